What follows belongs to an exercise in optimizing a design on an open flow for small area, a short achievable clock period and few clock cycles; a production flow would make more cautious choices.
RTL that was checked went through simulation tests only; none was proved equivalent to the original.
Order is by start time. A run may have started before the one above it ended, and the first run may already hold edits.
The series may have gaps, and a smaller design here may also do less where the tests do not look.
No functional check of the RTL was part of runs 1 to 6, 11, 12 and 15.

==> flow/design.v <==
`timescale 1ns / 1ps
package bum_pkg;
  localparam int unsigned HistoryDepth = 64;
  localparam int unsigned MvW          = 16;
  localparam int unsigned TimeW        = 32;
  localparam int unsigned CfgAddrW     = 3;
  localparam int unsigned InDataW      = 48;
  localparam int unsigned OutDataW     = 24;
  localparam int unsigned Lanes        = 16;
  localparam int unsigned Blocks       = HistoryDepth / Lanes;
  localparam logic [MvW-1:0] CriticalReset = 16'd7000;
  localparam logic [MvW-1:0] WarningReset  = 16'd11500;
  localparam logic [MvW-1:0] DeadbandReset = 16'd50;
  localparam logic [MvW-1:0] WindowReset   = 16'd2000;
  localparam logic           AutoReset     = 1'b1;
  localparam logic FuncSample = 1'b0;
  localparam logic FuncCheck  = 1'b1;
  typedef enum logic [1:0] {
    LVL_UNKNOWN  = 2'd0,
    LVL_CRITICAL = 2'd1,
    LVL_WARNING  = 2'd2,
    LVL_NORMAL   = 2'd3
  } level_e;
  typedef enum logic [CfgAddrW-1:0] {
    CFG_CRITICAL     = 3'd0,
    CFG_WARNING      = 3'd1,
    CFG_DEADBAND     = 3'd2,
    CFG_WINDOW       = 3'd3,
    CFG_AUTO_DISABLE = 3'd4
  } cfg_addr_e;
endpackage
`timescale 1ns / 1ps
module bum_history #(
  localparam int unsigned Depth  = bum_pkg::HistoryDepth,
  localparam int unsigned Lanes  = bum_pkg::Lanes,
  localparam int unsigned Blocks = bum_pkg::Blocks,
  localparam int unsigned IdxW   = $clog2(Depth),
  localparam int unsigned LaneW  = $clog2(Lanes),
  localparam int unsigned BlkW   = $clog2(Blocks),
  localparam int unsigned MvW    = bum_pkg::MvW,
  localparam int unsigned TimeW  = bum_pkg::TimeW
) (
  input  logic                  clk_i,
  input  logic                  wr_en_i,
  input  logic [IdxW-1:0]       wr_slot_i,
  input  logic [TimeW-1:0]      wr_now_i,
  input  logic [MvW-1:0]        wr_mv_i,
  input  logic [BlkW-1:0]       cmp_blk_i,
  input  logic [IdxW-1:0]       cmp_wp_i,     
  input  logic                  cmp_full_i,   
  input  logic [TimeW-1:0]      cmp_now_i,    
  input  logic [15:0]           cmp_him1_i,   
  input  logic [15:0]           cmp_blo_i,    
  input  logic                  cmp_wrap_i,   
  output logic [Lanes-1:0]      cmp_mask_o,
  input  logic [BlkW-1:0]       sum_blk_i,
  input  logic [Lanes-1:0]      sum_mask_i,
  output logic [MvW+LaneW:0]    sum_o,
  output logic [LaneW:0]        cnt_o
);
  function automatic logic ge16(input logic [15:0] a, input logic [15:0] b);
    logic [15:0] g, e;
    logic [7:0]  g1, e1;
    logic [3:0]  g2, e2;
    logic [1:0]  g3, e3;
    g = a & ~b;
    e = ~(a ^ b);
    for (int k = 0; k < 8; k++) begin
      g1[k] = g[2*k+1] | (e[2*k+1] & g[2*k]);
      e1[k] = e[2*k+1] & e[2*k];
    end
    for (int k = 0; k < 4; k++) begin
      g2[k] = g1[2*k+1] | (e1[2*k+1] & g1[2*k]);
      e2[k] = e1[2*k+1] & e1[2*k];
    end
    for (int k = 0; k < 2; k++) begin
      g3[k] = g2[2*k+1] | (e2[2*k+1] & g2[2*k]);
      e3[k] = e2[2*k+1] & e2[2*k];
    end
    ge16 = g3[1] | (e3[1] & (g3[0] | e3[0]));
  endfunction
  logic [TimeW-1:0] ts [Depth];
  logic [MvW-1:0]   mv [Depth];
  for (genvar i = 0; i < Depth; i++) begin : g_ent
    logic [TimeW-1:0] ts_q;
    logic [MvW-1:0]   mv_q;
    always_ff @(posedge clk_i) begin
      if (wr_en_i && (wr_slot_i == IdxW'(i))) begin
        ts_q <= wr_now_i;
        mv_q <= wr_mv_i;
      end
    end
    assign ts[i] = ts_q;
    assign mv[i] = mv_q;
  end
  logic [MvW-1:0] lane_mv [Lanes];
  for (genvar l = 0; l < Lanes; l++) begin : g_lane
    logic [TimeW-1:0] st;
    logic [MvW-1:0]   sv;
    logic             le, ge, hit, vld;
    always_comb begin
      st = ts[l];
      for (int b = 1; b < Blocks; b++) begin
        if (cmp_blk_i == BlkW'(b)) st = ts[b*Lanes + l];
      end
      sv = mv[l];
      for (int b = 1; b < Blocks; b++) begin
        if (sum_blk_i == BlkW'(b)) sv = mv[b*Lanes + l];
      end
    end
    assign le  = ge16(cmp_now_i[15:0], st[15:0]);
    assign ge  = ge16(st[15:0], cmp_blo_i);
    assign hit = ((st[31:16] == cmp_now_i[31:16]) && le) || ((st[31:16] == cmp_him1_i) && !le);
    assign vld = cmp_full_i || (cmp_blk_i < cmp_wp_i[IdxW-1:LaneW]) ||
                 ((cmp_blk_i == cmp_wp_i[IdxW-1:LaneW]) && (LaneW'(l) < cmp_wp_i[LaneW-1:0]));
    assign lane_mv[l] = sv;
    assign cmp_mask_o[l] = vld && hit && (cmp_wrap_i ? (ge || le) : (ge && le));
  end
  always_comb begin
    sum_o = '0;
    cnt_o = '0;
    for (int l = 0; l < Lanes; l++) begin
      sum_o = sum_o + (sum_mask_i[l] ? (MvW+LaneW+1)'(lane_mv[l]) : '0);
      cnt_o = cnt_o + (LaneW+1)'(sum_mask_i[l]);
    end
  end
endmodule
`timescale 1ns / 1ps
module battery_undervoltage_monitor #(
  parameter int unsigned HistoryDepth = bum_pkg::HistoryDepth
) (
  input  logic                           clk_i,
  input  logic                           rst_ni,
  input  logic                           s_axis_tvalid_i,
  output logic                           s_axis_tready_o,
  input  logic [bum_pkg::InDataW-1:0]    s_axis_tdata_i,
  input  logic                           s_axis_tuser_i,
  output logic                           m_axis_tvalid_o,
  input  logic                           m_axis_tready_i,
  output logic [bum_pkg::OutDataW-1:0]   m_axis_tdata_o,
  input  logic                           cfg_valid_i,
  output logic                           cfg_ready_o,
  input  logic [bum_pkg::CfgAddrW-1:0]   cfg_addr_i,
  input  logic [bum_pkg::MvW-1:0]        cfg_data_i
);
  localparam int unsigned MvW    = bum_pkg::MvW;
  localparam int unsigned TimeW  = bum_pkg::TimeW;
  localparam int unsigned Lanes  = bum_pkg::Lanes;
  localparam int unsigned Blocks = bum_pkg::Blocks;
  localparam int unsigned IdxW   = $clog2(bum_pkg::HistoryDepth);
  localparam int unsigned LaneW  = $clog2(Lanes);
  localparam int unsigned BlkW   = $clog2(Blocks);
  localparam int unsigned AccW   = MvW + IdxW;
  localparam int unsigned ResW   = MvW + 5;
  localparam int unsigned NSlot  = 8;    
  localparam int unsigned SlotW  = $clog2(NSlot);
  localparam int unsigned CntW   = $clog2(NSlot + 1);
  logic [MvW-1:0] critical_q, warning_q, deadband_q, window_q;
  logic           auto_q;
  always_ff @(posedge clk_i or negedge rst_ni) begin
    if (!rst_ni) begin
      critical_q <= bum_pkg::CriticalReset;
      warning_q  <= bum_pkg::WarningReset;
      deadband_q <= bum_pkg::DeadbandReset;
      window_q   <= bum_pkg::WindowReset;
      auto_q     <= bum_pkg::AutoReset;
    end else if (cfg_valid_i) begin
      case (cfg_addr_i)
        bum_pkg::CFG_CRITICAL:     critical_q <= cfg_data_i;
        bum_pkg::CFG_WARNING:      warning_q  <= cfg_data_i;
        bum_pkg::CFG_DEADBAND:     deadband_q <= cfg_data_i;
        bum_pkg::CFG_WINDOW:       window_q   <= cfg_data_i;
        bum_pkg::CFG_AUTO_DISABLE: auto_q     <= cfg_data_i[0];
        default: ;
      endcase
    end
  end
  logic [MvW-1:0]   s_mv;
  logic [TimeW-1:0] s_now;
  logic             tready_q, accept;
  logic [MvW:0]     lo_full, hi_full;
  logic [MvW-1:0]   lo_bound, hi_bound;
  logic [1:0]       s_cls;
  assign s_mv   = s_axis_tdata_i[MvW-1:0];
  assign s_now  = s_axis_tdata_i[bum_pkg::InDataW-1:MvW];
  assign accept = s_axis_tvalid_i && tready_q;
  assign lo_full  = {1'b0, s_mv} - {1'b0, deadband_q};
  assign hi_full  = {1'b0, s_mv} + {1'b0, deadband_q};
  assign lo_bound = lo_full[MvW] ? '0 : lo_full[MvW-1:0];
  assign hi_bound = hi_full[MvW] ? '1 : hi_full[MvW-1:0];
  always_comb begin
    if (s_mv == '0) begin
      s_cls = bum_pkg::LVL_UNKNOWN;
    end else if (s_mv <= critical_q) begin
      s_cls = bum_pkg::LVL_CRITICAL;
    end else if (s_mv <= warning_q) begin
      s_cls = bum_pkg::LVL_WARNING;
    end else begin
      s_cls = bum_pkg::LVL_NORMAL;
    end
  end
  logic             iv_q, iu_q;
  logic [TimeW-1:0] inow_q;
  logic [MvW-1:0]   imv_q, ilo_q, ihi_q;
  logic [1:0]       icls_q;
  logic             hold, proc, is_samp, is_chk, nxt_chk;
  always_ff @(posedge clk_i or negedge rst_ni) begin
    if (!rst_ni) begin
      iv_q <= 1'b0;
    end else begin
      iv_q <= accept || (iv_q && hold);
    end
  end
  always_ff @(posedge clk_i) begin
    if (accept) begin
      iu_q   <= s_axis_tuser_i;
      inow_q <= s_now;
    end
  end
  always_ff @(posedge clk_i) begin
    imv_q  <= s_mv;
    ilo_q  <= lo_bound;
    ihi_q  <= hi_bound;
    icls_q <= s_cls;
  end
  logic [MvW-1:0]   held_q;
  logic [1:0]       lvl_q;
  logic             take, store, changed, alert, gate;
  logic [IdxW-1:0]  wp_q, wp_d;
  logic             full_q, full_d;
  logic             sw_act_q;
  assign hold    = iv_q && iu_q && sw_act_q;
  assign proc    = iv_q && !hold;
  assign is_samp = proc && !iu_q;
  assign is_chk  = proc && iu_q;
  assign take    = (held_q < ilo_q) || (held_q > ihi_q);
  assign store   = is_samp && take;
  assign changed = icls_q != lvl_q;
  assign alert   = changed && ((icls_q == bum_pkg::LVL_CRITICAL) ||
                               (icls_q == bum_pkg::LVL_WARNING));
  assign gate    = (lvl_q == bum_pkg::LVL_CRITICAL) && auto_q;
  assign wp_d    = wp_q + IdxW'(store);
  assign full_d  = full_q || (store && (wp_q == '1));
  always_ff @(posedge clk_i or negedge rst_ni) begin
    if (!rst_ni) begin
      held_q <= '0;
      lvl_q  <= bum_pkg::LVL_UNKNOWN;
      wp_q   <= '0;
      full_q <= 1'b0;
    end else begin
      if (store) begin
        held_q <= imv_q;
        lvl_q  <= icls_q;
      end
      wp_q   <= wp_d;
      full_q <= full_d;
    end
  end
  logic [1:0]       sw_g_q;
  logic [BlkW-1:0]  sw_blk_q;
  logic [IdxW-1:0]  sw_wp_q;
  logic             sw_full_q, sw_gate_q;
  logic [SlotW-1:0] sw_slot_q;
  logic [TimeW-1:0] ctx_now_q, src_now;
  logic [15:0]      ctx_him1_q, ctx_blo_q;
  logic             ctx_wrap_q;
  logic             cmp_active, sw_act_d, sw_load;
  logic [SlotW-1:0] wf_q;
  assign cmp_active = is_chk || sw_act_q;
  assign sw_act_d   = is_chk || (sw_act_q && (sw_g_q != 2'(Blocks - 1)));
  assign nxt_chk    = accept ? s_axis_tuser_i : hold;
  assign sw_load    = nxt_chk && !sw_act_d;
  assign src_now    = accept ? s_now : inow_q;
  always_ff @(posedge clk_i or negedge rst_ni) begin
    if (!rst_ni) begin
      sw_act_q <= 1'b0;
      sw_g_q   <= '0;
    end else begin
      sw_act_q <= sw_act_d;
      if (is_chk) begin
        sw_g_q <= 2'd1;
      end else if (sw_act_q) begin
        sw_g_q <= sw_g_q + 2'd1;
      end
    end
  end
  always_ff @(posedge clk_i) begin
    if (sw_load) begin
      sw_blk_q   <= wp_d[IdxW-1:LaneW];
      sw_wp_q    <= wp_d;
      sw_full_q  <= full_d;
      ctx_now_q  <= src_now;
      ctx_him1_q <= src_now[31:16] - 16'd1;
      ctx_blo_q  <= src_now[15:0] - window_q;
      ctx_wrap_q <= src_now[15:0] < window_q;
    end else if (cmp_active) begin
      sw_blk_q   <= sw_blk_q + BlkW'(1);
    end
    if (is_chk) begin
      sw_gate_q <= gate;
      sw_slot_q <= wf_q;
    end
  end
  logic [Lanes-1:0]    cmp_mask;
  logic [MvW+LaneW:0]  blk_sum;
  logic [LaneW:0]      blk_cnt;
  logic                m_v_q, m_first_q, m_last_q, m_gate_q;
  logic [BlkW-1:0]     m_blk_q;
  logic [Lanes-1:0]    m_mask_q;
  logic [SlotW-1:0]    m_slot_q;
  logic                s_v_q, s_first_q, s_last_q, s_gate_q;
  logic [SlotW-1:0]    s_slot_q;
  logic [MvW+LaneW:0]  s_sum_q;
  logic [LaneW:0]      s_cnt_q;
  logic                a_v_q;
  logic [SlotW-1:0]    a_slot_q;
  logic [AccW-1:0]     acc_sum_q, acc_cap_q;
  logic                dis;
  bum_history u_history (
    .clk_i      (clk_i),
    .wr_en_i    (store),
    .wr_slot_i  (wp_q),
    .wr_now_i   (inow_q),
    .wr_mv_i    (imv_q),
    .cmp_blk_i  (sw_blk_q),
    .cmp_wp_i   (sw_wp_q),
    .cmp_full_i (sw_full_q),
    .cmp_now_i  (ctx_now_q),
    .cmp_him1_i (ctx_him1_q),
    .cmp_blo_i  (ctx_blo_q),
    .cmp_wrap_i (ctx_wrap_q),
    .cmp_mask_o (cmp_mask),
    .sum_blk_i  (m_blk_q),
    .sum_mask_i (m_mask_q),
    .sum_o      (blk_sum),
    .cnt_o      (blk_cnt)
  );
  always_ff @(posedge clk_i or negedge rst_ni) begin
    if (!rst_ni) begin
      m_v_q <= 1'b0;
      s_v_q <= 1'b0;
      a_v_q <= 1'b0;
    end else begin
      m_v_q <= cmp_active;
      s_v_q <= m_v_q;
      a_v_q <= s_v_q && s_last_q && s_gate_q;
    end
  end
  always_ff @(posedge clk_i) begin
    m_first_q <= is_chk;
    m_last_q  <= sw_act_q && (sw_g_q == 2'(Blocks - 1));
    m_gate_q  <= sw_gate_q;
    m_slot_q  <= sw_slot_q;
    m_blk_q   <= sw_blk_q;
    m_mask_q  <= cmp_mask;
    s_first_q <= m_first_q;
    s_last_q  <= m_last_q;
    s_gate_q  <= m_gate_q;
    s_slot_q  <= m_slot_q;
    s_sum_q   <= blk_sum;
    s_cnt_q   <= blk_cnt;
    a_slot_q  <= s_slot_q;
    if (s_v_q) begin
      acc_sum_q <= (s_first_q ? '0 : acc_sum_q) + AccW'(s_sum_q);
      acc_cap_q <= (s_first_q ? '0 : acc_cap_q) + AccW'(critical_q) * AccW'(s_cnt_q);
    end
  end
  assign dis = (acc_sum_q != '0) && (acc_sum_q <= acc_cap_q);
  logic [ResW-1:0]  slot_q [NSlot];
  logic [NSlot-1:0] slot_rdy_q;
  logic [SlotW-1:0] rf_q;
  logic [CntW-1:0]  cnt_q, cnt_d;
  logic [ResW-1:0]  res, head;
  logic             head_rdy, head_fin, move, ov_q;
  logic [ResW-1:0]  o_q;
  assign res = iu_q ? {held_q, 3'b000, lvl_q} :
                      {store ? imv_q : held_q, 1'b0, store && alert, store && changed,
                       store ? icls_q : lvl_q};
  assign head_fin = a_v_q && (a_slot_q == rf_q);
  assign head_rdy = slot_rdy_q[rf_q] || head_fin;
  assign move     = head_rdy && (!ov_q || m_axis_tready_i);
  always_comb begin
    head    = slot_q[rf_q];
    head[4] = head_fin ? dis : head[4];
  end
  for (genvar k = 0; k < NSlot; k++) begin : g_slot
    always_ff @(posedge clk_i) begin
      if (proc && (wf_q == SlotW'(k))) begin
        slot_q[k] <= res;
      end else if (a_v_q && (a_slot_q == SlotW'(k))) begin
        slot_q[k][4] <= dis;
      end
    end
    always_ff @(posedge clk_i or negedge rst_ni) begin
      if (!rst_ni) begin
        slot_rdy_q[k] <= 1'b0;
      end else if (move && (rf_q == SlotW'(k))) begin
        slot_rdy_q[k] <= 1'b0;
      end else if (proc && (wf_q == SlotW'(k))) begin
        slot_rdy_q[k] <= !iu_q || !gate;
      end else if (a_v_q && (a_slot_q == SlotW'(k))) begin
        slot_rdy_q[k] <= 1'b1;
      end
    end
  end
  assign cnt_d = cnt_q + CntW'(accept) - CntW'(move);
  always_ff @(posedge clk_i or negedge rst_ni) begin
    if (!rst_ni) begin
      wf_q     <= '0;
      rf_q     <= '0;
      cnt_q    <= '0;
      ov_q     <= 1'b0;
      tready_q <= 1'b1;
    end else begin
      if (proc) wf_q <= wf_q + SlotW'(1);
      if (move) rf_q <= rf_q + SlotW'(1);
      cnt_q    <= cnt_d;
      ov_q     <= move || (ov_q && !m_axis_tready_i);
      tready_q <= (cnt_d < CntW'(NSlot)) && !(nxt_chk && sw_act_d);
    end
  end
  always_ff @(posedge clk_i) begin
    if (move) o_q <= head;
  end
  assign s_axis_tready_o = tready_q;
  assign cfg_ready_o     = 1'b1;
  assign m_axis_tvalid_o = ov_q;
  assign m_axis_tdata_o  = {3'b000, o_q};
endmodule
==> flow/run.sh <==
#!/bin/bash
# synth_recipe.tcl (not shown) runs the flow's synth.tcl, then flattens the netlist and writes it again
# the make line also repeats each setting of config.mk as NAME=value (left out here)
make -C /OpenROAD-flow-scripts/flow DESIGN_CONFIG=/design/flow/config.mk WORK_HOME=/design/flow/orfs CLKGATE_MAP_FILE= SYNTH_SCRIPT=/design/flow/synth_recipe.tcl finish
==> flow/config.mk <==
export PLATFORM = sky130hd
export DESIGN_NAME = battery_undervoltage_monitor
export DESIGN_NICKNAME = battery_undervoltage_monitor
export VERILOG_FILES = /design/flow/design.v
export SDC_FILE = /design/flow/constraint.sdc
export NUM_CORES = 4
export LEC_CHECK = 0
export CAP_MARGIN = 20
export CORE_MARGIN = 2
export CORE_UTILIZATION = 40
export SLEW_MARGIN = 20
==> flow/constraint.sdc <==
create_clock -name core_clock -period 10.0 [get_ports {clk_i}]
set_input_delay 2.0000 -clock core_clock [delete_from_list [all_inputs] [get_ports {clk_i}]]
set_output_delay 2.0000 -clock core_clock [all_outputs]
set_load 0.01 [all_outputs]
==> results of run 1 <==
-- cells by family (layout without fill, tap and decap cells) --
family	after synthesis	in the layout
other	2	17
AOI/OAI and AO/OA	1735	1735
DFF	3642	3642
xor gates and xnor gates	890	890
muxes	743	743
adders and majority gates	1051	1051
buffers and inverters	1327	1862
and+or+nand+nor	2616	2616
-- final cells by class --
class,count,area (um2),area share (%)
sequential,3642,108000,55.9
multi-input combinational,7039,59100,30.7
clock buffer,500,10300,5.36
tap,5687,7120,3.70
timing repair buffer,380,3390,1.76
inverter,778,2930,1.52
clock inverter,204,2040,1.06
antenna,13,32.5,0.0169
-- worst max-delay path, cell delays in order (launching register included) --
cell,delay [ns]
sky130_fd_sc_hd__dfxtp_4,0.96
sky130_fd_sc_hd__buf_12,0.35
sky130_fd_sc_hd__buf_4,0.63
sky130_fd_sc_hd__mux4_2,0.58
sky130_fd_sc_hd__and2_1,0.19
sky130_fd_sc_hd__fa_1,0.53
sky130_fd_sc_hd__inv_1,0.08
sky130_fd_sc_hd__fa_1,0.56
sky130_fd_sc_hd__inv_1,0.05
sky130_fd_sc_hd__fa_1,0.51
sky130_fd_sc_hd__fa_1,0.43
sky130_fd_sc_hd__fa_1,0.51
sky130_fd_sc_hd__inv_1,0.06
sky130_fd_sc_hd__fa_1,0.48
sky130_fd_sc_hd__inv_1,0.05
sky130_fd_sc_hd__ha_1,0.32
sky130_fd_sc_hd__and4_1,0.21
sky130_fd_sc_hd__o21ai_0,0.08
sky130_fd_sc_hd__o21ai_0,0.15
sky130_fd_sc_hd__or4_1,0.47
sky130_fd_sc_hd__a31oi_1,0.19
sky130_fd_sc_hd__o21bai_1,0.09
sky130_fd_sc_hd__xor2_1,0.15
-- registers in the layout, summed over array words and instances, names as in the netlist, 5 cells and up --
register	flops
u_history.g_ent.mv_q	1024
ihi_q	16
ilo_q	16
window_q	16
m_mask_q	16
acc_sum_q	22
acc_cap_q	22
s_sum_q	21
critical_q	16
held_q	16
u_history.g_ent.ts_q	2048
imv_q	16
ctx_blo_q	16
ctx_him1_q	16
o_q	21
wp_q	6
inow_q	32
warning_q	16
s_cnt_q	5
deadband_q	16
ctx_now_q	32
slot_rdy_q	8
sw_wp_q	6
slot_q	168
-- Yosys cell counts (all sizes together), types with 99 or more instances --
cell type,n,share of area (%)
a21o,115,0.50
nand4,169,0.62
o21ai,410,1.2
mux2i,386,2.3
clkbuf,314,0.69
and2,104,0.38
a211oi,290,1.3
nor2,362,0.79
buf,235,0.73
o31a,164,0.84
xor2,366,1.9
a21oi,328,0.97
xnor2,524,2.7
mux4,258,3.4
dfxtp,141,1.6
o31ai,111,0.49
ha,755,5.5
fa,296,3.5
nand2,984,2.2
inv,778,1.7
nor2b,585,2.1
mux2,99,0.65
edfxtp,3384,59
-- through the flow --
step | instances | utilization (%)
2_1_floorplan | 12008 | -
3_3_place_gp | 17523 | 42.2
3_5_place_dp | 17526 | 42.2
4_1_cts | 18230 | 45.1
5_1_grt | 18231 | 45.1
6_report | 18243 | 45.1
-- layer usage --
metal	global-route usage [%]	wire length, um	part of all wire (%)	vias to the layer above
met1	31.7	214000	42	52195
li1	-	-	-	44694
met2	37.6	238000	47	3964
met5	0	41	0.0081	-
met3	3.39	38800	7.6	781
met4	7.51	18200	3.6	6
-- path summary, 6_finish.rpt --
kind	start	to	slack [ns]
max	m_blk_q[0]$_DFF_P_	s_sum_q[19]$_DFF_P_	2.21
min	m_first_q$_DFF_P_	s_first_q$_DFF_P_	0.33
max reg2reg	m_blk_q[0]$_DFF_P_	s_sum_q[19]$_DFF_P_	2.21
min reg2reg	m_first_q$_DFF_P_	s_first_q$_DFF_P_	0.33
max in group asynchronous	rst_ni	s_v_q$_DFF_PN0_	7.62
min in group asynchronous	rst_ni	window_q[1]$_DFFE_PN0P_	1.00
==> notes.md, run 1 <==
Timing
The final max-slew violation count came to 0. The post-layout worst setup margin is 2.21 ns. Setup violations remaining at the end of the flow were counted as 0. The maximum clock frequency is 128 MHz. Setup repair after global routing left no endpoint under its margin. In the finished design, the share of the clock period the worst path needs comes to 77.9%. The clock tree skew after final layout is 0.0533 ns.

The final worst hold slack is 0.332 ns. Measured against its own limit, the worst slew margin works out to 15.4%. Setup total negative slack on the finished layout was measured at 0 ns.

The post-layout minimum cycle time is 7.79 ns. The hold violation total from the final report is 0. At the pin with the least slew margin, the transition time is 1.23 ns.

Setup path
For the worst setup path, the data required time is 10.82 ns. The arrival time of the worst setup path is 8.61 ns. The number of cells on the worst reg-to-reg path is 22. The biggest fanout along the worst timing path is 43. The critical path startpoint category is a register. The category of the most critical setup path is reg -> reg. The critical path capture point type is a register.

Synthesis
In the synthesized netlist the dominant register cell turns out to be sky130_fd_sc_hd__edfxtp_1. The simple-gate area share of the yosys netlist is 7.51%. In this run, synthesis produced a sequential element count of 3642. After synthesis, flip-flops and latches occupy 62.7% of the total area. The synthesized area is 0.171 mm2. After synthesis, the netlist uses 86 different library cells. The xor and xnor area share after synthesis is 4.55%. The count of warnings emitted by yosys is 6. The synthesized netlist devotes 6.78% of its cell area to compound gates.

The arithmetic-cell share of the synthesized area counting full adders, half adders and majority gates is 8.98%. The portion of synthesized area spent on multiplexers is 6.31%. The fraction of registers with async set or reset after synthesis is 3.21%. The main combinational cell family by area after synthesis is adder cells. The synthesized design contains 3384 enable-type register cells.

The average instance in the mapped netlist occupies 14.3 um2. The number of standard cells after synthesis is 12006.

Outcome
The run finished with no timing, DRC or antenna violations.

Die
For this configuration, the core starts out at a cell density of 40.1%. The core outline area is 0.427 mm2. The floorplan step defined a die boundary enclosing 0.433 mm2. The width of the die is 658 um. The cell row count is 240. Pin placement for this block handled 100 I/O pins. From bottom edge to top edge, the die measures 658 um.

Detailed routing
Using the TritonRoute via totals, the vias-per-cell ratio works out to 5.57. The detailed router finished its first iteration with 11018 violations. The remaining design rule violation count is 0.

Dividing the detail-routed wire length by the instance count gives 27.9 um. The first TritonRoute pass finished after 8 iterations. The routed layout has 101640 vias. For this block, the routed nets add up to 508000 um of wire. The count of nets left with antenna violations after detail routing is 0.

GRT
The aggregate global routing overflow is 0. Entering global routing, the biggest net connects 152 pins. The total global-route track usage is 23.0%. The wire length of the first global-routing pass is 724000 um. The initial antenna violation count is 35.

The number of global-route vias before repair is 99345.

Worst hold path
The type of the tightest min-delay check is reg -> reg. The number of cells on the worst hold path is 0.

Placement
The weighted congestion at the end of routability-driven global placement is 0.860. Timing analysis after detailed placement gives a worst setup slack of 2.11 ns. During placement, the flow inserted port buffers numbering 95. Once placement finished, the instance area stood at 0.180 mm2.

The wire-length estimate of the detail-placed layout is 297000 um.

Clock tree
TritonCTS built the clock tree. The post-cts resize count is 0. No sink is reached through more buffers than the 4 on the longest clock path. The hold buffer count at cts is 0. The total CTS buffers is 381. The number of sinks driven by the clock tree is 3642. The tree is rooted in a sky130_fd_sc_hd__clkbuf_16. The clock insertion delay at the later pin of the skew report is 0.99 ns. Clock-pin slew was measured on the worst setup and hold paths at 0.06 ns. The H-tree depth reported by CTS is 5. The post-CTS setup buffer count is 0.

Job
Max-cap violations in this run came to 0.

Cells and area
After routing the design area is 0.192 mm2. The fill cell total of the finished layout is 37654. In the final design database the tool counted 13346 nets. Relative to the synthesized area, the layout overhead comes to 12.4%.

Leaving out fill and tap cells, the most frequent cell in the layout is sky130_fd_sc_hd__edfxtp_1. In the layout the commonest cells are 3384 x sky130_fd_sc_hd__edfxtp_1, 983 x sky130_fd_sc_hd__nand2_1, 769 x sky130_fd_sc_hd__inv_1. In the final layout, the share of cells above drive strength 1 is 11.1%.
Power of run 1 is not shown: the default activity estimate is doubtful for this run.
==> run 2, diff against run 1 <==
--- a/flow/design.v
+++ b/flow/design.v
@@ -36,5 +36,5 @@
   localparam int unsigned Blocks = bum_pkg::Blocks,
+  localparam int unsigned Groups = Lanes / 4,
   localparam int unsigned IdxW   = $clog2(Depth),
   localparam int unsigned LaneW  = $clog2(Lanes),
-  localparam int unsigned BlkW   = $clog2(Blocks),
   localparam int unsigned MvW    = bum_pkg::MvW,
@@ -42,19 +42,16 @@
 ) (
-  input  logic                  clk_i,
-  input  logic                  wr_en_i,
-  input  logic [IdxW-1:0]       wr_slot_i,
-  input  logic [TimeW-1:0]      wr_now_i,
-  input  logic [MvW-1:0]        wr_mv_i,
-  input  logic [BlkW-1:0]       cmp_blk_i,
-  input  logic [IdxW-1:0]       cmp_wp_i,     
-  input  logic                  cmp_full_i,   
-  input  logic [TimeW-1:0]      cmp_now_i,    
-  input  logic [15:0]           cmp_him1_i,   
-  input  logic [15:0]           cmp_blo_i,    
-  input  logic                  cmp_wrap_i,   
-  output logic [Lanes-1:0]      cmp_mask_o,
-  input  logic [BlkW-1:0]       sum_blk_i,
-  input  logic [Lanes-1:0]      sum_mask_i,
-  output logic [MvW+LaneW:0]    sum_o,
-  output logic [LaneW:0]        cnt_o
+  input  logic                     clk_i,
+  input  logic                     wr_en_i,
+  input  logic [IdxW-1:0]          wr_slot_i,
+  input  logic [TimeW-1:0]         wr_now_i,
+  input  logic [MvW-1:0]           wr_mv_i,
+  input  logic [Blocks*Lanes-1:0]  cmp_sel_i,
+  input  logic [TimeW-1:0]         cmp_now_i,    
+  input  logic [15:0]              cmp_him1_i,   
+  input  logic [15:0]              cmp_blo_i,    
+  input  logic                     cmp_wrap_i,   
+  output logic [Lanes-1:0]         cmp_mask_o,
+  input  logic [Blocks*Lanes-1:0]  sum_sel_i,
+  output logic [Groups*(MvW+2)-1:0] sum_o,
+  output logic [LaneW:0]           cnt_o
 );
@@ -96,2 +93,3 @@
   logic [MvW-1:0] lane_mv [Lanes];
+  logic [Lanes-1:0] lane_hit;
   for (genvar l = 0; l < Lanes; l++) begin : g_lane
@@ -101,9 +99,9 @@
     always_comb begin
-      st = ts[l];
-      for (int b = 1; b < Blocks; b++) begin
-        if (cmp_blk_i == BlkW'(b)) st = ts[b*Lanes + l];
-      end
-      sv = mv[l];
-      for (int b = 1; b < Blocks; b++) begin
-        if (sum_blk_i == BlkW'(b)) sv = mv[b*Lanes + l];
+      st  = '0;
+      sv  = '0;
+      vld = 1'b0;
+      for (int b = 0; b < Blocks; b++) begin
+        st  = st | ({TimeW{cmp_sel_i[b*Lanes + l]}} & ts[b*Lanes + l]);
+        sv  = sv | ({MvW{sum_sel_i[b*Lanes + l]}} & mv[b*Lanes + l]);
+        vld = vld | cmp_sel_i[b*Lanes + l];
       end
@@ -113,13 +111,15 @@
     assign hit = ((st[31:16] == cmp_now_i[31:16]) && le) || ((st[31:16] == cmp_him1_i) && !le);
-    assign vld = cmp_full_i || (cmp_blk_i < cmp_wp_i[IdxW-1:LaneW]) ||
-                 ((cmp_blk_i == cmp_wp_i[IdxW-1:LaneW]) && (LaneW'(l) < cmp_wp_i[LaneW-1:0]));
-    assign lane_mv[l] = sv;
     assign cmp_mask_o[l] = vld && hit && (cmp_wrap_i ? (ge || le) : (ge && le));
+    assign lane_mv[l]  = sv;
+    assign lane_hit[l] = |{sum_sel_i[0*Lanes + l], sum_sel_i[1*Lanes + l],
+                           sum_sel_i[2*Lanes + l], sum_sel_i[3*Lanes + l]};
+  end
+  for (genvar g = 0; g < Groups; g++) begin : g_grp
+    assign sum_o[g*(MvW+2) +: MvW+2] = (MvW+2)'(lane_mv[4*g]) + (MvW+2)'(lane_mv[4*g+1]) +
+                      (MvW+2)'(lane_mv[4*g+2]) + (MvW+2)'(lane_mv[4*g+3]);
   end
   always_comb begin
-    sum_o = '0;
     cnt_o = '0;
     for (int l = 0; l < Lanes; l++) begin
-      sum_o = sum_o + (sum_mask_i[l] ? (MvW+LaneW+1)'(lane_mv[l]) : '0);
-      cnt_o = cnt_o + (LaneW+1)'(sum_mask_i[l]);
+      cnt_o = cnt_o + (LaneW+1)'(lane_hit[l]);
     end
@@ -154,3 +154,4 @@
   localparam int unsigned ResW   = MvW + 5;
-  localparam int unsigned NSlot  = 8;    
+  localparam int unsigned Groups = Lanes / 4;
+  localparam int unsigned NSlot  = 9;    
   localparam int unsigned SlotW  = $clog2(NSlot);
@@ -228,6 +229,11 @@
   logic             take, store, changed, alert, gate;
-  logic [IdxW-1:0]  wp_q, wp_d;
-  logic             full_q, full_d;
-  logic             sw_act_q;
-  assign hold    = iv_q && iu_q && sw_act_q;
+  logic [IdxW-1:0]  wp_q;
+  logic             full_q;
+  logic             pend_q;
+  logic [IdxW-1:0]  pend_slot_q;
+  logic [TimeW-1:0] pend_now_q;
+  logic [MvW-1:0]   pend_mv_q;
+  logic             cmp_v_q;
+  logic [1:0]       cmp_g_q;
+  assign hold    = iv_q && iu_q && cmp_v_q && (cmp_g_q != 2'(Blocks - 1));
   assign proc    = iv_q && !hold;
@@ -241,4 +247,2 @@
   assign gate    = (lvl_q == bum_pkg::LVL_CRITICAL) && auto_q;
-  assign wp_d    = wp_q + IdxW'(store);
-  assign full_d  = full_q || (store && (wp_q == '1));
   always_ff @(posedge clk_i or negedge rst_ni) begin
@@ -249,2 +253,3 @@
       full_q <= 1'b0;
+      pend_q <= 1'b0;
     end else begin
@@ -253,33 +258,46 @@
         lvl_q  <= icls_q;
+        wp_q   <= wp_q + IdxW'(1);
+        if (wp_q == '1) full_q <= 1'b1;
+      end
+      pend_q <= store;
+    end
+  end
+  always_ff @(posedge clk_i) begin
+    pend_slot_q <= wp_q;
+    pend_now_q  <= inow_q;
+    pend_mv_q   <= imv_q;
+  end
+  logic [BlkW-1:0]          cmp_blk_q, cmp_blk_d;
+  logic [IdxW-1:0]          snap_wp_q, snap_wp_d;
+  logic                     snap_full_q, snap_full_d;
+  logic                     cmp_gate_q;
+  logic [SlotW-1:0]         cmp_slot_q;
+  logic [TimeW-1:0]         ctx_now_q;
+  logic [15:0]              ctx_him1_q, ctx_blo_q;
+  logic                     ctx_wrap_q;
+  logic                     cmp_v_d;
+  logic [1:0]               cmp_g_d;
+  logic [Blocks*Lanes-1:0]  cmp_sel_q, cmp_sel_d;
+  logic [SlotW-1:0]         wf_q;
+  assign cmp_v_d     = is_chk || (cmp_v_q && (cmp_g_q != 2'(Blocks - 1)));
+  assign cmp_g_d     = is_chk ? 2'd0 : cmp_g_q + 2'd1;
+  assign cmp_blk_d   = is_chk ? wp_q[IdxW-1:LaneW] : cmp_blk_q + BlkW'(1);
+  assign snap_wp_d   = is_chk ? wp_q : snap_wp_q;
+  assign snap_full_d = is_chk ? full_q : snap_full_q;
+  assign nxt_chk     = accept ? s_axis_tuser_i : hold;
+  always_comb begin
+    for (int b = 0; b < Blocks; b++) begin
+      for (int l = 0; l < Lanes; l++) begin
+        cmp_sel_d[b*Lanes + l] = cmp_v_d && (cmp_blk_d == BlkW'(b)) &&
+                                 (snap_full_d || (IdxW'(b*Lanes + l) < snap_wp_d));
       end
-      wp_q   <= wp_d;
-      full_q <= full_d;
     end
   end
-  logic [1:0]       sw_g_q;
-  logic [BlkW-1:0]  sw_blk_q;
-  logic [IdxW-1:0]  sw_wp_q;
-  logic             sw_full_q, sw_gate_q;
-  logic [SlotW-1:0] sw_slot_q;
-  logic [TimeW-1:0] ctx_now_q, src_now;
-  logic [15:0]      ctx_him1_q, ctx_blo_q;
-  logic             ctx_wrap_q;
-  logic             cmp_active, sw_act_d, sw_load;
-  logic [SlotW-1:0] wf_q;
-  assign cmp_active = is_chk || sw_act_q;
-  assign sw_act_d   = is_chk || (sw_act_q && (sw_g_q != 2'(Blocks - 1)));
-  assign nxt_chk    = accept ? s_axis_tuser_i : hold;
-  assign sw_load    = nxt_chk && !sw_act_d;
-  assign src_now    = accept ? s_now : inow_q;
   always_ff @(posedge clk_i or negedge rst_ni) begin
     if (!rst_ni) begin
-      sw_act_q <= 1'b0;
-      sw_g_q   <= '0;
+      cmp_v_q   <= 1'b0;
+      cmp_sel_q <= '0;
     end else begin
-      sw_act_q <= sw_act_d;
-      if (is_chk) begin
-        sw_g_q <= 2'd1;
-      end else if (sw_act_q) begin
-        sw_g_q <= sw_g_q + 2'd1;
-      end
+      cmp_v_q   <= cmp_v_d;
+      cmp_sel_q <= cmp_sel_d;
     end
@@ -287,42 +305,36 @@
   always_ff @(posedge clk_i) begin
-    if (sw_load) begin
-      sw_blk_q   <= wp_d[IdxW-1:LaneW];
-      sw_wp_q    <= wp_d;
-      sw_full_q  <= full_d;
-      ctx_now_q  <= src_now;
-      ctx_him1_q <= src_now[31:16] - 16'd1;
-      ctx_blo_q  <= src_now[15:0] - window_q;
-      ctx_wrap_q <= src_now[15:0] < window_q;
-    end else if (cmp_active) begin
-      sw_blk_q   <= sw_blk_q + BlkW'(1);
-    end
+    cmp_g_q     <= cmp_g_d;
+    cmp_blk_q   <= cmp_blk_d;
+    snap_wp_q   <= snap_wp_d;
+    snap_full_q <= snap_full_d;
     if (is_chk) begin
-      sw_gate_q <= gate;
-      sw_slot_q <= wf_q;
-    end
-  end
-  logic [Lanes-1:0]    cmp_mask;
-  logic [MvW+LaneW:0]  blk_sum;
-  logic [LaneW:0]      blk_cnt;
-  logic                m_v_q, m_first_q, m_last_q, m_gate_q;
-  logic [BlkW-1:0]     m_blk_q;
-  logic [Lanes-1:0]    m_mask_q;
-  logic [SlotW-1:0]    m_slot_q;
-  logic                s_v_q, s_first_q, s_last_q, s_gate_q;
-  logic [SlotW-1:0]    s_slot_q;
-  logic [MvW+LaneW:0]  s_sum_q;
-  logic [LaneW:0]      s_cnt_q;
-  logic                a_v_q;
-  logic [SlotW-1:0]    a_slot_q;
-  logic [AccW-1:0]     acc_sum_q, acc_cap_q;
-  logic                dis;
+      cmp_gate_q <= gate;
+      cmp_slot_q <= wf_q;
+      ctx_now_q  <= inow_q;
+      ctx_him1_q <= inow_q[31:16] - 16'd1;
+      ctx_blo_q  <= inow_q[15:0] - window_q;
+      ctx_wrap_q <= inow_q[15:0] < window_q;
+    end
+  end
+  logic [Lanes-1:0]         cmp_mask;
+  logic [Groups*(MvW+2)-1:0] grp_sum;
+  logic [LaneW:0]           blk_cnt;
+  logic                     m_v_q, m_first_q, m_last_q, m_gate_q;
+  logic [SlotW-1:0]         m_slot_q;
+  logic [Blocks*Lanes-1:0]  m_sel_q;
+  logic                     g_v_q, g_first_q, g_last_q, g_gate_q;
+  logic [SlotW-1:0]         g_slot_q;
+  logic [Groups*(MvW+2)-1:0] g_sum_q;
+  logic [LaneW:0]           g_cnt_q;
+  logic                     a_v_q;
+  logic [SlotW-1:0]         a_slot_q;
+  logic [AccW-1:0]          acc_sum_q, acc_cap_q, blk_total;
+  logic                     dis;
   bum_history u_history (
     .clk_i      (clk_i),
-    .wr_en_i    (store),
-    .wr_slot_i  (wp_q),
-    .wr_now_i   (inow_q),
-    .wr_mv_i    (imv_q),
-    .cmp_blk_i  (sw_blk_q),
-    .cmp_wp_i   (sw_wp_q),
-    .cmp_full_i (sw_full_q),
+    .wr_en_i    (pend_q),
+    .wr_slot_i  (pend_slot_q),
+    .wr_now_i   (pend_now_q),
+    .wr_mv_i    (pend_mv_q),
+    .cmp_sel_i  (cmp_sel_q),
     .cmp_now_i  (ctx_now_q),
@@ -332,5 +344,4 @@
     .cmp_mask_o (cmp_mask),
-    .sum_blk_i  (m_blk_q),
-    .sum_mask_i (m_mask_q),
-    .sum_o      (blk_sum),
+    .sum_sel_i  (m_sel_q),
+    .sum_o      (grp_sum),
     .cnt_o      (blk_cnt)
@@ -339,9 +350,19 @@
     if (!rst_ni) begin
-      m_v_q <= 1'b0;
-      s_v_q <= 1'b0;
-      a_v_q <= 1'b0;
+      m_v_q   <= 1'b0;
+      m_sel_q <= '0;
+      g_v_q   <= 1'b0;
+      a_v_q   <= 1'b0;
     end else begin
-      m_v_q <= cmp_active;
-      s_v_q <= m_v_q;
-      a_v_q <= s_v_q && s_last_q && s_gate_q;
+      m_v_q <= cmp_v_q;
+      for (int b = 0; b < Blocks; b++) begin
+        m_sel_q[b*Lanes +: Lanes] <= cmp_sel_q[b*Lanes +: Lanes] & cmp_mask;
+      end
+      g_v_q <= m_v_q;
+      a_v_q <= g_v_q && g_last_q && g_gate_q;
+    end
+  end
+  always_comb begin
+    blk_total = '0;
+    for (int g = 0; g < Groups; g++) begin
+      blk_total = blk_total + AccW'(g_sum_q[g*(MvW+2) +: MvW+2]);
     end
@@ -349,18 +370,16 @@
   always_ff @(posedge clk_i) begin
-    m_first_q <= is_chk;
-    m_last_q  <= sw_act_q && (sw_g_q == 2'(Blocks - 1));
-    m_gate_q  <= sw_gate_q;
-    m_slot_q  <= sw_slot_q;
-    m_blk_q   <= sw_blk_q;
-    m_mask_q  <= cmp_mask;
-    s_first_q <= m_first_q;
-    s_last_q  <= m_last_q;
-    s_gate_q  <= m_gate_q;
-    s_slot_q  <= m_slot_q;
-    s_sum_q   <= blk_sum;
-    s_cnt_q   <= blk_cnt;
-    a_slot_q  <= s_slot_q;
-    if (s_v_q) begin
-      acc_sum_q <= (s_first_q ? '0 : acc_sum_q) + AccW'(s_sum_q);
-      acc_cap_q <= (s_first_q ? '0 : acc_cap_q) + AccW'(critical_q) * AccW'(s_cnt_q);
+    m_first_q <= cmp_g_q == 2'd0;
+    m_last_q  <= cmp_g_q == 2'(Blocks - 1);
+    m_gate_q  <= cmp_gate_q;
+    m_slot_q  <= cmp_slot_q;
+    g_first_q <= m_first_q;
+    g_last_q  <= m_last_q;
+    g_gate_q  <= m_gate_q;
+    g_slot_q  <= m_slot_q;
+    g_sum_q   <= grp_sum;
+    g_cnt_q   <= blk_cnt;
+    a_slot_q  <= g_slot_q;
+    if (g_v_q) begin
+      acc_sum_q <= (g_first_q ? '0 : acc_sum_q) + blk_total;
+      acc_cap_q <= (g_first_q ? '0 : acc_cap_q) + AccW'(critical_q) * AccW'(g_cnt_q);
     end
@@ -414,7 +433,8 @@
     end else begin
-      if (proc) wf_q <= wf_q + SlotW'(1);
-      if (move) rf_q <= rf_q + SlotW'(1);
+      if (proc) wf_q <= (wf_q == SlotW'(NSlot - 1)) ? '0 : wf_q + SlotW'(1);
+      if (move) rf_q <= (rf_q == SlotW'(NSlot - 1)) ? '0 : rf_q + SlotW'(1);
       cnt_q    <= cnt_d;
       ov_q     <= move || (ov_q && !m_axis_tready_i);
-      tready_q <= (cnt_d < CntW'(NSlot)) && !(nxt_chk && sw_act_d);
+      tready_q <= (cnt_d < CntW'(NSlot)) &&
+                  !(nxt_chk && cmp_v_d && (cmp_g_d != 2'(Blocks - 1)));
     end
==> run 2 against run 1 <==
  * Core utilization grew 0.36 points
  * Still clean on timing, DRC and antenna
  * Clock skew grew 0.046 ns
  * Critical endpoint is now g_sum_q[70]$_DFF_P_
  * Highest routed layer unchanged
  * Routed wire length grew 1.3%
  * Sequential share of layout area increased by 3.5 points
  * Worst hold slack worse by 0.020 ns
  * Synthesized area decreased by 1.2%
  * First-iteration DRC count rose by 15%
  * Flip-flop and latch count increased by 244
  * Non-clock buffer count is 4 higher
  * Critical path type unchanged
==> notes.md, run 2 <==
Clock tree
The root buffer cell chosen for the clock tree is sky130_fd_sc_hd__clkbuf_16. The clock insertion delay at the later pin of the skew report was 1.01 ns (+0.02 ns). The clock transition time at the flip-flop clock pins of the worst setup and hold paths is 0.06 ns (about the same). The hold buffer count at cts is 0 (unchanged). The maximum clock insertion buffer count is 4 (unchanged). The post-cts resize count is 0 (unchanged). The total CTS buffers came to 391 (+2.6%). The number of sinks driven by the clock tree is 3886 (+6.7%). The H-tree depth reported by CTS is 5 (unchanged). TritonCTS built the clock tree. The post-CTS setup buffer count is 0 (unchanged).

Cells and area
The count of placed standard cells in the final layout, fillers left out is 18039 (-1.1%). The flip-flop count of the largest register, all copies and words added came to 2048 (unchanged). The final standard cell utilization of the core is 45.5% (+0.36 points). Relative to the synthesized area, the layout overhead comes to 13.0%. The fill cell total of the finished layout is 37274 (-1.0%). The largest registers in the layout are u_history.g_ent.ts_q: 2048 flops, u_history.g_ent.mv_q: 1024 flops, slot_q: 189 flops. The most common cell after layout, fill and taps aside is sky130_fd_sc_hd__edfxtp_1. The final-stage net count is 13174 (-1.3%). The register name with the most flops is u_history.g_ent.ts_q. The area of the multi-input gates is 0.0518 mm2 (-12%). The fraction of final layout cells sized beyond drive strength 1 is 9.21% (-1.9 points).

The storage element area was 0.114 mm2 (+5.6%). The top cell types in the final layout, fill and taps aside, are 3429 x sky130_fd_sc_hd__edfxtp_1, 1383 x sky130_fd_sc_hd__a22oi_1, 1000 x sky130_fd_sc_hd__nand2_1.

Detailed routing
The number of optimization iterations in the first detailed-route pass came to 6 (-2). The post-detailed-route wirelength per cell is 28.6 um (+2.4%). The count of nets left with antenna violations after detail routing is 0 (unchanged). The via count is 103876 (+2.2%). The number of vias per cell after detailed routing is 5.76 (+3.4%). The remaining design rule violation count is 0 (unchanged). The detailed-route wire length is 515000 um (+1.3%). The number of DRC markers in iteration 0 is 12686 (+15%).

GRT
The maximum number of pins on one net before global-route repair came to 115 (-24%). The aggregate global routing overflow is 0 (unchanged). The wire length of the first global-routing pass is 729000 um (+0.77%). The total global-route track usage was 23.6% (+0.58 points). The number of global-route vias before repair was 101529 (+2.2%). The initial antenna violation count was 36 (+2.9%).

Setup path
The biggest fanout along the worst timing path is 17 (-60%). For this design, the slowest cell found on the critical path is sky130_fd_sc_hd__dfrtp_1. STA classifies the critical path startpoint as a register.

The total buffers and inverters traversed by the critical path is 1 (-5). The arrival time of the worst setup path is 6.28 ns (-2.33 ns). The critical path's largest stage delay is 0.59 ns (-0.37 ns). Walking the worst path, the cells encountered are a22oi_1, nand2_1, ha_1, fa_1, a21oi_1, o21ai_0, o41ai_1, o21ba_2, xor2_1, fa_1, inv_1, ha_1, nand3_1, nand2_1, a41o_1, o41a_1, a41o_1, nor4b_2, a211o_1.

The required time at the endpoint of the critical path is 10.90 ns (+0.08 ns). STA classifies the critical path endpoint as a register. Among cell families on the critical path, the largest total delay comes from compound AO/OA/AOI/OAI gates. The category of the most critical setup path is reg -> reg.

Synthesis
The mean instance size in the synthesized netlist was 14.4 um2 (+1.0%). The xor and xnor area share after synthesis is 3.43% (-1.1 points). The commonest cells after synthesis are 3429 x sky130_fd_sc_hd__edfxtp_1, 1383 x sky130_fd_sc_hd__a22oi_1, 1000 x sky130_fd_sc_hd__nand2_1. The compound-gate portion of the synthesized area is 11.8% (+5.0 points). The fraction of registers with async set or reset after synthesis is 6.36% (+3.1 points).

The proportion of synthesized chip area in sequential cells is 67.1% (+4.3 points). The arithmetic-cell share of the synthesized area counting full adders, half adders and majority gates is 8.65% (-0.33 points). In the post-synthesis netlist, the biggest area contributors are sky130_fd_sc_hd__edfxtp_1 61%, sky130_fd_sc_hd__ha_1 6.3%, sky130_fd_sc_hd__a22oi_1 6.1%, sky130_fd_sc_hd__dfrtp_1 3.3%, sky130_fd_sc_hd__dfxtp_1 2.5%. By area, the combinational part of the netlist is dominated by compound AO/OA/AOI/OAI gates. The count of warnings emitted by yosys is 6 (unchanged). The number of synthesized flops with an enable pin came to 3429 (+1.3%). The fraction of synthesized area in multiplexers is 0.494% (-5.8 points).

The number of standard cells after synthesis came to 11735 (-2.3%). The most used flip-flop cell after synthesis is sky130_fd_sc_hd__edfxtp_1. The synthesized area is 0.169 mm2 (-1.2%). The synthesized design spends more area on one cell type than any other, namely sky130_fd_sc_hd__edfxtp_1. The count of cell types in the netlist was 98 (+14%). The cell with the most instances after synthesis is sky130_fd_sc_hd__edfxtp_1. The simple-gate area share of the yosys netlist is 5.92% (-1.6 points). The top cell type's share of synthesized area is 60.9% (+1.5 points). The register bit total from synthesis was 3886 (+6.7%).

Timing
The final max-slew violation count is 0 (unchanged). The post-layout minimum cycle time came to 5.38 ns (-2.42 ns). The hold violation total from the final report is 0 (unchanged). The maximum clock frequency is 186 MHz (+45%). Setup repair after global routing left no endpoint under its margin.

The fraction of the cycle the final worst path needs came to 53.8% (-24 points). The clock tree skew after final layout is 0.0996 ns (+0.0463 ns). The slew at the pin closest to its max-slew limit is 1.20 ns (-0.0307 ns). The final setup violation count is 0 (unchanged). The total negative slack for setup checks is 0 ns (unchanged).

The final worst hold slack is 0.311 ns (-0.0205 ns). The normalized max-slew margin is 19.8% (+4.4 points).

Worst hold path
The tightest min-delay check is of the reg -> reg type.

Placement
The weighted congestion at the end of routability-driven global placement is 0.900 (+4.7%). The count of port buffers added during placement is 95 (unchanged). The total placed cells including tap cells came to 17296 (-1.3%). The sum of net half-perimeters after detailed placement is 301000 um (+1.4%).

Die
The boundary pin count came to 100 (unchanged). The die span in y is 654 um (-0.62%). The area of the die is 0.428 mm2 (-1.2%).

The cell row count is 238 (-0.83%). The initial cell density of the core is 40.2% (+0.087 points). The width of the die is 654 um (-0.62%). The core outline area is 0.420 mm2 (-1.5%).

Job
The max-cap check violation count is 0 (unchanged).

Outcome
The flow ran to the end and the layout has no timing, DRC or antenna violations.
==> run 2: cell count changes in the layout (fill, tap and decap cells not counted), moves of 120 or more <==
cell | previous run | this run
sky130_fd_sc_hd__a22oi_1 | 12 | 1383
sky130_fd_sc_hd__a221oi_1 | 8 | 130
sky130_fd_sc_hd__dfrtp_1 | 89 | 220
sky130_fd_sc_hd__nor2b_1 | 585 | 89
sky130_fd_sc_hd__o31a_1 | 164 | 8
sky130_fd_sc_hd__xor2_1 | 366 | 246
sky130_fd_sc_hd__a22o_1 | 1 | 121
sky130_fd_sc_hd__mux4_2 | 258 | 1
sky130_fd_sc_hd__mux2i_1 | 385 | 17
sky130_fd_sc_hd__a211oi_1 | 288 | 68
sky130_fd_sc_hd__o21ai_0 | 393 | 266
==> run 2: final timing paths <==
check | startpoint | to | slack [ns] | cells after the start
min reg2reg | g_slot_q[2]$_DFF_P_ | a_slot_q[2]$_DFF_P_ | 0.31 | 0
max in group asynchronous | rst_ni | m_sel_q[54]$_DFF_PN0_ | 7.43 | 2
max reg2reg | m_sel_q[12]$_DFF_PN0_ | g_sum_q[70]$_DFF_P_ | 4.62 | 19
min in group asynchronous | rst_ni | wf_q[3]$_DFFE_PN0P_ | 1.07 | 1
min | g_slot_q[2]$_DFF_P_ | a_slot_q[2]$_DFF_P_ | 0.31 | 0
max | m_sel_q[12]$_DFF_PN0_ | g_sum_q[70]$_DFF_P_ | 4.62 | 19
==> run 2: cell families after synthesis <==
kind of cell	after synthesis
AND/OR/NAND/NOR	2134
multiplexers	75
AO/OA/AOI/OAI	2774
XOR/XNOR	662
other	2
buffers and inverters	1153
flip-flops	3886
adder cells (fa/ha/maj)	1049
==> run 2: final cells by class <==
type                            instances  share of cell area [%]
Clock buffer                          521                    5.67
Antenna cell                           13                  0.0170
Sequential cell                      3886                    59.4
Multi-Input combinational cell       6698                    27.1
Tap cell                             5640                    3.69
Timing Repair Buffer                  384                    1.67
Clock inverter                        206                    1.10
Inverter                              691                    1.36
==> run 2: through the flow <==
stage	setup slack, ns	area (um2)
5_1_grt	4.22	191000
3_3_place_gp	4.51	178000
4_1_cts	4.72	191000
2_1_floorplan	5.22	169000
6_report	4.62	191000
3_5_place_dp	4.46	178000
==> run 2: metal layers <==
layer / share of wire (%) / vias to the layer above / track usage (%)
li1: - / 45557 / -
met4: 4.7 / 18 / 10.0
met1: 41 / 52541 / 32.4
met3: 9.0 / 992 / 4.28
met2: 45 / 4768 / 37.0
met5: 0.022 / - / 0
Power of run 2 is not shown: the default activity estimate is doubtful for this run.
==> run 3, diff against run 2 <==
--- a/flow/design.v
+++ b/flow/design.v
@@ -36,3 +36,4 @@
   localparam int unsigned Blocks = bum_pkg::Blocks,
-  localparam int unsigned Groups = Lanes / 4,
+  localparam int unsigned SumRows = 4,
+  localparam int unsigned SumW   = MvW + 4,
   localparam int unsigned IdxW   = $clog2(Depth),
@@ -54,3 +55,3 @@
   input  logic [Blocks*Lanes-1:0]  sum_sel_i,
-  output logic [Groups*(MvW+2)-1:0] sum_o,
+  output logic [SumRows*SumW-1:0] sum_o,    
   output logic [LaneW:0]           cnt_o
@@ -116,5 +117,26 @@
   end
-  for (genvar g = 0; g < Groups; g++) begin : g_grp
-    assign sum_o[g*(MvW+2) +: MvW+2] = (MvW+2)'(lane_mv[4*g]) + (MvW+2)'(lane_mv[4*g+1]) +
-                      (MvW+2)'(lane_mv[4*g+2]) + (MvW+2)'(lane_mv[4*g+3]);
+  function automatic logic [2*SumW-1:0] csa(input logic [SumW-1:0] a, input logic [SumW-1:0] b,
+                                            input logic [SumW-1:0] c);
+    logic [SumW-1:0] s, cy;
+    s   = a ^ b ^ c;
+    cy  = ((a & b) | (a & c) | (b & c)) << 1;
+    csa = {cy, s};
+  endfunction
+  logic [SumW-1:0] r0 [16];
+  logic [SumW-1:0] r1 [11];
+  logic [SumW-1:0] r2 [8];
+  logic [SumW-1:0] r3 [6];
+  logic [SumW-1:0] r4 [4];
+  always_comb begin
+    for (int l = 0; l < 16; l++) r0[l] = SumW'(lane_mv[l]);
+    for (int k = 0; k < 5; k++) {r1[2*k+1], r1[2*k]} = csa(r0[3*k], r0[3*k+1], r0[3*k+2]);
+    r1[10] = r0[15];
+    for (int k = 0; k < 3; k++) {r2[2*k+1], r2[2*k]} = csa(r1[3*k], r1[3*k+1], r1[3*k+2]);
+    r2[6] = r1[9];
+    r2[7] = r1[10];
+    for (int k = 0; k < 2; k++) {r3[2*k+1], r3[2*k]} = csa(r2[3*k], r2[3*k+1], r2[3*k+2]);
+    r3[4] = r2[6];
+    r3[5] = r2[7];
+    for (int k = 0; k < 2; k++) {r4[2*k+1], r4[2*k]} = csa(r3[3*k], r3[3*k+1], r3[3*k+2]);
+    for (int k = 0; k < SumRows; k++) sum_o[k*SumW +: SumW] = r4[k];
   end
@@ -154,3 +176,5 @@
   localparam int unsigned ResW   = MvW + 5;
-  localparam int unsigned Groups = Lanes / 4;
+  localparam int unsigned SumRows = 4;
+  localparam int unsigned SumW   = MvW + LaneW;
+  localparam int unsigned DW     = AccW + 2;
   localparam int unsigned NSlot  = 9;    
@@ -297,7 +321,5 @@
     if (!rst_ni) begin
-      cmp_v_q   <= 1'b0;
-      cmp_sel_q <= '0;
+      cmp_v_q <= 1'b0;
     end else begin
-      cmp_v_q   <= cmp_v_d;
-      cmp_sel_q <= cmp_sel_d;
+      cmp_v_q <= cmp_v_d;
     end
@@ -305,2 +327,3 @@
   always_ff @(posedge clk_i) begin
+    cmp_sel_q   <= cmp_sel_d;
     cmp_g_q     <= cmp_g_d;
@@ -319,3 +342,3 @@
   logic [Lanes-1:0]         cmp_mask;
-  logic [Groups*(MvW+2)-1:0] grp_sum;
+  logic [SumRows*SumW-1:0] grp_sum;
   logic [LaneW:0]           blk_cnt;
@@ -326,7 +349,8 @@
   logic [SlotW-1:0]         g_slot_q;
-  logic [Groups*(MvW+2)-1:0] g_sum_q;
+  logic [SumRows*SumW-1:0] g_sum_q;
   logic [LaneW:0]           g_cnt_q;
-  logic                     a_v_q;
+  logic                     a_v_q, a_nz_q;
   logic [SlotW-1:0]         a_slot_q;
-  logic [AccW-1:0]          acc_sum_q, acc_cap_q, blk_total;
+  logic [DW-1:0]            acc_s0_q, acc_s1_q, acc_c0_q, acc_c1_q;
+  logic [DW-1:0]            acc_s0_d, acc_s1_d, acc_c0_d, acc_c1_d, diff;
   logic                     dis;
@@ -351,3 +375,2 @@
       m_v_q   <= 1'b0;
-      m_sel_q <= '0;
       g_v_q   <= 1'b0;
@@ -356,5 +379,2 @@
       m_v_q <= cmp_v_q;
-      for (int b = 0; b < Blocks; b++) begin
-        m_sel_q[b*Lanes +: Lanes] <= cmp_sel_q[b*Lanes +: Lanes] & cmp_mask;
-      end
       g_v_q <= m_v_q;
@@ -363,9 +383,32 @@
   end
+  function automatic logic [2*DW-1:0] csa(input logic [DW-1:0] a, input logic [DW-1:0] b,
+                                          input logic [DW-1:0] c);
+    logic [DW-1:0] s, cy;
+    s   = a ^ b ^ c;
+    cy  = ((a & b) | (a & c) | (b & c)) << 1;
+    csa = {cy, s};
+  endfunction
   always_comb begin
-    blk_total = '0;
-    for (int g = 0; g < Groups; g++) begin
-      blk_total = blk_total + AccW'(g_sum_q[g*(MvW+2) +: MvW+2]);
-    end
+    logic [DW-1:0] p0, p1, q0, q1, t0, t1, t2, t3, u0, u1, u2, u3, u4, u5, u6;
+    logic [DW-1:0] pp [5];
+    p0 = g_first_q ? '0 : acc_s0_q;
+    p1 = g_first_q ? '0 : acc_s1_q;
+    {t1, t0} = csa(p0, p1, DW'(g_sum_q[0*SumW +: SumW]));
+    {t3, t2} = csa(DW'(g_sum_q[1*SumW +: SumW]), DW'(g_sum_q[2*SumW +: SumW]),
+                   DW'(g_sum_q[3*SumW +: SumW]));
+    {u1, u0} = csa(t0, t1, t2);
+    {acc_s1_d, acc_s0_d} = csa(u0, u1, t3);
+    q0 = g_first_q ? '0 : acc_c0_q;
+    q1 = g_first_q ? '0 : acc_c1_q;
+    for (int j = 0; j <= LaneW; j++) pp[j] = g_cnt_q[j] ? (DW'(critical_q) << j) : '0;
+    {u3, u2} = csa(q0, q1, pp[0]);
+    {u5, u4} = csa(pp[1], pp[2], pp[3]);
+    {t1, t0} = csa(u2, u3, u4);
+    {t3, t2} = csa(u5, pp[4], t0);
+    {acc_c1_d, acc_c0_d} = csa(t1, t2, t3);
   end
   always_ff @(posedge clk_i) begin
+    for (int b = 0; b < Blocks; b++) begin
+      m_sel_q[b*Lanes +: Lanes] <= cmp_sel_q[b*Lanes +: Lanes] & cmp_mask;
+    end
     m_first_q <= cmp_g_q == 2'd0;
@@ -382,7 +425,11 @@
     if (g_v_q) begin
-      acc_sum_q <= (g_first_q ? '0 : acc_sum_q) + blk_total;
-      acc_cap_q <= (g_first_q ? '0 : acc_cap_q) + AccW'(critical_q) * AccW'(g_cnt_q);
+      acc_s0_q <= acc_s0_d;
+      acc_s1_q <= acc_s1_d;
+      acc_c0_q <= acc_c0_d;
+      acc_c1_q <= acc_c1_d;
+      a_nz_q   <= (!g_first_q && a_nz_q) || (g_sum_q != '0);
     end
   end
-  assign dis = (acc_sum_q != '0) && (acc_sum_q <= acc_cap_q);
+  assign diff = acc_c0_q + acc_c1_q - acc_s0_q - acc_s1_q;
+  assign dis  = a_nz_q && !diff[DW-1];
   logic [ResW-1:0]  slot_q [NSlot];
--- a/flow/config.mk
+++ b/flow/config.mk
@@ -9,3 +9,3 @@
 export CORE_MARGIN = 2
-export CORE_UTILIZATION = 40
+export CORE_UTILIZATION = 60
 export SLEW_MARGIN = 20
==> run 3 against run 2 <==
  * Clock-buffer cell count fell by 16
  * Core utilization rose by 22 points
  * Final area fell by 1.6%
  * Worst hold slack improved by 0.014 ns
  * Die area fell by 33%
  * Clock skew fell by 0.049 ns
  * Critical path type unchanged
  * Highest routed layer unchanged
==> notes.md, run 3 <==
Outcome
The run finished with no timing, DRC or antenna violations.

Synthesis
The register bit total from synthesis is 3932 (+1.2%). The biggest area contributor in the post-synthesis netlist is sky130_fd_sc_hd__edfxtp_1. The count of warnings emitted by yosys is 12 (+6). The top cell type's share of synthesized area is 62.0% (+1.1 points).

The number of standard cells after synthesis was 11283 (-3.9%). The number of synthesized flops with an enable pin came to 3477 (+1.4%). By area the synthesized netlist is led by sky130_fd_sc_hd__edfxtp_1 62%, sky130_fd_sc_hd__a22oi_1 5.6%, sky130_fd_sc_hd__ha_1 5.3%, sky130_fd_sc_hd__fa_1 4.6%, sky130_fd_sc_hd__dfxtp_1 4.0%. The most frequently used flop master after synthesis is sky130_fd_sc_hd__edfxtp_1. The fraction of registers with async set or reset after synthesis is 3.03% (-3.3 points). The mean instance size in the synthesized netlist is 14.9 um2 (+3.6%). The count of cell types in the netlist came to 85 (-13%).

The synthesized area is 0.168 mm2 (-0.42%). The proportion of synthesized chip area in sequential cells is 67.8% (+0.74 points). The cell with the most instances after synthesis is sky130_fd_sc_hd__edfxtp_1.

In the synthesized netlist, the cells that appear most often are 3477 x sky130_fd_sc_hd__edfxtp_1, 1261 x sky130_fd_sc_hd__a22oi_1, 820 x sky130_fd_sc_hd__inv_1.

Die
The width of the die is 534 um (-18%). The area of the die came to 0.285 mm2 (-33%). The initial cell density of the core is 60.3% (+20 points). The cell row count is 194 (-18%).

The boundary pin count is 100 (unchanged). The core outline area was 0.279 mm2 (-34%). The die span in y is 534 um (-18%).

Timing
The clock tree skew after final layout is 0.0510 ns (-0.0486 ns). The total negative slack for setup checks is 0 ns (unchanged). The post-layout minimum cycle time is 4.63 ns (-0.746 ns). The final setup violation count came to 0 (unchanged).

The hold violation total from the final report is 0 (unchanged). The normalized max-slew margin is 18.7% (-1.2 points). The fraction of the cycle the final worst path needs came to 46.3% (-7.5 points).

The slew at the pin closest to its max-slew limit came to 1.22 ns (+0.0173 ns). The maximum clock frequency was 216 MHz (+16%). Setup repair after global routing left no endpoint under its margin. The final max-slew violation count is 0 (unchanged).

Clock tree
TritonCTS built the clock tree. The H-tree depth reported by CTS is 5 (unchanged). The post-CTS setup buffer count is 0 (unchanged). The total CTS buffers is 395 (+1.0%).

The hold buffer count at cts was 0 (unchanged). The clock transition time at the flip-flop clock pins of the worst setup and hold paths is 0.06 ns (about the same). The number of sinks driven by the clock tree is 3932 (+1.2%). The clock insertion delay at the later pin of the skew report came to 0.98 ns (-0.03 ns).

The post-cts resize count is 0 (unchanged). The maximum clock insertion buffer count is 4 (unchanged). The cell sitting at the root of the clock tree is a sky130_fd_sc_hd__clkbuf_16.

Detailed routing
The post-detailed-route wirelength per cell is 32.7 um (+15%). The detailed-route wire length is 514000 um (-0.26%). The number of optimization iterations in the first detailed-route pass is 6 (unchanged).

The number of vias per cell after detailed routing was 6.52 (+13%). The via count was 102304 (-1.5%). The remaining design rule violation count is 0 (unchanged). The number of DRC markers in iteration 0 was 13150 (+3.7%). The count of nets left with antenna violations after detail routing is 0 (unchanged).

Setup path
The critical path's most frequent cell is sky130_fd_sc_hd__fa_1. Grouping stages by cell kind, the critical path spends the most delay in adder cells. The critical path startpoint category is a register.

The slowest stage of the critical path belongs to the cell sky130_fd_sc_hd__or4_1. The endpoint identified for the worst register-to-register timing path is g_cnt_q[4]$_DFF_P_. The biggest fanout along the worst timing path was 17 (unchanged).

In this run the critical register-to-register path is launched from m_sel_q[33]$_DFF_P_. The setup path with the least slack is of type reg -> reg. The worst setup path is captured at a register. The worst-case register-to-register setup slack is 5.37 ns (+0.75 ns). The total buffers and inverters traversed by the critical path came to 3 (+2).

The critical path's largest stage delay is 0.62 ns (+0.03 ns). The required time at the endpoint of the critical path was 10.90 ns (about the same). The arrival time of the worst setup path is 5.53 ns (-0.75 ns). Traced cell by cell, the critical path runs through or4_1, ha_1, fa_1, fa_1, inv_1, fa_1, inv_1, fa_1, fa_1, inv_1, fa_1, nor2b_1, o21a_1.

The number of cells on the worst reg-to-reg path is 13 (-6).

Placement
The sum of net half-perimeters after detailed placement was 317000 um (+5.3%). The count of port buffers added during placement is 95 (unchanged). The total placed cells including tap cells came to 14933 (-14%).

The weighted congestion at the end of routability-driven global placement is 0.946 (+5.2%).

GRT
The initial antenna violation count came to 32 (-11%). The aggregate global routing overflow is 0 (unchanged). The maximum number of pins on one net before global-route repair is 91 (-21%). The wire length of the first global-routing pass is 726000 um (-0.46%). The number of global-route vias before repair is 101748 (+0.22%).

The total global-route track usage is 35.8% (+12 points).

Worst hold path
The number of cells on the worst hold path was 0 (unchanged). The startpoint of the lowest-slack hold path is g_slot_q[3]$_DFF_P_. The type of the tightest min-delay check is reg -> reg.

For hold timing, the worst endpoint is a_slot_q[3]$_DFF_P_.

Job
The max-cap check violation count was 0 (unchanged).

Cells and area
The flip-flop count of the largest register, all copies and words added is 2048 (unchanged). The final-stage net count was 12778 (-3.0%). The layout overhead on the synthesized area is 11.7%. The largest registers in the layout are u_history.g_ent.ts_q: 2048 flops, u_history.g_ent.mv_q: 1024 flops, slot_q: 189 flops.

Leaving out fill and tap cells, the most frequent cells in the layout are 3477 x sky130_fd_sc_hd__edfxtp_1, 1261 x sky130_fd_sc_hd__a22oi_1, 812 x sky130_fd_sc_hd__nand2_1. Leaving out fill and tap cells, the most frequent cell in the layout is sky130_fd_sc_hd__edfxtp_1. The fraction of final layout cells sized beyond drive strength 1 came to 9.78% (+0.57 points). Ranked by flip-flop count, first place goes to u_history.g_ent.ts_q. The count of placed standard cells in the final layout, fillers left out is 15687 (-13%).
## run 3: cell types whose count changed in the layout (fill, tap and decap cells not counted), sizes merged, moves of 46 or more
cell    change
a21oi     -101
a221oi     +46
a22o       +69
a22oi     -123
dfrtp     -128
dfxtp     +126
edfxtp     +48
fa        +185
ha        -135
inv       +136
nand2     -179
o21ai      -65
xnor2      -61
## run 3: layout make-up
class | count | area, um2
fillers | 19481 | 91200
clock inverters | 237 | 2260
well taps | 3724 | 4660
clock buffers | 505 | 10700
diodes | 12 | 30.0
flip-flops and latches | 3932 | 114000
repair buffers | 396 | 3210
inverters | 827 | 3110
multi-input cells | 6054 | 49800
## run 3: stage by stage
stage | hold WS, ns | utilization [%] | worst slack, ns | area, um2
2_1_floorplan | 0.310 | - | 5.14 | 168000
3_3_place_gp | 0.312 | 62.7 | 4.55 | 175000
5_1_grt | 0.330 | 67.3 | 5.17 | 188000
4_1_cts | 0.326 | 67.3 | 5.39 | 188000
3_5_place_dp | 0.312 | 62.7 | 4.52 | 175000
6_report | 0.325 | 67.3 | 5.37 | 188000
## run 3: worst max path at each step
| stage | to | slack [ns] | cells past startpoint | start |
|---|---|---|---|---|
| global placement | ilo_q[12]$_SDFF_PN0_ | 4.55 | 10 | s_axis_tdata_i[2] |
| detailed placement | ilo_q[12]$_SDFF_PN0_ | 4.52 | 10 | s_axis_tdata_i[2] |
| CTS | g_cnt_q[4]$_DFF_P_ | 5.39 | 13 | m_sel_q[33]$_DFF_P_ |
| floorplan | tready_q$_DFF_PN1_ | 5.14 | 10 | m_axis_tready_i |
| finish | g_cnt_q[4]$_DFF_P_ | 5.37 | 13 | m_sel_q[33]$_DFF_P_ |
| global route | cmp_sel_q[19]$_DFF_P_ | 5.17 | 12 | cmp_g_q[0]$_DFF_P_ |
## run 3: cells by family after synthesis
group                    synth area share, %
AO/OA/AOI/OAI                           10.9
multiplexers                           0.451
AND/OR/NAND/NOR                         5.13
adder cells (fa/ha/maj)                 9.89
flip-flops                              67.8
XOR/XNOR                                2.91
buffers and inverters                   2.96
other                                0.00446
## run 3: layer usage
metal | GRT usage, % | up-vias | part of all wire (%)
met2 | 55.9 | 5659 | 46
met1 | 48.9 | 52027 | 38
met5 | 0 | - | 0.027
met3 | 6.70 | 1133 | 10
met4 | 17.7 | 20 | 5.7
li1 | - | 43465 | -
Power of run 3 is not shown: the default activity estimate is doubtful for this run.
==> run 4, diff against run 3 <==
--- a/flow/config.mk
+++ b/flow/config.mk
@@ -10,2 +10,3 @@
 export CORE_UTILIZATION = 60
+export SETUP_SLACK_MARGIN = 5
 export SLEW_MARGIN = 20
==> run 4 against run 3 <==
  * Final area is the same
  * Critical endpoint unchanged
  * Largest cell class unchanged
  * Worst hold slack is the same
  * Highest routed layer unchanged
  * Critical path depth is the same
==> notes.md, run 4 <==
Die
The boundary pin count is 100 (unchanged). The area of the die is 0.285 mm2 (unchanged). The core outline area is 0.279 mm2 (unchanged). The cell row count came to 194 (unchanged).

The die span in y is 534 um (unchanged). The initial cell density of the core is 60.3% (unchanged). The width of the die is 534 um (unchanged).

Timing
The final setup violation count is 0 (unchanged). The fraction of the cycle the final worst path needs came to 46.3% (unchanged). The post-layout minimum cycle time is 4.63 ns (unchanged).

Setup repair after global routing left no endpoint under its margin. The maximum clock frequency was 216 MHz (unchanged). The final max-slew violation count is 0 (unchanged).

The clock tree skew after final layout is 0.0510 ns (unchanged). The final worst hold slack came to 0.325 ns (unchanged). The slew at the pin closest to its max-slew limit is 1.22 ns (unchanged). The hold violation total from the final report is 0 (unchanged). The total negative slack for setup checks is 0 ns (unchanged). The normalized max-slew margin came to 18.7% (unchanged).

Setup path
The required time at the endpoint of the critical path is 10.90 ns (about the same). STA classifies the critical path startpoint as a register. The biggest fanout along the worst timing path was 17 (unchanged). The critical path capture point type is a register.

The critical path is of the reg -> reg type. The arrival time of the worst setup path was 5.53 ns (about the same).

Cells and area
The register name with the most flops is u_history.g_ent.ts_q. Leaving out fill and tap cells, the most frequent cells in the layout are 3477 x sky130_fd_sc_hd__edfxtp_1, 1261 x sky130_fd_sc_hd__a22oi_1, 812 x sky130_fd_sc_hd__nand2_1. The layout overhead on the synthesized area is 11.7% (unchanged). The largest registers in the layout are u_history.g_ent.ts_q: 2048 flops, u_history.g_ent.mv_q: 1024 flops, slot_q: 189 flops. The count of placed standard cells in the final layout, fillers left out is 15687 (unchanged). The fraction of final layout cells sized beyond drive strength 1 was 9.78% (unchanged). The final standard cell utilization of the core is 67.3% (unchanged). The library cell used most frequently in the layout, excluding fill and tap cells, is sky130_fd_sc_hd__edfxtp_1. The final-stage net count is 12778 (unchanged).

The flip-flop count of the largest register, all copies and words added was 2048 (unchanged).

Synthesis
The arithmetic-cell share of the synthesized area counting full adders, half adders and majority gates came to 9.89% (unchanged). The proportion of synthesized chip area in sequential cells came to 67.8% (unchanged). The xor and xnor area share after synthesis is 2.91% (unchanged).

After synthesis, the largest family of logic cells by area is compound AO/OA/AOI/OAI gates. The mean instance size in the synthesized netlist came to 14.9 um2 (unchanged). The most frequently used flop master after synthesis is sky130_fd_sc_hd__edfxtp_1. The count of warnings emitted by yosys is 12 (unchanged). The cell with the most instances after synthesis is sky130_fd_sc_hd__edfxtp_1. The number of standard cells after synthesis is 11283 (unchanged).

The top cell type's share of synthesized area is 62.0% (unchanged). Yosys attributes the largest share of cell area to sky130_fd_sc_hd__edfxtp_1 62%, sky130_fd_sc_hd__a22oi_1 5.6%, sky130_fd_sc_hd__ha_1 5.3%, sky130_fd_sc_hd__fa_1 4.6%, sky130_fd_sc_hd__dfxtp_1 4.0%. The compound-gate portion of the synthesized area came to 10.9% (unchanged). The register bit total from synthesis was 3932 (unchanged). The count of cell types in the netlist was 85 (unchanged). The simple-gate area share of the yosys netlist was 5.13% (unchanged). By count the netlist is led by 3477 x sky130_fd_sc_hd__edfxtp_1, 1261 x sky130_fd_sc_hd__a22oi_1, 820 x sky130_fd_sc_hd__inv_1.

The number of synthesized flops with an enable pin is 3477 (unchanged). The fraction of registers with async set or reset after synthesis is 3.03% (unchanged). The synthesized area is 0.168 mm2 (unchanged). The cell taking the most area after synthesis is sky130_fd_sc_hd__edfxtp_1.

The fraction of synthesized area in multiplexers is 0.451% (unchanged).

Detailed routing
The number of vias per cell after detailed routing was 6.52 (unchanged). The number of optimization iterations in the first detailed-route pass was 6 (unchanged). The post-detailed-route wirelength per cell is 32.7 um (unchanged). The detailed-route wire length was 514000 um (unchanged).

The count of nets left with antenna violations after detail routing is 0 (unchanged). The number of DRC markers in iteration 0 is 13150 (unchanged). The remaining design rule violation count is 0 (unchanged). The via count was 102304 (unchanged).

Clock tree
The H-tree depth reported by CTS came to 5 (unchanged). The post-CTS setup buffer count was 0 (unchanged). The post-cts resize count is 0 (unchanged).

The clock transition time at the flip-flop clock pins of the worst setup and hold paths is 0.06 ns (about the same). The number of sinks driven by the clock tree was 3932 (unchanged). The root buffer selected by CTS is sky130_fd_sc_hd__clkbuf_16. The maximum clock insertion buffer count was 4 (unchanged). The total CTS buffers is 395 (unchanged). The clock insertion delay at the later pin of the skew report came to 0.98 ns (about the same). The hold buffer count at cts is 0 (unchanged). TritonCTS built the clock tree.

GRT
The number of global-route vias before repair came to 101748 (unchanged). The total global-route track usage came to 35.8% (unchanged). The wire length of the first global-routing pass is 726000 um (unchanged). The maximum number of pins on one net before global-route repair was 91 (unchanged).

The initial antenna violation count is 32 (unchanged). The aggregate global routing overflow came to 0 (unchanged).

Placement
The weighted congestion at the end of routability-driven global placement is 0.946 (unchanged). The count of port buffers added during placement is 95 (unchanged). The total placed cells including tap cells is 14933 (unchanged). The sum of net half-perimeters after detailed placement is 317000 um (unchanged).

Job
The max-cap check violation count is 0 (unchanged).

Worst hold path
The worst hold path belongs to the class reg -> reg.

Outcome
The flow ran to the end and the layout has no timing, DRC or antenna violations.
==> run 4: cell counts in the layout (fill, tap and decap cells not counted) <==
No cell type changed its count.
==> run 4: cell type report <==
cell class / count / area [um2]
Sequential cell: 3932 / 114000
Tap cell: 3724 / 4660
Clock inverter: 237 / 2260
Multi-Input combinational cell: 6054 / 49800
Clock buffer: 505 / 10700
Antenna cell: 12 / 30.0
Fill cell: 19481 / 91200
Timing Repair Buffer: 396 / 3210
Inverter: 827 / 3110
==> run 4: final timing paths <==
path / startpoint / depth (start not counted) / end / slack, ns
max: m_sel_q[33]$_DFF_P_ / 13 / g_cnt_q[4]$_DFF_P_ / 5.37
max reg2reg: m_sel_q[33]$_DFF_P_ / 13 / g_cnt_q[4]$_DFF_P_ / 5.37
min in group asynchronous: rst_ni / 1 / window_q[1]$_DFFE_PN0P_ / 1.01
min reg2reg: g_slot_q[3]$_DFF_P_ / 0 / a_slot_q[3]$_DFF_P_ / 0.32
max in group asynchronous: rst_ni / 2 / g_v_q$_DFF_PN0_ / 7.45
min: g_slot_q[3]$_DFF_P_ / 0 / a_slot_q[3]$_DFF_P_ / 0.32
==> run 4: metal layers <==
layer | wire (um) | global-route usage (%)
met5 | 137 | 0
met3 | 51900 | 6.70
met2 | 235000 | 55.9
met1 | 197000 | 48.9
met4 | 29300 | 17.7
==> run 4: cell families (layout without fill, tap and decap cells) <==
| family | Yosys count | count (layout) |
|---|---|---|
| AND/OR/NAND/NOR | 1833 | 1833 |
| XOR/XNOR | 559 | 559 |
| other | 2 | 16 |
| buffers and inverters | 1299 | 1965 |
| adder cells (fa/ha/maj) | 1099 | 1099 |
| multiplexers | 67 | 67 |
| flip-flops | 3932 | 3932 |
| AO/OA/AOI/OAI | 2492 | 2492 |
==> run 4: stage by stage <==
step / worst slack [ns] / cell area (um2)
2_1_floorplan: 5.14 / 168000
3_3_place_gp: 4.55 / 175000
3_5_place_dp: 4.52 / 175000
4_1_cts: 5.39 / 188000
5_1_grt: 5.17 / 188000
6_report: 5.37 / 188000
==> run 4: worst max-delay path, cell delays in order (launching register included) <==
cell	delay (ns)
sky130_fd_sc_hd__dfxtp_1	0.50
sky130_fd_sc_hd__or4_1	0.62
sky130_fd_sc_hd__ha_1	0.34
sky130_fd_sc_hd__fa_1	0.58
sky130_fd_sc_hd__fa_1	0.53
sky130_fd_sc_hd__inv_1	0.05
sky130_fd_sc_hd__fa_1	0.47
sky130_fd_sc_hd__inv_1	0.05
sky130_fd_sc_hd__fa_1	0.49
sky130_fd_sc_hd__fa_1	0.19
sky130_fd_sc_hd__inv_1	0.06
sky130_fd_sc_hd__fa_1	0.46
sky130_fd_sc_hd__nor2b_1	0.13
sky130_fd_sc_hd__o21a_1	0.11
Power of run 4 is not shown: the default activity estimate is doubtful for this run.
==> run 5, diff against run 4 <==
--- a/flow/design.v
+++ b/flow/design.v
@@ -55,2 +55,3 @@
   input  logic [Blocks*Lanes-1:0]  sum_sel_i,
+  input  logic [Lanes-1:0]         sum_mask_i,   
   output logic [SumRows*SumW-1:0] sum_o,    
@@ -94,3 +95,2 @@
   logic [MvW-1:0] lane_mv [Lanes];
-  logic [Lanes-1:0] lane_hit;
   for (genvar l = 0; l < Lanes; l++) begin : g_lane
@@ -114,4 +114,2 @@
     assign lane_mv[l]  = sv;
-    assign lane_hit[l] = |{sum_sel_i[0*Lanes + l], sum_sel_i[1*Lanes + l],
-                           sum_sel_i[2*Lanes + l], sum_sel_i[3*Lanes + l]};
   end
@@ -143,6 +141,9 @@
   always_comb begin
-    cnt_o = '0;
-    for (int l = 0; l < Lanes; l++) begin
-      cnt_o = cnt_o + (LaneW+1)'(lane_hit[l]);
-    end
+    logic [1:0] c2 [8];
+    logic [2:0] c4 [4];
+    logic [3:0] c8 [2];
+    for (int k = 0; k < 8; k++) c2[k] = 2'(sum_mask_i[2*k]) + 2'(sum_mask_i[2*k+1]);
+    for (int k = 0; k < 4; k++) c4[k] = 3'(c2[2*k]) + 3'(c2[2*k+1]);
+    for (int k = 0; k < 2; k++) c8[k] = 4'(c4[2*k]) + 4'(c4[2*k+1]);
+    cnt_o = 5'(c8[0]) + 5'(c8[1]);
   end
@@ -205,4 +206,2 @@
   logic             tready_q, accept;
-  logic [MvW:0]     lo_full, hi_full;
-  logic [MvW-1:0]   lo_bound, hi_bound;
   logic [1:0]       s_cls;
@@ -211,6 +210,2 @@
   assign accept = s_axis_tvalid_i && tready_q;
-  assign lo_full  = {1'b0, s_mv} - {1'b0, deadband_q};
-  assign hi_full  = {1'b0, s_mv} + {1'b0, deadband_q};
-  assign lo_bound = lo_full[MvW] ? '0 : lo_full[MvW-1:0];
-  assign hi_bound = hi_full[MvW] ? '1 : hi_full[MvW-1:0];
   always_comb begin
@@ -228,3 +223,3 @@
   logic [TimeW-1:0] inow_q;
-  logic [MvW-1:0]   imv_q, ilo_q, ihi_q;
+  logic [MvW-1:0]   imv_q;
   logic [1:0]       icls_q;
@@ -246,4 +241,2 @@
     imv_q  <= s_mv;
-    ilo_q  <= lo_bound;
-    ihi_q  <= hi_bound;
     icls_q <= s_cls;
@@ -251,2 +244,3 @@
   logic [MvW-1:0]   held_q;
+  logic [MvW:0]     hlo_q, hhi_q;
   logic [1:0]       lvl_q;
@@ -265,3 +259,4 @@
   assign is_chk  = proc && iu_q;
-  assign take    = (held_q < ilo_q) || (held_q > ihi_q);
+  assign take    = (!hlo_q[MvW] && (imv_q < hlo_q[MvW-1:0])) ||
+                   (!hhi_q[MvW] && (imv_q > hhi_q[MvW-1:0]));
   assign store   = is_samp && take;
@@ -289,2 +284,6 @@
   always_ff @(posedge clk_i) begin
+    hlo_q <= store ? ({1'b0, imv_q} - {1'b0, deadband_q}) : ({1'b0, held_q} - {1'b0, deadband_q});
+    hhi_q <= store ? ({1'b0, imv_q} + {1'b0, deadband_q}) : ({1'b0, held_q} + {1'b0, deadband_q});
+  end
+  always_ff @(posedge clk_i) begin
     pend_slot_q <= wp_q;
@@ -305,3 +304,6 @@
   logic [SlotW-1:0]         wf_q;
-  assign cmp_v_d     = is_chk || (cmp_v_q && (cmp_g_q != 2'(Blocks - 1)));
+  logic                     cmp_more;
+  logic [Blocks*Lanes-1:0]  start_sel, cont_sel;
+  assign cmp_more    = cmp_v_q && (cmp_g_q != 2'(Blocks - 1));
+  assign cmp_v_d     = is_chk || cmp_more;
   assign cmp_g_d     = is_chk ? 2'd0 : cmp_g_q + 2'd1;
@@ -314,6 +316,9 @@
       for (int l = 0; l < Lanes; l++) begin
-        cmp_sel_d[b*Lanes + l] = cmp_v_d && (cmp_blk_d == BlkW'(b)) &&
-                                 (snap_full_d || (IdxW'(b*Lanes + l) < snap_wp_d));
+        start_sel[b*Lanes + l] = (wp_q[IdxW-1:LaneW] == BlkW'(b)) &&
+                                 (full_q || (IdxW'(b*Lanes + l) < wp_q));
+        cont_sel[b*Lanes + l]  = cmp_more && ((cmp_blk_q + BlkW'(1)) == BlkW'(b)) &&
+                                 (snap_full_q || (IdxW'(b*Lanes + l) < snap_wp_q));
       end
     end
+    cmp_sel_d = ({(Blocks*Lanes){is_chk}} & start_sel) | cont_sel;
   end
@@ -347,2 +352,3 @@
   logic [Blocks*Lanes-1:0]  m_sel_q;
+  logic [Lanes-1:0]         m_mask_q;
   logic                     g_v_q, g_first_q, g_last_q, g_gate_q;
@@ -369,2 +375,3 @@
     .sum_sel_i  (m_sel_q),
+    .sum_mask_i (m_mask_q),
     .sum_o      (grp_sum),
@@ -413,2 +420,3 @@
     end
+    m_mask_q  <= cmp_mask;
     m_first_q <= cmp_g_q == 2'd0;
@@ -441,5 +449,19 @@
   logic [ResW-1:0]  o_q;
-  assign res = iu_q ? {held_q, 3'b000, lvl_q} :
-                      {store ? imv_q : held_q, 1'b0, store && alert, store && changed,
-                       store ? icls_q : lvl_q};
+  logic             w_v_q, w_chk_q, w_gate_q, w_chg_q, w_alert_q;
+  logic [SlotW-1:0] w_slot_q;
+  always_ff @(posedge clk_i or negedge rst_ni) begin
+    if (!rst_ni) begin
+      w_v_q <= 1'b0;
+    end else begin
+      w_v_q <= proc;
+    end
+  end
+  always_ff @(posedge clk_i) begin
+    w_chk_q   <= iu_q;
+    w_gate_q  <= gate;
+    w_chg_q   <= store && changed;
+    w_alert_q <= store && alert;
+    w_slot_q  <= wf_q;
+  end
+  assign res = {held_q, 1'b0, w_alert_q, w_chg_q, lvl_q};
   assign head_fin = a_v_q && (a_slot_q == rf_q);
@@ -453,3 +475,3 @@
     always_ff @(posedge clk_i) begin
-      if (proc && (wf_q == SlotW'(k))) begin
+      if (w_v_q && (w_slot_q == SlotW'(k))) begin
         slot_q[k] <= res;
@@ -464,4 +486,4 @@
         slot_rdy_q[k] <= 1'b0;
-      end else if (proc && (wf_q == SlotW'(k))) begin
-        slot_rdy_q[k] <= !iu_q || !gate;
+      end else if (w_v_q && (w_slot_q == SlotW'(k))) begin
+        slot_rdy_q[k] <= !w_chk_q || !w_gate_q;
       end else if (a_v_q && (a_slot_q == SlotW'(k))) begin
--- a/flow/config.mk
+++ b/flow/config.mk
@@ -10,3 +10,2 @@
 export CORE_UTILIZATION = 60
-export SETUP_SLACK_MARGIN = 5
 export SLEW_MARGIN = 20
==> run 5 against run 4 <==
  * First-iteration DRC count is 4.2% higher
  * Via count up 1.2%
  * Critical path type unchanged
  * Largest cell class unchanged
  * Synthesized cell count is 1.2% higher
==> notes.md, run 5 <==
Die
The initial cell density of the core is 60.2% (-0.11 points). The area of the die was 0.287 mm2 (+0.76%). The boundary pin count came to 100 (unchanged). The core outline area is 0.282 mm2 (+0.95%).

The die span in y is 536 um (+0.38%). The cell row count came to 195 (+0.52%). The width of the die is 536 um (+0.38%).

Outcome
The flow ran to the end and the layout has no timing, DRC or antenna violations.

Setup path
The cell type of the slowest stage on the worst timing path is sky130_fd_sc_hd__buf_4. The critical path startpoint category is a register. The most numerous cell type found on the critical path is sky130_fd_sc_hd__a21oi_1. The capture point of the critical path is hhi_q[16]$_DFF_P_.

The kind of cell with the highest combined delay along the critical path is compound AO/OA/AOI/OAI gates. The number of cells on the worst reg-to-reg path is 18 (+5). The required time at the endpoint of the critical path was 10.87 ns (-0.03 ns). The biggest fanout along the worst timing path is 41 (+24). The critical path's largest stage delay is 0.57 ns (-0.05 ns). The timing startpoint of the critical path is imv_q[6]$_DFF_P_. The worst-case register-to-register setup slack was 4.63 ns (-0.74 ns). STA classifies the critical path endpoint as a register. The worst reg2reg path startpoint is imv_q[6]$_DFF_P_. The arrival time of the worst setup path is 6.24 ns (+0.71 ns). The worst setup path is of the reg -> reg kind.

The total buffers and inverters traversed by the critical path is 1 (-2). The cell count along the critical path was 18 (+5). Traced cell by cell, the critical path runs through ha_1, or4_1, o211ai_1, a21oi_1, nor3_1, o2111ai_1, nand3_2, buf_4, mux2_2, ha_1, or3_1, a21oi_1, o31ai_1, a221oi_1, a221oi_1, a221o_1, a21oi_1, o21bai_1. The reg-to-reg critical path endpoint is hhi_q[16]$_DFF_P_.

Synthesis
The synthesized design spends more area on one cell type than any other, namely sky130_fd_sc_hd__edfxtp_1. The number of synthesized flops with an enable pin came to 3475 (-0.058%). The register bit total from synthesis is 3958 (+0.66%). The synthesized area is 0.170 mm2 (+0.76%). The number of standard cells after synthesis was 11413 (+1.2%). The cell with the most instances after synthesis is sky130_fd_sc_hd__edfxtp_1. The proportion of synthesized chip area in sequential cells was 67.6% (-0.22 points). The commonest cells after synthesis are 3475 x sky130_fd_sc_hd__edfxtp_1, 1288 x sky130_fd_sc_hd__a22oi_1, 822 x sky130_fd_sc_hd__nand2_1.

Ranked by total cell area, the synthesized netlist is headed by sky130_fd_sc_hd__edfxtp_1 62%, sky130_fd_sc_hd__a22oi_1 5.7%, sky130_fd_sc_hd__ha_1 5.3%, sky130_fd_sc_hd__fa_1 4.5%, sky130_fd_sc_hd__dfxtp_1 4.3%. The top cell type's share of synthesized area came to 61.5% (-0.51 points). The most frequently used flop master after synthesis is sky130_fd_sc_hd__edfxtp_1.

The count of warnings emitted by yosys is 15 (+3). The mean instance size in the synthesized netlist is 14.9 um2 (-0.38%). The fraction of registers with async set or reset after synthesis was 3.03% (+0.0054 points). The count of cell types in the netlist is 86 (+1.2%).

Cells and area
The fill cell total of the finished layout is 19696 (+1.1%). The most common cell after layout, fill and taps aside is sky130_fd_sc_hd__edfxtp_1. The layout overhead on the synthesized area is 11.4%. In the layout the commonest cells are 3475 x sky130_fd_sc_hd__edfxtp_1, 1288 x sky130_fd_sc_hd__a22oi_1, 822 x sky130_fd_sc_hd__nand2_1. The count of placed standard cells in the final layout, fillers left out is 15765 (+0.50%).

The final-stage net count is 12844 (+0.52%). The fraction of final layout cells sized beyond drive strength 1 is 9.59% (-0.19 points). The register name with the most flops is u_history.g_ent.ts_q. The largest registers in the layout are u_history.g_ent.ts_q: 2048 flops, u_history.g_ent.mv_q: 1024 flops, slot_q: 189 flops. The flip-flop count of the largest register, all copies and words added came to 2048 (unchanged).

Timing
The total negative slack for setup checks is 0 ns (unchanged). The clock tree skew after final layout is 0.0681 ns (+0.0172 ns). Setup repair after global routing left no endpoint under its margin.

The final max-slew violation count is 0 (unchanged). The normalized max-slew margin is 18.1% (-0.62 points). The slew at the pin closest to its max-slew limit is 1.23 ns (+0.00936 ns). The hold violation total from the final report is 0 (unchanged). The fraction of the cycle the final worst path needs is 53.7% (+7.4 points). The maximum clock frequency came to 186 MHz (-14%). The final setup violation count came to 0 (unchanged). The post-layout minimum cycle time is 5.37 ns (+0.742 ns).

GRT
The maximum number of pins on one net before global-route repair is 90 (-1.1%). The number of global-route vias before repair came to 102305 (+0.55%). The aggregate global routing overflow is 0 (unchanged). The wire length of the first global-routing pass is 743000 um (+2.3%).

The total global-route track usage was 36.7% (+0.92 points). The initial antenna violation count is 30 (-6.3%).

Detailed routing
The number of optimization iterations in the first detailed-route pass was 6 (unchanged). The via count is 103549 (+1.2%). The post-detailed-route wirelength per cell came to 33.6 um (+2.7%). The number of vias per cell after detailed routing came to 6.57 (+0.72%). The count of nets left with antenna violations after detail routing came to 0 (unchanged).

The number of DRC markers in iteration 0 came to 13701 (+4.2%). The remaining design rule violation count is 0 (unchanged). The detailed-route wire length was 530000 um (+3.2%).

Worst hold path
In this run the worst hold path is classified as reg -> reg.

Placement
The weighted congestion at the end of routability-driven global placement is 0.930 (-1.7%). The total placed cells including tap cells is 15008 (+0.50%). The count of port buffers added during placement is 95 (unchanged). The sum of net half-perimeters after detailed placement is 327000 um (+3.0%).

Clock tree
The hold buffer count at cts is 0 (unchanged). The clock transition time at the flip-flop clock pins of the worst setup and hold paths came to 0.07 ns (about the same). The cell sitting at the root of the clock tree is a sky130_fd_sc_hd__clkbuf_16. The maximum clock insertion buffer count was 4 (unchanged). The total CTS buffers is 400 (+1.3%).

The H-tree depth reported by CTS is 5 (unchanged). The post-CTS setup buffer count is 0 (unchanged). TritonCTS built the clock tree.

The post-cts resize count is 0 (unchanged). The number of sinks driven by the clock tree is 3958 (+0.66%). The clock insertion delay at the later pin of the skew report is 0.99 ns (about the same).

Job
The max-cap check violation count is 0 (unchanged).
-- run 5: cell count changes after synthesis, moves of 29 or more --
cell                      previous run  this run
sky130_fd_sc_hd__nor2_1            281       226
sky130_fd_sc_hd__buf_2              46        82
sky130_fd_sc_hd__buf_1              38        73
sky130_fd_sc_hd__nand4_1           128       163
sky130_fd_sc_hd__xnor2_1           355       324
sky130_fd_sc_hd__a31oi_1            46        17
sky130_fd_sc_hd__inv_1             820       791
-- run 5: cells by family (layout without fill, tap and decap cells) --
group	count (synthesis)	in the layout	share of synthesized area (%)
buffers and inverters	1343	1941	3.11
other	2	13	0.00443
adders and majority gates	1104	1104	9.85
xor gates and xnor gates	552	552	2.85
AOI/OAI and AO/OA	2483	2483	10.8
muxes	61	61	0.407
DFF	3958	3958	67.6
and+or+nand+nor	1910	1910	5.42
-- run 5: metal layers --
metal / routed length (um) / GRT usage (%) / vias up
met4: 29300 / 17.5 / 10
met1: 205000 / 50.3 / 52907
met2: 242000 / 57.2 / 5832
li1: - / - / 43706
met3: 53100 / 7.10 / 1094
met5: 69 / 0 / -
-- run 5: layout make-up --
type | count | area, um2 | share of cell area, %
clock buffers | 537 | 10900 | 5.79
diodes | 9 | 22.5 | 0.0119
multi-input cells | 6114 | 50300 | 26.6
clock inverters | 211 | 2120 | 1.12
well taps | 3743 | 4680 | 2.48
inverters | 792 | 2970 | 1.57
flip-flops and latches | 3958 | 115000 | 60.7
repair buffers | 401 | 3250 | 1.72
-- run 5: worst min path at each step --
stage | startpoint | end | cells after the start
after floorplan | g_slot_q[0]$_DFF_P_ | a_slot_q[0]$_DFF_P_ | 0
after global placement | m_gate_q$_DFF_P_ | g_gate_q$_DFF_P_ | 0
after detailed placement | m_gate_q$_DFF_P_ | g_gate_q$_DFF_P_ | 0
after CTS | m_gate_q$_DFF_P_ | g_gate_q$_DFF_P_ | 0
after global routing | m_slot_q[1]$_DFF_P_ | g_slot_q[1]$_DFF_P_ | 0
final | g_slot_q[2]$_DFF_P_ | a_slot_q[2]$_DFF_P_ | 0
-- run 5: metrics by stage --
stage / instance area, um2 / utilization, % / hold slack [ns] / setup slack [ns]
after global routing: 189000 / 67.1 / 0.330 / 4.33
final: 189000 / 67.1 / 0.326 / 4.63
after global placement: 176000 / 62.4 / 0.311 / 4.66
after detailed placement: 176000 / 62.4 / 0.312 / 4.66
after floorplan: 170000 / - / 0.310 / 5.57
after CTS: 189000 / 67.1 / 0.326 / 4.67
Power of run 5 is not shown: the default activity estimate is doubtful for this run.
==> run 6, diff against run 5 <==
--- a/flow/design.v
+++ b/flow/design.v
@@ -432,9 +432,7 @@
     a_slot_q  <= g_slot_q;
-    if (g_v_q) begin
-      acc_s0_q <= acc_s0_d;
-      acc_s1_q <= acc_s1_d;
-      acc_c0_q <= acc_c0_d;
-      acc_c1_q <= acc_c1_d;
-      a_nz_q   <= (!g_first_q && a_nz_q) || (g_sum_q != '0);
-    end
+    acc_s0_q  <= acc_s0_d;
+    acc_s1_q  <= acc_s1_d;
+    acc_c0_q  <= acc_c0_d;
+    acc_c1_q  <= acc_c1_d;
+    a_nz_q    <= (!g_first_q && a_nz_q) || (g_sum_q != '0);
   end
==> flow/flow/run.sh (new file) <==
#!/bin/bash
set -euo pipefail
MARGIN=${SETUP_MARGIN_NS:-6.3}
bash standard.sh SETUP_SLACK_MARGIN=$MARGIN finish > standard_flow.log 2>&1
==> flow/standard.sh (new file) <==
#!/bin/bash
# synth_recipe.tcl (not shown) runs the flow's synth.tcl, then flattens the netlist and writes it again
# the make line also repeats each setting of config.mk as NAME=value (left out here)
make -C /OpenROAD-flow-scripts/flow DESIGN_CONFIG=/design/flow/config.mk WORK_HOME=/design/flow/orfs CLKGATE_MAP_FILE= SYNTH_SCRIPT=/design/flow/synth_recipe.tcl "${@:-finish}"
removed: flow/run.sh
==> run 6 against run 5 <==
  * Via count is 0.44% higher
  * Core utilization up 0.62 points
  * Global-route usage barely moved
  * Synthesized area down 0.39%
  * Critical path depth is 1 higher
  * Critical path type unchanged
  * Highest routed layer unchanged
  * Die area decreased by 0.39%
  * Final area increased by 0.14%
  * Register-to-register slack better by 0.85 ns
  * Worst setup slack gained 0.85 ns
  * Maximum frequency increased by 19%
==> notes.md, run 6 <==
Outcome
The flow ran to the end and the layout has no timing, DRC or antenna violations.

Synthesis
By instance count, the leading cell after synthesis is sky130_fd_sc_hd__edfxtp_1. The register bit total from synthesis is 3958 (unchanged). The most frequently used flop master after synthesis is sky130_fd_sc_hd__edfxtp_1. The cell taking the most area after synthesis is sky130_fd_sc_hd__edfxtp_1. Ranked by instance count, the synthesized netlist is headed by 3383 x sky130_fd_sc_hd__edfxtp_1, 1272 x sky130_fd_sc_hd__a22oi_1, 824 x sky130_fd_sc_hd__nand2_1.

Ranked by total cell area, the synthesized netlist is headed by sky130_fd_sc_hd__edfxtp_1 60%, sky130_fd_sc_hd__a22oi_1 5.7%, sky130_fd_sc_hd__dfxtp_1 5.4%, sky130_fd_sc_hd__ha_1 5.3%, sky130_fd_sc_hd__fa_1 4.6%. The synthesized area came to 0.169 mm2 (-0.39%). The top cell type's share of synthesized area is 60.1% (-1.4 points). The fraction of registers with async set or reset after synthesis was 3.03% (unchanged). The count of warnings emitted by yosys came to 15 (unchanged). The number of standard cells after synthesis is 11402 (-0.096%). The count of cell types in the netlist is 96 (+12%).

The mean instance size in the synthesized netlist is 14.8 um2 (-0.30%). The proportion of synthesized chip area in sequential cells is 67.3% (-0.28 points). The number of synthesized flops with an enable pin is 3383 (-2.6%).

Clock tree
The H-tree depth reported by CTS was 5 (unchanged). The maximum clock insertion buffer count was 4 (unchanged). The total CTS buffers came to 398 (-0.50%). The number of sinks driven by the clock tree is 3958 (unchanged).

The TritonCTS clock tree is built. The clock transition time at the flip-flop clock pins of the worst setup and hold paths is 0.06 ns (about the same). The clock insertion delay at the later pin of the skew report was 0.96 ns (-0.03 ns). The tree is rooted in a sky130_fd_sc_hd__clkbuf_16.

Setup path
The dominant delay contributor by cell family on the critical path is compound AO/OA/AOI/OAI gates. The arrival time of the worst setup path was 5.36 ns (-0.88 ns). The critical path startpoint category is a register. The slowest stage of the critical path belongs to the cell sky130_fd_sc_hd__a2111o_1.

Walking the worst path, the cells encountered are ha_4, nor2b_4, o211ai_1, a2111o_1, a31oi_1, o21ai_1, a32oi_4, buf_6, buf_6, mux2_4, ha_4, or2_1, a2bb2oi_2, a21o_1, o41ai_4, buf_4, o41ai_4, or4_1, and3_1. The required time at the endpoint of the critical path was 10.83 ns (-0.04 ns). The biggest fanout along the worst timing path came to 5 (-88%). The category of the most critical setup path is reg -> reg.

The total buffers and inverters traversed by the critical path was 3 (+2). The critical path's largest stage delay is 0.44 ns (-0.13 ns). The worst setup path is captured at a register.

Placement
The weighted congestion at the end of routability-driven global placement is 0.948 (+2.0%). The count of port buffers added during placement was 95 (unchanged). The sum of net half-perimeters after detailed placement is 329000 um (+0.69%).

Cells and area
The library cells used most frequently in the layout, excluding fill and tap cells, are 3383 x sky130_fd_sc_hd__edfxtp_1, 1272 x sky130_fd_sc_hd__a22oi_1, 823 x sky130_fd_sc_hd__nand2_1. In the final layout, the registers with the most flip-flops are u_history.g_ent.ts_q: 2048 flops, u_history.g_ent.mv_q: 1024 flops, slot_q: 189 flops. The most common cell after layout, fill and taps aside is sky130_fd_sc_hd__edfxtp_1. The flip-flop count of the largest register, all copies and words added is 2048 (unchanged). The layout overhead on the synthesized area is 12.0%. The register name with the most flops is u_history.g_ent.ts_q. The fill cell total of the finished layout is 19401 (-1.5%).

The storage element area is 0.114 mm2 (-0.78%). The fraction of final layout cells sized beyond drive strength 1 is 11.2% (+1.6 points). The area of the multi-input gates is 0.0512 mm2 (+1.8%). The final-stage net count is 12879 (+0.27%).

Die
The area of the die was 0.286 mm2 (-0.39%). The die span in y is 535 um (-0.20%). The core outline area is 0.280 mm2 (-0.77%). The initial cell density of the core is 60.4% (+0.23 points). The cell row count was 194 (-0.51%). The width of the die is 535 um (-0.20%).

The boundary pin count was 100 (unchanged).

GRT
The met3 global-route usage is 6.93% (-0.17 points). The wire length of the first global-routing pass is 743000 um (about the same). In this run the most used layer during global routing was met2. The number of global-route vias before repair came to 102679 (+0.37%). The aggregate global routing overflow came to 0 (unchanged). The met1 routing resource usage after global routing is 49.7% (-0.56 points). The maximum number of pins on one net before global-route repair is 91 (+1.1%). The initial antenna violation count came to 26 (-13%). The met2 usage is 57.2% (-0.066 points). The total global-route track usage is 36.7% (about the same).

Detailed routing
The remaining design rule violation count was 0 (unchanged). The detailed-route wire length was 530000 um (about the same). The count of nets left with antenna violations after detail routing was 0 (unchanged). The post-detailed-route wirelength per cell is 33.6 um (-0.13%). The number of optimization iterations in the first detailed-route pass is 7 (+1).

The number of DRC markers in iteration 0 came to 13821 (+0.88%). The via count was 104005 (+0.44%). The number of vias per cell after detailed routing is 6.59 (+0.34%).

Timing
The fraction of the cycle the final worst path needs is 45.2% (-8.5 points). The slew at the pin closest to its max-slew limit was 1.21 ns (-0.0155 ns). The final setup violation count came to 0 (unchanged). Setup repair after global routing could not meet its margin everywhere. The normalized max-slew margin is 19.1% (+1.0 points). The post-layout minimum cycle time is 4.52 ns (-0.848 ns).

The hold violation total from the final report was 0 (unchanged). The clock tree skew after final layout was 0.0653 ns (-0.00285 ns). The maximum clock frequency is 221 MHz (+19%). The total negative slack for setup checks was 0 ns (unchanged).

The final max-slew violation count is 0 (unchanged).

Job
The max-cap check violation count is 0 (unchanged).

Worst hold path
The tightest min-delay check is of the reg -> reg type.
run 6: timing repair:
item                                    in CTS  in global routing
endpoints found under the setup margin     138                103
pin swaps                                   48                 32
gates cloned                                 2                  0
resized for setup                          141                104
hold buffers                                 0                  0
setup buffers                               31                 20
run 6: cell families after synthesis:
kind of cell | after synthesis | synth area share (%)
AO/OA/AOI/OAI | 2485 | 10.9
XOR/XNOR | 567 | 2.94
adder cells (fa/ha/maj) | 1103 | 9.88
buffers and inverters | 1341 | 3.21
flip-flops | 3958 | 67.3
multiplexers | 68 | 0.454
other | 2 | 0.00444
AND/OR/NAND/NOR | 1878 | 5.31
run 6: routing by layer:
metal  part of all wire, %  routed length [um]
met1                    38              201000
met2                    46              242000
met3                    10               54700
met4                   6.1               32400
met5                 0.028                 146
run 6: worst reg2reg max path: stages, from the launching register on:
cell and delay, ns:
sky130_fd_sc_hd__dfxtp_4 0.37, sky130_fd_sc_hd__ha_4 0.26, sky130_fd_sc_hd__nor2b_4 0.12, sky130_fd_sc_hd__o211ai_1 0.08, sky130_fd_sc_hd__a2111o_1 0.44, sky130_fd_sc_hd__a31oi_1 0.22, sky130_fd_sc_hd__o21ai_1 0.13, sky130_fd_sc_hd__a32oi_4 0.30
sky130_fd_sc_hd__buf_6 0.17, sky130_fd_sc_hd__buf_6 0.09, sky130_fd_sc_hd__mux2_4 0.32, sky130_fd_sc_hd__ha_4 0.23, sky130_fd_sc_hd__or2_1 0.21, sky130_fd_sc_hd__a2bb2oi_2 0.17, sky130_fd_sc_hd__a21o_1 0.19, sky130_fd_sc_hd__o41ai_4 0.27
sky130_fd_sc_hd__buf_4 0.19, sky130_fd_sc_hd__o41ai_4 0.07, sky130_fd_sc_hd__or4_1 0.41, sky130_fd_sc_hd__and3_1 0.17
run 6: layout make-up:
type	instances	share of cell area (%)
diodes	13	0.0172
clock buffers	534	5.71
clock inverters	206	1.09
inverters	792	1.57
multi-input cells	6106	27.0
flip-flops and latches	3958	60.2
well taps	3724	2.46
repair buffers	447	1.96
run 6: metrics by stage:
stage	cell area [um2]	setup slack, ns	std cells	hold slack, ns	utilization [%]
floorplan	169000	5.83	11404	0.310	-
global placement	175000	4.85	14974	0.311	62.6
detailed placement	175000	4.83	14974	0.312	62.6
CTS	189000	5.48	15747	0.315	67.5
global route	189000	5.35	15769	0.327	67.7
finish	189000	5.48	15780	0.316	67.7
run 6: path summary, 6_finish.rpt:
| path | from | to | slack (ns) | cells after the start |
|---|---|---|---|---|
| hold / removal | g_slot_q[0]$_DFF_P_ | a_slot_q[0]$_DFF_P_ | 0.32 | 0 |
| setup / recovery | imv_q[1]$_DFF_P_ | hhi_q[13]$_DFF_P_ | 5.48 | 19 |
| setup reg to reg | imv_q[1]$_DFF_P_ | hhi_q[13]$_DFF_P_ | 5.48 | 19 |
| hold reg to reg | g_slot_q[0]$_DFF_P_ | a_slot_q[0]$_DFF_P_ | 0.32 | 0 |
| min in group asynchronous | rst_ni | warning_q[4]$_DFFE_PN0P_ | 1.03 | 1 |
| max in group asynchronous | rst_ni | deadband_q[13]$_DFFE_PN0P_ | 7.47 | 2 |
Power of run 6 is not shown: the default activity estimate is doubtful for this run.
==> run 7, diff against run 6 <==
--- a/flow/design.v
+++ b/flow/design.v
@@ -283,5 +283,16 @@
   end
-  always_ff @(posedge clk_i) begin
-    hlo_q <= store ? ({1'b0, imv_q} - {1'b0, deadband_q}) : ({1'b0, held_q} - {1'b0, deadband_q});
-    hhi_q <= store ? ({1'b0, imv_q} + {1'b0, deadband_q}) : ({1'b0, held_q} + {1'b0, deadband_q});
+  logic [MvW:0] samp_lo, samp_hi;
+  assign samp_lo = {1'b0, imv_q} - {1'b0, deadband_q};
+  assign samp_hi = {1'b0, imv_q} + {1'b0, deadband_q};
+  always_ff @(posedge clk_i or negedge rst_ni) begin
+    if (!rst_ni) begin
+      hlo_q <= {1'b0, 16'd0} - {1'b0, bum_pkg::DeadbandReset};
+      hhi_q <= {1'b0, 16'd0} + {1'b0, bum_pkg::DeadbandReset};
+    end else if (!is_samp) begin
+      hlo_q <= {1'b0, held_q} - {1'b0, deadband_q};
+      hhi_q <= {1'b0, held_q} + {1'b0, deadband_q};
+    end else if (take) begin
+      hlo_q <= samp_lo;
+      hhi_q <= samp_hi;
+    end
   end
==> flow/run.sh (new file) <==
#!/bin/bash
# synth_recipe.tcl (not shown) runs the flow's synth.tcl, then flattens the netlist and writes it again
# the make line also repeats each setting of config.mk as NAME=value (left out here)
make -C /OpenROAD-flow-scripts/flow DESIGN_CONFIG=/design/flow/config.mk WORK_HOME=/design/flow/orfs CLKGATE_MAP_FILE= SYNTH_SCRIPT=/design/flow/synth_recipe.tcl finish
removed: flow/flow/run.sh
removed: flow/standard.sh
==> run 7 against run 6 <==
  * Maximum frequency fell by 2.0%
  * Non-clock buffer count fell by 78
  * Worst hold slack improved by 0.0066 ns
  * Via count fell by 0.20%
  * Highest routed layer unchanged
  * Routed wire length fell by 0.31%
  * Flip-flop and latch count did not move
  * Largest cell class unchanged
  * Worst setup slack got worse by 0.090 ns
  * Final cell count fell by 0.11%
  * Synthesized area barely moved
  * First-iteration DRC count fell by 0.16%
  * Sequential share of layout area rose by 0.51 points
==> notes.md, run 7 <==
Detailed routing
The number of vias per cell after detailed routing is 6.59 (about the same). The detailed-route wire length is 528000 um (-0.31%). The remaining design rule violation count came to 0 (unchanged).

The via count is 103800 (-0.20%). The number of DRC markers in iteration 0 is 13799 (-0.16%). The count of nets left with antenna violations after detail routing came to 0 (unchanged). The number of optimization iterations in the first detailed-route pass was 6 (-1). The post-detailed-route wirelength per cell is 33.5 um (-0.20%).

Synthesis
The proportion of synthesized chip area in sequential cells came to 67.4% (+0.11 points). The register bit total from synthesis is 3958 (unchanged). After synthesis, the cell types taking the most area are sky130_fd_sc_hd__edfxtp_1 60%, sky130_fd_sc_hd__a22oi_1 5.7%, sky130_fd_sc_hd__ha_1 5.3%, sky130_fd_sc_hd__dfxtp_1 5.0%, sky130_fd_sc_hd__fa_1 4.6%. The number of standard cells after synthesis is 11476 (+0.65%). The top cell type's share of synthesized area was 60.1% (about the same). The number of synthesized flops with an enable pin is 3383 (unchanged). The fraction of registers with async set or reset after synthesis is 3.87% (+0.83 points). The count of cell types in the netlist is 88 (-8.3%).

The count of warnings emitted by yosys is 15 (unchanged). The most frequently used flop master after synthesis is sky130_fd_sc_hd__edfxtp_1. Ranked by instance count, the synthesized netlist is headed by 3383 x sky130_fd_sc_hd__edfxtp_1, 1274 x sky130_fd_sc_hd__a22oi_1, 815 x sky130_fd_sc_hd__nand2_1.

The synthesized area is 0.169 mm2 (about the same). The cell with the most instances after synthesis is sky130_fd_sc_hd__edfxtp_1. The largest total area in the synthesized netlist belongs to sky130_fd_sc_hd__edfxtp_1. The mean instance size in the synthesized netlist is 14.7 um2 (-0.64%).

Timing
The post-layout minimum cycle time came to 4.61 ns (+0.0900 ns). The final setup violation count is 0 (unchanged). The hold violation total from the final report was 0 (unchanged). The fraction of the cycle the final worst path needs is 46.1% (+0.90 points). The final max-slew violation count was 0 (unchanged). The maximum clock frequency came to 217 MHz (-2.0%). The slew at the pin closest to its max-slew limit is 1.27 ns (+0.0609 ns).

The clock tree skew after final layout is 0.0556 ns (-0.00965 ns). The normalized max-slew margin is 15.0% (-4.1 points). Setup repair after global routing left no endpoint under its margin. The total negative slack for setup checks is 0 ns (unchanged).

Die
The boundary pin count is 100 (unchanged). The area of the die is 0.286 mm2 (about the same). The die span in y was 535 um (about the same). The width of the die is 535 um (about the same).

The core outline area came to 0.280 mm2 (unchanged). The initial cell density of the core is 60.4% (about the same). The cell row count is 194 (unchanged).

Setup path
The arrival time of the worst setup path came to 5.43 ns (+0.07 ns). The critical path capture point type is a register. The required time at the endpoint of the critical path was 10.82 ns (about the same).

The category of the most critical setup path is reg -> reg. The biggest fanout along the worst timing path is 8 (+3). The critical path startpoint category is a register.

Cells and area
The library cell used most frequently in the layout, excluding fill and tap cells, is sky130_fd_sc_hd__edfxtp_1. In the final layout, the registers with the most flip-flops are u_history.g_ent.ts_q: 2048 flops, u_history.g_ent.mv_q: 1024 flops, slot_q: 189 flops. Ranked by flip-flop count, first place goes to u_history.g_ent.ts_q. The flip-flop count of the largest register, all copies and words added was 2048 (unchanged). The fraction of final layout cells sized beyond drive strength 1 is 9.38% (-1.8 points). Relative to the synthesized area, the layout overhead comes to 11.3%.

In the layout the commonest cells are 3383 x sky130_fd_sc_hd__edfxtp_1, 1274 x sky130_fd_sc_hd__a22oi_1, 815 x sky130_fd_sc_hd__nand2_1. The final-stage net count is 12858 (-0.16%).

Worst hold path
The path class of the tightest hold or removal check is reg -> reg.

Clock tree
The H-tree depth reported by CTS is 5 (unchanged). The root buffer selected by CTS is sky130_fd_sc_hd__clkbuf_16. The post-CTS setup buffer count is 0 (-100%).

The maximum clock insertion buffer count is 4 (unchanged). The clock insertion delay at the later pin of the skew report is 0.98 ns (+0.02 ns). The hold buffer count at cts is 0 (unchanged).

The clock transition time at the flip-flop clock pins of the worst setup and hold paths came to 0.06 ns (about the same). TritonCTS built the clock tree. The number of sinks driven by the clock tree is 3958 (unchanged).

The total CTS buffers is 395 (-0.75%). The post-cts resize count is 0 (-100%).

GRT
The met1 routing resource usage after global routing was 48.7% (-0.97 points). The number of global-route vias before repair is 102243 (-0.42%). The aggregate global routing overflow came to 0 (unchanged).

The maximum number of pins on one net before global-route repair is 104 (+14%). The met3 global-route usage came to 6.43% (-0.50 points). The total global-route track usage is 36.7% (-0.048 points). The met2 usage is 58.0% (+0.83 points). The wire length of the first global-routing pass is 742000 um (-0.11%).

The initial antenna violation count is 32 (+23%). The global routing stage identified its most utilized layer as met2.

Outcome
The flow ran to the end and the layout has no timing, DRC or antenna violations.

Placement
The weighted congestion at the end of routability-driven global placement is 0.932 (-1.7%). The count of port buffers added during placement is 95 (unchanged). The sum of net half-perimeters after detailed placement is 318000 um (-3.4%).

Job
The max-cap check violation count is 0 (unchanged).
[run 7: stage by stage]
step	hold WS (ns)	instances	util [%]	setup WS [ns]	instance area (um2)
after floorplan	0.310	11478	-	5.24	169000
after global placement	0.311	15008	62.6	5.31	175000
after detailed placement	0.312	15009	62.6	5.28	175000
after CTS	0.323	15749	67.2	5.33	188000
after global routing	0.329	15751	67.2	5.00	188000
final	0.323	15763	67.3	5.39	188000
[run 7: layout make-up]
cell class                      count  area (um2)
Antenna cell                       13        32.5
Multi-Input combinational cell   6155       50400
Timing Repair Buffer              369        3040
Inverter                          804        3020
Fill cell                       19459       91600
Clock buffer                      531       10900
Sequential cell                  3958      114000
Tap cell                         3724        4660
Clock inverter                    209        1990
[run 7: worst paths after layout]
| kind | start | slack [ns] | endpoint | depth (start not counted) |
|---|---|---|---|---|
| min in group asynchronous | rst_ni | 1.18 | hhi_q[14]$_DFFE_PN0P_ | 1 |
| setup / recovery | acc_c0_q[4]$_DFF_P_ | 5.39 | slot_q[6][4]$_SDFFE_PP0P_ | 14 |
| hold reg to reg | g_slot_q[3]$_DFF_P_ | 0.32 | a_slot_q[3]$_DFF_P_ | 0 |
| max in group asynchronous | rst_ni | 7.34 | lvl_q[1]$_DFFE_PN0P_ | 2 |
| hold / removal | g_slot_q[3]$_DFF_P_ | 0.32 | a_slot_q[3]$_DFF_P_ | 0 |
| setup reg to reg | acc_c0_q[4]$_DFF_P_ | 5.39 | slot_q[6][4]$_SDFFE_PP0P_ | 14 |
[run 7: critical path, stage by stage (launching register included)]
cell and delay (ns):
sky130_fd_sc_hd__dfxtp_1 0.32, sky130_fd_sc_hd__inv_1 0.06, sky130_fd_sc_hd__fa_1 0.46, sky130_fd_sc_hd__fa_1 0.52, sky130_fd_sc_hd__inv_1 0.04, sky130_fd_sc_hd__ha_1 0.30
sky130_fd_sc_hd__a21oi_1 0.13, sky130_fd_sc_hd__o221ai_1 0.14, sky130_fd_sc_hd__a21oi_1 0.25, sky130_fd_sc_hd__o21ai_0 0.17, sky130_fd_sc_hd__a41oi_1 0.26, sky130_fd_sc_hd__o221ai_1 0.17
sky130_fd_sc_hd__xnor2_1 0.84, sky130_fd_sc_hd__nand2_1 0.41, sky130_fd_sc_hd__o41ai_1 0.41
[run 7: cells by family after synthesis]
group                    after synthesis  share of synthesized area, %
AND/OR/NAND/NOR                     1880                          5.25
multiplexers                          66                         0.441
AO/OA/AOI/OAI                       2522                          10.9
flip-flops                          3958                          67.4
buffers and inverters               1365                          3.10
other                                  2                       0.00444
XOR/XNOR                             581                          3.01
adder cells (fa/ha/maj)             1102                          9.87
[run 7: layer usage]
metal	routed length, um	share of wire [%]	vias up
met5	122	0.023	-
met2	246000	47	5918
met4	33100	6.3	3
met1	199000	38	52938
met3	50300	9.5	1263
li1	-	-	43678
Testbench counts for the RTL of run 7, summed over its fixed seeds: cycles 10,414.
Power of run 7 is not shown: the default activity estimate is doubtful for this run.
==> run 8, diff against run 7 <==
--- a/flow/design.v
+++ b/flow/design.v
@@ -308,5 +308,5 @@
   logic [SlotW-1:0]         cmp_slot_q;
-  logic [TimeW-1:0]         ctx_now_q;
-  logic [15:0]              ctx_him1_q, ctx_blo_q;
-  logic                     ctx_wrap_q;
+  logic [TimeW-1:0]         ctx_now_q, cmpv_now_q, new_now;
+  logic [15:0]              ctx_him1_q, ctx_blo_q, cmpv_him1_q, cmpv_blo_q, new_him1, new_blo;
+  logic                     ctx_wrap_q, cmpv_wrap_q, new_wrap;
   logic                     cmp_v_d;
@@ -351,8 +351,16 @@
       cmp_slot_q <= wf_q;
-      ctx_now_q  <= inow_q;
-      ctx_him1_q <= inow_q[31:16] - 16'd1;
-      ctx_blo_q  <= inow_q[15:0] - window_q;
-      ctx_wrap_q <= inow_q[15:0] < window_q;
-    end
-  end
+      ctx_now_q  <= new_now;
+      ctx_him1_q <= new_him1;
+      ctx_blo_q  <= new_blo;
+      ctx_wrap_q <= new_wrap;
+    end
+    cmpv_now_q  <= is_chk ? new_now  : (cmp_more ? ctx_now_q  : '0);
+    cmpv_him1_q <= is_chk ? new_him1 : (cmp_more ? ctx_him1_q : '0);
+    cmpv_blo_q  <= is_chk ? new_blo  : (cmp_more ? ctx_blo_q  : '0);
+    cmpv_wrap_q <= is_chk ? new_wrap : (cmp_more && ctx_wrap_q);
+  end
+  assign new_now  = inow_q;
+  assign new_him1 = inow_q[31:16] - 16'd1;
+  assign new_blo  = inow_q[15:0] - window_q;
+  assign new_wrap = inow_q[15:0] < window_q;
   logic [Lanes-1:0]         cmp_mask;
@@ -380,6 +388,6 @@
     .cmp_sel_i  (cmp_sel_q),
-    .cmp_now_i  (ctx_now_q),
-    .cmp_him1_i (ctx_him1_q),
-    .cmp_blo_i  (ctx_blo_q),
-    .cmp_wrap_i (ctx_wrap_q),
+    .cmp_now_i  (cmpv_now_q),
+    .cmp_him1_i (cmpv_him1_q),
+    .cmp_blo_i  (cmpv_blo_q),
+    .cmp_wrap_i (cmpv_wrap_q),
     .cmp_mask_o (cmp_mask),
@@ -454,2 +462,3 @@
   logic [SlotW-1:0] rf_q;
+  logic [NSlot-1:0] rf_oh_q;        
   logic [CntW-1:0]  cnt_q, cnt_d;
@@ -476,6 +485,9 @@
   assign head_fin = a_v_q && (a_slot_q == rf_q);
-  assign head_rdy = slot_rdy_q[rf_q] || head_fin;
+  assign head_rdy = |(slot_rdy_q & rf_oh_q) || head_fin;
   assign move     = head_rdy && (!ov_q || m_axis_tready_i);
   always_comb begin
-    head    = slot_q[rf_q];
+    head = '0;
+    for (int k = 0; k < NSlot; k++) begin
+      head = head | ({ResW{rf_oh_q[k]}} & slot_q[k]);
+    end
     head[4] = head_fin ? dis : head[4];
@@ -493,3 +505,3 @@
         slot_rdy_q[k] <= 1'b0;
-      end else if (move && (rf_q == SlotW'(k))) begin
+      end else if (move && rf_oh_q[k]) begin
         slot_rdy_q[k] <= 1'b0;
@@ -503,2 +515,11 @@
   assign cnt_d = cnt_q + CntW'(accept) - CntW'(move);
+  logic room, cmp_more_d;
+  always_comb begin
+    if (accept) begin
+      room = move ? (cnt_q <= CntW'(NSlot - 1)) : (cnt_q <= CntW'(NSlot - 2));
+    end else begin
+      room = move || (cnt_q <= CntW'(NSlot - 1));
+    end
+  end
+  assign cmp_more_d = is_chk || (cmp_more && (cmp_g_q != 2'(Blocks - 2)));
   always_ff @(posedge clk_i or negedge rst_ni) begin
@@ -507,2 +528,3 @@
       rf_q     <= '0;
+      rf_oh_q  <= NSlot'(1);
       cnt_q    <= '0;
@@ -512,7 +534,9 @@
       if (proc) wf_q <= (wf_q == SlotW'(NSlot - 1)) ? '0 : wf_q + SlotW'(1);
-      if (move) rf_q <= (rf_q == SlotW'(NSlot - 1)) ? '0 : rf_q + SlotW'(1);
+      if (move) begin
+        rf_q    <= (rf_q == SlotW'(NSlot - 1)) ? '0 : rf_q + SlotW'(1);
+        rf_oh_q <= {rf_oh_q[NSlot-2:0], rf_oh_q[NSlot-1]};
+      end
       cnt_q    <= cnt_d;
       ov_q     <= move || (ov_q && !m_axis_tready_i);
-      tready_q <= (cnt_d < CntW'(NSlot)) &&
-                  !(nxt_chk && cmp_v_d && (cmp_g_d != 2'(Blocks - 1)));
+      tready_q <= room && !(nxt_chk && cmp_more_d);
     end
==> flow/flow/run.sh (new file) <==
#!/bin/bash
set -euo pipefail
MARGIN=${SETUP_MARGIN_NS:-6.5}
bash standard.sh SETUP_SLACK_MARGIN=$MARGIN finish > standard_flow.log 2>&1
==> flow/standard.sh (new file) <==
#!/bin/bash
# synth_recipe.tcl (not shown) runs the flow's synth.tcl, then flattens the netlist and writes it again
# the make line also repeats each setting of config.mk as NAME=value (left out here)
make -C /OpenROAD-flow-scripts/flow DESIGN_CONFIG=/design/flow/config.mk WORK_HOME=/design/flow/orfs CLKGATE_MAP_FILE= SYNTH_SCRIPT=/design/flow/synth_recipe.tcl "${@:-finish}"
--- a/flow/config.mk
+++ b/flow/config.mk
@@ -10,2 +10,4 @@
 export CORE_UTILIZATION = 60
+export CTS_CLUSTER_DIAMETER = 100
+export CTS_CLUSTER_SIZE = 30
 export SLEW_MARGIN = 20
removed: flow/run.sh
==> run 8 against run 7 <==
  * Core utilization is 2.5 points lower
  * Global-route usage is 0.22 points lower
  * Maximum frequency is 28% higher
  * Still clean on timing, DRC and antenna
  * Flip-flop and latch count is 74 higher
==> notes.md, run 8 <==
Outcome
The flow ran to the end and the layout has no timing, DRC or antenna violations.

Cells and area
The layout overhead on the synthesized area is 7.40%. The storage element area came to 0.116 mm2 (+1.4%). The most common cell after layout, fill and taps aside is sky130_fd_sc_hd__edfxtp_1. The fill cell total of the finished layout is 20607 (+5.9%).

The flip-flop count of the largest register, all copies and words added came to 2048 (unchanged). Counting flops per register, the top entry is u_history.g_ent.ts_q. The area of the multi-input gates was 0.0525 mm2 (+4.2%). The fraction of final layout cells sized beyond drive strength 1 came to 8.29% (-1.1 points). In the layout the commonest cells are 3383 x sky130_fd_sc_hd__edfxtp_1, 1266 x sky130_fd_sc_hd__a22oi_1, 875 x sky130_fd_sc_hd__nand2_1. The final-stage net count is 13102 (+1.9%). The largest registers in the layout are u_history.g_ent.ts_q: 2048 flops, u_history.g_ent.mv_q: 1024 flops, slot_q: 189 flops.

Setup path
The biggest fanout along the worst timing path is 2 (-6). The dominant delay contributor by cell family on the critical path is flip-flops. The required time at the endpoint of the critical path is 8.00 ns (-2.82 ns).

The number of cells on the worst reg-to-reg path is 9 (-5). For this design, the slowest cell found on the critical path is sky130_fd_sc_hd__dfstp_2. STA classifies the critical path endpoint as an output pin.

The critical path startpoint category is a register. The category of the most critical setup path is reg -> out. The critical path's largest stage delay came to 0.57 ns (-0.27 ns).

The critical path goes through buf_6. The cell count along the critical path came to 1 (-13). The arrival time of the worst setup path is 1.59 ns (-3.84 ns). The total buffers and inverters traversed by the critical path is 1 (-1).

Worst hold path
The number of cells on the worst hold path is 0 (unchanged). The tightest min-delay check is of the reg -> reg type.

Synthesis
After synthesis, the largest family of logic cells by area is compound AO/OA/AOI/OAI gates. The arithmetic-cell share of the synthesized area counting full adders, half adders and majority gates is 9.71% (-0.16 points). After synthesis, the cell types taking the most area are sky130_fd_sc_hd__edfxtp_1 59%, sky130_fd_sc_hd__dfxtp_1 5.7%, sky130_fd_sc_hd__a22oi_1 5.5%, sky130_fd_sc_hd__ha_1 5.2%, sky130_fd_sc_hd__fa_1 4.5%. The number of synthesized flops with an enable pin was 3383 (unchanged). The top cell type's share of synthesized area is 59.1% (-1.1 points). The register bit total from synthesis came to 4032 (+1.9%). The fraction of synthesized area in multiplexers came to 0.423% (-0.019 points). The compound-gate portion of the synthesized area came to 11.3% (+0.40 points). The count of cell types in the netlist is 88 (unchanged).

The simple-gate area share of the yosys netlist is 6.05% (+0.80 points). The most frequently used flop master after synthesis is sky130_fd_sc_hd__edfxtp_1. The count of warnings emitted by yosys was 15 (unchanged). By count the netlist is led by 3383 x sky130_fd_sc_hd__edfxtp_1, 1267 x sky130_fd_sc_hd__a22oi_1, 878 x sky130_fd_sc_hd__nand2_1. The proportion of synthesized chip area in sequential cells is 67.1% (-0.31 points).

The number of standard cells after synthesis was 11899 (+3.7%). The fraction of registers with async set or reset after synthesis is 4.02% (+0.15 points). The cell taking the most area after synthesis is sky130_fd_sc_hd__edfxtp_1. The xor and xnor area share after synthesis was 2.28% (-0.73 points). The cell with the most instances after synthesis is sky130_fd_sc_hd__edfxtp_1.

The synthesized area is 0.172 mm2 (+1.8%). The mean instance size in the synthesized netlist came to 14.5 um2 (-1.8%).

Die
The cell row count was 196 (+1.0%). The width of the die is 539 um (+0.90%). The initial cell density of the core is 60.3% (-0.11 points). The boundary pin count is 100 (unchanged).

The area of the die is 0.291 mm2 (+1.8%). The die span in y is 539 um (+0.90%). The core outline area is 0.285 mm2 (+2.0%).

Timing
The maximum clock frequency came to 278 MHz (+28%). The hold violation total from the final report is 0 (unchanged). Setup repair after global routing could not meet its margin everywhere. The clock tree skew after final layout is 0.0314 ns (-0.0242 ns). The total negative slack for setup checks is 0 ns (unchanged).

The post-layout minimum cycle time is 3.59 ns (-1.02 ns). The normalized max-slew margin came to 18.3% (+3.3 points). The final max-slew violation count is 0 (unchanged).

The fraction of the cycle the final worst path needs came to 35.9% (-10 points). The slew at the pin closest to its max-slew limit was 1.23 ns (-0.0493 ns). The final setup violation count was 0 (unchanged).

Clock tree
The hold buffer count at cts was 0 (unchanged). The maximum clock insertion buffer count is 4 (unchanged). The clock insertion delay at the later pin of the skew report came to 0.93 ns (-0.05 ns). The clock transition time at the flip-flop clock pins of the worst setup and hold paths is 0.11 ns (+0.05 ns). The root buffer selected by CTS is sky130_fd_sc_hd__clkbuf_16. The H-tree depth reported by CTS is 4 (-1).

The number of sinks driven by the clock tree came to 4032 (+1.9%). The total CTS buffers is 162 (-59%). TritonCTS built the clock tree.

Placement
The weighted congestion at the end of routability-driven global placement is 0.973 (+4.4%). The count of port buffers added during placement is 95 (unchanged). The sum of net half-perimeters after detailed placement is 339000 um (+6.5%).

Detailed routing
The post-detailed-route wirelength per cell is 34.0 um (+1.6%). The number of vias per cell after detailed routing is 6.71 (+1.8%). The number of DRC markers in iteration 0 is 15193 (+10%). The via count is 106166 (+2.3%). The count of nets left with antenna violations after detail routing came to 0 (unchanged). The number of optimization iterations in the first detailed-route pass is 7 (+1). The detailed-route wire length came to 539000 um (+2.0%). The remaining design rule violation count is 0 (unchanged).

GRT
The number of global-route vias before repair came to 102851 (+0.59%). The wire length of the first global-routing pass is 752000 um (+1.4%). The total global-route track usage is 36.5% (-0.22 points). The maximum number of pins on one net before global-route repair is 95 (-8.7%). The initial antenna violation count is 36 (+13%). The aggregate global routing overflow came to 0 (unchanged).

Job
The max-cap check violation count came to 0 (unchanged).
## run 8: logic make-up after synthesis
| logic type | after synthesis |
|---|---|
| xor+xnor | 448 |
| buf+inv | 1399 |
| other cells | 2 |
| simple gates | 2155 |
| compound gates | 2693 |
| fa+ha+maj | 1104 |
| mux | 66 |
| flops | 4032 |
## run 8: what timing repair did
action | 4_1_cts | 5_1_grt
pin swaps | 6 | 17
resized for setup | 254 | 134
setup endpoints to repair | 229 | 199
setup buffers | 14 | 16
cloned | 0 | 2
## run 8: metal layers
layer	GRT usage [%]	vias to the layer above	share of wire (%)
li1	-	44856	-
met1	49.7	54124	38
met2	57.7	6114	46
met3	5.83	1070	10
met4	17.7	2	5.7
met5	0	-	0.0022
## run 8: per-stage QoR
stage	utilization [%]	hold slack (ns)	instance area (um2)	worst slack, ns	instances
4_1_cts	64.5	0.329	184000	6.34	15800
6_report	64.8	0.332	185000	6.41	15833
2_1_floorplan	-	0.310	172000	6.34	11901
3_3_place_gp	62.6	0.311	178000	5.57	15490
3_5_place_dp	62.6	0.312	179000	5.60	15491
5_1_grt	64.8	0.331	185000	6.37	15819
## run 8: final timing paths
kind	start	end	slack, ns
max	tready_q$_DFF_PN1_	s_axis_tready_o	6.41
min	m_first_q$_DFF_P_	g_first_q$_DFF_P_	0.33
max reg2reg	cmpv_now_q[24]$_DFF_P_	m_sel_q[42]$_DFF_P_	6.43
min reg2reg	m_first_q$_DFF_P_	g_first_q$_DFF_P_	0.33
max in group asynchronous	rst_ni	warning_q[8]$_DFFE_PN0P_	7.46
min in group asynchronous	rst_ni	hhi_q[12]$_DFFE_PN0P_	1.20
## run 8: final cells by class
type / instances / share of cell area, %
Clock buffer: 267 / 2.48
Tap cell: 3762 / 2.55
Clock inverter: 28 / 0.177
Antenna cell: 15 / 0.0203
Timing Repair inverter: 1 / 0.00271
Timing Repair Buffer: 430 / 2.04
Multi-Input combinational cell: 6470 / 28.4
Sequential cell: 4032 / 62.6
Inverter: 828 / 1.70
Testbench counts for the RTL of run 8, summed over its fixed seeds: cycles 10,414.
Power of run 8 is not shown: the default activity estimate is doubtful for this run.
==> run 9, diff against run 8 <==
--- a/flow/config.mk
+++ b/flow/config.mk
@@ -10,4 +10,2 @@
 export CORE_UTILIZATION = 60
-export CTS_CLUSTER_DIAMETER = 100
-export CTS_CLUSTER_SIZE = 30
 export SLEW_MARGIN = 20
==> run 9 against run 8 <==
  * Routed wire length grew 1.4%
  * Worst hold slack lost 0.0096 ns
  * Register-to-register slack is essentially flat
  * Core utilization grew 3.1 points
  * Final cell count grew 3.0%
  * Die area is the same
  * Highest routed layer unchanged
  * Critical path type unchanged
==> notes.md, run 9 <==
Synthesis
The number of standard cells after synthesis is 11899 (unchanged). The proportion of synthesized chip area in sequential cells is 67.1% (unchanged). The register bit total from synthesis is 4032 (unchanged). Yosys attributes the largest share of cell area to sky130_fd_sc_hd__edfxtp_1 59%, sky130_fd_sc_hd__dfxtp_1 5.7%, sky130_fd_sc_hd__a22oi_1 5.5%, sky130_fd_sc_hd__ha_1 5.2%, sky130_fd_sc_hd__fa_1 4.5%. The top cell type's share of synthesized area is 59.1% (unchanged).

The fraction of registers with async set or reset after synthesis is 4.02% (unchanged). The cell taking the most area after synthesis is sky130_fd_sc_hd__edfxtp_1. In the synthesized netlist, the cells that appear most often are 3383 x sky130_fd_sc_hd__edfxtp_1, 1267 x sky130_fd_sc_hd__a22oi_1, 878 x sky130_fd_sc_hd__nand2_1. The number of synthesized flops with an enable pin is 3383 (unchanged). Yosys instantiated no cell more often than sky130_fd_sc_hd__edfxtp_1. The count of cell types in the netlist came to 88 (unchanged). The count of warnings emitted by yosys is 15 (unchanged). Among all flip-flop cells after synthesis, the most frequent one is sky130_fd_sc_hd__edfxtp_1.

The mean instance size in the synthesized netlist is 14.5 um2 (unchanged). The synthesized area is 0.172 mm2 (unchanged).

Detailed routing
After detailed routing, no signal wire sits above met5. The wire length on met2 is 251000 um (+0.66%). The number of optimization iterations in the first detailed-route pass came to 7 (unchanged).

The met1 wire length is 205000 um (+0.84%). The number of vias per cell after detailed routing is 6.64 (-1.0%). The remaining design rule violation count is 0 (unchanged). The number of DRC markers in iteration 0 was 14807 (-2.5%). The post-detailed-route wirelength per cell is 33.5 um (-1.5%).

The via count is 108173 (+1.9%). The count of nets left with antenna violations after detail routing is 0 (unchanged). The met3 wirelength from detailed routing was 56600 um (+3.8%). The detailed-route wire length was 547000 um (+1.4%).

Timing
The final setup violation count is 0 (unchanged). The final worst hold slack was 0.323 ns (-0.00955 ns). The total negative slack for setup checks is 0 ns (unchanged). The final max-slew violation count is 0 (unchanged). The normalized max-slew margin was 20.3% (+2.0 points). The fraction of the cycle the final worst path needs was 35.9% (about the same). Setup repair after global routing could not meet its margin everywhere.

The clock tree skew after final layout is 0.0413 ns (+0.00985 ns). The hold violation total from the final report is 0 (unchanged). The maximum clock frequency was 279 MHz (about the same). The post-layout minimum cycle time was 3.59 ns (-0.00255 ns). The slew at the pin closest to its max-slew limit is 1.20 ns (-0.0302 ns).

Worst hold path
The type of the tightest min-delay check is reg -> reg.

Cells and area
The final non-filler cell area was 0.194 mm2 (+4.8%). The flip-flop count of the largest register, all copies and words added is 2048 (unchanged). The top cell types in the final layout, fill and taps aside, are 3383 x sky130_fd_sc_hd__edfxtp_1, 1266 x sky130_fd_sc_hd__a22oi_1, 876 x sky130_fd_sc_hd__nand2_1. Leaving out fill and tap cells, the most frequent cell in the layout is sky130_fd_sc_hd__edfxtp_1. The fraction of final layout cells sized beyond drive strength 1 is 11.6% (+3.3 points). The final-stage net count was 13350 (+1.9%).

In the final layout, the registers with the most flip-flops are u_history.g_ent.ts_q: 2048 flops, u_history.g_ent.mv_q: 1024 flops, slot_q: 189 flops. The register name with the most flops is u_history.g_ent.ts_q. The layout overhead on the synthesized area is 12.6%.

Clock tree
The clock transition time at the flip-flop clock pins of the worst setup and hold paths came to 0.06 ns (-0.05 ns). The hold buffer count at cts is 0 (unchanged). The total CTS buffers is 407 (+150%). The number of sinks driven by the clock tree is 4032 (unchanged). The root buffer selected by CTS is sky130_fd_sc_hd__clkbuf_16. The H-tree depth reported by CTS is 5 (+1). TritonCTS built the clock tree.

The maximum clock insertion buffer count is 4 (unchanged). The clock insertion delay at the later pin of the skew report is 0.97 ns (+0.04 ns).

Setup path
The cell type of the slowest stage on the worst timing path is sky130_fd_sc_hd__dfstp_2. The critical path startpoint category is a register. The dominant delay contributor by cell family on the critical path is flip-flops. The worst setup path is captured at an output pin. The signal on the critical path passes through buf_6. The total buffers and inverters traversed by the critical path was 1 (unchanged). The biggest fanout along the worst timing path is 2 (unchanged).

The critical path's largest stage delay is 0.55 ns (-0.02 ns). The arrival time of the worst setup path is 1.59 ns (about the same). The required time at the endpoint of the critical path is 8.00 ns (about the same). The category of the most critical setup path is reg -> out.

Placement
The sum of net half-perimeters after detailed placement came to 339000 um (unchanged). The weighted congestion at the end of routability-driven global placement was 0.973 (unchanged). The instance area after placement was 0.179 mm2 (unchanged).

The count of port buffers added during placement came to 95 (unchanged).

Job
The max-cap check violation count is 0 (unchanged).

Die
The initial cell density of the core is 60.3% (unchanged). The core outline area is 0.285 mm2 (unchanged). The area of the die was 0.291 mm2 (unchanged). The boundary pin count is 100 (unchanged). The die span in y came to 539 um (unchanged). The width of the die is 539 um (unchanged). The cell row count is 196 (unchanged).

GRT
The wire length of the first global-routing pass is 766000 um (+1.8%). The initial antenna violation count is 36 (unchanged). The total global-route track usage came to 37.1% (+0.59 points). The number of global-route vias before repair is 105902 (+3.0%).

The aggregate global routing overflow is 0 (unchanged). The maximum number of pins on one net before global-route repair is 95 (unchanged).

Outcome
The run finished with no timing, DRC or antenna violations.
## run 9: cell counts after synthesis
No cell type changed its count.
## run 9: final timing paths
kind | from | to | slack, ns | cells past startpoint
hold / removal | g_slot_q[1]$_DFF_P_ | a_slot_q[1]$_DFF_P_ | 0.32 | 0
min in group asynchronous | rst_ni | deadband_q[15]$_DFFE_PN0P_ | 1.18 | 1
max in group asynchronous | rst_ni | critical_q[10]$_DFFE_PN0P_ | 7.49 | 2
setup reg to reg | cmpv_now_q[24]$_DFF_P_ | m_sel_q[42]$_DFF_P_ | 6.43 | 9
setup / recovery | tready_q$_DFF_PN1_ | s_axis_tready_o | 6.41 | 1
hold reg to reg | g_slot_q[1]$_DFF_P_ | a_slot_q[1]$_DFF_P_ | 0.32 | 0
## run 9: kinds of logic after synthesis
family	count (synthesis)	synth area share, %
DFF	4032	67.1
AOI/OAI and AO/OA	2693	11.3
and+or+nand+nor	2155	6.05
buffers and inverters	1399	3.12
adders and majority gates	1104	9.71
xor gates and xnor gates	448	2.28
muxes	66	0.423
other	2	0.00437
## run 9: routing by layer
layer / global-route usage, % / vias up
met3: 6.72 / 1243
met4: 19.2 / 4
met5: 0 / -
met1: 49.9 / 54886
met2: 58.1 / 6400
li1: - / 45640
## run 9: stage by stage
stage | setup slack, ns | utilization [%] | instances
after CTS | 6.34 | 67.6 | 16269
after global routing | 6.37 | 67.9 | 16291
final | 6.41 | 67.9 | 16301
after detailed placement | 5.60 | 62.6 | 15491
after global placement | 5.57 | 62.6 | 15490
after floorplan | 6.34 | - | 11901
## run 9: cell type report
cell class                      count  area (um2)
Antenna cell                       11        27.5
Clock buffer                      536       11300
Clock inverter                    228        2430
Fill cell                       19694       91600
Inverter                          828        3140
Multi-Input combinational cell   6470       52500
Sequential cell                  4032      116000
Tap cell                         3762        4710
Timing Repair Buffer              433        3800
Timing Repair inverter              1        5.00
## run 9: timing repair
action	4_1_cts	5_1_grt
pin swaps	6	19
setup endpoints to repair	220	193
endpoints found under the hold margin	0	0
resized for setup	254	128
cloned	0	2
setup buffers	14	18
Power of run 9 is not shown: the default activity estimate is doubtful for this run.
==> run 10, diff against run 9 <==
--- a/flow/config.mk
+++ b/flow/config.mk
@@ -10,2 +10,4 @@
 export CORE_UTILIZATION = 60
+export CTS_CLUSTER_DIAMETER = 80
+export CTS_CLUSTER_SIZE = 24
 export SLEW_MARGIN = 20
==> run 10 against run 9 <==
  * Largest cell class unchanged
  * Critical path depth did not move
  * Highest routed layer unchanged
  * Register-to-register slack improved by 0.07 ns
  * Worst hold slack improved by 0.0092 ns
==> notes.md, run 10 <==
Outcome
The run finished with no timing, DRC or antenna violations.

Synthesis
The number of standard cells after synthesis is 11899 (unchanged). By area, the combinational part of the netlist is dominated by compound AO/OA/AOI/OAI gates. The count of warnings emitted by yosys is 15 (unchanged).

The cell with the most instances after synthesis is sky130_fd_sc_hd__edfxtp_1. The xor and xnor area share after synthesis is 2.28% (unchanged). The register bit total from synthesis is 4032 (unchanged). The mean instance size in the synthesized netlist is 14.5 um2 (unchanged). The fraction of registers with async set or reset after synthesis is 4.02% (unchanged). The arithmetic-cell share of the synthesized area counting full adders, half adders and majority gates is 9.71% (unchanged). The number of synthesized flops with an enable pin is 3383 (unchanged). The top cell type's share of synthesized area was 59.1% (unchanged). The synthesized area was 0.172 mm2 (unchanged). Among all flip-flop cells after synthesis, the most frequent one is sky130_fd_sc_hd__edfxtp_1.

The simple-gate area share of the yosys netlist was 6.05% (unchanged). After synthesis, the cell types taking the most area are sky130_fd_sc_hd__edfxtp_1 59%, sky130_fd_sc_hd__dfxtp_1 5.7%, sky130_fd_sc_hd__a22oi_1 5.5%, sky130_fd_sc_hd__ha_1 5.2%, sky130_fd_sc_hd__fa_1 4.5%. The proportion of synthesized chip area in sequential cells is 67.1% (unchanged). The biggest area contributor in the post-synthesis netlist is sky130_fd_sc_hd__edfxtp_1. The commonest cells after synthesis are 3383 x sky130_fd_sc_hd__edfxtp_1, 1267 x sky130_fd_sc_hd__a22oi_1, 878 x sky130_fd_sc_hd__nand2_1. The fraction of synthesized area in multiplexers came to 0.423% (unchanged). The compound-gate portion of the synthesized area is 11.3% (unchanged).

The count of cell types in the netlist is 88 (unchanged).

Job
The max-cap check violation count is 0 (unchanged).

Detailed routing
The remaining design rule violation count came to 0 (unchanged). The number of optimization iterations in the first detailed-route pass is 8 (+1). The post-detailed-route wirelength per cell is 34.0 um (+1.4%). The count of nets left with antenna violations after detail routing is 0 (unchanged). The number of DRC markers in iteration 0 came to 14716 (-0.61%).

The detailed-route wire length is 541000 um (-1.0%). The via count came to 106802 (-1.3%). The number of vias per cell after detailed routing is 6.71 (+1.1%).

Setup path
The critical path goes through buf_6. By startpoint and endpoint, the worst setup path is classified as reg -> out. The biggest fanout along the worst timing path is 2 (unchanged). The critical path startpoint category is a register. The required time at the endpoint of the critical path is 8.00 ns (about the same). The total buffers and inverters traversed by the critical path is 1 (unchanged).

The arrival time of the worst setup path was 1.59 ns (about the same). The critical path capture point type is an output pin. The worst-case register-to-register setup slack came to 6.50 ns (+0.07 ns).

The critical path's largest stage delay is 0.56 ns (about the same). On the critical path the largest part of the delay comes from flip-flops. The largest individual stage delay along the critical path comes from the cell sky130_fd_sc_hd__dfstp_2.

GRT
The wire length of the first global-routing pass came to 756000 um (-1.2%). The number of global-route vias before repair is 103470 (-2.3%). The aggregate global routing overflow came to 0 (unchanged). The initial antenna violation count is 42 (+17%). The maximum number of pins on one net before global-route repair came to 95 (unchanged). The total global-route track usage is 36.6% (-0.42 points).

Cells and area
The fraction of final layout cells sized beyond drive strength 1 was 8.89% (-2.7 points). Counting flops per register, the top entry is u_history.g_ent.ts_q. The final non-filler cell area came to 0.186 mm2 (-3.8%).

In the final layout, the registers with the most flip-flops are u_history.g_ent.ts_q: 2048 flops, u_history.g_ent.mv_q: 1024 flops, slot_q: 189 flops. The fill cell total of the finished layout was 20435 (+3.8%). The most common cell after layout, fill and taps aside is sky130_fd_sc_hd__edfxtp_1. The flip-flop count of the largest register, all copies and words added is 2048 (unchanged). The final standard cell utilization of the core is 65.3% (-2.5 points). The final-stage net count is 13150 (-1.5%). The layout overhead on the synthesized area is 8.33%. Leaving out fill and tap cells, the most frequent cells in the layout are 3383 x sky130_fd_sc_hd__edfxtp_1, 1266 x sky130_fd_sc_hd__a22oi_1, 876 x sky130_fd_sc_hd__nand2_1. The count of placed standard cells in the final layout, fillers left out was 15921 (-2.3%).

Placement
The weighted congestion at the end of routability-driven global placement is 0.973 (unchanged). The sum of net half-perimeters after detailed placement is 339000 um (unchanged). The instance area after placement is 0.179 mm2 (unchanged). The count of port buffers added during placement is 95 (unchanged). The total placed cells including tap cells came to 15491 (unchanged).

Die
The cell row count is 196 (unchanged). The die span in y is 539 um (unchanged). The width of the die is 539 um (unchanged). The boundary pin count is 100 (unchanged).

The core outline area was 0.285 mm2 (unchanged). The area of the die is 0.291 mm2 (unchanged). The initial cell density of the core is 60.3% (unchanged).

Clock tree
The clock insertion delay at the later pin of the skew report is 0.95 ns (-0.02 ns). The clock transition time at the flip-flop clock pins of the worst setup and hold paths was 0.09 ns (+0.03 ns). The total CTS buffers is 206 (-49%).

The number of sinks driven by the clock tree is 4032 (unchanged). The H-tree depth reported by CTS is 4 (-1). The maximum clock insertion buffer count is 4 (unchanged).

The TritonCTS clock tree is built. The tree is rooted in a sky130_fd_sc_hd__clkbuf_16.

Timing
The clock tree skew after final layout is 0.0309 ns (-0.0104 ns). The slew at the pin closest to its max-slew limit was 1.26 ns (+0.0605 ns). The fraction of the cycle the final worst path needs came to 35.9% (about the same). The final setup violation count is 0 (unchanged). Setup repair after global routing could not meet its margin everywhere. The hold violation total from the final report is 0 (unchanged).

The post-layout minimum cycle time came to 3.59 ns (-0.00308 ns). The total negative slack for setup checks is 0 ns (unchanged). The final max-slew violation count came to 0 (unchanged).

The maximum clock frequency is 279 MHz (about the same). The normalized max-slew margin is 16.3% (-4.0 points).

Worst hold path
The min-delay analysis places its worst path in the category reg -> reg.
[run 10: cell counts after synthesis]
Identical to the previous run, type by type.
[run 10: layout make-up]
type	count	area, um2	share of cell area [%]
diodes	17	42.5	0.0228
clock buffers	329	5920	3.18
clock inverters	48	515	0.277
inverters	828	3140	1.68
multi-input cells	6470	52500	28.2
flip-flops and latches	4032	116000	62.1
well taps	3762	4710	2.53
repair buffers	434	3780	2.03
repair inverters	1	5.00	0.00269
[run 10: logic make-up (layout without fill, tap and decap cells)]
kind of cell,Yosys count,after routing
adder cells (fa/ha/maj),1104,1104
multiplexers,66,66
flip-flops,4032,4032
buffers and inverters,1399,1640
AO/OA/AOI/OAI,2693,2693
other,2,21
AND/OR/NAND/NOR,2155,2155
XOR/XNOR,448,448
[run 10: worst paths after layout]
kind / from / end / cells after the start
worst max-delay path: tready_q$_DFF_PN1_ / s_axis_tready_o / 1
worst min-delay path: m_first_q$_DFF_P_ / g_first_q$_DFF_P_ / 0
worst max register to register: m_mask_q[13]$_DFF_P_ / g_cnt_q[4]$_DFF_P_ / 11
worst min register to register: m_first_q$_DFF_P_ / g_first_q$_DFF_P_ / 0
max in group asynchronous: rst_ni / critical_q[5]$_DFFE_PN0P_ / 2
min in group asynchronous: rst_ni / hhi_q[12]$_DFFE_PN0P_ / 1
[run 10: per-stage QoR]
step | hold slack (ns) | setup slack, ns
detailed placement | 0.312 | 5.60
floorplan | 0.310 | 6.34
finish | 0.332 | 6.41
global route | 0.335 | 6.37
CTS | 0.330 | 6.35
global placement | 0.311 | 5.57
[run 10: what timing repair did]
item	in CTS	in global routing
hold buffers	0	0
gates resized for setup	248	149
pin swaps	6	37
gates cloned	0	2
endpoints found under the setup margin	203	196
setup buffers	11	23
[run 10: per-layer routing]
metal  GRT usage [%]  up-vias  routed length [um]
met5               0        -                  51
met4            18.7        8               33200
met3            6.21     1204               53500
met2            57.6     6029              250000
met1            49.6    54525              205000
li1                -    45036                   -
Power of run 10 is not shown: the default activity estimate is doubtful for this run.
==> run 11, diff against run 10 <==
--- a/flow/design.v
+++ b/flow/design.v
@@ -531,3 +531,3 @@
       ov_q     <= 1'b0;
-      tready_q <= 1'b1;
+      tready_q <= 1'b0;
     end else begin
--- a/flow/config.mk
+++ b/flow/config.mk
@@ -9,3 +9,3 @@
 export CORE_MARGIN = 2
-export CORE_UTILIZATION = 60
+export CORE_UTILIZATION = 70
 export CTS_CLUSTER_DIAMETER = 80
==> run 11 against run 10 <==
  * Synthesized area fell by 0.22%
  * Final area fell by 1.3%
  * Critical path depth did not move
  * Die area fell by 14%
  * Critical endpoint is now m_axis_tdata_o[1]
  * Core utilization rose by 10 points
  * First-iteration DRC count rose by 16%
  * Still clean on timing, DRC and antenna
  * Final cell count fell by 4.7%
  * Clock-buffer cell count fell by 15
  * Via count rose by 0.39%
  * Worst setup slack got worse by 0.058 ns
==> notes.md, run 11 <==
Timing
The hold violation total from the final report is 0 (unchanged). The post-layout worst setup margin was 6.35 ns (-0.0582 ns). The final worst hold slack is 0.327 ns (-0.00514 ns). The normalized max-slew margin came to 20.2% (+3.9 points).

The maximum clock frequency was 274 MHz (-1.6%). The final max-slew violation count was 0 (unchanged). The slew at the pin closest to its max-slew limit is 1.20 ns (-0.0582 ns).

The final setup violation count is 0 (unchanged). The total negative slack for setup checks is 0 ns (unchanged). The fraction of the cycle the final worst path needs was 36.5% (+0.58 points).

Setup repair after global routing could not meet its margin everywhere. The post-layout minimum cycle time is 3.65 ns (+0.0582 ns). The clock tree skew after final layout is 0.0293 ns (-0.00159 ns).

Synthesis
The synthesized area is 0.172 mm2 (-0.22%). The mean instance size in the synthesized netlist came to 14.5 um2 (+0.50%). The count of warnings emitted by yosys is 15 (unchanged). The count of cell types in the netlist came to 86 (-2.3%). By instance count, the leading cell after synthesis is sky130_fd_sc_hd__edfxtp_1.

The fraction of registers with async set or reset after synthesis is 4.02% (unchanged). By count the netlist is led by 3383 x sky130_fd_sc_hd__edfxtp_1, 1288 x sky130_fd_sc_hd__a22oi_1, 880 x sky130_fd_sc_hd__nand2_1. The register bit total from synthesis is 4032 (unchanged). The top cell type's share of synthesized area is 59.2% (+0.13 points).

Sorting the synthesized cells by area gives the leading types as sky130_fd_sc_hd__edfxtp_1 59%, sky130_fd_sc_hd__dfxtp_1 5.7%, sky130_fd_sc_hd__a22oi_1 5.6%, sky130_fd_sc_hd__ha_1 5.2%, sky130_fd_sc_hd__fa_1 4.5%. The cell taking the most area after synthesis is sky130_fd_sc_hd__edfxtp_1. The most used flip-flop cell after synthesis is sky130_fd_sc_hd__edfxtp_1. The proportion of synthesized chip area in sequential cells was 67.3% (+0.15 points). The number of synthesized flops with an enable pin is 3383 (unchanged). The number of standard cells after synthesis is 11814 (-0.71%).

Detailed routing
The remaining design rule violation count was 0 (unchanged). The number of optimization iterations in the first detailed-route pass is 13 (+5). The detailed-route wire length is 513000 um (-5.3%).

The post-detailed-route wirelength per cell was 33.8 um (-0.55%). The number of vias per cell after detailed routing is 7.07 (+5.4%). The number of DRC markers in iteration 0 is 17047 (+16%). The via count was 107219 (+0.39%). The count of nets left with antenna violations after detail routing came to 0 (unchanged).

Setup path
On the critical path the largest part of the delay comes from flip-flops. The required time at the endpoint of the critical path came to 8.00 ns (about the same). STA classifies the critical path endpoint as an output pin. The critical path in this run is classified as reg -> out. The arrival time of the worst setup path is 1.65 ns (+0.06 ns). The signal on the critical path passes through buf_2. The critical path's largest stage delay is 0.53 ns (-0.03 ns). The biggest fanout along the worst timing path was 1 (-1). On the critical path, the stage with the largest delay is an instance of sky130_fd_sc_hd__edfxtp_1. The total buffers and inverters traversed by the critical path is 1 (unchanged). The critical path startpoint category is a register.

Clock tree
The H-tree depth reported by CTS is 4 (unchanged). The clock transition time at the flip-flop clock pins of the worst setup and hold paths is 0.10 ns (about the same). The hold buffer count at cts is 0 (unchanged). TritonCTS built the clock tree. The root buffer selected by CTS is sky130_fd_sc_hd__clkbuf_16. The clock insertion delay at the later pin of the skew report is 0.92 ns (-0.03 ns). The number of sinks driven by the clock tree is 4032 (unchanged). The maximum clock insertion buffer count came to 3 (-1).

The total CTS buffers is 195 (-5.3%).

Die
The core outline area is 0.243 mm2 (-15%). The width of the die was 499 um (-7.5%). The initial cell density of the core was 70.5% (+10 points).

The area of the die is 0.249 mm2 (-14%). The boundary pin count was 100 (unchanged). The die span in y was 499 um (-7.5%). The cell row count is 181 (-7.7%).

Cells and area
The most common cell after layout, fill and taps aside is sky130_fd_sc_hd__edfxtp_1. The area of the multi-input gates is 0.0521 mm2 (-0.90%). The fill cell total of the finished layout is 14574 (-29%).

The flip-flop count of the largest register, all copies and words added was 2048 (unchanged). From synthesis to final layout, the design area changed by 7.16%. The count of placed standard cells in the final layout, fillers left out is 15165 (-4.7%). The fraction of final layout cells sized beyond drive strength 1 is 8.23% (-0.65 points).

The storage element area is 0.116 mm2 (about the same). The top cell types in the final layout, fill and taps aside, are 3383 x sky130_fd_sc_hd__edfxtp_1, 1288 x sky130_fd_sc_hd__a22oi_1, 878 x sky130_fd_sc_hd__nand2_1. The final-stage net count came to 12978 (-1.3%).

The largest registers in the layout are u_history.g_ent.ts_q: 2048 flops, u_history.g_ent.mv_q: 1024 flops, slot_q: 189 flops. The register name with the most flops is u_history.g_ent.ts_q.

Placement
The count of port buffers added during placement was 95 (unchanged). The sum of net half-perimeters after detailed placement is 309000 um (-8.9%). The weighted congestion at the end of routability-driven global placement came to 0.972 (-0.17%). The minimum setup slack after placement is 5.45 ns (-0.154 ns).

The total placed cells including tap cells came to 14791 (-4.5%).

GRT
The initial antenna violation count is 35 (-17%). The total global-route track usage is 40.9% (+4.3 points). The maximum number of pins on one net before global-route repair is 103 (+8.4%).

The aggregate global routing overflow is 0 (unchanged). The wire length of the first global-routing pass was 726000 um (-4.0%). The number of global-route vias before repair came to 105397 (+1.9%).

Worst hold path
The type of the tightest min-delay check is reg -> reg.

Job
The max-cap check violation count is 0 (unchanged).

Outcome
The flow ran to the end and the layout has no timing, DRC or antenna violations.
## run 11: changes by cell type in the layout (fill, tap and decap cells not counted), moves of 18 or more
| cell | change |
|---|---|
| sky130_fd_sc_hd__a21o_1 | +21 |
| sky130_fd_sc_hd__a21oi_1 | -30 |
| sky130_fd_sc_hd__a22o_1 | -52 |
| sky130_fd_sc_hd__a22oi_1 | +22 |
| sky130_fd_sc_hd__and3_1 | -29 |
| sky130_fd_sc_hd__buf_4 | -49 |
| sky130_fd_sc_hd__inv_1 | -21 |
| sky130_fd_sc_hd__nand4_1 | +25 |
| sky130_fd_sc_hd__nand4b_1 | +18 |
| sky130_fd_sc_hd__nor3_1 | -20 |
| sky130_fd_sc_hd__nor4_1 | -40 |
| sky130_fd_sc_hd__o21ai_0 | -21 |
| sky130_fd_sc_hd__xnor2_1 | +86 |
| sky130_fd_sc_hd__xor2_1 | -47 |
## run 11: worst paths after layout
kind                                      from  slack [ns]  depth (start not counted)                   endpoint
setup / recovery              o_q[1]$_DFFE_PP_        6.35                          1          m_axis_tdata_o[1]
hold reg to reg            m_slot_q[0]$_DFF_P_        0.33                          0        g_slot_q[0]$_DFF_P_
hold / removal             m_slot_q[0]$_DFF_P_        0.33                          0        g_slot_q[0]$_DFF_P_
max in group asynchronous               rst_ni        7.24                          2  critical_q[5]$_DFFE_PN0P_
setup reg to reg           m_mask_q[5]$_DFF_P_        6.47                         10         g_cnt_q[1]$_DFF_P_
min in group asynchronous               rst_ni        1.20                          1       hhi_q[7]$_DFFE_PN0P_
## run 11: cell families (layout without fill, tap and decap cells)
group | Yosys count | after routing | share of synthesized area [%]
other cells | 2 | 13 | 0.00437
buf+inv | 1399 | 1537 | 3.11
compound gates | 2619 | 2619 | 11.0
mux | 81 | 81 | 0.523
fa+ha+maj | 1104 | 1104 | 9.73
xor+xnor | 486 | 486 | 2.48
simple gates | 2091 | 2091 | 5.86
flops | 4032 | 4032 | 67.3
## run 11: what timing repair did
action,4_1_cts,5_1_grt
pin swaps,10,14
setup buffers,8,5
setup endpoints to repair,230,152
gates cloned,1,1
gates resized for setup,205,118
## run 11: cell type report
class                           count  area share [%]
Antenna cell                        9          0.0122
Timing Repair inverter              1         0.00272
Inverter                          815            1.68
Clock inverter                     36           0.237
Sequential cell                  4032            62.9
Clock buffer                      314            2.99
Multi-Input combinational cell   6385            28.3
Tap cell                         3202            2.18
Timing Repair Buffer              371            1.70
## run 11: metal layers
metal | vias to the layer above | GRT usage (%) | part of all wire [%]
met5 | - | 0 | 0.016
met4 | 12 | 24.2 | 7.2
met3 | 1541 | 10.0 | 13
met2 | 7902 | 63.1 | 45
met1 | 53376 | 53.4 | 35
li1 | 44388 | - | -
## run 11: per-stage QoR
step / cell area [um2] / util [%]
after floorplan: 172000 / -
after global placement: 177000 / 72.7
after detailed placement: 177000 / 72.7
after CTS: 183000 / 75.3
after global routing: 184000 / 75.6
final: 184000 / 75.6
Power of run 11 is not shown: the default activity estimate is doubtful for this run.
==> run 12, diff against run 11 <==
==> flow/flow/run.sh (replaced) <==
#!/bin/bash
set -euo pipefail
MARGIN=${SETUP_MARGIN_NS:-6.8}
bash standard.sh SETUP_SLACK_MARGIN=$MARGIN finish > standard_flow.log 2>&1
--- a/flow/config.mk
+++ b/flow/config.mk
@@ -9,3 +9,3 @@
 export CORE_MARGIN = 2
-export CORE_UTILIZATION = 70
+export CORE_UTILIZATION = 60
 export CTS_CLUSTER_DIAMETER = 80
==> run 12 against run 11 <==
  * Critical path type unchanged
  * Final area up 3.0%
  * Core utilization down 9.1 points
  * Sequential share of layout area down 1.7 points
  * Flip-flop and latch count unchanged
  * Still clean
  * Synthesized area unchanged
  * Via count down 0.62%
==> notes.md, run 12 <==
Setup path
The worst reg2reg path startpoint is acc_s0_q[3]$_DFF_P_. The number of cells on the worst reg-to-reg path is 13 (+3). The worst setup path is of the reg -> out kind. The critical path capture point type is an output pin. The cell count along the critical path is 1 (unchanged).

The total buffers and inverters traversed by the critical path is 1 (unchanged). The arrival time of the worst setup path came to 1.64 ns (about the same). For this design, the slowest cell found on the critical path is sky130_fd_sc_hd__edfxtp_1. The worst setup path is launched from a register. The required time at the endpoint of the critical path was 8.00 ns (about the same).

The critical path's largest stage delay was 0.52 ns (about the same). The critical path goes through buf_6. The timing startpoint of the critical path is o_q[1]$_DFFE_PP_.

The worst register-to-register path ends at o_q[4]$_DFFE_PP_. The biggest fanout along the worst timing path was 1 (unchanged). In this run the worst setup path terminates at m_axis_tdata_o[1]. The dominant delay contributor by cell family on the critical path is flip-flops. The worst-case register-to-register setup slack is 6.56 ns (+0.09 ns).

Synthesis
The number of synthesized flops with an enable pin is 3383 (unchanged). By area, the combinational part of the netlist is dominated by compound AO/OA/AOI/OAI gates. The count of warnings emitted by yosys is 15 (unchanged). The compound-gate portion of the synthesized area is 11.0% (unchanged). The cell with the most instances after synthesis is sky130_fd_sc_hd__edfxtp_1. The fraction of registers with async set or reset after synthesis was 4.02% (unchanged).

The proportion of synthesized chip area in sequential cells is 67.3% (unchanged). The cell taking the most area after synthesis is sky130_fd_sc_hd__edfxtp_1. By area the synthesized netlist is led by sky130_fd_sc_hd__edfxtp_1 59%, sky130_fd_sc_hd__dfxtp_1 5.7%, sky130_fd_sc_hd__a22oi_1 5.6%, sky130_fd_sc_hd__ha_1 5.2%, sky130_fd_sc_hd__fa_1 4.5%. The number of standard cells after synthesis is 11814 (unchanged). For this run, the leading register cell type out of synthesis is sky130_fd_sc_hd__edfxtp_1. The register bit total from synthesis is 4032 (unchanged). The simple-gate area share of the yosys netlist came to 5.86% (unchanged). The arithmetic-cell share of the synthesized area counting full adders, half adders and majority gates is 9.73% (unchanged). The top cell type's share of synthesized area is 59.2% (unchanged). The mean instance size in the synthesized netlist was 14.5 um2 (unchanged). The count of cell types in the netlist was 86 (unchanged). By count the netlist is led by 3383 x sky130_fd_sc_hd__edfxtp_1, 1288 x sky130_fd_sc_hd__a22oi_1, 880 x sky130_fd_sc_hd__nand2_1. The xor and xnor area share after synthesis is 2.48% (unchanged). The synthesized area was 0.172 mm2 (unchanged). The fraction of synthesized area in multiplexers is 0.523% (unchanged).

Die
The initial cell density of the core came to 60.2% (-10 points). The width of the die came to 539 um (+7.9%). The core outline area is 0.285 mm2 (+17%). The boundary pin count was 100 (unchanged).

The die span in y was 539 um (+7.9%). The area of the die is 0.290 mm2 (+17%). The cell row count is 196 (+8.3%).

Outcome
The run finished with no timing, DRC or antenna violations.

Timing
The final max-slew violation count is 0 (unchanged). The fraction of the cycle the final worst path needs is 36.4% (-0.073 points). The clock tree skew after final layout is 0.0465 ns (+0.0172 ns). The normalized max-slew margin is 16.7% (-3.5 points). The final setup violation count is 0 (unchanged). The post-layout minimum cycle time is 3.64 ns (-0.00728 ns). The maximum clock frequency was 275 MHz (+0.20%). The total negative slack for setup checks is 0 ns (unchanged).

The hold violation total from the final report is 0 (unchanged). Setup repair after global routing could not meet its margin everywhere. The slew at the pin closest to its max-slew limit is 1.25 ns (+0.0527 ns).

Cells and area
Leaving out fill and tap cells, the most frequent cells in the layout are 3383 x sky130_fd_sc_hd__edfxtp_1, 1262 x sky130_fd_sc_hd__a22oi_1, 848 x sky130_fd_sc_hd__nand2_1. The largest registers in the layout are u_history.g_ent.ts_q: 2048 flops, u_history.g_ent.mv_q: 1024 flops, slot_q: 189 flops. The layout overhead on the synthesized area is 10.3%. u_history.g_ent.ts_q holds more flip-flops than any other register. The final-stage net count is 13144 (+1.3%). The flip-flop count of the largest register, all copies and words added is 2048 (unchanged). The final standard cell utilization of the core is 66.5% (-9.1 points). The fill cell total of the finished layout is 19931 (+37%). The fraction of final layout cells sized beyond drive strength 1 is 12.5% (+4.3 points).

The library cell used most frequently in the layout, excluding fill and tap cells, is sky130_fd_sc_hd__edfxtp_1.

GRT
The wire length of the first global-routing pass is 763000 um (+5.1%). The aggregate global routing overflow is 0 (unchanged). The initial antenna violation count came to 38 (+8.6%).

The total global-route track usage came to 37.1% (-3.8 points). The number of global-route vias before repair is 103749 (-1.6%). The maximum number of pins on one net before global-route repair is 91 (-12%).

Placement
The sum of net half-perimeters after detailed placement is 329000 um (+6.5%). The weighted congestion at the end of routability-driven global placement is 0.941 (-3.2%). The count of port buffers added during placement is 95 (unchanged).

Detailed routing
The number of optimization iterations in the first detailed-route pass came to 8 (-5). The via count is 106552 (-0.62%). The detailed-route wire length was 549000 um (+7.1%).

The number of DRC markers in iteration 0 is 14645 (-14%). The number of vias per cell after detailed routing is 6.70 (-5.2%). The remaining design rule violation count is 0 (unchanged). The count of nets left with antenna violations after detail routing is 0 (unchanged).

The post-detailed-route wirelength per cell came to 34.5 um (+2.1%).

Clock tree
The total CTS buffers came to 202 (+3.6%). In this run the clock root is driven by a sky130_fd_sc_hd__clkbuf_16. The H-tree depth reported by CTS was 4 (unchanged). The TritonCTS clock tree is built. The hold buffer count at cts came to 0 (unchanged). The number of sinks driven by the clock tree is 4032 (unchanged). The maximum clock insertion buffer count is 4 (+1).

The clock transition time at the flip-flop clock pins of the worst setup and hold paths came to 0.09 ns (about the same). The clock insertion delay at the later pin of the skew report is 0.95 ns (+0.03 ns).

Job
The max-cap check violation count came to 0 (unchanged).

Worst hold path
In this run the worst hold path is classified as reg -> reg. The startpoint of the lowest-slack hold path is g_slot_q[0]$_DFF_P_.
==> run 12: cell counts after synthesis <==
Identical to the previous run, type by type.
==> run 12: worst register-to-register path, cell delays in order, from the launching register on <==
cell and delay (ns):
sky130_fd_sc_hd__dfxtp_1 0.34, sky130_fd_sc_hd__fa_1 0.53, sky130_fd_sc_hd__inv_1 0.05, sky130_fd_sc_hd__fa_2 0.55, sky130_fd_sc_hd__ha_1 0.25, sky130_fd_sc_hd__nand4b_1 0.12
sky130_fd_sc_hd__nor2_2 0.06, sky130_fd_sc_hd__o311ai_4 0.33, sky130_fd_sc_hd__a21oi_2 0.13, sky130_fd_sc_hd__buf_4 0.16, sky130_fd_sc_hd__nor2_4 0.09, sky130_fd_sc_hd__o311ai_4 0.12
sky130_fd_sc_hd__buf_12 0.21, sky130_fd_sc_hd__mux2_4 0.28
==> run 12: how the worst min path moves through the flow <==
stage                                to  cells after the start
floorplan           a_slot_q[0]$_DFF_P_                      0
global placement       g_last_q$_DFF_P_                      0
detailed placement     g_gate_q$_DFF_P_                      0
CTS                    g_gate_q$_DFF_P_                      0
global route        a_slot_q[2]$_DFF_P_                      0
finish              a_slot_q[0]$_DFF_P_                      0
==> run 12: kinds of logic (layout without fill, tap and decap cells) <==
kind of cell | Yosys count | count (layout)
compound gates | 2619 | 2619
buf+inv | 1399 | 1704
mux | 81 | 81
fa+ha+maj | 1104 | 1104
xor+xnor | 486 | 486
flops | 4032 | 4032
other cells | 2 | 19
simple gates | 2091 | 2092
==> run 12: layer usage <==
layer	part of all wire (%)	global-route usage [%]	vias up
met4	5.9	18.2	8
met5	0.0086	0	-
met1	37	50.4	54407
met2	46	58.1	6224
li1	-	-	44737
met3	11	6.95	1176
==> run 12: layout make-up <==
type	count	area, um2	share of cell area, %
diodes	15	37.5	0.0198
clock buffers	318	5810	3.07
clock inverters	41	425	0.225
inverters	815	3090	1.63
multi-input cells	6386	54000	28.5
flip-flops and latches	4032	116000	61.2
well taps	3762	4710	2.49
repair buffers	529	5430	2.87
repair inverters	1	5.00	0.00264
==> run 12: what timing repair did <==
action	in CTS	in global routing
gates cloned	5	7
pin swaps	123	131
gates resized for setup	696	334
endpoints found under the setup margin	437	268
setup buffers	96	44
==> run 12: metrics by stage <==
stage          cell area [um2]  std cells  worst slack [ns]  hold WS, ns
5_1_grt                 189000      15885              6.27        0.343
3_5_place_dp            178000      15371              5.44        0.313
2_1_floorplan           172000      11816              6.34        0.310
6_report                189000      15899              6.36        0.334
3_3_place_gp            178000      15371              5.44        0.312
4_1_cts                 187000      15831              6.30        0.336
Power of run 12 is not shown: the default activity estimate is doubtful for this run.
==> run 13, diff against run 12 <==
--- a/flow/design.v
+++ b/flow/design.v
@@ -225,3 +225,3 @@
   logic [1:0]       icls_q;
-  logic             hold, proc, is_samp, is_chk, nxt_chk;
+  logic             hold, proc, is_samp, is_chk, chk_go, nxt_chk;
   always_ff @(posedge clk_i or negedge rst_ni) begin
@@ -255,3 +255,3 @@
   logic [1:0]       cmp_g_q;
-  assign hold    = iv_q && iu_q && cmp_v_q && (cmp_g_q != 2'(Blocks - 1));
+  assign hold    = iv_q && iu_q && gate && cmp_v_q && (cmp_g_q != 2'(Blocks - 1));
   assign proc    = iv_q && !hold;
@@ -266,2 +266,3 @@
   assign gate    = (lvl_q == bum_pkg::LVL_CRITICAL) && auto_q;
+  assign chk_go  = is_chk && gate;
   always_ff @(posedge clk_i or negedge rst_ni) begin
@@ -318,7 +319,7 @@
   assign cmp_more    = cmp_v_q && (cmp_g_q != 2'(Blocks - 1));
-  assign cmp_v_d     = is_chk || cmp_more;
-  assign cmp_g_d     = is_chk ? 2'd0 : cmp_g_q + 2'd1;
-  assign cmp_blk_d   = is_chk ? wp_q[IdxW-1:LaneW] : cmp_blk_q + BlkW'(1);
-  assign snap_wp_d   = is_chk ? wp_q : snap_wp_q;
-  assign snap_full_d = is_chk ? full_q : snap_full_q;
+  assign cmp_v_d     = chk_go || cmp_more;
+  assign cmp_g_d     = chk_go ? 2'd0 : cmp_g_q + 2'd1;
+  assign cmp_blk_d   = chk_go ? wp_q[IdxW-1:LaneW] : cmp_blk_q + BlkW'(1);
+  assign snap_wp_d   = chk_go ? wp_q : snap_wp_q;
+  assign snap_full_d = chk_go ? full_q : snap_full_q;
   assign nxt_chk     = accept ? s_axis_tuser_i : hold;
@@ -333,3 +334,3 @@
     end
-    cmp_sel_d = ({(Blocks*Lanes){is_chk}} & start_sel) | cont_sel;
+    cmp_sel_d = ({(Blocks*Lanes){chk_go}} & start_sel) | cont_sel;
   end
@@ -348,3 +349,3 @@
     snap_full_q <= snap_full_d;
-    if (is_chk) begin
+    if (chk_go) begin
       cmp_gate_q <= gate;
@@ -356,6 +357,6 @@
     end
-    cmpv_now_q  <= is_chk ? new_now  : (cmp_more ? ctx_now_q  : '0);
-    cmpv_him1_q <= is_chk ? new_him1 : (cmp_more ? ctx_him1_q : '0);
-    cmpv_blo_q  <= is_chk ? new_blo  : (cmp_more ? ctx_blo_q  : '0);
-    cmpv_wrap_q <= is_chk ? new_wrap : (cmp_more && ctx_wrap_q);
+    cmpv_now_q  <= chk_go ? new_now  : (cmp_more ? ctx_now_q  : '0);
+    cmpv_him1_q <= chk_go ? new_him1 : (cmp_more ? ctx_him1_q : '0);
+    cmpv_blo_q  <= chk_go ? new_blo  : (cmp_more ? ctx_blo_q  : '0);
+    cmpv_wrap_q <= chk_go ? new_wrap : (cmp_more && ctx_wrap_q);
   end
@@ -406,3 +407,3 @@
       g_v_q <= m_v_q;
-      a_v_q <= g_v_q && g_last_q && g_gate_q;
+      a_v_q <= g_v_q && g_last_q;
     end
@@ -523,3 +524,6 @@
   end
-  assign cmp_more_d = is_chk || (cmp_more && (cmp_g_q != 2'(Blocks - 2)));
+  logic nxt_gate;
+  assign nxt_gate = !accept || (auto_q && ((lvl_q == bum_pkg::LVL_CRITICAL) ||
+                                           (is_samp && (icls_q == bum_pkg::LVL_CRITICAL))));
+  assign cmp_more_d = chk_go || (cmp_more && (cmp_g_q != 2'(Blocks - 2)));
   always_ff @(posedge clk_i or negedge rst_ni) begin
@@ -540,3 +544,3 @@
       ov_q     <= move || (ov_q && !m_axis_tready_i);
-      tready_q <= room && !(nxt_chk && cmp_more_d);
+      tready_q <= room && !(nxt_chk && nxt_gate && cmp_more_d);
     end
==> flow/flow/run.sh (replaced) <==
#!/bin/bash
set -euo pipefail
MARGIN=${SETUP_MARGIN_NS:-6.5}
bash standard.sh SETUP_SLACK_MARGIN=$MARGIN finish > standard_flow.log 2>&1
--- a/flow/config.mk
+++ b/flow/config.mk
@@ -9,3 +9,3 @@
 export CORE_MARGIN = 2
-export CORE_UTILIZATION = 60
+export CORE_UTILIZATION = 70
 export CTS_CLUSTER_DIAMETER = 80
==> run 13 against run 12 <==
  * Register-to-register slack got worse by 0.14 ns
  * Maximum frequency rose by 1.6%
  * Critical endpoint is now g_cnt_q[1]$_DFF_P_
  * Still clean on timing, DRC and antenna
  * Critical path depth rose by 9
==> notes.md, run 13 <==
Setup path
The critical path in this run is classified as reg -> reg. The arrival time of the worst setup path is 4.42 ns (+2.78 ns). The biggest fanout along the worst timing path is 2 (+1). The required time at the endpoint of the critical path came to 10.84 ns (+2.84 ns).

The timing startpoint of the critical path is m_mask_q[11]$_DFF_P_. The critical path startpoint category is a register. The critical path capture point type is a register.

The worst register-to-register path begins at m_mask_q[11]$_DFF_P_.

Worst hold path
The worst hold path belongs to the class reg -> reg. In this run the most critical hold path is launched from m_slot_q[0]$_DFF_P_.

Job
The max-cap check violation count came to 0 (unchanged).

Synthesis
The top cell type's share of synthesized area is 59.3% (+0.13 points). The count of warnings emitted by yosys is 15 (unchanged). The proportion of synthesized chip area in sequential cells is 67.4% (+0.13 points). The synthesized area is 0.171 mm2 (-0.25%). The register bit total from synthesis was 4029 (-0.074%).

By area the synthesized netlist is led by sky130_fd_sc_hd__edfxtp_1 59%, sky130_fd_sc_hd__dfxtp_1 5.7%, sky130_fd_sc_hd__a22oi_1 5.6%, sky130_fd_sc_hd__ha_1 5.3%, sky130_fd_sc_hd__fa_1 4.5%. The fraction of registers with async set or reset after synthesis came to 4.02% (about the same). The number of standard cells after synthesis is 11658 (-1.3%). The cell taking the most area after synthesis is sky130_fd_sc_hd__edfxtp_1. The most used flip-flop cell after synthesis is sky130_fd_sc_hd__edfxtp_1.

The cell with the most instances after synthesis is sky130_fd_sc_hd__edfxtp_1. The count of cell types in the netlist is 90 (+4.7%). The number of synthesized flops with an enable pin is 3382 (-0.030%). Sorting the synthesized cells by how often they occur yields 3382 x sky130_fd_sc_hd__edfxtp_1, 1285 x sky130_fd_sc_hd__a22oi_1, 880 x sky130_fd_sc_hd__nand2_1.

The mean instance size in the synthesized netlist is 14.7 um2 (+1.1%).

Placement
The weighted congestion at the end of routability-driven global placement is 0.980 (+4.2%). The count of port buffers added during placement was 95 (unchanged). The sum of net half-perimeters after detailed placement is 306000 um (-6.9%). The instance area after placement was 0.177 mm2 (-0.82%). The minimum setup slack after placement is 5.46 ns (+0.0215 ns).

Detailed routing
The via count is 105594 (-0.90%). The number of optimization iterations in the first detailed-route pass came to 8 (unchanged). The number of vias per cell after detailed routing is 7.01 (+4.6%). The detailed-route wire length came to 513000 um (-6.6%). The number of DRC markers in iteration 0 is 16408 (+12%). The count of nets left with antenna violations after detail routing is 0 (unchanged). The remaining design rule violation count was 0 (unchanged). The post-detailed-route wirelength per cell is 34.0 um (-1.4%).

Cells and area
The final-stage net count came to 12846 (-2.3%). The layout overhead on the synthesized area is 7.55%. The final non-filler cell area was 0.184 mm2 (-2.8%). The largest registers in the layout are u_history.g_ent.ts_q: 2048 flops, u_history.g_ent.mv_q: 1024 flops, slot_q: 189 flops. The fraction of final layout cells sized beyond drive strength 1 was 9.46% (-3.1 points). The fill cell total of the finished layout is 14513 (-27%). Leaving out fill and tap cells, the most frequent cells in the layout are 3382 x sky130_fd_sc_hd__edfxtp_1, 1283 x sky130_fd_sc_hd__a22oi_1, 877 x sky130_fd_sc_hd__nand2_1. The flip-flop count of the largest register, all copies and words added is 2048 (unchanged).

The register with the most flip-flops in the final layout is u_history.g_ent.ts_q. The library cell used most frequently in the layout, excluding fill and tap cells, is sky130_fd_sc_hd__edfxtp_1.

GRT
The met3 global-route usage is 10.0% (+3.1 points). The aggregate global routing overflow is 0 (unchanged). The number of global-route vias before repair is 103210 (-0.52%).

The wire length of the first global-routing pass is 724000 um (-5.2%). The met1 routing resource usage after global routing is 54.4% (+4.0 points). The met2 usage is 62.3% (+4.2 points).

The global-route layer with the greatest usage is met2. The initial antenna violation count is 29 (-24%). The total global-route track usage is 41.1% (+4.0 points). The maximum number of pins on one net before global-route repair is 91 (unchanged).

Outcome
The run finished with no timing, DRC or antenna violations.

Clock tree
The clock insertion delay at the later pin of the skew report is 0.95 ns (about the same). The H-tree depth reported by CTS came to 4 (unchanged). The TritonCTS clock tree is built. The cell sitting at the root of the clock tree is a sky130_fd_sc_hd__clkbuf_16.

The maximum clock insertion buffer count was 3 (-1). The number of sinks driven by the clock tree was 4029 (-0.074%). The clock transition time at the flip-flop clock pins of the worst setup and hold paths is 0.10 ns (about the same). The total CTS buffers was 192 (-5.0%). The hold buffer count at cts is 0 (unchanged).

Timing
The final max-slew violation count is 0 (unchanged). The post-layout minimum cycle time was 3.58 ns (-0.0583 ns). The final worst hold slack is 0.318 ns (-0.0154 ns).

The hold violation total from the final report was 0 (unchanged). The total negative slack for setup checks came to 0 ns (unchanged). Setup repair after global routing could not meet its margin everywhere. The fraction of the cycle the final worst path needs came to 35.8% (-0.58 points). The maximum clock frequency is 279 MHz (+1.6%).

The slew at the pin closest to its max-slew limit came to 1.23 ns (-0.0195 ns). The final setup violation count came to 0 (unchanged). The normalized max-slew margin came to 18.0% (+1.3 points).

The post-layout worst setup margin is 6.42 ns (+0.0583 ns). The clock tree skew after final layout came to 0.0446 ns (-0.00191 ns).

Die
The initial cell density of the core is 70.4% (+10 points). The cell row count is 181 (-7.7%). The boundary pin count is 100 (unchanged). The area of the die was 0.249 mm2 (-14%). The die span in y came to 499 um (-7.5%).

The core outline area is 0.243 mm2 (-15%). The width of the die is 499 um (-7.5%).
[run 13: cell type report]
class	instances	area, um2	area share [%]
inverter	794	3010	1.64
clock buffer	319	5350	2.90
timing repair inverter	1	7.51	0.00408
sequential	4029	116000	62.8
timing repair buffer	398	3530	1.92
tap	3202	4010	2.18
clock inverter	36	522	0.283
multi-input combinational	6253	52100	28.3
antenna	26	65.1	0.0353
[run 13: per-layer routing]
metal / vias up / wire length (um) / part of all wire, %
met2: 7628 / 230000 / 45
met5: - / 25 / 0.0049
met3: 1465 / 66000 / 13
li1: 43689 / - / -
met1: 52808 / 178000 / 35
met4: 4 / 38200 / 7.5
[run 13: through the flow]
| step | util [%] | cells |
|---|---|---|
| final | 75.7 | 15058 |
| after floorplan | - | 11660 |
| after detailed placement | 72.6 | 14647 |
| after global placement | 72.6 | 14646 |
| after CTS | 75.3 | 15015 |
| after global routing | 75.7 | 15034 |
[run 13: logic make-up (layout without fill, tap and decap cells)]
logic type	after synthesis	count (layout)	share of synthesized area [%]
and+or+nand+nor	1927	1928	5.31
muxes	81	81	0.523
buffers and inverters	1379	1548	3.16
other	2	30	0.00439
DFF	4029	4029	67.4
AOI/OAI and AO/OA	2551	2551	10.9
adders and majority gates	1104	1104	9.75
xor gates and xnor gates	585	585	2.99
[run 13: critical path: stages (launching register included)]
cell and delay (ns):
sky130_fd_sc_hd__dfxtp_2 0.33, sky130_fd_sc_hd__fa_1 0.49, sky130_fd_sc_hd__fa_2 0.61, sky130_fd_sc_hd__inv_2 0.06, sky130_fd_sc_hd__fa_1 0.55, sky130_fd_sc_hd__fa_1 0.44, sky130_fd_sc_hd__inv_2 0.08, sky130_fd_sc_hd__ha_4 0.14
sky130_fd_sc_hd__inv_2 0.04, sky130_fd_sc_hd__fa_2 0.70, sky130_fd_sc_hd__inv_2 0.04
[run 13: timing repair]
action,in CTS,in global routing
gates cloned,2,0
setup buffers,11,16
pin swaps,14,35
setup endpoints to repair,188,133
gates resized for setup,278,190
[run 13: path summary, 6_finish.rpt]
| path | depth (start not counted) | slack, ns | to |
|---|---|---|---|
| max in group asynchronous | 2 | 7.53 | hhi_q[13]$_DFFE_PN0P_ |
| setup reg to reg | 10 | 6.42 | g_cnt_q[1]$_DFF_P_ |
| min in group asynchronous | 1 | 1.17 | window_q[1]$_DFFE_PN0P_ |
| hold / removal | 0 | 0.32 | g_slot_q[0]$_DFF_P_ |
| hold reg to reg | 0 | 0.32 | g_slot_q[0]$_DFF_P_ |
| setup / recovery | 10 | 6.42 | g_cnt_q[1]$_DFF_P_ |
Testbench counts for the RTL of run 13, summed over its fixed seeds: cycles 9,872.
Power of run 13 is not shown: the default activity estimate is doubtful for this run.
==> run 14, diff against run 13 <==
--- a/flow/config.mk
+++ b/flow/config.mk
@@ -9,3 +9,3 @@
 export CORE_MARGIN = 2
-export CORE_UTILIZATION = 70
+export CORE_UTILIZATION = 60
 export CTS_CLUSTER_DIAMETER = 80
==> run 14 against run 13 <==
  * Critical path depth unchanged
  * Via count fell by 1.5%
  * Maximum frequency rose by 0.73%
  * Sequential share of layout area fell by 0.29 points
  * Routed wire length up 5.9%
  * Flip-flop and latch count stayed put
  * Register-to-register slack gained 0.03 ns
  * Final area rose by 0.58%
  * Non-clock buffer count is 3 lower
  * Clock-buffer cell count fell by 4
  * Global-route usage down 4.2 points
  * Still clean
==> notes.md, run 14 <==
Timing
The final setup violation count is 0 (unchanged). The normalized max-slew margin is 18.1% (+0.11 points). The total negative slack for setup checks is 0 ns (unchanged). The fraction of the cycle the final worst path needs was 35.5% (-0.26 points).

The post-layout minimum cycle time is 3.55 ns (-0.0259 ns). The maximum clock frequency is 281 MHz (+0.73%). The clock tree skew after final layout is 0.0698 ns (+0.0252 ns).

The hold violation total from the final report is 0 (unchanged). The slew at the pin closest to its max-slew limit is 1.23 ns (-0.00158 ns). Setup repair after global routing could not meet its margin everywhere. The final max-slew violation count is 0 (unchanged).

Die
The core outline area was 0.284 mm2 (+17%). The die span in y is 538 um (+7.9%). The width of the die is 538 um (+7.9%).

The initial cell density of the core came to 60.2% (-10 points). The boundary pin count is 100 (unchanged). The cell row count is 196 (+8.3%).

The area of the die is 0.290 mm2 (+17%).

Cells and area
The fill cell total of the finished layout is 20444 (+41%). Leaving out fill and tap cells, the most frequent cells in the layout are 3382 x sky130_fd_sc_hd__edfxtp_1, 1285 x sky130_fd_sc_hd__a22oi_1, 878 x sky130_fd_sc_hd__nand2_1. In the final layout, the registers with the most flip-flops are u_history.g_ent.ts_q: 2048 flops, u_history.g_ent.mv_q: 1024 flops, slot_q: 189 flops. The flip-flop count of the largest register, all copies and words added is 2048 (unchanged). The final standard cell utilization of the core was 65.1% (-11 points). The fraction of final layout cells sized beyond drive strength 1 is 9.54% (+0.080 points). Leaving out fill and tap cells, the most frequent cell in the layout is sky130_fd_sc_hd__edfxtp_1.

The final-stage net count was 12856 (+0.078%). The layout overhead on the synthesized area is 8.17%. The register name with the most flops is u_history.g_ent.ts_q.

Synthesis
Ranked by total cell area, the synthesized netlist is headed by sky130_fd_sc_hd__edfxtp_1 59%, sky130_fd_sc_hd__dfxtp_1 5.7%, sky130_fd_sc_hd__a22oi_1 5.6%, sky130_fd_sc_hd__ha_1 5.3%, sky130_fd_sc_hd__fa_1 4.5%. After synthesis, the most frequently instantiated cells are 3382 x sky130_fd_sc_hd__edfxtp_1, 1285 x sky130_fd_sc_hd__a22oi_1, 880 x sky130_fd_sc_hd__nand2_1. The mean instance size in the synthesized netlist is 14.7 um2 (unchanged). Summed over all instances, the cell type with the most area after synthesis is sky130_fd_sc_hd__edfxtp_1. The count of cell types in the netlist is 90 (unchanged). The number of synthesized flops with an enable pin is 3382 (unchanged). The proportion of synthesized chip area in sequential cells came to 67.4% (unchanged). The top cell type's share of synthesized area is 59.3% (unchanged). The register bit total from synthesis is 4029 (unchanged). The fraction of registers with async set or reset after synthesis came to 4.02% (unchanged). The cell with the most instances after synthesis is sky130_fd_sc_hd__edfxtp_1.

The count of warnings emitted by yosys was 15 (unchanged). For this run, the leading register cell type out of synthesis is sky130_fd_sc_hd__edfxtp_1. The number of standard cells after synthesis is 11658 (unchanged). The synthesized area was 0.171 mm2 (unchanged).

Setup path
Among all stages on the critical path, the largest delay is contributed by sky130_fd_sc_hd__fa_2. The arrival time of the worst setup path is 4.37 ns (-0.05 ns). The worst-case register-to-register setup slack is 6.45 ns (+0.03 ns). The biggest fanout along the worst timing path was 2 (unchanged). The critical path starts at m_mask_q[0]$_DFF_P_. The worst reg2reg path startpoint is m_mask_q[0]$_DFF_P_. The most numerous cell type found on the critical path is sky130_fd_sc_hd__inv_2. The critical path startpoint category is a register. The worst register-to-register path ends at g_cnt_q[1]$_DFF_P_. The critical path's largest stage delay is 0.64 ns (-0.06 ns). STA classifies the critical path endpoint as a register. The total buffers and inverters traversed by the critical path is 4 (unchanged). Broken down by cell family, the worst path's largest delay share belongs to adder cells.

The critical path goes through fa_2, inv_2, fa_1, fa_1, fa_2, inv_2, ha_4, inv_2, fa_2, inv_2. The worst setup path is of the reg -> reg kind. The required time at the endpoint of the critical path came to 10.81 ns (-0.03 ns). The number of cells on the worst reg-to-reg path is 10 (unchanged).

Detailed routing
The via count is 104005 (-1.5%). The post-detailed-route wirelength per cell was 34.7 um (+2.1%). The number of DRC markers in iteration 0 is 14797 (-9.8%). The number of optimization iterations in the first detailed-route pass is 6 (-2). The detailed-route wire length was 543000 um (+5.9%).

The count of nets left with antenna violations after detail routing is 0 (unchanged). The number of vias per cell after detailed routing was 6.66 (-5.0%). The remaining design rule violation count is 0 (unchanged).

Worst hold path
The worst hold path terminates at a_slot_q[1]$_DFF_P_. The worst hold path belongs to the class reg -> reg. The startpoint identified for the worst hold timing path is g_slot_q[1]$_DFF_P_. The number of cells on the worst hold path was 0 (unchanged).

Clock tree
The clock insertion delay at the later pin of the skew report was 0.95 ns (about the same). The maximum clock insertion buffer count is 4 (+1). The clock transition time at the flip-flop clock pins of the worst setup and hold paths is 0.10 ns (about the same). The TritonCTS clock tree is built. The H-tree depth reported by CTS is 4 (unchanged).

The total CTS buffers is 204 (+6.3%). The root buffer selected by CTS is sky130_fd_sc_hd__clkbuf_16. The number of sinks driven by the clock tree is 4029 (unchanged).

Placement
The weighted congestion at the end of routability-driven global placement is 0.941 (-4.0%). The sum of net half-perimeters after detailed placement is 328000 um (+7.2%). The count of port buffers added during placement is 95 (unchanged).

GRT
The number of global-route vias before repair is 101572 (-1.6%). The initial antenna violation count is 42 (+45%). The wire length of the first global-routing pass is 755000 um (+4.4%). The aggregate global routing overflow came to 0 (unchanged). The maximum number of pins on one net before global-route repair is 84 (-7.7%). The total global-route track usage came to 37.0% (-4.2 points).

Job
The max-cap check violation count is 0 (unchanged).

Outcome
The run finished with no timing, DRC or antenna violations.
==> run 14: per-stage QoR <==
| step | instances | hold slack [ns] | cell area, um2 | worst slack [ns] |
|---|---|---|---|---|
| 2_1_floorplan | 11660 | 0.310 | 171000 | 6.34 |
| 3_3_place_gp | 15192 | 0.310 | 177000 | 5.42 |
| 6_report | 15615 | 0.333 | 185000 | 6.45 |
| 3_5_place_dp | 15194 | 0.313 | 177000 | 5.53 |
| 5_1_grt | 15599 | 0.338 | 185000 | 6.40 |
| 4_1_cts | 15582 | 0.335 | 184000 | 6.37 |
==> run 14: final cells by class <==
type / count / area [um2] / share of cell area, %
sequential: 4029 / 116000 / 62.5
multi-input combinational: 6254 / 52000 / 28.1
clock buffer: 315 / 5690 / 3.07
tap: 3762 / 4710 / 2.54
timing repair buffer: 395 / 3480 / 1.88
inverter: 794 / 3010 / 1.62
clock inverter: 48 / 520 / 0.281
antenna: 17 / 42.5 / 0.0230
timing repair inverter: 1 / 5.00 / 0.00270
==> run 14: worst max path at each step <==
stage | to | cells after the start
after floorplan | u_history.g_ent[3].mv_q[0]$_DFFE_PP_ | 4
after global placement | cmp_sel_q[54]$_DFF_P_ | 8
after detailed placement | cnt_q[1]$_DFF_PN0_ | 7
after CTS | cmp_sel_q[22]$_DFF_P_ | 9
after global routing | m_axis_tdata_o[10] | 1
final | g_cnt_q[1]$_DFF_P_ | 10
==> run 14: worst reg2reg max path, delay by kind of cell (launching register included) <==
family / cells / cell delay (ns)
flops: 1 / 0.38
buf+inv: 4 / 0.26
fa+ha+maj: 6 / 2.76
==> run 14: kinds of logic (layout without fill, tap and decap cells) <==
kind of cell,Yosys count,after routing,share of synthesized area [%]
and+or+nand+nor,1927,1929,5.31
xor gates and xnor gates,585,585,2.99
other,2,21,0.00439
muxes,81,81,0.523
adders and majority gates,1104,1104,9.75
buffers and inverters,1379,1553,3.16
AOI/OAI and AO/OA,2551,2551,10.9
DFF,4029,4029,67.4
==> run 14: routing by layer <==
| layer | vias up | GRT usage, % | share of wire, % |
|---|---|---|---|
| li1 | 43739 | - | - |
| met1 | 53215 | 49.9 | 38 |
| met2 | 5846 | 57.6 | 46 |
| met3 | 1195 | 5.80 | 9.9 |
| met4 | 10 | 21.4 | 6.8 |
| met5 | - | 0 | 0.010 |
==> run 14: what timing repair did <==
action                     CTS  global route
pin swaps                   10            35
gates cloned                 1             2
setup buffers               24            13
setup endpoints to repair  229           141
hold buffers                 0             0
resized for setup          267           184
Power of run 14 is not shown: the default activity estimate is doubtful for this run.
==> run 15, diff against run 14 <==
--- a/flow/design.v
+++ b/flow/design.v
@@ -234,3 +234,3 @@
   always_ff @(posedge clk_i) begin
-    if (accept) begin
+    if (!hold) begin
       iu_q   <= s_axis_tuser_i;
@@ -287,7 +287,4 @@
   assign samp_hi = {1'b0, imv_q} + {1'b0, deadband_q};
-  always_ff @(posedge clk_i or negedge rst_ni) begin
-    if (!rst_ni) begin
-      hlo_q <= {1'b0, 16'd0} - {1'b0, bum_pkg::DeadbandReset};
-      hhi_q <= {1'b0, 16'd0} + {1'b0, bum_pkg::DeadbandReset};
-    end else if (!is_samp) begin
+  always_ff @(posedge clk_i) begin
+    if (!is_samp) begin
       hlo_q <= {1'b0, held_q} - {1'b0, deadband_q};
==> run 15 against run 14 <==
  * Still clean on timing, DRC and antenna
  * Die area is 0.17% higher
  * Via count increased by 1.0%
  * Clock skew is 0.010 ns lower
  * Final cell count rose by 0.60%
  * Maximum frequency decreased by 2.0%
  * Synthesized cell count grew 0.59%
  * Synthesized area rose by 0.17%
==> notes.md, run 15 <==
Setup path
The cell count along the critical path is 1 (-9). The number of cells on the worst reg-to-reg path is 8 (-2). The kind of cell with the highest combined delay along the critical path is flip-flops.

The worst setup path is captured at an output pin. The cell type of the slowest stage on the worst timing path is sky130_fd_sc_hd__edfxtp_1. The required time at the endpoint of the critical path is 8.00 ns (-2.81 ns). The biggest fanout along the worst timing path is 1 (-1).

The critical path's largest stage delay is 0.52 ns (-0.12 ns). The worst setup path is of the reg -> out kind. The arrival time of the worst setup path is 1.63 ns (-2.74 ns). The critical path startpoint category is a register. Walking the worst path, the cells encountered are clkbuf_2. The total buffers and inverters traversed by the critical path came to 1 (-3).

GRT
The wire length of the first global-routing pass is 757000 um (+0.17%). The total global-route track usage is 37.0% (+0.069 points). The aggregate global routing overflow is 0 (unchanged). The initial antenna violation count was 39 (-7.1%). The number of global-route vias before repair is 101971 (+0.39%). The maximum number of pins on one net before global-route repair is 91 (+8.3%).

Die
The cell row count is 196 (unchanged). The boundary pin count was 100 (unchanged). The area of the die was 0.290 mm2 (+0.17%). The width of the die came to 539 um (about the same). The initial cell density of the core is 60.2% (about the same). The core outline area came to 0.285 mm2 (about the same). The die span in y is 539 um (about the same).

Synthesis
The count of cell types in the netlist is 80 (-11%). The top cell type's share of synthesized area is 59.8% (+0.48 points). The number of standard cells after synthesis is 11727 (+0.59%). The count of warnings emitted by yosys is 15 (unchanged). The fraction of registers with async set or reset after synthesis is 3.20% (-0.82 points). After synthesis, the most frequently instantiated cells are 3415 x sky130_fd_sc_hd__edfxtp_1, 1286 x sky130_fd_sc_hd__a22oi_1, 881 x sky130_fd_sc_hd__nand2_1. The most common cell in the synthesized netlist is sky130_fd_sc_hd__edfxtp_1. The mean instance size in the synthesized netlist is 14.6 um2 (-0.42%). Ranked by total cell area, the synthesized netlist is headed by sky130_fd_sc_hd__edfxtp_1 60%, sky130_fd_sc_hd__dfxtp_1 5.7%, sky130_fd_sc_hd__a22oi_1 5.6%, sky130_fd_sc_hd__ha_1 5.2%, sky130_fd_sc_hd__fa_1 4.5%. The proportion of synthesized chip area in sequential cells came to 67.3% (about the same).

The register bit total from synthesis is 4029 (unchanged). The synthesized area is 0.172 mm2 (+0.17%). The biggest area contributor in the post-synthesis netlist is sky130_fd_sc_hd__edfxtp_1.

The number of synthesized flops with an enable pin was 3415 (+0.98%). The most frequently used flop master after synthesis is sky130_fd_sc_hd__edfxtp_1.

Detailed routing
The detailed-route wire length came to 544000 um (+0.34%). The count of nets left with antenna violations after detail routing is 0 (unchanged). The remaining design rule violation count came to 0 (unchanged). The via count is 105044 (+1.0%). The number of optimization iterations in the first detailed-route pass was 9 (+3). The number of DRC markers in iteration 0 is 14343 (-3.1%).

The number of vias per cell after detailed routing is 6.69 (+0.39%). The post-detailed-route wirelength per cell is 34.7 um (-0.26%).

Worst hold path
The number of cells on the worst hold path is 0 (unchanged). The min-delay analysis places its worst path in the category reg -> reg.

Timing
The normalized max-slew margin is 16.5% (-1.6 points). The clock tree skew after final layout is 0.0597 ns (-0.0102 ns). The final max-slew violation count came to 0 (unchanged). The hold violation total from the final report came to 0 (unchanged). The slew at the pin closest to its max-slew limit came to 1.25 ns (+0.0235 ns). The fraction of the cycle the final worst path needs is 36.3% (+0.73 points). The total negative slack for setup checks is 0 ns (unchanged).

The maximum clock frequency is 276 MHz (-2.0%). The final setup violation count is 0 (unchanged). Setup repair after global routing could not meet its margin everywhere. The post-layout minimum cycle time is 3.63 ns (+0.0733 ns). The post-layout worst setup margin is 6.37 ns (-0.0733 ns).

Cells and area
In the layout the commonest cells are 3415 x sky130_fd_sc_hd__edfxtp_1, 1286 x sky130_fd_sc_hd__a22oi_1, 878 x sky130_fd_sc_hd__nand2_1. The register with the most flip-flops in the final layout is u_history.g_ent.ts_q. The largest registers in the layout are u_history.g_ent.ts_q: 2048 flops, u_history.g_ent.mv_q: 1024 flops, slot_q: 189 flops. The final-stage net count came to 12931 (+0.58%). The fraction of final layout cells sized beyond drive strength 1 is 9.20% (-0.33 points). Leaving out fill and tap cells, the most frequent cell in the layout is sky130_fd_sc_hd__edfxtp_1. The fill cell total of the finished layout is 20472 (+0.14%).

Relative to the synthesized area, the layout overhead comes to 8.03%. The flip-flop count of the largest register, all copies and words added is 2048 (unchanged).

Clock tree
The H-tree depth reported by CTS came to 4 (unchanged). The root buffer selected by CTS is sky130_fd_sc_hd__clkbuf_16. The total CTS buffers is 203 (-0.49%). The clock transition time at the flip-flop clock pins of the worst setup and hold paths was 0.10 ns (about the same).

The maximum clock insertion buffer count was 4 (unchanged). The hold buffer count at cts came to 0 (unchanged). The clock insertion delay at the later pin of the skew report is 0.96 ns (about the same).

The TritonCTS clock tree is built. The number of sinks driven by the clock tree was 4029 (unchanged).

Placement
The weighted congestion at the end of routability-driven global placement came to 0.984 (+4.6%). The sum of net half-perimeters after detailed placement is 335000 um (+2.1%). The count of port buffers added during placement was 95 (unchanged).

The minimum setup slack after placement is 5.15 ns (-0.384 ns).

Job
The max-cap check violation count is 0 (unchanged).

Outcome
The run finished with no timing, DRC or antenna violations.
==> run 15: cells by family (layout without fill, tap and decap cells) <==
| logic type | after synthesis | in the layout | synth area share (%) |
|---|---|---|---|
| flops | 4029 | 4029 | 67.3 |
| compound gates | 2611 | 2611 | 11.1 |
| simple gates | 1996 | 1996 | 5.54 |
| buf+inv | 1397 | 1587 | 3.14 |
| fa+ha+maj | 1104 | 1104 | 9.74 |
| xor+xnor | 517 | 517 | 2.64 |
| mux | 71 | 71 | 0.462 |
| other cells | 2 | 32 | 0.00438 |
==> run 15: area by class of cell <==
type	count	area [um2]	area share (%)
clock buffers	320	5680	3.06
diodes	28	70.1	0.0378
well taps	3762	4710	2.54
repair buffers	397	3330	1.80
flip-flops and latches	4029	116000	62.5
clock inverters	50	514	0.278
multi-input cells	6303	52000	28.1
inverters	820	3100	1.67
==> run 15: through the flow <==
stage	util (%)	cell area [um2]	hold WS, ns	instances
finish	65.1	185000	0.313	15709
global route	65.1	185000	0.317	15688
floorplan	-	172000	0.310	11729
detailed placement	62.4	178000	0.313	15293
CTS	64.8	185000	0.320	15673
global placement	62.4	178000	0.311	15293
==> run 15: routing by layer <==
metal  share of wire [%]  track usage, %
met5               0.026               0
met4                 6.5            20.9
met3                  10            7.08
met1                  37            48.6
met2                  46            58.4
==> run 15: path summary, 6_finish.rpt <==
| kind | start | end | slack, ns |
|---|---|---|---|
| min | m_last_q$_DFF_P_ | g_last_q$_DFF_P_ | 0.31 |
| min reg2reg | m_last_q$_DFF_P_ | g_last_q$_DFF_P_ | 0.31 |
| min in group asynchronous | rst_ni | window_q[0]$_DFFE_PN0P_ | 1.09 |
| max | o_q[16]$_DFFE_PP_ | m_axis_tdata_o[16] | 6.37 |
| max in group asynchronous | rst_ni | deadband_q[13]$_DFFE_PN0P_ | 7.42 |
| max reg2reg | cmpv_now_q[28]$_DFF_P_ | m_sel_q[45]$_DFF_P_ | 6.44 |
==> run 15: timing repair <==
item / 4_1_cts / 5_1_grt
pin swaps: 9 / 13
gates resized for setup: 272 / 132
setup endpoints to repair: 236 / 257
setup buffers: 10 / 7
hold endpoints to repair: 0 / 0
Power of run 15 is not shown: the default activity estimate is doubtful for this run.
==> run 16, diff against run 15 <==
--- a/flow/design.v
+++ b/flow/design.v
@@ -53,2 +53,6 @@
   input  logic                     cmp_wrap_i,   
+  input  logic [TimeW-1:0]         cmp_now_n_i,
+  input  logic [15:0]              cmp_him1_n_i,
+  input  logic [15:0]              cmp_blo_n_i,
+  input  logic                     cmp_wrap_n_i,
   output logic [Lanes-1:0]         cmp_mask_o,
@@ -109,6 +113,20 @@
     end
-    assign le  = ge16(cmp_now_i[15:0], st[15:0]);
-    assign ge  = ge16(st[15:0], cmp_blo_i);
-    assign hit = ((st[31:16] == cmp_now_i[31:16]) && le) || ((st[31:16] == cmp_him1_i) && !le);
-    assign cmp_mask_o[l] = vld && hit && (cmp_wrap_i ? (ge || le) : (ge && le));
+    logic [TimeW-1:0] now;
+    logic [15:0]      him1, blo;
+    logic             wrap;
+    if (l < Lanes / 2) begin : g_lo
+      assign now  = cmp_now_i;
+      assign him1 = cmp_him1_i;
+      assign blo  = cmp_blo_i;
+      assign wrap = cmp_wrap_i;
+    end else begin : g_hi
+      assign now  = ~cmp_now_n_i;
+      assign him1 = ~cmp_him1_n_i;
+      assign blo  = ~cmp_blo_n_i;
+      assign wrap = ~cmp_wrap_n_i;
+    end
+    assign le  = ge16(now[15:0], st[15:0]);
+    assign ge  = ge16(st[15:0], blo);
+    assign hit = ((st[31:16] == now[31:16]) && le) || ((st[31:16] == him1) && !le);
+    assign cmp_mask_o[l] = vld && hit && (wrap ? (ge || le) : (ge && le));
     assign lane_mv[l]  = sv;
@@ -309,2 +327,5 @@
   logic                     ctx_wrap_q, cmpv_wrap_q, new_wrap;
+  logic [TimeW-1:0]         cmpn_now_q;
+  logic [15:0]              cmpn_him1_q, cmpn_blo_q;
+  logic                     cmpn_wrap_q;
   logic                     cmp_v_d;
@@ -358,2 +379,6 @@
     cmpv_wrap_q <= chk_go ? new_wrap : (cmp_more && ctx_wrap_q);
+    cmpn_now_q  <= chk_go ? ~new_now  : (cmp_more ? ~ctx_now_q  : '1);
+    cmpn_him1_q <= chk_go ? ~new_him1 : (cmp_more ? ~ctx_him1_q : '1);
+    cmpn_blo_q  <= chk_go ? ~new_blo  : (cmp_more ? ~ctx_blo_q  : '1);
+    cmpn_wrap_q <= chk_go ? ~new_wrap : !(cmp_more && ctx_wrap_q);
   end
@@ -390,2 +415,6 @@
     .cmp_wrap_i (cmpv_wrap_q),
+    .cmp_now_n_i  (cmpn_now_q),
+    .cmp_him1_n_i (cmpn_him1_q),
+    .cmp_blo_n_i  (cmpn_blo_q),
+    .cmp_wrap_n_i (cmpn_wrap_q),
     .cmp_mask_o (cmp_mask),
==> run 16 against run 15 <==
  * Core utilization about the same
  * Synthesized cell count grew 2.3%
  * Critical endpoint is now m_axis_tdata_o[20]
  * Clock skew down 0.013 ns
  * Still clean
  * Routed wire length fell by 8.1%
  * Clock-buffer cell count rose by 15
  * Sequential share of layout area fell by 0.17 points
  * Final cell count grew 1.6%
  * Global-route usage shrank 3.6 points
  * Highest routed layer unchanged
  * First-iteration DRC count down 6.7%
  * Flip-flop and latch count grew 65
  * Die area grew 1.3%
  * Register-to-register slack gained 0.05 ns
==> notes.md, run 16 <==
Outcome
The flow ran to the end and the layout has no timing, DRC or antenna violations.

Detailed routing
The detailed-route wire length is 500000 um (-8.1%). The number of optimization iterations in the first detailed-route pass is 10 (+1). The number of vias per cell after detailed routing was 6.52 (-2.5%). The remaining design rule violation count was 0 (unchanged).

The number of DRC markers in iteration 0 is 13375 (-6.7%). The count of nets left with antenna violations after detail routing is 0 (unchanged). The via count came to 104155 (-0.85%). The post-detailed-route wirelength per cell is 31.3 um (-9.6%).

Timing
The normalized max-slew margin is 18.5% (+2.0 points). The fraction of the cycle the final worst path needs was 35.1% (-1.2 points). The clock tree skew after final layout was 0.0470 ns (-0.0126 ns).

The final setup violation count was 0 (unchanged). The post-layout minimum cycle time is 3.51 ns (-0.118 ns). The maximum clock frequency is 285 MHz (+3.4%). The final max-slew violation count is 0 (unchanged). Setup repair after global routing could not meet its margin everywhere. The hold violation total from the final report is 0 (unchanged).

The slew at the pin closest to its max-slew limit was 1.22 ns (-0.0319 ns). The total negative slack for setup checks is 0 ns (unchanged).

Cells and area
The fill cell total of the finished layout came to 20641 (+0.83%). The area of the multi-input gates is 0.0526 mm2 (+1.0%). More flip-flops sit in one register than any other, and that register is u_history.g_ent.ts_q. The layout overhead on the synthesized area is 7.93% (about the same). The flip-flop count of the largest register, all copies and words added is 2048 (unchanged).

The largest registers in the layout are u_history.g_ent.ts_q: 2048 flops, u_history.g_ent.mv_q: 1024 flops, slot_q: 189 flops. The final-stage net count was 13190 (+2.0%). The library cell used most frequently in the layout, excluding fill and tap cells, is sky130_fd_sc_hd__edfxtp_1. The count of placed standard cells in the final layout, fillers left out came to 15968 (+1.6%). The storage element area came to 0.117 mm2 (+0.97%). The fraction of final layout cells sized beyond drive strength 1 is 8.44% (-0.76 points). In the layout the commonest cells are 3415 x sky130_fd_sc_hd__edfxtp_1, 1209 x sky130_fd_sc_hd__a22oi_1, 909 x sky130_fd_sc_hd__nand2_1.

Synthesis
By count the netlist is led by 3415 x sky130_fd_sc_hd__edfxtp_1, 1209 x sky130_fd_sc_hd__a22oi_1, 911 x sky130_fd_sc_hd__nand2_1. The count of cell types in the netlist is 95 (+19%). The cell taking the most area after synthesis is sky130_fd_sc_hd__edfxtp_1. The number of standard cells after synthesis came to 11995 (+2.3%). Sorting the synthesized cells by area gives the leading types as sky130_fd_sc_hd__edfxtp_1 59%, sky130_fd_sc_hd__dfxtp_1 6.3%, sky130_fd_sc_hd__a22oi_1 5.2%, sky130_fd_sc_hd__ha_1 5.2%, sky130_fd_sc_hd__fa_1 4.4%. The top cell type's share of synthesized area is 59.0% (-0.79 points).

The proportion of synthesized chip area in sequential cells is 67.2% (-0.14 points). The number of synthesized flops with an enable pin is 3415 (unchanged). The cell with the most instances after synthesis is sky130_fd_sc_hd__edfxtp_1. The most frequently used flop master after synthesis is sky130_fd_sc_hd__edfxtp_1. The fraction of registers with async set or reset after synthesis was 3.15% (-0.051 points). The synthesized area is 0.174 mm2 (+1.3%). The register bit total from synthesis is 4094 (+1.6%). The count of warnings emitted by yosys is 15 (unchanged). The mean instance size in the synthesized netlist is 14.5 um2 (-0.93%).

Die
The core outline area is 0.288 mm2 (+1.2%). The width of the die is 542 um (+0.66%). The die span in y is 542 um (+0.66%). The boundary pin count is 100 (unchanged).

The cell row count is 197 (+0.51%). The initial cell density of the core was 60.3% (+0.080 points). The area of the die was 0.294 mm2 (+1.3%).

Clock tree
The number of sinks driven by the clock tree is 4094 (+1.6%). The maximum clock insertion buffer count is 4 (unchanged). The H-tree depth reported by CTS was 4 (unchanged). TritonCTS built the clock tree. The total CTS buffers is 205 (+0.99%).

The tree is rooted in a sky130_fd_sc_hd__clkbuf_16. The clock insertion delay at the later pin of the skew report came to 0.94 ns (-0.02 ns). The clock transition time at the flip-flop clock pins of the worst setup and hold paths was 0.10 ns (about the same).

Setup path
The cell type of the slowest stage on the worst timing path is sky130_fd_sc_hd__edfxtp_1. The worst setup path is launched from a register. The required time at the endpoint of the critical path is 8.00 ns (about the same). The timing startpoint of the critical path is o_q[20]$_DFFE_PP_. The arrival time of the worst setup path came to 1.51 ns (-0.12 ns). The critical path's largest stage delay came to 0.43 ns (-0.09 ns).

The biggest fanout along the worst timing path came to 1 (unchanged). The worst reg2reg path startpoint is cmp_sel_q[50]$_DFF_P_. The total buffers and inverters traversed by the critical path is 1 (unchanged). STA classifies the critical path endpoint as an output pin. Walking the worst path, the cells encountered are buf_2. By startpoint and endpoint, the worst setup path is classified as reg -> out. The kind of cell with the highest combined delay along the critical path is flip-flops.

Worst hold path
In this run the most critical hold path is launched from g_slot_q[2]$_DFF_P_. The type of the tightest min-delay check is reg -> reg.

GRT
The number of global-route vias before repair is 101774 (-0.19%). The total global-route track usage is 33.5% (-3.6 points). The aggregate global routing overflow is 0 (unchanged). The wire length of the first global-routing pass came to 709000 um (-6.3%). The maximum number of pins on one net before global-route repair is 91 (unchanged). The initial antenna violation count was 16 (-59%).

Placement
The total placed cells including tap cells is 15561 (+1.8%). The weighted congestion at the end of routability-driven global placement came to 0.929 (-5.6%). The count of port buffers added during placement is 95 (unchanged). The sum of net half-perimeters after detailed placement is 321000 um (-4.0%).

Job
The max-cap check violation count is 0 (unchanged).
run 16: changes by cell type after synthesis, moves of 38 or more:
cell                       before   now
sky130_fd_sc_hd__nor4_1       138   100
sky130_fd_sc_hd__buf_2         55   104
sky130_fd_sc_hd__o21ai_0      199   244
sky130_fd_sc_hd__a21o_1       130    77
sky130_fd_sc_hd__a22oi_1     1286  1209
sky130_fd_sc_hd__nor2_1       265   321
sky130_fd_sc_hd__and3_1        79    36
sky130_fd_sc_hd__clkbuf_1     433   376
sky130_fd_sc_hd__xor2_1       219   156
sky130_fd_sc_hd__inv_1        815   907
sky130_fd_sc_hd__dfxtp_1      485   550
sky130_fd_sc_hd__a22o_1       183   263
run 16: layout make-up:
class,instances,area share (%)
Antenna cell,7,0.00934
Tap cell,3781,2.52
Timing Repair Buffer,380,1.90
Sequential cell,4094,62.4
Clock inverter,39,0.252
Clock buffer,335,3.11
Inverter,911,1.83
Multi-Input combinational cell,6421,28.0
run 16: metrics by stage:
step | worst slack, ns | hold WS, ns | utilization [%] | area, um2
final | 6.49 | 0.335 | 65.1 | 188000
after global routing | 6.38 | 0.343 | 65.1 | 188000
after CTS | 6.30 | 0.334 | 64.8 | 187000
after detailed placement | 5.46 | 0.312 | 62.4 | 180000
after global placement | 5.57 | 0.312 | 62.4 | 180000
after floorplan | 6.34 | 0.310 | - | 174000
run 16: what timing repair did:
action | CTS | global route
setup endpoints to repair | 224 | 145
cloned | 0 | 7
gates resized for setup | 294 | 177
setup buffers | 9 | 9
pin swaps | 20 | 23
hold buffers | 0 | 0
run 16: logic make-up after synthesis:
family	count (synthesis)	synth area share, %
adder cells (fa/ha/maj)	1104	9.61
buffers and inverters	1483	3.36
other	2	0.00432
multiplexers	56	0.361
XOR/XNOR	484	2.44
AO/OA/AOI/OAI	2615	11.1
AND/OR/NAND/NOR	2157	5.97
flip-flops	4094	67.2
run 16: path summary, 6_finish.rpt:
| path | endpoint | slack [ns] | depth (start not counted) |
|---|---|---|---|
| max | m_axis_tdata_o[20] | 6.49 | 1 |
| min | a_slot_q[2]$_DFF_P_ | 0.33 | 0 |
| max reg2reg | m_sel_q[34]$_DFF_P_ | 6.49 | 13 |
| min reg2reg | a_slot_q[2]$_DFF_P_ | 0.33 | 0 |
| max in group asynchronous | wp_q[3]$_DFFE_PN0P_ | 7.47 | 2 |
| min in group asynchronous | held_q[9]$_DFFE_PN0P_ | 1.11 | 1 |
run 16: per-layer routing:
layer	track usage, %	vias up	share of wire, %	wire length (um)
li1	-	44939	-	-
met1	46.4	53173	40	200000
met2	53.9	5183	47	235000
met3	4.97	856	8.7	43700
met4	12.6	4	4.3	21700
met5	0	-	0.0054	27
Testbench counts for the RTL of run 16, summed over its fixed seeds: cycles 9,872.
Power of run 16 is not shown: the default activity estimate is doubtful for this run.

-- static timing again, ports no longer ideal --
In the flow no input, the clock included, has a driving cell. The finished layouts below were timed again as built, in two steps.
Step 1 sets driving cells, clkbuf_16 on the clock port and buf_2 on the other inputs (assumed; they add their load-dependent delay and slew).
Step 2 also shifts input and output timing later by t, the mid clock arrival at the registers, as if the neighbouring blocks saw the same clock.
Slacks: ideal / step 1 / step 2; pairs: ideal / step 1.
run | t (ns) | slack for setup (ns) | cell pins on the clock port's net
run 1 | 1.067 | 2.208 / 2.208 / 2.208 | 1
run 2 | 1.073 | 4.624 / 4.624 / 4.356 | 1
run 3 | 1.061 | 5.370 / 5.370 / 4.432 | 1
run 4 | 1.061 | 5.370 / 5.370 / 4.432 | 1
run 5 | 1.062 | 4.628 / 4.628 / 4.628 | 1
run 6 | 1.035 | 5.476 / 5.476 / 5.476 | 1
run 7 | 1.052 | 5.386 / 5.386 / 5.232 | 1
run 8 | 1.016 | 6.407 / 6.303 / 5.739 | 1
run 9 | 1.048 | 6.410 / 6.304 / 5.723 | 1
run 10 | 1.036 | 6.413 / 6.308 / 5.733 | 1
run 11 | 1.012 | 6.355 / 6.248 / 5.597 | 1
run 12 | 1.035 | 6.362 / 6.258 / 5.906 | 1
run 13 | 1.030 | 6.420 / 6.375 / 5.626 | 1
run 14 | 1.032 | 6.446 / 6.342 / 5.525 | 1
run 15 | 1.040 | 6.373 / 6.265 / 5.671 | 1
run 16 | 1.019 | 6.491 / 6.387 / 5.837 | 1
After both steps every run listed still meets setup and hold.
